From an optimization exercise on the open Yosys and OpenROAD flow, aimed at small area; shortcuts taken in it are not production practice.
Only simulation tests tie the RTL to the original design; equivalence was not proved.
Runs are listed by start time; runs that overlapped did not see each other's results, and the first one shown may already differ from the original design.
Some runs may be left out. An edit can pass the tests and still lose a function that they never use.
The clock port is modelled as an ideal driver; clocking choices that lean on that would not hold on a real chip.

$ cat design/flow/constraint.sdc
create_clock -name core_clock -period 9.0 [get_ports {Clock}]
set_input_delay 1.8000 -clock core_clock [delete_from_list [all_inputs] [get_ports {Clock}]]
set_output_delay 1.8000 -clock core_clock [all_outputs]
set_load 0.01 [all_outputs]
$ cat design/flow/design.v
package cache_cmd_pkg;
  localparam logic [3:0] CMD_READ      = 4'd0;
  localparam logic [3:0] CMD_WRITE     = 4'd1;
  localparam logic [3:0] CMD_INVAL     = 4'd3;   
  localparam logic [3:0] CMD_SNOOP_RFO = 4'd4;   
  localparam logic [3:0] CMD_CLEAR     = 4'd8;
  localparam int REQ_BITS = 4 + 32;
endpackage
package cache_line_pkg;
  localparam logic [1:0] MODIFIED  = 2'd0;
  localparam logic [1:0] EXCLUSIVE = 2'd1;
  localparam logic [1:0] SHARED    = 2'd2;
  localparam logic [1:0] INVALID   = 2'd3;
  localparam int EV_RD    = 4;
  localparam int EV_WR    = 3;
  localparam int EV_HIT   = 2;
  localparam int EV_MISS  = 1;
  localparam int EV_WBACK = 0;
endpackage
module cache_apb_front (
  input  logic                                Clock,
  input  logic                                reset,
  input  logic                                psel,
  input  logic                                penable,
  input  logic                                pwrite,
  input  logic [7:0]                          paddr,
  input  logic [31:0]                         pwdata,
  output logic [31:0]                         prdata,
  output logic                                pready,
  output logic                                pslverr,
  output logic                                push,
  output logic [cache_cmd_pkg::REQ_BITS-1:0]  req,
  input  logic                                full,
  input  logic                                busy,
  input  logic                                empty,
  input  logic [1:0]                          probe_state,
  input  logic [5*16-1:0]        counts
);
  logic [32-1:0] addr_q;
  logic                        access;
  logic                        cmd_ok;
  logic                        idle;
  assign access = psel && penable;
  assign idle   = empty && !busy;   
  assign req    = {pwdata[3:0], addr_q};
  always_comb
  begin
    case (pwdata[3:0])
      cache_cmd_pkg::CMD_READ, cache_cmd_pkg::CMD_WRITE, cache_cmd_pkg::CMD_INVAL,
      cache_cmd_pkg::CMD_SNOOP_RFO, cache_cmd_pkg::CMD_CLEAR: cmd_ok = 1'b1;
      default: cmd_ok = 1'b0;
    endcase
  end
  always_comb
  begin
    pready  = 1'b0;
    pslverr = 1'b0;
    push    = 1'b0;
    prdata  = '0;
    if (access && pwrite)
    begin
      case (paddr)
        8'h00: pready = 1'b1;
        8'h04:
        begin
          if (!cmd_ok)
          begin
            pready  = 1'b1;
            pslverr = 1'b1;
          end
          else if (!full)   
          begin
            pready = 1'b1;
            push   = 1'b1;
          end
        end
        default:
        begin
          pready  = 1'b1;
          pslverr = 1'b1;
        end
      endcase
    end
    else if (access && idle)
    begin
      pready = 1'b1;
      case (paddr)
        8'h00:   prdata = addr_q;
        8'h08:  prdata = 32'(probe_state);
        8'h10:  prdata = 32'(counts[0*16 +: 16]);
        8'h14: prdata = 32'(counts[1*16 +: 16]);
        8'h18:   prdata = 32'(counts[2*16 +: 16]);
        8'h1C: prdata = 32'(counts[3*16 +: 16]);
        8'h20: prdata = 32'(counts[4*16 +: 16]);
        default:     pslverr = 1'b1;
      endcase
    end
  end
  always_ff @(posedge Clock or posedge reset)
  begin
    if (reset)
      addr_q <= '0;
    else if (access && pwrite && paddr == 8'h00)
      addr_q <= pwdata;
  end
endmodule
module cache_req_fifo (
  input  logic                               Clock,
  input  logic                               reset,
  input  logic                               push,
  input  logic                               pop,
  input  logic [cache_cmd_pkg::REQ_BITS-1:0] din,
  output logic [cache_cmd_pkg::REQ_BITS-1:0] dout,
  output logic                               full,
  output logic                               empty
);
  logic [4-1:0][cache_cmd_pkg::REQ_BITS-1:0] mem;
  logic [$clog2(4)-1:0]                      wr_ptr;
  logic [$clog2(4)-1:0]                      rd_ptr;
  logic [$clog2(4):0]                        count;
  assign full  = (count == 4);
  assign empty = (count == 0);
  assign dout  = mem[rd_ptr];
  always_ff @(posedge Clock)
  begin
    if (push)
      mem[wr_ptr] <= din;
  end
  always_ff @(posedge Clock or posedge reset)
  begin
    if (reset)
    begin
      wr_ptr <= '0;
      rd_ptr <= '0;
      count  <= '0;
    end
    else
    begin
      if (push)
        wr_ptr <= wr_ptr + 1'b1;
      if (pop)
        rd_ptr <= rd_ptr + 1'b1;
      if (push && !pop)
        count <= count + 1'b1;
      else if (pop && !push)
        count <= count - 1'b1;
    end
  end
endmodule
module cache_mesi_engine (
  input  logic                               Clock,
  input  logic                               reset,
  input  logic                               empty,
  input  logic [cache_cmd_pkg::REQ_BITS-1:0] head,
  output logic                               pop,
  output logic                               busy,
  input  logic [32-1:0]        probe_addr,
  output logic [1:0]                         probe_state,
  output logic                               touch,
  output logic                               lru_clear,
  output logic [($clog2(16))-1:0]         lru_set,
  output logic [($clog2(4))-1:0]         lru_way,
  input  logic [($clog2(4))-1:0]         victim,
  output logic [4:0]                         events   
);
  localparam int LINES   = 16 * 4;
  localparam int OFF     = ($clog2(64));
  localparam int SET_LSB = ($clog2(64));
  localparam int TAG_LSB = ($clog2(64)) + ($clog2(16));
  logic [LINES-1:0][(32 - ($clog2(16)) - ($clog2(64)))-1:0] line_tag;
  logic [LINES-1:0][1:0]                 line_state;
  logic [cache_cmd_pkg::REQ_BITS-1:0] req_q;
  logic [3:0]                         cmd_q;
  logic [(32 - ($clog2(16)) - ($clog2(64)))-1:0]         tag_q;
  logic                               hit_q;
  logic [($clog2(4))-1:0]         way_q;
  logic [($clog2(16))-1:0]         set_q;
  logic [3:0]                         head_cmd;
  logic [($clog2(16))-1:0]         head_set;
  logic [(32 - ($clog2(16)) - ($clog2(64)))-1:0]         head_tag;
  logic [($clog2(16))-1:0]         probe_set;
  logic [(32 - ($clog2(16)) - ($clog2(64)))-1:0]         probe_tag;
  logic                               hit;
  logic [($clog2(4))-1:0]         hit_way;
  logic                               has_free;
  logic [($clog2(4))-1:0]         free_way;
  logic [1:0]                         cur_state;
  logic [1:0]                         next_state;
  assign head_cmd  = head[32 +: 4];
  assign head_set  = head[SET_LSB +: ($clog2(16))];
  assign head_tag  = head[TAG_LSB +: (32 - ($clog2(16)) - ($clog2(64)))];
  assign cmd_q     = req_q[32 +: 4];
  assign set_q     = req_q[SET_LSB +: ($clog2(16))];
  assign tag_q     = req_q[TAG_LSB +: (32 - ($clog2(16)) - ($clog2(64)))];
  assign probe_set = probe_addr[SET_LSB +: ($clog2(16))];
  assign probe_tag = probe_addr[TAG_LSB +: (32 - ($clog2(16)) - ($clog2(64)))];
  assign pop       = !busy && !empty;
  assign cur_state = line_state[{set_q, way_q}];
  assign lru_set   = busy ? set_q : head_set;   
  assign lru_way   = way_q;
  always_comb
  begin
    hit         = 1'b0;
    hit_way     = '0;
    has_free    = 1'b0;
    free_way    = '0;
    probe_state = cache_line_pkg::INVALID;
    for (int w = 4 - 1; w >= 0; w--)
    begin
      if (line_state[{head_set, w[($clog2(4))-1:0]}] != cache_line_pkg::INVALID &&
          line_tag[{head_set, w[($clog2(4))-1:0]}] == head_tag)
      begin
        hit     = 1'b1;
        hit_way = w[($clog2(4))-1:0];
      end
      if (line_state[{head_set, w[($clog2(4))-1:0]}] == cache_line_pkg::INVALID)
      begin
        has_free = 1'b1;
        free_way = w[($clog2(4))-1:0];
      end
      if (line_state[{probe_set, w[($clog2(4))-1:0]}] != cache_line_pkg::INVALID &&
          line_tag[{probe_set, w[($clog2(4))-1:0]}] == probe_tag)
        probe_state = line_state[{probe_set, w[($clog2(4))-1:0]}];
    end
  end
  always_comb
  begin
    events     = '0;
    touch      = 1'b0;
    lru_clear  = 1'b0;
    next_state = cache_line_pkg::INVALID;
    if (busy)
    begin
      case (cmd_q)
        cache_cmd_pkg::CMD_READ, cache_cmd_pkg::CMD_WRITE:
        begin
          events[cache_line_pkg::EV_RD]    = (cmd_q == cache_cmd_pkg::CMD_READ);
          events[cache_line_pkg::EV_WR]    = (cmd_q == cache_cmd_pkg::CMD_WRITE);
          events[cache_line_pkg::EV_HIT]   = hit_q;
          events[cache_line_pkg::EV_MISS]  = !hit_q;
          events[cache_line_pkg::EV_WBACK] = !hit_q && cur_state == cache_line_pkg::MODIFIED;   
          touch = 1'b1;
          if (cmd_q == cache_cmd_pkg::CMD_WRITE)
            next_state = cache_line_pkg::MODIFIED;
          else if (!hit_q)
            next_state = cache_line_pkg::EXCLUSIVE;
          else
            next_state = (cur_state == cache_line_pkg::EXCLUSIVE) ? cache_line_pkg::SHARED : cur_state;
        end
        cache_cmd_pkg::CMD_INVAL:
        begin
          touch = hit_q;
          events[cache_line_pkg::EV_WBACK] = hit_q && cur_state == cache_line_pkg::MODIFIED;
        end
        cache_cmd_pkg::CMD_SNOOP_RFO: touch = hit_q;
        cache_cmd_pkg::CMD_CLEAR:     lru_clear = 1'b1;
        default: ;
      endcase
    end
  end
  always_ff @(posedge Clock)
  begin
    if (pop)
    begin
      req_q <= head;
      hit_q <= hit;
      way_q <= hit ? hit_way : (has_free ? free_way : victim);
    end
  end
  always_ff @(posedge Clock or posedge reset)
  begin
    if (reset)
      busy <= 1'b0;
    else
      busy <= pop;   
  end
  for (genvar e = 0; e < LINES; e++)
  begin : g_line
    localparam logic [($clog2(4))-1:0] W = e % 4;
    localparam logic [($clog2(16))-1:0] S = e / 4;
    always_ff @(posedge Clock or posedge reset)
    begin
      if (reset)
      begin
        line_tag[e]   <= '0;
        line_state[e] <= cache_line_pkg::INVALID;
      end
      else if (busy)
      begin
        case (cmd_q)
          cache_cmd_pkg::CMD_READ, cache_cmd_pkg::CMD_WRITE:
            if (set_q == S && way_q == W)
            begin
              line_tag[e]   <= tag_q;
              line_state[e] <= next_state;
            end
          cache_cmd_pkg::CMD_INVAL, cache_cmd_pkg::CMD_SNOOP_RFO:
            if (hit_q && set_q == S && way_q == W)
              line_state[e] <= cache_line_pkg::INVALID;
          cache_cmd_pkg::CMD_CLEAR:
            line_state[e] <= cache_line_pkg::INVALID;
          default: ;
        endcase
      end
    end
  end
endmodule
module cache_lru_ranks (
  input  logic                       Clock,
  input  logic                       reset,
  input  logic                       touch,
  input  logic                       clear,
  input  logic [($clog2(16))-1:0] set,
  input  logic [($clog2(4))-1:0] way,
  output logic [($clog2(4))-1:0] victim
);
  localparam int LINES = 16 * 4;
  logic [LINES-1:0][($clog2(4))-1:0] ranks;
  logic [($clog2(4))-1:0]            old_rank;
  assign old_rank = ranks[{set, way}];
  always_comb
  begin
    victim = '0;
    for (int w = 0; w < 4; w++)
    begin
      if (ranks[{set, w[($clog2(4))-1:0]}] == '0)   
        victim = w[($clog2(4))-1:0];
    end
  end
  for (genvar e = 0; e < LINES; e++)
  begin : g_rank
    localparam logic [($clog2(4))-1:0] W = e % 4;
    localparam logic [($clog2(16))-1:0] S = e / 4;
    always_ff @(posedge Clock or posedge reset)
    begin
      if (reset)
        ranks[e] <= W;
      else if (clear)
        ranks[e] <= W;
      else if (touch && set == S)
      begin
        if (way == W)
          ranks[e] <= '1;   
        else if (ranks[e] > old_rank)
          ranks[e] <= ranks[e] - 1'b1;
      end
    end
  end
endmodule
module cache_stats (
  input  logic                         Clock,
  input  logic                         reset,
  input  logic [4:0]                   events,   
  output logic [5*16-1:0] counts
);
  logic [4:0] flags;
  assign flags = {events[cache_line_pkg::EV_WBACK], events[cache_line_pkg::EV_MISS],
                  events[cache_line_pkg::EV_HIT], events[cache_line_pkg::EV_WR],
                  events[cache_line_pkg::EV_RD]};
  always_ff @(posedge Clock or posedge reset)
  begin
    if (reset)
      counts <= '0;
    else
    begin
      for (int i = 0; i < 5; i++)
      begin
        if (flags[i] && counts[i*16 +: 16] != '1)   
          counts[i*16 +: 16] <=
            counts[i*16 +: 16] + 1'b1;
      end
    end
  end
endmodule
module cache_top (
  input  logic        Clock,
  input  logic        reset,
  input  logic        psel,
  input  logic        penable,
  input  logic        pwrite,
  input  logic [7:0]  paddr,
  input  logic [31:0] pwdata,
  output logic [31:0] prdata,
  output logic        pready,
  output logic        pslverr
);
  logic [cache_cmd_pkg::REQ_BITS-1:0] req;
  logic [cache_cmd_pkg::REQ_BITS-1:0] head;
  logic                               push;
  logic                               pop;
  logic                               full;
  logic                               empty;
  logic                               busy;
  logic [1:0]                         probe_state;
  logic                               touch;
  logic                               lru_clear;
  logic [($clog2(16))-1:0]         lru_set;
  logic [($clog2(4))-1:0]         lru_way;
  logic [($clog2(4))-1:0]         victim;
  logic [4:0]                         events;
  logic [5*16-1:0]       counts;
  cache_apb_front front0 (
    .Clock(Clock), .reset(reset), .psel(psel), .penable(penable), .pwrite(pwrite),
    .paddr(paddr), .pwdata(pwdata), .prdata(prdata), .pready(pready), .pslverr(pslverr),
    .push(push), .req(req), .full(full), .busy(busy), .empty(empty),
    .probe_state(probe_state), .counts(counts)
  );
  cache_req_fifo fifo0 (
    .Clock(Clock), .reset(reset), .push(push), .pop(pop), .din(req), .dout(head),
    .full(full), .empty(empty)
  );
  cache_mesi_engine engine0 (
    .Clock(Clock), .reset(reset), .empty(empty), .head(head), .pop(pop), .busy(busy),
    .probe_addr(req[32-1:0]), .probe_state(probe_state), .touch(touch),
    .lru_clear(lru_clear), .lru_set(lru_set), .lru_way(lru_way), .victim(victim),
    .events(events)
  );
  cache_lru_ranks lru0 (
    .Clock(Clock), .reset(reset), .touch(touch), .clear(lru_clear), .set(lru_set),
    .way(lru_way), .victim(victim)
  );
  cache_stats stats0 (
    .Clock(Clock), .reset(reset), .events(events), .counts(counts)
  );
endmodule
$ cat design/flow/config.mk
export PLATFORM = sky130hd
export DESIGN_NAME = cache_top
export DESIGN_NICKNAME = cache_top
export VERILOG_FILES = /design/flow/design.v
export SDC_FILE = /design/flow/constraint.sdc
export NUM_CORES = 4
export LEC_CHECK = 0
export CAP_MARGIN = 20
export CORE_MARGIN = 2
export CORE_UTILIZATION = 40
export SLEW_MARGIN = 20
$ cat design/flow/run.sh
#!/bin/bash
# synth_recipe.tcl (not shown) runs the flow's synth.tcl, then flattens the netlist and writes it again
# the make line also repeats each setting of config.mk as NAME=value (left out here)
make -C /OpenROAD-flow-scripts/flow DESIGN_CONFIG=/design/flow/config.mk WORK_HOME=/design/flow/orfs CLKGATE_MAP_FILE= SYNTH_SCRIPT=/design/flow/synth_recipe.tcl finish
==> impl_metrics.toml, run 1 <==
[finish]
area_growth_pct = 10.89
drive_above_1_share = 0.3688
num-nets-final = 8780

[cts]
ctsLongestPathBuffers = 4
postCtsSetupBuffers = 0
cts_resized = 0
cts_num_sinks = 1937
postCtsHoldBufs = 0
ctsRootBufferMaster = "clkbuf_16"
numCtsBuffers = 214
path_clk_slew_ns = 0.07
tritoncts = "built"
htreeDepth = 4
clock_latency_ns = 0.91

[timing]
setup_viol = 0
fin_crit_sh = 0.9324
setup_tns_ns = 0
rsz0062_at_grt = "false"
worst_clock_skew_ns = 0.06915
layout_min_cycle_time_ns = 8.392
finalHoldViolCount = 0
slew_headroom = 0.2249
max_freq_mhz = 119.2
tightest_slew_ns = 1.160
slew_viol_final = 0

[floorplan]
fp-row-count = 193
core-area_um2 = 277000
dieArea_um2 = 283100
pin_count = 79
initial_core_util = 0.4027
fp.dieW_um = 532.0
die_y_um = 532.0

[logic_synthesis]
synth.avg_cell_area_um2 = 12.70
async_flop_share = 0.9210
syn_nets = 8966
ys.flop_type = "dfrtp_1"
synth_edf_count = 153
synth_cell_types = 91
yosys_register_bits = 1937
ys_seq_area_frac = 0.4436
yosysWarnings = 5
syn_inst = 8780
syn_area_um2 = 111500

[detailed_routing]
routed_wirelength_um = 395300
viasPerCell = 6.405
ant_nets = 0
drt_iter0_markers = 9271
drcViolationCount = 0
drtPass1Iterations = 9
post_drt_wl_per_cell_um = 31.66
vias = 79980

[global_routing]
grt_usage = 0.2730
grt_pass1_vias = 79570
grt_max_degree = 177
antenna_found_initial = 19
grt_pass1_wl_um = 571800
grt-ovfl-total = 0

[setup_path]
cp_top_family = "simple AND/OR/NAND/NOR gates"
rr_worst_depth = 12
arrival_ns = 6.59
crit_path_top_delay_cell = "dfrtp_4"
crit_cells = 13
crit_fanout = 31
cp.required_ns = 7.20
crit_path_end_kind = "output pin"
crit_type = "register to output pin"
slowest_delay_ns = 1.02
path_buf_inv = 3
worstSetupStartpointType = "register"
cp_cell_sequence = "buf_4 -> mux4_2 -> mux4_2 -> xnor2_1 -> nand4_1 -> nor4_1 -> buf_4 -> nand3_1 -> nand4_1 -> o221ai_1 -> a21o_1 -> a31oi_1 -> clkdlybuf4s50_1"

[placed_design]
io_buffer_count = 78
hpwl_um = 248300
place.gp.congestion = 0.9346

[worst_hold_path]
hold_path.class = "register to register"
min_path_cells = 1

[job]
cap_violations = 0

[run_status]
status = "finished clean"
==> final cells by class <==
type,count,area (um2)
clock buffers,306,6185
multi-input cells,5857,58010
clock inverters,79,984.7
diodes,19,47.55
inverters,201,787.0
flip-flops and latches,1937,49500
fillers,24860,153300
well taps,3705,4636
repair buffers,383,3531
==> final timing paths <==
kind                                               from                            endpoint  slack [ns]
min reg2reg                stats0.counts[7]$_DFFE_PP0P_        stats0.counts[7]$_DFFE_PP0P_        0.49
max reg2reg                 fifo0.rd_ptr[0]$_DFFE_PP0P_          engine0.way_q[0]$_DFFE_PP_        2.17
min in group asynchronous                         reset   engine0.line_tag[797]$_DFFE_PP0P_        1.49
max in group asynchronous                         reset  engine0.line_tag[1107]$_DFFE_PP0P_        5.45
max                        front0.addr_q[6]$_DFFE_PP0P_                           prdata[0]        0.61
min                        stats0.counts[7]$_DFFE_PP0P_        stats0.counts[7]$_DFFE_PP0P_        0.49
==> flip-flops by register name, indices dropped and copies added, names as in the netlist, 3 cells and up <==
name	count
engine0.line_tag	1408
engine0.line_state	128
fifo0.mem	120
front0.addr_q	32
fifo0.count	3
engine0.req_q	30
stats0.counts	80
lru0.ranks	128
==> cells by family after synthesis <==
| logic type | Yosys count | synth area share |
|---|---|---|
| adder cells (fa/ha/maj) | 141 | 0.01589 |
| XOR/XNOR | 386 | 0.03031 |
| buffers and inverters | 986 | 0.03944 |
| AND/OR/NAND/NOR | 1321 | 0.05444 |
| AO/OA/AOI/OAI | 1237 | 0.07174 |
| multiplexers | 2772 | 0.3445 |
| flip-flops | 1937 | 0.4436 |
==> worst register-to-register path, cell delays in order (launching register included) <==
cell	delay (ns)
dfrtp_2	0.70
mux4_4	0.89
clkinv_8	0.66
nor2_4	1.00
buf_4	0.56
a22oi_1	0.32
a21oi_1	0.21
o22ai_1	0.16
or4_1	0.51
a21oi_1	0.24
nand4_1	0.74
a21boi_1	0.39
o21ba_1	0.19
==> cell usage in the layout (no fill, tap or decap), types with 32 or more instances in the layout <==
| cell | synthesis | routed |
|---|---|---|
| clkbuf_8 | 0 | 42 |
| edfxtp_1 | 153 | 153 |
| mux2_2 | 1601 | 1601 |
| inv_1 | 193 | 192 |
| nand2_1 | 646 | 645 |
| dfrtp_1 | 1592 | 1586 |
| nor3_1 | 60 | 43 |
| o21ai_0 | 172 | 171 |
| nand4_1 | 46 | 46 |
| a22oi_1 | 79 | 79 |
| buf_4 | 46 | 268 |
| nand2b_1 | 33 | 32 |
| a211oi_1 | 54 | 54 |
| xnor2_1 | 260 | 260 |
| and3_1 | 84 | 83 |
| nor2b_1 | 104 | 92 |
| a221oi_1 | 35 | 35 |
| clkbuf_16 | 0 | 217 |
| a32oi_1 | 42 | 42 |
| clkbuf_1 | 439 | 47 |
| o22ai_1 | 109 | 109 |
| clkinv_2 | 1 | 38 |
| nor2_1 | 175 | 162 |
| mux2i_1 | 479 | 477 |
| xor2_1 | 126 | 126 |
| ha_1 | 140 | 138 |
| dfstp_2 | 192 | 192 |
| clkdlybuf4s50_1 | 0 | 78 |
| a21oi_1 | 416 | 415 |
| nand3_1 | 86 | 85 |
| mux4_2 | 686 | 684 |
| a31oi_1 | 73 | 72 |
==> cell usage after synthesis, types with 109 or more instances <==
cell,n,area share
buf_1,185,0.0062
edfxtp_1,153,0.041
inv_1,193,0.0065
dfstp_2,192,0.045
xnor2_1,260,0.020
o21ai_0,172,0.0077
nand2_1,646,0.022
mux4_2,686,0.14
dfrtp_1,1592,0.36
a21oi_1,416,0.019
ha_1,140,0.016
clkbuf_1,439,0.015
o22ai_1,109,0.0061
mux2_2,1601,0.16
nor2_1,175,0.0059
xor2_1,126,0.0099
mux2i_1,479,0.043
==> through the flow <==
stage                     setup WS (ns)    util  instances  hold WS, ns  instance area [um2]
after floorplan                  -17.39       -       8780       0.4476               111500
after global placement            1.494  0.4198      12070       0.4716               116300
after detailed placement          1.605  0.4201      12080       0.4762               116400
after CTS                        0.6563  0.4460      12460       0.4851               123500
after global routing             0.4437  0.4464      12470       0.4971               123600
final                            0.6082  0.4465      12490       0.4868               123700
==> metal layers <==
metal | vias to the layer above | global-route usage | wire length (um) | part of all wire
met5 | - | 0 | 55 | 0.00014
met4 | 10 | 0.1251 | 20290 | 0.051
met3 | 975 | 0.06711 | 38860 | 0.098
met2 | 4181 | 0.4179 | 177200 | 0.45
met1 | 42270 | 0.3652 | 158800 | 0.40
li1 | 32550 | - | - | -
Power of run 1 is not shown: the default activity estimate is doubtful for this run.
==> run 2, diff against run 1 <==
==> design/flow/design.v (replaced) <==
package cache_cmd_pkg;
  localparam logic [3:0] CMD_READ      = 4'd0;
  localparam logic [3:0] CMD_WRITE     = 4'd1;
  localparam logic [3:0] CMD_INVAL     = 4'd3;   
  localparam logic [3:0] CMD_SNOOP_RFO = 4'd4;   
  localparam logic [3:0] CMD_CLEAR     = 4'd8;
  localparam int REQ_BITS = 4 + 32;
endpackage
package cache_line_pkg;
  localparam logic [1:0] MODIFIED  = 2'd0;
  localparam logic [1:0] EXCLUSIVE = 2'd1;
  localparam logic [1:0] SHARED    = 2'd2;
  localparam logic [1:0] INVALID   = 2'd3;
  localparam int EV_RD    = 4;
  localparam int EV_WR    = 3;
  localparam int EV_HIT   = 2;
  localparam int EV_MISS  = 1;
  localparam int EV_WBACK = 0;
endpackage
module cache_top (
  input  logic        Clock,
  input  logic        reset,
  input  logic        psel,
  input  logic        penable,
  input  logic        pwrite,
  input  logic [7:0]  paddr,
  input  logic [31:0] pwdata,
  output logic [31:0] prdata,
  output logic        pready,
  output logic        pslverr
);
  localparam logic [1:0] MODIFIED  = cache_line_pkg::MODIFIED;
  localparam logic [1:0] EXCLUSIVE = cache_line_pkg::EXCLUSIVE;
  localparam logic [1:0] SHARED    = cache_line_pkg::SHARED;
  localparam logic [1:0] INVALID   = cache_line_pkg::INVALID;
  logic [31:0]           addr_q;
  logic [5:0]            tidx;     
  logic                  swp;      
  logic [3:0]            ph;       
  logic [2:0]            cpos;     
  logic                  cclr;     
  logic                  hit_a;    
  logic                  free_a;
  logic [1:0]            cw;       
  logic [1:0]            cr;
  logic [1:0]            cs;
  logic [63:0][25:0]     ring;     
  logic [4:0][15:0]      cring;
  logic       access;
  logic [3:0] cmd;
  logic       c_rd, c_wr, c_inv, c_snp, c_clr, c_rw, cmd_ok;
  logic       a_addr, a_cmd, a_probe, a_cnt;
  logic [2:0] cnt_idx;
  logic [3:0] aset;
  logic [21:0] atag;
  assign access  = psel && penable;
  assign cmd     = pwdata[3:0];
  assign c_rd    = (cmd == cache_cmd_pkg::CMD_READ);
  assign c_wr    = (cmd == cache_cmd_pkg::CMD_WRITE);
  assign c_inv   = (cmd == cache_cmd_pkg::CMD_INVAL);
  assign c_snp   = (cmd == cache_cmd_pkg::CMD_SNOOP_RFO);
  assign c_clr   = (cmd == cache_cmd_pkg::CMD_CLEAR);
  assign c_rw    = c_rd || c_wr;
  assign cmd_ok  = c_rw || c_inv || c_snp || c_clr;
  assign a_addr  = (paddr == 8'h00);
  assign a_cmd   = (paddr == 8'h04);
  assign a_probe = (paddr == 8'h08);
  assign a_cnt   = (paddr == 8'h10) || (paddr == 8'h14) || (paddr == 8'h18) ||
                   (paddr == 8'h1C) || (paddr == 8'h20);
  assign cnt_idx = paddr[5] ? 3'd4 : {1'b0, paddr[3:2]};
  assign aset    = addr_q[9:6];
  assign atag    = addr_q[31:10];
  logic start, scan, first, apply, win;
  logic scan_req;
  assign scan_req = access && (pwrite ? (a_cmd && (c_rw || c_inv || c_snp)) : a_probe);
  assign start    = (ph == 4'd0) && scan_req && (tidx == {aset, 2'b00});
  assign first    = (ph == 4'd0);
  assign scan     = start || (ph != 4'd0 && ph < 4'd4);
  assign apply    = pwrite && (ph[3:2] == 2'b01);    
  assign win      = pwrite && (ph[3] || ph[2]);      
  always_ff @(posedge Clock or posedge reset)
  begin
    if (reset)
      ph <= '0;
    else if (start)
      ph <= 4'd1;
    else if (ph != 4'd0)
    begin
      if (ph == 4'd8 || (ph == 4'd4 && !pwrite))
        ph <= '0;
      else
        ph <= ph + 1'b1;
    end
  end
  always_ff @(posedge Clock or posedge reset)
  begin
    if (reset)
    begin
      tidx <= 6'd4;
      swp  <= 1'b1;
    end
    else
    begin
      tidx <= tidx + 1'b1;
      if (tidx == 6'd3)    
        swp <= access && pwrite && a_cmd && c_clr;
    end
  end
  logic [21:0] ttag;
  logic [1:0]  tw, tst, trk;
  logic        stale_t;
  logic        match, h, fr;
  assign ttag    = ring[59][25:4];
  assign tst     = stale_t ? INVALID : ring[59][3:2];
  assign trk     = stale_t ? tw : ring[59][1:0];
  assign tw      = tidx[1:0];
  assign stale_t = swp && (tidx[5:2] != 4'd0);
  assign match   = (tst != INVALID) && (ttag == atag);
  assign h       = !first && hit_a;
  assign fr      = !first && free_a;
  always_ff @(posedge Clock)
  begin
    if (scan)
    begin
      if (match || (!h && !fr && (tst == INVALID || trk == 2'd0)))
      begin
        cw <= tw;
        cr <= trk;
        cs <= tst;
      end
      hit_a  <= h || match;
      free_a <= fr || (tst == INVALID);
    end
  end
  logic [21:0] ftag, ntag;
  logic [1:0]  fw, fst, frk, nst, nrk;
  logic        chosen;
  assign fw     = tidx[1:0];
  assign ftag   = ring[63][25:4];
  assign fst    = swp ? INVALID : ring[63][3:2];
  assign frk    = swp ? fw : ring[63][1:0];
  assign chosen = (fw == cw);
  always_comb
  begin
    ntag = ftag;
    nst  = fst;
    nrk  = frk;
    if (apply && (c_rw || hit_a))
    begin
      if (chosen)
      begin
        nrk = 2'd3;
        if (c_rw)
          ntag = atag;
        if (c_wr)
          nst = MODIFIED;
        else if (c_rd)
          nst = !hit_a ? EXCLUSIVE : (fst == EXCLUSIVE) ? SHARED : fst;
        else
          nst = INVALID;
      end
      else if (frk > cr)
        nrk = frk - 1'b1;
    end
  end
  always_ff @(posedge Clock)
    ring <= {ring[62:0], {ntag, nst, nrk}};
  logic [15:0] head, cnew;
  logic        ev, inc;
  assign head = cring[4];
  always_comb
  begin
    case (cpos)
      3'd0:    ev = c_rd;
      3'd1:    ev = c_wr;
      3'd2:    ev = c_rw && hit_a;
      3'd3:    ev = c_rw && !hit_a;
      default: ev = (cs == MODIFIED) && (c_rw ? !hit_a : (c_inv && hit_a));
    endcase
  end
  assign inc  = win && ev && (head != 16'hFFFF);
  assign cnew = cclr ? 16'd0 : head + {15'd0, inc};
  always_ff @(posedge Clock)
    cring <= {cring[3:0], cnew};
  always_ff @(posedge Clock or posedge reset)
  begin
    if (reset)
    begin
      cpos <= '0;
      cclr <= 1'b1;
    end
    else
    begin
      cpos <= (cpos == 3'd4) ? 3'd0 : cpos + 1'b1;
      if (cpos == 3'd4)
        cclr <= 1'b0;
    end
  end
  always_ff @(posedge Clock or posedge reset)
  begin
    if (reset)
      addr_q <= '0;
    else if (access && pwrite && a_addr)
      addr_q <= pwdata;
  end
  always_comb
  begin
    pready  = 1'b1;
    pslverr = 1'b0;
    if (pwrite)
    begin
      if (a_cmd && cmd_ok)
        pready = c_clr ? (tidx == 6'd3) : (ph == 4'd8);
      else if (!a_addr)
        pslverr = 1'b1;
    end
    else
    begin
      if (a_probe)
        pready = (ph == 4'd4);
      else if (a_cnt)
        pready = (cpos == cnt_idx) && !cclr;
      else if (!a_addr)
        pslverr = 1'b1;
    end
  end
  always_comb
  begin
    if (!paddr[3] && !paddr[4] && !paddr[5])
      prdata = addr_q;
    else if (paddr[3] && !paddr[4])
      prdata = {30'd0, hit_a ? cs : INVALID};
    else
      prdata = {16'd0, head};
  end
endmodule
==> run 2 against run 1 <==
  * Still clean
  * Flip-flop and latch count is 138 lower
  * Final cell count is 70% lower
  * Clock skew fell by 0.053 ns
  * Worst setup slack improved by 2.0 ns
  * Critical path depth fell by 5
  * Core utilization up 3.7 points
  * Register-to-register slack better by 3.6 ns
  * Global-route usage decreased by 17 points
  * Area after synthesis decreased by 65%
  * Fmax up 31%
  * Non-clock buffer count decreased by 299
  * Largest cell class is now flip-flops and latches
  * Highest routed layer is now met4
==> impl_metrics.toml, run 2 <==
[setup_path]
rr_startpoint = "ph[0]$_DFFE_PP0P_"
cp_top_family = "buffers and inverters"
rr_worst_depth = 7
arrival_ns = 4.63
slowest_delay_ns = 0.77
crit_fanout = 13
r2r_slack_ns = 5.80
crit_type = "input port to output pin"
path_buf_inv = 3
path_common_cell = "clkdlybuf4s50_1"
cp_cell_sequence = "clkdlybuf4s50_1 -> nor3_4 -> buf_4 -> nand3_1 -> a21o_1 -> o21ai_1 -> o21ai_0 -> clkdlybuf4s50_1"
crit_path_top_delay_cell = "nor3_4"
crit_path_end_kind = "output pin"
worstSetupStartpointType = "input port"
r2r_end = "cw[0]$_DFFE_PP_"
cp.required_ns = 7.20

[logic_synthesis]
synth_edf_count = 8
yosys_register_bits = 1799
yosysWarnings = 1
ys_seq_area_frac = 0.9334
synth_cell_types = 54
syn_inst = 2159
async_flop_share = 0.02613
synth_compound_area_frac = 0.01173
yosysMostFrequentCell = "dfxtp_1"
synthSimpleGateAreaFrac = 0.01935
ys.flop_type = "dfxtp_1"
synth_comb_area_leader = "simple AND/OR/NAND/NOR gates"
synth_xor_area_frac = 0.01103
yosys-top-cells-area = "dfxtp_1 (90%), dfrtp_1 (2.8%), mux2_2 (1.4%), edfxtp_1 (0.62%), xor2_1 (0.56%)"
synth_mux_area_frac = 0.01617
synthTopCellsByCount = "dfxtp_1 (1744), mux2_2 (49), dfrtp_1 (44)"
syn_area_um2 = 38920
syn_nets = 2217
yosysTopAreaCellShare = 0.8969
synthAdderAreaFrac = 0.004179
synth.largest_area_cell = "dfxtp_1"
synth.avg_cell_area_um2 = 18.03

[floorplan]
fp.dieW_um = 316.0
die_y_um = 316.0
fp-row-count = 114
core-area_um2 = 96570
dieArea_um2 = 99820
initial_core_util = 0.4031
pin_count = 79

[placed_design]
hpwl_um = 27980
place.gp.congestion = 0.7858
io_buffer_count = 78

[cts]
htreeDepth = 4
cts_num_sinks = 1799
postCtsSetupBuffers = 0
cts_resized = 0
ctsRootBufferMaster = "clkbuf_16"
path_clk_slew_ns = 0.06
ctsLongestPathBuffers = 3
numCtsBuffers = 156
clock_latency_ns = 0.71
tritoncts = "built"
postCtsHoldBufs = 0

[global_routing]
grt_pass1_vias = 15510
grt-ovfl-total = 0
grt_max_degree = 48
antenna_found_initial = 3
grt_usage = 0.1075
grt_pass1_wl_um = 84040

[detailed_routing]
ant_nets = 0
drt_iter0_markers = 685
viasPerCell = 3.876
vias = 14680
routed_wirelength_um = 51440
drcViolationCount = 0
post_drt_wl_per_cell_um = 13.58
drtPass1Iterations = 5

[timing]
max_freq_mhz = 155.6
rsz0062_at_grt = "false"
layout_min_cycle_time_ns = 6.427
tightest_slew_ns = 0.9904
finalHoldViolCount = 0
setup_viol = 0
slew_headroom = 0.3376
slew_viol_final = 0
setup_tns_ns = 0
worst_clock_skew_ns = 0.01656
fin_crit_sh = 0.7141

[worst_hold_path]
min_to = "ring[472]$_DFF_P_"
worstHoldStart = "ring[446]$_DFF_P_"
min_path_cells = 0
hold_path.class = "register to register"

[run_status]
status = "finished clean"

[finish]
layout_common_cells = "dfxtp_1 (1744), clkbuf_16 (164), clkdlybuf4s50_1 (78), mux2_2 (49), dfrtp_1 (44)"
area_growth_pct = 19.89
drive_above_1_share = 0.1279
num-nets-final = 2437
reg_top3 = "ring: 1664 flops, cring: 80 flops, addr_q: 32 flops"
fillers = 7918
largest_reg_flops = 1664
utilization = 0.4833
final_common_cell = "dfxtp_1"
regMostFlops = "ring"

[job]
cap_violations = 0
## run 2: layout make-up
type | count | area, um2 | area share
repair buffers | 84 | 825.8 | 0.01769
clock buffers | 238 | 4782 | 0.1025
multi-input cells | 321 | 2444 | 0.05236
flip-flops and latches | 1799 | 36330 | 0.7785
clock inverters | 51 | 620.6 | 0.01330
well taps | 1276 | 1597 | 0.03421
diodes | 1 | 2.502 | 0.00005362
inverters | 17 | 63.81 | 0.001367
## run 2: worst register-to-register path: stages (launching register included)
cell and delay [ns]:
dfrtp_1 0.42, inv_1 0.10, ha_1 0.31, or3b_1 0.51, or3_1 0.47, nor4_2 0.23
nand2_1 0.16, a22oi_1 0.61
## run 2: routing by layer
layer | global-route usage | vias up | part of all wire
met2 | 0.1493 | 286 | 0.41
met1 | 0.1558 | 6956 | 0.52
met5 | 0 | - | 0
met4 | 0.05192 | 0 | 0.027
li1 | - | 7324 | -
met3 | 0.02735 | 113 | 0.050
## run 2: logic make-up after synthesis
| group | count (synthesis) |
|---|---|
| AO/OA/AOI/OAI | 68 |
| XOR/XNOR | 49 |
| adder cells (fa/ha/maj) | 13 |
| buffers and inverters | 39 |
| flip-flops | 1799 |
| multiplexers | 56 |
| AND/OR/NAND/NOR | 135 |
## run 2: metrics by stage
stage / setup slack (ns) / hold slack (ns) / std cells / area, um2
after floorplan: 4.106 / 0.3096 / 2159 / 38920
after global placement: 2.633 / 0.3098 / 3497 / 41260
after detailed placement: 2.611 / 0.3121 / 3497 / 41260
after CTS: 2.597 / 0.3083 / 3786 / 46670
after global routing: 2.493 / 0.3202 / 3786 / 46670
final: 2.573 / 0.3113 / 3787 / 46670
## run 2: how the worst max path moves through the flow
stage                         end  depth (start not counted)  slack (ns)      start
final                      pready                          8        2.57   paddr[3]
after detailed placement  pslverr                          8        2.61   paddr[3]
after CTS                 pslverr                          8        2.60   paddr[3]
after global placement    pslverr                          8        2.63   paddr[3]
after floorplan            pready                          5        4.11  pwdata[0]
after global routing      pslverr                          8        2.49   paddr[3]
Power of run 2 is not shown: the default activity estimate is doubtful for this run.
==> run 3, diff against run 2 <==
--- a/design/flow/design.v
+++ b/design/flow/design.v
@@ -42,9 +42,11 @@
   logic                  hit_a;    
   logic                  free_a;
   logic [1:0]            cw;       
-  logic [1:0]            cr;
-  logic [1:0]            cs;
-  logic [63:0][25:0]     ring;     
+  logic [1:0]            cs;       
+  logic [1:0]            vw;       
+  logic                  wbf;      
+  logic [63:0][23:0]     ring;     
+  logic [15:0][5:0]      lru;
   logic [4:0][15:0]      cring;
   logic       access;
   logic [3:0] cmd;
@@ -77,7 +79,7 @@
   assign first    = (ph == 4'd0);
   assign scan     = start || (ph != 4'd0 && ph < 4'd4);
   assign apply    = pwrite && (ph[3:2] == 2'b01);    
-  assign win      = pwrite && (ph[3] || ph[2]);      
+  assign win      = ph[3];                           
   always_ff @(posedge Clock or posedge reset)
   begin
     if (reset)
@@ -86,7 +88,7 @@
       ph <= 4'd1;
     else if (ph != 4'd0)
     begin
-      if (ph == 4'd8 || (ph == 4'd4 && !pwrite))
+      if (ph == 4'd12 || (ph == 4'd4 && !pwrite))
         ph <= '0;
       else
         ph <= ph + 1'b1;
@@ -107,64 +109,96 @@
     end
   end
   logic [21:0] ttag;
-  logic [1:0]  tw, tst, trk;
+  logic [1:0]  tw, tst;
   logic        stale_t;
   logic        match, h, fr;
-  assign ttag    = ring[59][25:4];
-  assign tst     = stale_t ? INVALID : ring[59][3:2];
-  assign trk     = stale_t ? tw : ring[59][1:0];
+  logic [5:0]  tl;
+  logic [1:0]  tv;
   assign tw      = tidx[1:0];
   assign stale_t = swp && (tidx[5:2] != 4'd0);
+  assign ttag    = ring[59][23:2];
+  assign tst     = stale_t ? INVALID : ring[59][1:0];
   assign match   = (tst != INVALID) && (ttag == atag);
   assign h       = !first && hit_a;
   assign fr      = !first && free_a;
+  assign tl = lru[11];
+  always_comb
+  begin
+    if (stale_t || (tl[5] && tl[4] && tl[3]))
+      tv = 2'd0;
+    else if (tl[2] && tl[1])
+      tv = 2'd1;
+    else if (tl[0])
+      tv = 2'd2;
+    else
+      tv = 2'd3;
+  end
   always_ff @(posedge Clock)
   begin
     if (scan)
     begin
-      if (match || (!h && !fr && (tst == INVALID || trk == 2'd0)))
-      begin
+      if (match || (!h && !fr && tst == INVALID))
         cw <= tw;
-        cr <= trk;
+      if (match)
         cs <= tst;
-      end
       hit_a  <= h || match;
       free_a <= fr || (tst == INVALID);
+      if (tw == aset[3:2])
+        vw <= tv;
     end
   end
   logic [21:0] ftag, ntag;
-  logic [1:0]  fw, fst, frk, nst, nrk;
-  logic        chosen;
+  logic [1:0]  fw, fst, nst, cway;
+  logic [3:0]  fset;
+  logic        chosen, touch;
+  logic [5:0]  fl, nl;
   assign fw     = tidx[1:0];
-  assign ftag   = ring[63][25:4];
-  assign fst    = swp ? INVALID : ring[63][3:2];
-  assign frk    = swp ? fw : ring[63][1:0];
-  assign chosen = (fw == cw);
+  assign fset   = tidx[5:2] - 1'b1;
+  assign ftag   = ring[63][23:2];
+  assign fst    = swp ? INVALID : ring[63][1:0];
+  assign cway   = (hit_a || free_a) ? cw : vw;
+  assign chosen = (fw == cway);
+  assign touch  = c_rw || hit_a;
   always_comb
   begin
     ntag = ftag;
     nst  = fst;
-    nrk  = frk;
-    if (apply && (c_rw || hit_a))
-    begin
-      if (chosen)
-      begin
-        nrk = 2'd3;
-        if (c_rw)
-          ntag = atag;
-        if (c_wr)
-          nst = MODIFIED;
-        else if (c_rd)
-          nst = !hit_a ? EXCLUSIVE : (fst == EXCLUSIVE) ? SHARED : fst;
-        else
-          nst = INVALID;
-      end
-      else if (frk > cr)
-        nrk = frk - 1'b1;
-    end
-  end
-  always_ff @(posedge Clock)
-    ring <= {ring[62:0], {ntag, nst, nrk}};
+    if (apply && touch && chosen)
+    begin
+      if (c_rw)
+        ntag = atag;
+      if (c_wr)
+        nst = MODIFIED;
+      else if (c_rd)
+        nst = !hit_a ? EXCLUSIVE : (fst == EXCLUSIVE) ? SHARED : fst;
+      else
+        nst = INVALID;
+    end
+  end
+  always_ff @(posedge Clock)
+  begin
+    ring <= {ring[62:0], {ntag, nst}};
+    if (apply && chosen)
+      wbf <= (fst == MODIFIED) && (c_rw ? !hit_a : (c_inv && hit_a));
+  end
+  logic lmatch;
+  assign lmatch = (fw == fset[3:2]);
+  assign fl     = (lmatch && swp) ? 6'b111111 : lru[15];
+  always_comb
+  begin
+    nl = fl;
+    if (apply && touch && lmatch)
+    begin
+      case (cway)
+        2'd0: nl = {3'b000, fl[2:0]};
+        2'd1: nl = {1'b1, fl[4:3], 2'b00, fl[0]};
+        2'd2: nl = {fl[5], 1'b1, fl[3], 1'b1, fl[1], 1'b0};
+        default: nl = {fl[5:4], 1'b1, fl[2], 2'b11};
+      endcase
+    end
+  end
+  always_ff @(posedge Clock)
+    lru <= {lru[14:0], nl};
   logic [15:0] head, cnew;
   logic        ev, inc;
   assign head = cring[4];
@@ -175,7 +209,7 @@
       3'd1:    ev = c_wr;
       3'd2:    ev = c_rw && hit_a;
       3'd3:    ev = c_rw && !hit_a;
-      default: ev = (cs == MODIFIED) && (c_rw ? !hit_a : (c_inv && hit_a));
+      default: ev = wbf;
     endcase
   end
   assign inc  = win && ev && (head != 16'hFFFF);
@@ -210,7 +244,7 @@
     if (pwrite)
     begin
       if (a_cmd && cmd_ok)
-        pready = c_clr ? (tidx == 6'd3) : (ph == 4'd8);
+        pready = c_clr ? (tidx == 6'd3) : (ph == 4'd12);
       else if (!a_addr)
         pslverr = 1'b1;
     end
--- a/design/flow/config.mk
+++ b/design/flow/config.mk
@@ -8,4 +8,6 @@
 export CAP_MARGIN = 20
 export CORE_MARGIN = 2
 export CORE_UTILIZATION = 40
+export CTS_BUF_LIST = sky130_fd_sc_hd__clkbuf_4 sky130_fd_sc_hd__clkbuf_8
+export CTS_CLUSTER_SIZE = 30
 export SLEW_MARGIN = 20
==> run 3 against run 2 <==
  * Still clean on timing, DRC and antenna
  * First-iteration DRC count fell by 6.9%
  * Hold slack worse by 0.020 ns
  * Via count up 4.3%
  * Core utilization up 0.31 points
  * Area after synthesis decreased by 0.78%
  * Flip-flop and latch count fell by 31
  * Fmax is 2.5% higher
  * Clock skew grew 0.044 ns
  * Critical path depth shrank 3
  * Final cell count up 3.6%
  * Die area shrank 0.77%
  * Final area down 0.69%
  * Highest routed layer unchanged
==> impl_metrics.toml, run 3 <==
[setup_path]
crit_fanout = 23
path_buf_inv = 3
worstSetupStartpointType = "input port"
crit_type = "input port to output pin"
cp_cell_sequence = "clkdlybuf4s50_1 -> nor3_4 -> buf_4 -> a22o_1 -> clkdlybuf4s50_1"
path_common_cell = "clkdlybuf4s50_1"
cp.required_ns = 7.20
arrival_ns = 4.47
crit_path_end_kind = "output pin"
cp_top_family = "buffers and inverters"
crit_path_top_delay_cell = "nor3_4"
slowest_delay_ns = 0.73
r2r_slack_ns = 5.73

[floorplan]
die_y_um = 314.7
pin_count = 79
dieArea_um2 = 99050
fp.dieW_um = 314.7
core-area_um2 = 95290
fp-row-count = 113
initial_core_util = 0.4053

[cts]
path_clk_slew_ns = 0.07
postCtsSetupBuffers = 0
ctsRootBufferMaster = "clkbuf_8"
cts_resized = 0
cts_num_sinks = 1768
htreeDepth = 4
tritoncts = "built"
numCtsBuffers = 232
postCtsHoldBufs = 0
clock_latency_ns = 0.85
ctsLongestPathBuffers = 3

[placed_design]
dp_slack_ns = 2.605
io_buffer_count = 78
place.gp.congestion = 0.8374
hpwl_um = 28470

[job]
cap_violations = 0

[global_routing]
grt_pass1_vias = 16260
grt_usage = 0.1103
grt_max_degree = 48
antenna_found_initial = 1
grt-ovfl-total = 0
grt_pass1_wl_um = 86480

[detailed_routing]
drcViolationCount = 0
top_layer = "met4"
drt_iter0_markers = 638
wl_met3_um = 3321
ant_nets = 0
vias = 15310
routed_wirelength_um = 52500
wl_met2_um = 20950
post_drt_wl_per_cell_um = 13.38
drtPass1Iterations = 4
met1_length_um = 27120
viasPerCell = 3.900

[finish]
regMostFlops = "ring"
reg_top3 = "ring: 1536 flops, lru: 96 flops, cring: 80 flops"
layout_common_cells = "dfxtp_1 (1712), clkbuf_8 (306), clkdlybuf4s50_1 (78), clkbuf_4 (72), dfrtp_1 (44)"
utilization = 0.4864
largest_reg_flops = 1536
final_common_cell = "dfxtp_1"
num-nets-final = 2510
area_growth_pct = 20.01
drive_above_1_share = 0.1782

[logic_synthesis]
yosysTopAreaCellShare = 0.8874
yosysWarnings = 1
synthTopCellsByCount = "dfxtp_1 (1712), dfrtp_1 (44), mux2_1 (41)"
syn_area_um2 = 38620
yosys-top-cells-area = "dfxtp_1 (89%), dfrtp_1 (2.9%), mux2_1 (1.2%), edfxtp_1 (0.70%), xor2_1 (0.57%)"
synth.avg_cell_area_um2 = 17.88
async_flop_share = 0.02658
ys.flop_type = "dfxtp_1"
syn_nets = 2217
synth_cell_types = 69
synth_edf_count = 9
yosysMostFrequentCell = "dfxtp_1"
syn_inst = 2160
synth.largest_area_cell = "dfxtp_1"
yosys_register_bits = 1768
ys_seq_area_frac = 0.9250

[timing]
tightest_slew_ns = 0.8006
whs_ns = 0.2912
setup_tns_ns = 0
slew_viol_final = 0
finalHoldViolCount = 0
rsz0062_at_grt = "false"
worst_clock_skew_ns = 0.06062
fin_ws_ns = 2.732
setup_viol = 0
max_freq_mhz = 159.5
layout_min_cycle_time_ns = 6.268
fin_crit_sh = 0.6964
slew_headroom = 0.4663

[worst_hold_path]
hold_path.class = "register to register"

[run_status]
status = "finished clean"
==> run 3: stage by stage <==
stage	std cells	cell area [um2]
after floorplan	2160	38620
after global placement	3484	40890
after detailed placement	3484	40890
after CTS	3919	46340
after global routing	3920	46340
final	3924	46350
==> run 3: cell type report <==
class                      instances  area, um2
antenna                            5      12.51
clock buffer                     378       4752
clock inverter                    57      694.4
fill                            7942      48950
inverter                          13      48.80
multi-input combinational        356       2724
sequential                      1768      35720
tap                             1265       1583
timing repair buffer              82      810.8
==> run 3: worst paths after layout <==
kind | startpoint | depth (start not counted) | endpoint
worst max-delay path | paddr[3] | 5 | prdata[6]
worst min-delay path | ring[394]$_DFF_P_ | 0 | ring[418]$_DFF_P_
worst max register to register | ph[0]$_DFFE_PP0P_ | 7 | vw[0]$_SDFFCE_PP0P_
worst min register to register | ring[394]$_DFF_P_ | 0 | ring[418]$_DFF_P_
max in group asynchronous | reset | 3 | addr_q[26]$_DFFE_PP0P_
min in group asynchronous | reset | 3 | addr_q[17]$_DFFE_PP0P_
==> run 3: cells by family after synthesis <==
logic type | after synthesis | synth area share
buffers and inverters | 36 | 0.004633
adders and majority gates | 12 | 0.003888
muxes | 58 | 0.01678
AOI/OAI and AO/OA | 91 | 0.01659
DFF | 1768 | 0.9250
xor gates and xnor gates | 46 | 0.01043
and+or+nand+nor | 149 | 0.02268
==> run 3: per-layer routing <==
layer  up-vias  GRT usage
li1       7605          -
met2       317     0.1479
met5         -          0
met3        93    0.03730
met1      7290     0.1594
met4         0    0.05108
Power of run 3 is not shown: the default activity estimate is doubtful for this run.
==> run 4, diff against run 3 <==
--- a/design/flow/config.mk
+++ b/design/flow/config.mk
@@ -7,7 +7,7 @@
 export LEC_CHECK = 0
 export CAP_MARGIN = 20
 export CORE_MARGIN = 2
-export CORE_UTILIZATION = 40
-export CTS_BUF_LIST = sky130_fd_sc_hd__clkbuf_4 sky130_fd_sc_hd__clkbuf_8
+export CORE_UTILIZATION = 60
+export CTS_BUF_LIST = sky130_fd_sc_hd__clkbuf_8
 export CTS_CLUSTER_SIZE = 30
 export SLEW_MARGIN = 20
==> run 4 against run 3 <==
  * Via count shrank 0.71%
  * Final area decreased by 2.8%
  * Core utilization increased by 22 points
  * Critical path type unchanged
  * Highest routed layer is now met5
==> impl_metrics.toml, run 4 <==
[logic_synthesis]
synth_edf_count = 9
synthAdderAreaFrac = 0.003888
yosysWarnings = 1
yosysTopAreaCellShare = 0.8874
synth_cell_types = 69
synth_compound_area_frac = 0.01659
synth.avg_cell_area_um2 = 17.88
synth_comb_area_leader = "simple AND/OR/NAND/NOR gates"
ys_seq_area_frac = 0.9250
ys.flop_type = "dfxtp_1"
syn_nets = 2217
synth_mux_area_frac = 0.01678
yosysMostFrequentCell = "dfxtp_1"
synth.largest_area_cell = "dfxtp_1"
yosys_register_bits = 1768
synth_xor_area_frac = 0.01043
synthTopCellsByCount = "dfxtp_1 (1712), dfrtp_1 (44), mux2_1 (41)"
syn_inst = 2160
async_flop_share = 0.02658
yosys-top-cells-area = "dfxtp_1 (89%), dfrtp_1 (2.9%), mux2_1 (1.2%), edfxtp_1 (0.70%), xor2_1 (0.57%)"
synthSimpleGateAreaFrac = 0.02268
syn_area_um2 = 38620

[timing]
whs_ns = 0.2953
max_freq_mhz = 159.3
fin_ws_ns = 2.724
fin_crit_sh = 0.6973
layout_min_cycle_time_ns = 6.276
finalHoldViolCount = 0
tightest_slew_ns = 0.9676
worst_clock_skew_ns = 0.03918
rsz0062_at_grt = "false"
slew_viol_final = 0
slew_headroom = 0.3528
setup_viol = 0
setup_tns_ns = 0

[floorplan]
pin_count = 79
initial_core_util = 0.6034
fp-row-count = 93
core-area_um2 = 64000
fp.dieW_um = 257.7
dieArea_um2 = 66410
die_y_um = 257.7

[detailed_routing]
ant_nets = 0
drtPass1Iterations = 4
vias = 15200
viasPerCell = 4.349
routed_wirelength_um = 49930
post_drt_wl_per_cell_um = 14.29
drt_iter0_markers = 615
drcViolationCount = 0

[global_routing]
grt_max_degree = 48
grt_pass1_wl_um = 82430
antenna_found_initial = 5
grt-busiest-layer = "met1"
grt_usage = 0.1578
gr-usage-met2 = 0.2103
grt-ovfl-total = 0
gr-usage-met1 = 0.2315
grtUsageMet3 = 0.04859
grt_pass1_vias = 16030

[finish]
final_common_cell = "dfxtp_1"
area_growth_pct = 16.69
regMostFlops = "ring"
layout_common_cells = "dfxtp_1 (1712), clkbuf_8 (293), inv_1 (96), clkdlybuf4s50_1 (78), dfrtp_1 (44)"
final_cell_count_no_fill = 3494
num-nets-final = 2514
fillers = 4146
drive_above_1_share = 0.1407
largest_reg_flops = 1536
reg_top3 = "ring: 1536 flops, lru: 96 flops, cring: 80 flops"

[setup_path]
worstSetupStartpointType = "input port"
cp_top_family = "simple AND/OR/NAND/NOR gates"
cp_cell_sequence = "clkdlybuf4s50_1 -> nor3_4 -> nand3_1 -> or2_1 -> o21ai_0 -> o21ai_0 -> clkdlybuf4s50_1"
slowest_delay_ns = 0.87
crit_fanout = 20
crit_cells = 7
rr_worst_depth = 12
crit_path_top_delay_cell = "nor3_4"
cp.required_ns = 7.20
crit_type = "input port to output pin"
arrival_ns = 4.48
path_buf_inv = 2
crit_path_end_kind = "output pin"

[cts]
postCtsHoldBufs = 0
numCtsBuffers = 235
cts_resized = 0
postCtsSetupBuffers = 0
htreeDepth = 4
cts_num_sinks = 1768
tritoncts = "built"
path_clk_slew_ns = 0.06
ctsRootBufferMaster = "clkbuf_8"
ctsLongestPathBuffers = 3
clock_latency_ns = 0.82

[job]
cap_violations = 0

[run_status]
status = "finished clean"

[placed_design]
place.gp.congestion = 0.8335
hpwl_um = 26610
io_buffer_count = 78
place_inst = 3075
dp_slack_ns = 2.663

[worst_hold_path]
hold_path.class = "register to register"
min_path_cells = 0
-- run 4: cell count changes in the layout (fill, tap and decap cells not counted), sizes merged --
cell / delta
buf: +1
bufinv: -6
clkbuf: -85
clkinv: -11
clkinvlp: +1
diode: -2
inv: +82
-- run 4: cell type report --
cell class	instances	area [um2]	area share
clock buffer	293	4033	0.08948
tap	855	1070	0.02374
sequential	1768	35720	0.7927
antenna	3	7.507	0.0001666
inverter	13	48.80	0.001083
clock inverter	123	643.1	0.01427
multi-input combinational	356	2724	0.06044
timing repair buffer	83	818.3	0.01816
-- run 4: cell families (layout without fill, tap and decap cells) --
group / after synthesis / count (layout)
buf+inv: 36 / 512
fa+ha+maj: 12 / 12
simple gates: 149 / 149
mux: 58 / 58
xor+xnor: 46 / 46
other cells: 0 / 3
flops: 1768 / 1768
compound gates: 91 / 91
-- run 4: layer usage --
layer,vias up,part of all wire
li1,7580,-
met1,7187,0.52
met2,310,0.40
met3,117,0.054
met4,2,0.028
met5,-,0.00026
-- run 4: worst reg2reg max path: cells and delay by family, from the launching register on --
kind                       cells  cell delay [ns]
and+or+nand+nor                4             0.97
adders and majority gates      3             0.94
AOI/OAI and AO/OA              4             0.48
DFF                            1             0.45
buffers and inverters          1             0.09
-- run 4: final timing paths --
path | start | end | slack [ns]
max | paddr[3] | pready | 2.72
min | ring[864]$_DFF_P_ | ring[888]$_DFF_P_ | 0.30
max reg2reg | cpos[0]$_DFF_PP0_ | cring[14]$_SDFF_PP0_ | 6.02
min reg2reg | ring[864]$_DFF_P_ | ring[888]$_DFF_P_ | 0.30
max in group asynchronous | reset | addr_q[1]$_DFFE_PP0P_ | 6.87
min in group asynchronous | reset | addr_q[19]$_DFFE_PP0P_ | 1.50
-- run 4: through the flow --
step / utilization / area [um2]
after detailed placement: 0.6310 / 40380
after CTS: 0.7041 / 45060
final: 0.7042 / 45070
after global placement: 0.6310 / 40380
after floorplan: - / 38620
after global routing: 0.7041 / 45060
Power of run 4 is not shown: the default activity estimate is doubtful for this run.
==> run 5, diff against run 4 <==
==> design/flow/flow/run.sh (new file) <==
#!/bin/bash
# Standard layout with CTS dummy loads off and small port buffers.
set -euo pipefail
export CTS_ARGS="-sink_clustering_enable -repair_clock_nets -dont_use_dummy_load -sink_clustering_size 30 -buf_list {sky130_fd_sc_hd__clkbuf_4 sky130_fd_sc_hd__clkbuf_8}"
export BUFFER_PORTS_ARGS="-buffer_cell sky130_fd_sc_hd__buf_1"
bash standard.sh > standard.log 2>&1
==> design/flow/standard.sh (new file) <==
#!/bin/bash
# synth_recipe.tcl (not shown) runs the flow's synth.tcl, then flattens the netlist and writes it again
# the make line also repeats each setting of config.mk as NAME=value (left out here)
make -C /OpenROAD-flow-scripts/flow DESIGN_CONFIG=/design/flow/config.mk WORK_HOME=/design/flow/orfs CLKGATE_MAP_FILE= SYNTH_SCRIPT=/design/flow/synth_recipe.tcl "${@:-finish}"
--- a/design/flow/config.mk
+++ b/design/flow/config.mk
@@ -8,6 +8,5 @@
 export CAP_MARGIN = 20
 export CORE_MARGIN = 2
 export CORE_UTILIZATION = 60
-export CTS_BUF_LIST = sky130_fd_sc_hd__clkbuf_8
-export CTS_CLUSTER_SIZE = 30
+export PLACE_DENSITY = 0.75
 export SLEW_MARGIN = 20
removed: design/flow/run.sh
==> run 5 against run 4 <==
  * Still clean on timing, DRC and antenna
  * Die area did not move
  * Via count fell by 1.9%
  * Non-clock buffer count fell by 1
  * Area after synthesis did not move
  * Critical path depth did not move
  * Clock-buffer cell count fell by 64
  * Global-route usage rose by 1.3 points
==> impl_metrics.toml, run 5 <==
[run_status]
status = "finished clean"

[cts]
postCtsSetupBuffers = 0
htreeDepth = 4
ctsLongestPathBuffers = 3
path_clk_slew_ns = 0.07
clock_latency_ns = 0.82
postCtsHoldBufs = 0
tritoncts = "built"
ctsRootBufferMaster = "clkbuf_8"
cts_num_sinks = 1768
cts_resized = 0
numCtsBuffers = 229

[logic_synthesis]
yosysMostFrequentCell = "dfxtp_1"
async_flop_share = 0.02658
syn_area_um2 = 38620
yosysWarnings = 1
yosys-top-cells-area = "dfxtp_1 (89%), dfrtp_1 (2.9%), mux2_1 (1.2%), edfxtp_1 (0.70%), xor2_1 (0.57%)"
synth_cell_types = 69
synth.avg_cell_area_um2 = 17.88
syn_nets = 2217
ys.flop_type = "dfxtp_1"
yosysTopAreaCellShare = 0.8874
yosys_register_bits = 1768
synth.largest_area_cell = "dfxtp_1"
synthTopCellsByCount = "dfxtp_1 (1712), dfrtp_1 (44), mux2_1 (41)"
ys_seq_area_frac = 0.9250
syn_inst = 2160
synth_edf_count = 9

[floorplan]
dieArea_um2 = 66410
initial_core_util = 0.6034
pin_count = 79
core-area_um2 = 64000
die_y_um = 257.7
fp-row-count = 93
fp.dieW_um = 257.7

[placed_design]
hpwl_um = 29300
placed_area_um2 = 39890
place.gp.congestion = 0.8100
io_buffer_count = 78

[finish]
num-nets-final = 2507
layout_common_cells = "dfxtp_1 (1712), clkbuf_8 (229), buf_1 (78), dfrtp_1 (44), mux2_1 (41)"
regMostFlops = "ring"
drive_above_1_share = 0.1095
stdcell_area_um2 = 43050
reg_top3 = "ring: 1536 flops, lru: 96 flops, cring: 80 flops"
area_growth_pct = 11.47
final_common_cell = "dfxtp_1"
largest_reg_flops = 1536

[global_routing]
grt_pass1_vias = 16310
grt_usage = 0.1704
grt_pass1_wl_um = 87840
antenna_found_initial = 5
grt_max_degree = 48
grt-ovfl-total = 0

[detailed_routing]
vias = 14900
drcViolationCount = 0
drtPass1Iterations = 6
viasPerCell = 4.509
drt_iter0_markers = 676
post_drt_wl_per_cell_um = 16.34
routed_wirelength_um = 54010
ant_nets = 0

[timing]
fin_crit_sh = 0.6020
slew_viol_final = 0
worst_clock_skew_ns = 0.07703
tightest_slew_ns = 0.8351
setup_viol = 0
setup_tns_ns = 0
max_freq_mhz = 184.6
whs_ns = 0.2894
finalHoldViolCount = 0
slew_headroom = 0.4354
rsz0062_at_grt = "false"
layout_min_cycle_time_ns = 5.418

[setup_path]
crit_path_top_delay_cell = "nor4b_1"
arrival_ns = 3.62
slowest_delay_ns = 0.78
crit_path_end_kind = "output pin"
crit_fanout = 7
worstSetupStartpointType = "input port"
crit_type = "input port to output pin"
cp.required_ns = 7.20
cp_cell_sequence = "buf_1 -> nor4b_1 -> a21oi_1 -> or2_1 -> o21ai_0 -> o21ai_0 -> buf_1"
path_buf_inv = 2
cp_top_family = "simple AND/OR/NAND/NOR gates"

[worst_hold_path]
hold_path.class = "register to register"

[job]
cap_violations = 0
==> run 5: metrics by stage <==
| stage | utilization | cells | setup slack [ns] |
|---|---|---|---|
| after floorplan | - | 2160 | 4.162 |
| after global placement | 0.6233 | 3074 | 3.650 |
| after detailed placement | 0.6233 | 3074 | 3.586 |
| after CTS | 0.6726 | 3303 | 3.592 |
| after global routing | 0.6726 | 3305 | 3.474 |
| final | 0.6726 | 3305 | 3.582 |
==> run 5: routing by layer <==
metal,vias to the layer above,global-route usage,share of wire
li1,7372,-,-
met1,7124,0.2413,0.49
met2,310,0.2519,0.44
met3,96,0.04476,0.044
met4,0,0.07001,0.020
met5,-,0,0
==> run 5: logic make-up after synthesis <==
kind of cell / count (synthesis) / share of synthesized area
AO/OA/AOI/OAI: 91 / 0.01659
XOR/XNOR: 46 / 0.01043
adder cells (fa/ha/maj): 12 / 0.003888
buffers and inverters: 36 / 0.004633
flip-flops: 1768 / 0.9250
multiplexers: 58 / 0.01678
AND/OR/NAND/NOR: 149 / 0.02268
==> run 5: final timing paths <==
kind | startpoint | endpoint | slack (ns) | cells after the start
max | pwdata[0] | pready | 3.58 | 7
min | ring[508]$_DFF_P_ | ring[532]$_DFF_P_ | 0.29 | 0
max reg2reg | ph[0]$_DFFE_PP0P_ | vw[1]$_SDFFCE_PP0P_ | 5.96 | 7
min reg2reg | ring[508]$_DFF_P_ | ring[532]$_DFF_P_ | 0.29 | 0
max in group asynchronous | reset | addr_q[7]$_DFFE_PP0P_ | 7.17 | 3
min in group asynchronous | reset | addr_q[12]$_DFFE_PP0P_ | 1.20 | 3
==> run 5: worst reg2reg max path: stages, from the launching register on <==
cell and delay (ns):
dfrtp_1 0.42, inv_1 0.12, ha_1 0.32, nor3b_1 0.44, nand4_1 0.15, nor4_1 0.67
a21oi_1 0.21, nor3_1 0.37
==> run 5: layout make-up <==
type	instances	area, um2
flip-flops and latches	1768	35720
fillers	4040	20950
clock buffers	229	3152
multi-input cells	356	2726
well taps	855	1070
repair buffers	82	322.8
inverters	13	48.80
diodes	2	5.005
Power of run 5 is not shown: the default activity estimate is doubtful for this run.
==> run 6, diff against run 5 <==
==> design/flow/flow/run.sh (replaced) <==
#!/bin/bash
# Standard layout with CTS dummy loads off and small port buffers.
set -euo pipefail
export CTS_ARGS="-sink_clustering_enable -repair_clock_nets -dont_use_dummy_load -buf_list {sky130_fd_sc_hd__clkbuf_8 sky130_fd_sc_hd__clkbuf_16}"
export BUFFER_PORTS_ARGS="-buffer_cell sky130_fd_sc_hd__buf_1"
bash standard.sh > standard.log 2>&1
==> run 6 against run 5 <==
  * Still clean on timing, DRC and antenna
  * Hold slack gained 0.0090 ns
  * Routed wire length grew 7.8%
  * Clock skew shrank 0.019 ns
  * Fmax is essentially flat
  * Worst setup slack gained 0.0025 ns
  * Flip-flop and latch count is the same
  * Final cell count shrank 2.4%
  * Core utilization grew 0.94 points
  * First-iteration DRC count grew 18%
  * Non-clock buffer count is the same
  * Via count shrank 0.79%
  * Final area grew 1.4%
  * Critical endpoint unchanged
==> impl_metrics.toml, run 6 <==
[run_status]
status = "finished clean"

[logic_synthesis]
synth_cell_types = 69
async_flop_share = 0.02658
syn_inst = 2160
synthTopCellsByCount = "dfxtp_1 (1712), dfrtp_1 (44), mux2_1 (41)"
synth.avg_cell_area_um2 = 17.88
syn_area_um2 = 38620
yosysWarnings = 1
ys_seq_area_frac = 0.9250
ys.flop_type = "dfxtp_1"
yosysMostFrequentCell = "dfxtp_1"
synth.largest_area_cell = "dfxtp_1"
syn_nets = 2217
yosysTopAreaCellShare = 0.8874
yosys-top-cells-area = "dfxtp_1 (89%), dfrtp_1 (2.9%), mux2_1 (1.2%), edfxtp_1 (0.70%), xor2_1 (0.57%)"
yosys_register_bits = 1768
synth_edf_count = 9

[finish]
num-nets-final = 2428
regMostFlops = "ring"
area_growth_pct = 13.02
layout_common_cells = "dfxtp_1 (1712), clkbuf_16 (150), buf_1 (78), dfrtp_1 (44), mux2_1 (41)"
drive_above_1_share = 0.07978
reg_top3 = "ring: 1536 flops, lru: 96 flops, cring: 80 flops"
largest_reg_flops = 1536
final_common_cell = "dfxtp_1"

[timing]
slew_headroom = 0.4307
finalHoldViolCount = 0
rsz0062_at_grt = "false"
setup_viol = 0
tightest_slew_ns = 0.8421
layout_min_cycle_time_ns = 5.416
setup_tns_ns = 0
slew_viol_final = 0
max_freq_mhz = 184.6
worst_clock_skew_ns = 0.05781
fin_crit_sh = 0.6018

[global_routing]
antenna_found_initial = 4
grt_usage = 0.1830
grt-ovfl-total = 0
grt_pass1_wl_um = 92740
grt_pass1_vias = 16270
grt_max_degree = 48

[cts]
postCtsHoldBufs = 0
tritoncts = "built"
postCtsSetupBuffers = 0
clock_latency_ns = 0.72
numCtsBuffers = 150
ctsLongestPathBuffers = 3
ctsRootBufferMaster = "clkbuf_16"
path_clk_slew_ns = 0.06
cts_resized = 0
cts_num_sinks = 1768
htreeDepth = 4

[detailed_routing]
drt_iter0_markers = 800
viasPerCell = 4.584
vias = 14780
drcViolationCount = 0
routed_wirelength_um = 58200
post_drt_wl_per_cell_um = 18.05
drtPass1Iterations = 5
ant_nets = 0

[floorplan]
die_y_um = 257.7
dieArea_um2 = 66410
pin_count = 79
fp.dieW_um = 257.7
initial_core_util = 0.6034
fp-row-count = 93
core-area_um2 = 64000

[setup_path]
crit_fanout = 7
crit_type = "input port to output pin"
arrival_ns = 3.62
cp.required_ns = 7.20
crit_path_end_kind = "output pin"
rr_worst_depth = 7
worstSetupStartpointType = "input port"

[placed_design]
place.gp.congestion = 0.8100
hpwl_um = 29300
io_buffer_count = 78

[worst_hold_path]
hold_path.class = "register to register"
min_path_cells = 0

[job]
cap_violations = 0
-- run 6: cell counts after synthesis --
No cell type changed its count.
-- run 6: routing by layer --
layer / GRT usage / wire length (um)
met1: 0.2484 / 26860
met5: 0 / 27
met3: 0.04564 / 2703
met2: 0.2849 / 27240
met4: 0.07386 / 1365
-- run 6: cells by family (layout without fill, tap and decap cells) --
kind of cell,count (synthesis),in the layout,share of synthesized area
AOI/OAI and AO/OA,91,91,0.01659
xor gates and xnor gates,46,46,0.01043
adders and majority gates,12,12,0.003888
buffers and inverters,36,245,0.004633
DFF,1768,1768,0.9250
muxes,58,58,0.01678
other,0,1,0
and+or+nand+nor,149,149,0.02268
-- run 6: metrics by stage --
step	instance area (um2)	hold slack, ns	std cells	utilization	setup WS (ns)
floorplan	38620	0.3096	2160	-	4.162
global placement	39890	0.3100	3074	0.6233	3.650
detailed placement	39890	0.3121	3074	0.6233	3.586
CTS	43640	0.2991	3224	0.6820	3.590
global route	43640	0.3003	3224	0.6820	3.474
finish	43650	0.2984	3225	0.6820	3.584
-- run 6: cell type report --
cell class | count | area (um2)
Antenna cell | 1 | 2.502
Inverter | 13 | 48.80
Fill cell | 3986 | 20350
Timing Repair Buffer | 82 | 322.8
Multi-Input combinational cell | 356 | 2726
Tap cell | 855 | 1070
Clock buffer | 150 | 3754
Sequential cell | 1768 | 35720
-- run 6: worst paths after layout --
check,from,to,slack (ns)
max in group asynchronous,reset,addr_q[6]$_DFFE_PP0P_,7.09
hold reg to reg,ring[821]$_DFF_P_,ring[845]$_DFF_P_,0.30
setup / recovery,pwdata[0],pready,3.58
hold / removal,ring[821]$_DFF_P_,ring[845]$_DFF_P_,0.30
min in group asynchronous,reset,addr_q[12]$_DFFE_PP0P_,1.29
setup reg to reg,ph[0]$_DFFE_PP0P_,vw[0]$_SDFFCE_PP0P_,5.94
-- run 6: worst max-delay path: stages --
cell     delay (ns)
buf_1          0.20
nor4b_1        0.79
a21oi_1        0.11
or2_1          0.28
o21ai_0        0.15
o21ai_0        0.11
buf_1          0.17
Power of run 6 is not shown: the default activity estimate is doubtful for this run.
==> run 7, diff against run 6 <==
==> design/flow/flow/run.sh (replaced) <==
#!/bin/bash
# Standard layout with custom CTS arguments and small port buffers.
set -euo pipefail
export CTS_ARGS="-sink_clustering_enable -repair_clock_nets -dont_use_dummy_load -sink_clustering_size 35 -sink_clustering_max_diameter 80 -buf_list {sky130_fd_sc_hd__clkbuf_16}"
export BUFFER_PORTS_ARGS="-buffer_cell sky130_fd_sc_hd__buf_1"
bash standard.sh > standard.log 2>&1
==> run 7 against run 6 <==
  * Fmax is 0.32% lower
  * Non-clock buffer count stayed put
  * Sequential share of layout area is 4.6 points higher
  * Via count is 5.6% lower
  * First-iteration DRC count is 7.1% lower
  * Critical path depth is 2 lower
  * Die area stayed put
  * Final cell count is 2.9% lower
  * Worst setup slack worse by 0.018 ns
  * Critical path type unchanged
  * Critical endpoint is now prdata[3]
  * Highest routed layer unchanged
==> impl_metrics.toml, run 7 <==
[run_status]
status = "finished clean"

[setup_path]
crit_fanout = 27
crit_path_end_kind = "output pin"
crit_type = "input port to output pin"
cp.required_ns = 7.20
rr_worst_depth = 7
worstSetupStartpointType = "input port"
arrival_ns = 3.63

[logic_synthesis]
ys.flop_type = "dfxtp_1"
synth_edf_count = 9
syn_inst = 2160
synthTopCellsByCount = "dfxtp_1 (1712), dfrtp_1 (44), mux2_1 (41)"
async_flop_share = 0.02658
synth.largest_area_cell = "dfxtp_1"
synth.avg_cell_area_um2 = 17.88
syn_nets = 2217
syn_area_um2 = 38620
yosys_register_bits = 1768
yosysWarnings = 1
ys_seq_area_frac = 0.9250
yosysTopAreaCellShare = 0.8874
yosysMostFrequentCell = "dfxtp_1"
yosys-top-cells-area = "dfxtp_1 (89%), dfrtp_1 (2.9%), mux2_1 (1.2%), edfxtp_1 (0.70%), xor2_1 (0.57%)"
synth_cell_types = 69

[floorplan]
fp.dieW_um = 257.7
fp-row-count = 93
dieArea_um2 = 66410
die_y_um = 257.7
initial_core_util = 0.6034
pin_count = 79
core-area_um2 = 64000

[cts]
postCtsSetupBuffers = 0
cts_num_sinks = 1768
postCtsHoldBufs = 0
numCtsBuffers = 57
ctsRootBufferMaster = "clkbuf_16"
cts_resized = 0
htreeDepth = 2
clock_latency_ns = 0.65
tritoncts = "built"
path_clk_slew_ns = 0.12
ctsLongestPathBuffers = 3

[finish]
drive_above_1_share = 0.04218
num_antenna_cells = 0
area_growth_pct = 6.985
num-nets-final = 2335
stdcell_area_um2 = 41320
multi_input_area_um2 = 2726
largest_reg_flops = 1536
fillers = 4293
seq_area_um2 = 35720
final_common_cell = "dfxtp_1"
layout_common_cells = "dfxtp_1 (1712), buf_1 (78), clkbuf_16 (57), dfrtp_1 (44), mux2_1 (41)"
regMostFlops = "ring"
reg_top3 = "ring: 1536 flops, lru: 96 flops, cring: 80 flops"

[detailed_routing]
drtPass1Iterations = 5
viasPerCell = 4.458
drt_iter0_markers = 743
ant_nets = 0
drcViolationCount = 0
routed_wirelength_um = 50900
post_drt_wl_per_cell_um = 16.26
vias = 13960

[timing]
layout_min_cycle_time_ns = 5.433
max_freq_mhz = 184.0
setup_viol = 0
rsz0062_at_grt = "false"
slew_headroom = 0.4195
slew_viol_final = 0
setup_tns_ns = 0
fin_crit_sh = 0.6037
whs_ns = 0.2766
worst_clock_skew_ns = 0.08219
tightest_slew_ns = 0.8586
finalHoldViolCount = 0

[global_routing]
grt-ovfl-total = 0
grt_pass1_wl_um = 81230
grt_usage = 0.1556
grt_max_degree = 48
antenna_found_initial = 4
grt_pass1_vias = 14380

[worst_hold_path]
hold_path.class = "register to register"
min_path_cells = 0

[job]
cap_violations = 0

[placed_design]
placed_area_um2 = 39890
hpwl_um = 29300
io_buffer_count = 78
place.gp.congestion = 0.8100
run 7: changes by cell type in the layout (fill, tap and decap cells not counted), sizes merged:
cell,change
diode,-1
clkbuf,-93
run 7: area by class of cell:
type,instances,area share
clock buffers,57,0.03452
inverters,13,0.001181
multi-input cells,356,0.06599
flip-flops and latches,1768,0.8646
well taps,855,0.02589
repair buffers,82,0.007813
run 7: logic make-up after synthesis:
family	Yosys count	synth area share
simple gates	149	0.02268
fa+ha+maj	12	0.003888
compound gates	91	0.01659
buf+inv	36	0.004633
xor+xnor	46	0.01043
mux	58	0.01678
flops	1768	0.9250
run 7: final timing paths:
path | start | to | slack (ns)
setup / recovery | paddr[3] | prdata[3] | 3.57
hold / removal | lru[15]$_DFF_P_ | lru[21]$_DFF_P_ | 0.28
setup reg to reg | ph[0]$_DFFE_PP0P_ | vw[0]$_SDFFCE_PP0P_ | 5.97
hold reg to reg | lru[15]$_DFF_P_ | lru[21]$_DFF_P_ | 0.28
max in group asynchronous | reset | addr_q[7]$_DFFE_PP0P_ | 7.00
min in group asynchronous | reset | addr_q[12]$_DFFE_PP0P_ | 1.34
run 7: layer usage:
layer | vias to the layer above | track usage | wire, um
met2 | 202 | 0.2271 | 21100
met3 | 87 | 0.02758 | 1969
met1 | 6624 | 0.2391 | 26510
li1 | 7041 | - | -
met4 | 4 | 0.04737 | 1294
met5 | - | 0 | 27
run 7: metrics by stage:
stage,std cells,setup WS (ns),util
2_1_floorplan,2160,4.162,-
3_3_place_gp,3074,3.650,0.6233
5_1_grt,3131,3.449,0.6456
4_1_cts,3131,3.583,0.6456
6_report,3131,3.567,0.6456
3_5_place_dp,3074,3.586,0.6233
run 7: critical path, cell delays in order:
cell    delay, ns
buf_1        0.21
nor3_4       0.71
buf_4        0.51
a22o_1       0.22
buf_1        0.16
Power of run 7 is not shown: the default activity estimate is doubtful for this run.
==> run 8, diff against run 7 <==
==> design/flow/flow/run.sh (replaced) <==
#!/bin/bash
# Standard layout with custom CTS arguments and small port buffers.
set -euo pipefail
export CTS_ARGS="-sink_clustering_enable -repair_clock_nets -dont_use_dummy_load -sink_clustering_size 20 -sink_clustering_max_diameter 60 -buf_list {sky130_fd_sc_hd__clkbuf_8}"
export BUFFER_PORTS_ARGS="-buffer_cell sky130_fd_sc_hd__buf_1"
bash standard.sh > standard.log 2>&1
==> run 8 against run 7 <==
  * Flip-flop and latch count did not move
  * First-iteration DRC count rose by 5.2%
  * Register-to-register slack got worse by 0.07 ns
  * Die area did not move
  * Global-route usage barely moved
  * Critical path type unchanged
  * Routed wire length fell by 1.6%
  * Non-clock buffer count did not move
  * Final area fell by 0.15%
  * Synthesized cell count did not move
  * Clock skew fell by 0.016 ns
==> impl_metrics.toml, run 8 <==
[run_status]
status = "finished clean"

[timing]
fin_crit_sh = 0.6046
slew_viol_final = 0
layout_min_cycle_time_ns = 5.441
setup_viol = 0
setup_tns_ns = 0
finalHoldViolCount = 0
tightest_slew_ns = 0.8889
worst_clock_skew_ns = 0.06611
max_freq_mhz = 183.8
rsz0062_at_grt = "false"
slew_headroom = 0.3990

[setup_path]
rr_worst_depth = 7
crit_path_end_kind = "output pin"
arrival_ns = 3.64
critPathLaunch = "pwdata[0]"
crit_type = "input port to output pin"
cp.required_ns = 7.20
crit_path_end = "pready"
rr_startpoint = "ph[0]$_DFFE_PP0P_"
crit_path_top_delay_cell = "nor4b_1"
slowest_delay_ns = 0.82
worstSetupStartpointType = "input port"
r2r_end = "vw[1]$_SDFFCE_PP0P_"
r2r_slack_ns = 5.90
crit_fanout = 7
cp_cell_sequence = "buf_1 -> nor4b_1 -> a21oi_1 -> or2_1 -> o21ai_0 -> o21ai_0 -> buf_1"

[logic_synthesis]
synth.largest_area_cell = "dfxtp_1"
async_flop_share = 0.02658
synthTopCellsByCount = "dfxtp_1 (1712), dfrtp_1 (44), mux2_1 (41)"
yosysWarnings = 1
ys.flop_type = "dfxtp_1"
yosysMostFrequentCell = "dfxtp_1"
synth_edf_count = 9
ys_seq_area_frac = 0.9250
yosys-top-cells-area = "dfxtp_1 (89%), dfrtp_1 (2.9%), mux2_1 (1.2%), edfxtp_1 (0.70%), xor2_1 (0.57%)"
yosysTopAreaCellShare = 0.8874
syn_area_um2 = 38620
syn_inst = 2160
yosys_register_bits = 1768
synth_cell_types = 69
synth.avg_cell_area_um2 = 17.88
syn_nets = 2217

[global_routing]
gr-usage-met2 = 0.2226
grt_usage = 0.1556
grt_max_degree = 48
grt-busiest-layer = "met1"
grtUsageMet3 = 0.03318
grt-ovfl-total = 0
gr-usage-met1 = 0.2362
grt_pass1_vias = 14670
antenna_found_initial = 6
grt_pass1_wl_um = 80900

[cts]
ctsRootBufferMaster = "clkbuf_8"
tritoncts = "built"
cts_resized = 0
path_clk_slew_ns = 0.11
postCtsHoldBufs = 0
clock_latency_ns = 0.72
ctsLongestPathBuffers = 3
cts_num_sinks = 1768
htreeDepth = 3
numCtsBuffers = 99
postCtsSetupBuffers = 0

[floorplan]
die_y_um = 257.7
dieArea_um2 = 66410
fp-row-count = 93
core-area_um2 = 64000
initial_core_util = 0.6034
fp.dieW_um = 257.7
pin_count = 79

[detailed_routing]
routed_wirelength_um = 50110
drcViolationCount = 0
viasPerCell = 4.469
post_drt_wl_per_cell_um = 15.79
vias = 14190
drtPass1Iterations = 5
drt_iter0_markers = 782
ant_nets = 0

[placed_design]
place_inst = 3074
io_buffer_count = 78
place.gp.congestion = 0.8100
hpwl_um = 29300

[job]
cap_violations = 0

[finish]
final_cell_count_no_fill = 3174
area_growth_pct = 6.826
largest_reg_flops = 1536
regMostFlops = "ring"
num-nets-final = 2377
layout_common_cells = "dfxtp_1 (1712), clkbuf_8 (99), buf_1 (78), dfrtp_1 (44), mux2_1 (41)"
drive_above_1_share = 0.05953
final_common_cell = "dfxtp_1"
reg_top3 = "ring: 1536 flops, lru: 96 flops, cring: 80 flops"

[worst_hold_path]
hold_path.class = "register to register"
## run 8: cell types whose count changed in the layout (fill, tap and decap cells not counted), sizes merged
cell | before | now
clkbuf | 57 | 99
diode | 0 | 1
## run 8: worst min-delay path by stage
stage	from	to	slack, ns	depth (start not counted)
final	cring[53]$_DFF_P_	cring[69]$_DFF_P_	0.29	0
after floorplan	cring[0]$_SDFF_PP0_	cring[16]$_DFF_P_	0.31	0
after CTS	cring[53]$_DFF_P_	cring[69]$_DFF_P_	0.30	0
after detailed placement	ring[983]$_DFF_P_	ring[1007]$_DFF_P_	0.31	0
after global routing	ring[310]$_DFF_P_	ring[334]$_DFF_P_	0.30	0
after global placement	cring[55]$_DFF_P_	cring[71]$_DFF_P_	0.31	0
## run 8: worst max-delay path: cells and delay by family
family	cells	cell delay, ns
AOI/OAI and AO/OA	3	0.38
buffers and inverters	2	0.36
and+or+nand+nor	2	1.10
## run 8: layout make-up
| type | count | area [um2] |
|---|---|---|
| tap | 855 | 1070 |
| inverter | 13 | 48.80 |
| multi-input combinational | 356 | 2726 |
| fill | 4287 | 22740 |
| antenna | 1 | 2.502 |
| sequential | 1768 | 35720 |
| clock buffer | 99 | 1363 |
| timing repair buffer | 82 | 322.8 |
## run 8: routing by layer
layer	routed length, um	vias up
li1	-	7118
met2	20560	261
met4	1490	4
met1	25940	6689
met3	2081	114
met5	32	-
## run 8: per-stage QoR
step	utilization	cell area (um2)	setup slack, ns	hold slack, ns
after detailed placement	0.6233	39890	3.586	0.3121
after floorplan	-	38620	4.162	0.3096
after global routing	0.6446	41260	3.474	0.3037
after global placement	0.6233	39890	3.650	0.3100
final	0.6446	41260	3.559	0.2948
after CTS	0.6446	41250	3.592	0.2974
## run 8: cell families after synthesis
kind of cell / synth area share
AOI/OAI and AO/OA: 0.01659
xor gates and xnor gates: 0.01043
adders and majority gates: 0.003888
muxes: 0.01678
and+or+nand+nor: 0.02268
DFF: 0.9250
buffers and inverters: 0.004633
Power of run 8 is not shown: the default activity estimate is doubtful for this run.
==> run 9, diff against run 8 <==
--- a/design/flow/design.v
+++ b/design/flow/design.v
@@ -46,7 +46,7 @@
   logic [1:0]            vw;       
   logic                  wbf;      
   logic [63:0][23:0]     ring;     
-  logic [15:0][5:0]      lru;
+  logic [15:0][4:0]      lru;
   logic [4:0][15:0]      cring;
   logic       access;
   logic [3:0] cmd;
@@ -112,7 +112,7 @@
   logic [1:0]  tw, tst;
   logic        stale_t;
   logic        match, h, fr;
-  logic [5:0]  tl;
+  logic [4:0]  tl;
   logic [1:0]  tv;
   assign tw      = tidx[1:0];
   assign stale_t = swp && (tidx[5:2] != 4'd0);
@@ -122,17 +122,7 @@
   assign h       = !first && hit_a;
   assign fr      = !first && free_a;
   assign tl = lru[11];
-  always_comb
-  begin
-    if (stale_t || (tl[5] && tl[4] && tl[3]))
-      tv = 2'd0;
-    else if (tl[2] && tl[1])
-      tv = 2'd1;
-    else if (tl[0])
-      tv = 2'd2;
-    else
-      tv = 2'd3;
-  end
+  assign tv = stale_t ? 2'd0 : tl[4:3];
   always_ff @(posedge Clock)
   begin
     if (scan)
@@ -151,7 +141,7 @@
   logic [1:0]  fw, fst, nst, cway;
   logic [3:0]  fset;
   logic        chosen, touch;
-  logic [5:0]  fl, nl;
+  logic [4:0]  fl, nl;
   assign fw     = tidx[1:0];
   assign fset   = tidx[5:2] - 1'b1;
   assign ftag   = ring[63][23:2];
@@ -183,18 +173,25 @@
   end
   logic lmatch;
   assign lmatch = (fw == fset[3:2]);
-  assign fl     = (lmatch && swp) ? 6'b111111 : lru[15];
-  always_comb
-  begin
-    nl = fl;
-    if (apply && touch && lmatch)
-    begin
-      case (cway)
-        2'd0: nl = {3'b000, fl[2:0]};
-        2'd1: nl = {1'b1, fl[4:3], 2'b00, fl[0]};
-        2'd2: nl = {fl[5], 1'b1, fl[3], 1'b1, fl[1], 1'b0};
-        default: nl = {fl[5:4], 1'b1, fl[2], 2'b11};
-      endcase
+  assign fl     = (lmatch && swp) ? 5'b00010 : lru[15];
+  logic [3:0] rest;
+  logic [1:0] lo, hi, lc, ld;
+  always_comb
+  begin
+    rest = ~((4'b0001 << fl[4:3]) | (4'b0001 << fl[2:1]));
+    lo   = rest[0] ? 2'd0 : rest[1] ? 2'd1 : 2'd2;
+    hi   = rest[3] ? 2'd3 : rest[2] ? 2'd2 : 2'd1;
+    lc   = fl[0] ? hi : lo;
+    ld   = fl[0] ? lo : hi;
+    nl   = fl;
+    if (apply && touch && lmatch && cway != ld)
+    begin
+      if (cway == lc)
+        nl[0] = !fl[0];
+      else if (cway == fl[2:1])
+        nl = {fl[4:3], lc, ld > fl[2:1]};
+      else
+        nl = {fl[2:1], lc, ld > fl[4:3]};
     end
   end
   always_ff @(posedge Clock)
==> run 9 against run 8 <==
  * Final area shrank 0.37%
  * Via count grew 1.5%
  * Flip-flop and latch count shrank 16
  * Largest cell class unchanged
  * Highest routed layer is now met4
  * Worst setup slack better by 0.18 ns
  * Core utilization up 0.58 points
  * Area after synthesis shrank 0.38%
==> impl_metrics.toml, run 9 <==
[global_routing]
grt_pass1_wl_um = 79270
grt-ovfl-total = 0
grt_usage = 0.1502
antenna_found_initial = 2
grt_pass1_vias = 14700
grt_max_degree = 48

[worst_hold_path]
min_path_cells = 0
hold_path.class = "register to register"
worstHoldStart = "ring[781]$_DFF_P_"
min_to = "ring[805]$_DFF_P_"

[cts]
tritoncts = "built"
htreeDepth = 3
path_clk_slew_ns = 0.11
numCtsBuffers = 99
clock_latency_ns = 0.65
cts_num_sinks = 1752
postCtsHoldBufs = 0
postCtsSetupBuffers = 0
cts_resized = 0
ctsRootBufferMaster = "clkbuf_8"
ctsLongestPathBuffers = 3

[detailed_routing]
drcViolationCount = 0
vias = 14400
top_layer = "met4"
drtPass1Iterations = 6
viasPerCell = 4.508
drt_iter0_markers = 695
post_drt_wl_per_cell_um = 15.18
wl_met2_um = 19420
met1_length_um = 25630
wl_met3_um = 2078
routed_wirelength_um = 48510
ant_nets = 0

[finish]
reg_top3 = "ring: 1536 flops, cring: 80 flops, lru: 80 flops"
area_growth_pct = 6.836
layout_common_cells = "dfxtp_1 (1696), clkbuf_8 (99), buf_1 (78), mux2_2 (58), dfrtp_1 (44)"
seq_area_um2 = 35400
largest_reg_flops = 1536
drive_above_1_share = 0.07371
fillers = 4191
multi_input_area_um2 = 2888
regMostFlops = "ring"
final_common_cell = "dfxtp_1"
num-nets-final = 2405

[logic_synthesis]
synthTopCellsByCount = "dfxtp_1 (1696), mux2_2 (58), dfrtp_1 (44)"
ys.flop_type = "dfxtp_1"
ys_seq_area_frac = 0.9202
synth_cell_types = 55
syn_nets = 2251
synth_edf_count = 9
yosys-top-cells-area = "dfxtp_1 (88%), dfrtp_1 (2.9%), mux2_2 (1.7%), edfxtp_1 (0.70%), xnor2_1 (0.64%)"
synth.avg_cell_area_um2 = 17.53
yosysWarnings = 1
yosys_register_bits = 1752
yosysMostFrequentCell = "dfxtp_1"
async_flop_share = 0.02683
synth.largest_area_cell = "dfxtp_1"
syn_inst = 2195
syn_area_um2 = 38470
yosysTopAreaCellShare = 0.8825

[timing]
slew_headroom = 0.4015
setup_tns_ns = 0
layout_min_cycle_time_ns = 5.257
tightest_slew_ns = 0.8895
rsz0062_at_grt = "false"
worst_clock_skew_ns = 0.05797
setup_viol = 0
max_freq_mhz = 190.2
slew_viol_final = 0
fin_crit_sh = 0.5841
finalHoldViolCount = 0

[floorplan]
dieArea_um2 = 66160
fp-row-count = 92
initial_core_util = 0.6088
fp.dieW_um = 257.2
pin_count = 79
die_y_um = 257.2
core-area_um2 = 63200

[setup_path]
cp.required_ns = 7.20
crit_path_top_delay_cell = "nor4_1"
slowest_delay_ns = 0.65
rr_worst_depth = 14
crit_path_end_kind = "output pin"
crit_fanout = 4
crit_type = "input port to output pin"
r2r_end = "cring[14]$_SDFF_PP0_"
worstSetupStartpointType = "input port"
rr_startpoint = "cpos[0]$_DFF_PP0_"
r2r_slack_ns = 5.76
cp_cell_sequence = "buf_1 -> nor4_1 -> a31oi_1 -> nand2_1 -> o21ai_0 -> a21oi_1 -> a21oi_1 -> buf_1"
arrival_ns = 3.46

[job]
cap_violations = 0

[run_status]
status = "finished clean"

[placed_design]
place.gp.congestion = 0.8693
hpwl_um = 27600
io_buffer_count = 78
## run 9: cell types whose count changed after synthesis, moves of 5 or more
cell,before,now
buf_2,5,16
dfxtp_1,1712,1696
mux2_1,41,0
nor2_1,23,28
xnor2_1,21,28
nand2_1,22,36
or3_1,6,11
mux2_2,13,58
## run 9: routing by layer
layer  vias to the layer above  GRT usage
met3                       114    0.03172
met4                         0    0.05281
met1                      6774     0.2338
met2                       301     0.2083
met5                         -          0
li1                       7214          -
## run 9: critical path, delay by kind of cell
kind / cells / cell delay, ns
buffers and inverters: 2 / 0.20
AOI/OAI and AO/OA: 4 / 0.63
and+or+nand+nor: 2 / 0.82
## run 9: layout make-up
type                    count  area share
diodes                      2   0.0001218
clock buffers              99     0.03315
inverters                  17    0.001552
multi-input cells         397     0.07026
flip-flops and latches   1752      0.8613
well taps                 846     0.02575
repair buffers             82    0.007854
## run 9: worst max-delay path by stage
stage	startpoint	endpoint	slack [ns]
6_report	paddr[1]	pslverr	3.74
5_1_grt	paddr[0]	pslverr	3.66
4_1_cts	paddr[1]	pslverr	3.85
3_5_place_dp	paddr[1]	pslverr	3.85
3_3_place_gp	paddr[3]	pready	4.01
2_1_floorplan	paddr[3]	prdata[10]	4.30
## run 9: logic make-up after synthesis
family | share of synthesized area
AOI/OAI and AO/OA | 0.01854
xor gates and xnor gates | 0.01161
adders and majority gates | 0.003577
buffers and inverters | 0.005008
DFF | 0.9202
muxes | 0.01854
and+or+nand+nor | 0.02254
## run 9: stage by stage
stage	std cells	hold WS, ns	cell area, um2	worst slack [ns]	util
3_5_place_dp	3094	0.3121	39740	3.855	0.6288
5_1_grt	3194	0.2616	41100	3.659	0.6504
6_report	3195	0.2634	41100	3.743	0.6504
4_1_cts	3193	0.2681	41100	3.848	0.6503
2_1_floorplan	2195	0.3096	38470	4.303	-
3_3_place_gp	3094	0.3104	39740	4.006	0.6288
Power of run 9 is not shown: the default activity estimate is doubtful for this run.
==> run 10, diff against run 9 <==
==> design/flow/flow/run.sh (replaced) <==
#!/bin/bash
# Standard layout with custom CTS arguments and small port buffers.
set -euo pipefail
export CTS_ARGS="-sink_clustering_enable -repair_clock_nets -dont_use_dummy_load -sink_clustering_size 11 -sink_clustering_max_diameter 50 -buf_list {sky130_fd_sc_hd__clkbuf_4}"
export BUFFER_PORTS_ARGS="-buffer_cell sky130_fd_sc_hd__buf_1"
bash standard.sh > standard.log 2>&1
==> run 10 against run 9 <==
  * Still clean on timing, DRC and antenna
  * Global-route usage rose by 0.50 points
  * Clock-buffer cell count rose by 80
  * Routed wire length rose by 1.6%
  * Final area barely moved
  * Register-to-register slack improved by 0.05 ns
  * Worst setup slack improved by 0.033 ns
  * Hold slack improved by 0.011 ns
  * Synthesized cell count did not move
  * Non-clock buffer count did not move
  * Flip-flop and latch count did not move
  * Clock skew rose by 0.0084 ns
  * Final cell count rose by 2.6%
  * Critical path type unchanged
  * Largest cell class unchanged
  * Highest routed layer unchanged
==> impl_metrics.toml, run 10 <==
[cts]
cts_resized = 0
postCtsHoldBufs = 0
postCtsSetupBuffers = 0
path_clk_slew_ns = 0.11
htreeDepth = 4
numCtsBuffers = 179
ctsLongestPathBuffers = 3
tritoncts = "built"
ctsRootBufferMaster = "clkbuf_4"
clock_latency_ns = 0.98
cts_num_sinks = 1752

[detailed_routing]
ant_nets = 0
drcViolationCount = 0
routed_wirelength_um = 49290
viasPerCell = 4.531
drt_iter0_markers = 679
drtPass1Iterations = 6
post_drt_wl_per_cell_um = 15.04
vias = 14850

[timing]
setup_tns_ns = 0
worst_clock_skew_ns = 0.06639
max_freq_mhz = 191.4
rsz0062_at_grt = "false"
setup_viol = 0
slew_headroom = 0.4597
slew_viol_final = 0
fin_crit_sh = 0.5804
finalHoldViolCount = 0
layout_min_cycle_time_ns = 5.224
tightest_slew_ns = 0.8104

[placed_design]
io_buffer_count = 78
hpwl_um = 27600
place.gp.congestion = 0.8693
place_inst = 3094

[logic_synthesis]
yosysWarnings = 1
synth_cell_types = 55
yosys_register_bits = 1752
synth.avg_cell_area_um2 = 17.53
yosysMostFrequentCell = "dfxtp_1"
yosysTopAreaCellShare = 0.8825
ys.flop_type = "dfxtp_1"
syn_nets = 2251
yosys-top-cells-area = "dfxtp_1 (88%), dfrtp_1 (2.9%), mux2_2 (1.7%), edfxtp_1 (0.70%), xnor2_1 (0.64%)"
async_flop_share = 0.02683
syn_inst = 2195
ys_seq_area_frac = 0.9202
syn_area_um2 = 38470
synth.largest_area_cell = "dfxtp_1"
synth_edf_count = 9
synthTopCellsByCount = "dfxtp_1 (1696), mux2_2 (58), dfrtp_1 (44)"

[floorplan]
fp-row-count = 92
die_y_um = 257.2
fp.dieW_um = 257.2
pin_count = 79
dieArea_um2 = 66160
core-area_um2 = 63200
initial_core_util = 0.6088

[finish]
layout_common_cells = "dfxtp_1 (1696), clkbuf_4 (179), buf_1 (78), mux2_2 (58), dfrtp_1 (44)"
num-nets-final = 2485
seq_area_um2 = 35400
largest_reg_flops = 1536
multi_input_area_um2 = 2888
final_common_cell = "dfxtp_1"
regMostFlops = "ring"
drive_above_1_share = 0.1042
area_growth_pct = 6.807
fillers = 4281
final_cell_count_no_fill = 3278
reg_top3 = "ring: 1536 flops, cring: 80 flops, lru: 80 flops"

[global_routing]
grt_pass1_vias = 15520
grt_pass1_wl_um = 80880
antenna_found_initial = 3
grt_usage = 0.1552
grt-ovfl-total = 0
grt_max_degree = 48

[worst_hold_path]
min_path_cells = 0
hold_path.class = "register to register"

[run_status]
status = "finished clean"

[job]
cap_violations = 0

[setup_path]
worstSetupStartpointType = "input port"
cp.required_ns = 7.20
rr_worst_depth = 14
crit_path_end_kind = "output pin"
crit_type = "input port to output pin"
arrival_ns = 3.42
crit_fanout = 4
-- run 10: layout make-up --
cell class	count	area share
antenna	5	0.0003045
inverter	17	0.001553
tap	846	0.02576
multi-input combinational	397	0.07028
timing repair buffer	82	0.007856
sequential	1752	0.8615
clock buffer	179	0.03270
-- run 10: final timing paths --
kind	startpoint	end	slack [ns]
worst max-delay path	paddr[1]	pslverr	3.78
worst min-delay path	ring[620]$_DFF_P_	ring[644]$_DFF_P_	0.27
worst max register to register	cpos[1]$_DFF_PP0_	cring[14]$_SDFF_PP0_	5.81
worst min register to register	ring[620]$_DFF_P_	ring[644]$_DFF_P_	0.27
max in group asynchronous	reset	ph[1]$_DFFE_PP0P_	7.36
min in group asynchronous	reset	addr_q[17]$_DFFE_PP0P_	0.95
-- run 10: metal layers --
layer | wire, um | track usage
met4 | 1038 | 0.06621
met1 | 25550 | 0.2299
met2 | 20170 | 0.2109
met5 | 0 | 0
met3 | 2530 | 0.04836
-- run 10: per-stage QoR --
step | hold WS, ns | cell area [um2] | utilization | setup WS (ns)
after global routing | 0.2684 | 41090 | 0.6502 | 3.659
after floorplan | 0.3096 | 38470 | - | 4.303
after detailed placement | 0.3121 | 39740 | 0.6288 | 3.855
after CTS | 0.2794 | 41080 | 0.6500 | 3.848
after global placement | 0.3104 | 39740 | 0.6288 | 4.006
final | 0.2742 | 41090 | 0.6502 | 3.776
-- run 10: logic make-up (layout without fill, tap and decap cells) --
logic type                 Yosys count  count (layout)  synth area share
AOI/OAI and AO/OA                  107             107           0.01854
xor gates and xnor gates            51              51           0.01161
adders and majority gates           11              11          0.003577
buffers and inverters               46             278          0.005008
DFF                               1752            1752            0.9202
muxes                               64              64           0.01854
other                                0               5                 0
and+or+nand+nor                    164             164           0.02254
-- run 10: worst max-delay path: stages --
cell and delay (ns):
buf_1 0.07, nor4_1 0.62, a31oi_1 0.28, nand2_1 0.18, o21ai_0 0.11, a21oi_1 0.17, a21oi_1 0.06, buf_1 0.13
Power of run 10 is not shown: the default activity estimate is doubtful for this run.
==> run 11, diff against run 10 <==
==> design/flow/flow/run.sh (replaced) <==
#!/bin/bash
# Standard layout with custom CTS arguments and small port buffers.
set -euo pipefail
export CTS_ARGS="-sink_clustering_enable -repair_clock_nets -dont_use_dummy_load -sink_clustering_size 12 -sink_clustering_max_diameter 50 -buf_list {sky130_fd_sc_hd__clkbuf_4}"
export BUFFER_PORTS_ARGS="-buffer_cell sky130_fd_sc_hd__buf_1"
bash standard.sh > standard.log 2>&1
==> run 11 against run 10 <==
  * Via count shrank 0.40%
  * Flip-flop and latch count stayed put
  * Highest routed layer unchanged
  * Core utilization is 0.15 points lower
  * Area after synthesis unchanged
  * Sequential share of layout area increased by 0.21 points
  * Register-to-register slack got worse by 0.02 ns
  * Routed wire length shrank 0.15%
  * Still clean
  * Final area is 0.24% lower
  * First-iteration DRC count shrank 3.7%
  * Hold slack worse by 0.0056 ns
  * Global-route usage about the same
  * Final cell count decreased by 0.46%
==> impl_metrics.toml, run 11 <==
[setup_path]
crit_type = "input port to output pin"
cp_top_family = "simple AND/OR/NAND/NOR gates"
crit_path_end_kind = "output pin"
cp_cell_sequence = "buf_1 -> nor4_1 -> a31oi_1 -> nand2_1 -> o21ai_0 -> a21oi_1 -> a21oi_1 -> buf_1"
rr_startpoint = "cpos[0]$_DFF_PP0_"
crit_path_top_delay_cell = "nor4_1"
crit_fanout = 4
cp.required_ns = 7.20
path_buf_inv = 2
critPathLaunch = "paddr[1]"
worstSetupStartpointType = "input port"
slowest_delay_ns = 0.62
arrival_ns = 3.41

[timing]
finalHoldViolCount = 0
setup_viol = 0
rsz0062_at_grt = "false"
slew_headroom = 0.4451
slew_viol_final = 0
max_freq_mhz = 191.8
worst_clock_skew_ns = 0.1362
whs_ns = 0.2686
layout_min_cycle_time_ns = 5.213
fin_crit_sh = 0.5793
tightest_slew_ns = 0.8323
setup_tns_ns = 0

[finish]
reg_top3 = "ring: 1536 flops, cring: 80 flops, lru: 80 flops"
largest_reg_flops = 1536
regMostFlops = "ring"
fillers = 4260
multi_input_area_um2 = 2888
final_common_cell = "dfxtp_1"
layout_common_cells = "dfxtp_1 (1696), clkbuf_4 (167), buf_1 (78), mux2_2 (58), dfrtp_1 (44)"
drive_above_1_share = 0.09979
area_growth_pct = 6.553
seq_area_um2 = 35400
num-nets-final = 2473

[detailed_routing]
vias = 14800
routed_wirelength_um = 49210
ant_nets = 0
post_drt_wl_per_cell_um = 15.08
viasPerCell = 4.534
drcViolationCount = 0
drt_iter0_markers = 654
drtPass1Iterations = 6

[logic_synthesis]
synth_cell_types = 55
async_flop_share = 0.02683
yosysTopAreaCellShare = 0.8825
synth_edf_count = 9
yosys-top-cells-area = "dfxtp_1 (88%), dfrtp_1 (2.9%), mux2_2 (1.7%), edfxtp_1 (0.70%), xnor2_1 (0.64%)"
synth.avg_cell_area_um2 = 17.53
yosys_register_bits = 1752
yosysMostFrequentCell = "dfxtp_1"
yosysWarnings = 1
ys.flop_type = "dfxtp_1"
syn_area_um2 = 38470
synthTopCellsByCount = "dfxtp_1 (1696), mux2_2 (58), dfrtp_1 (44)"
ys_seq_area_frac = 0.9202
synth.largest_area_cell = "dfxtp_1"
syn_inst = 2195
syn_nets = 2251

[cts]
numCtsBuffers = 167
postCtsHoldBufs = 0
cts_num_sinks = 1752
path_clk_slew_ns = 0.12
postCtsSetupBuffers = 0
tritoncts = "built"
htreeDepth = 4
cts_resized = 0
ctsLongestPathBuffers = 3
clock_latency_ns = 1.01
ctsRootBufferMaster = "clkbuf_4"

[worst_hold_path]
worstHoldStart = "ring[1403]$_DFF_P_"
hold_path.class = "register to register"

[floorplan]
initial_core_util = 0.6088
dieArea_um2 = 66160
fp-row-count = 92
fp.dieW_um = 257.2
pin_count = 79
core-area_um2 = 63200
die_y_um = 257.2

[global_routing]
grt_pass1_vias = 15370
grt-ovfl-total = 0
grt_usage = 0.1548
grt_pass1_wl_um = 80570
grt_max_degree = 48
antenna_found_initial = 2

[run_status]
status = "finished clean"

[job]
cap_violations = 0

[placed_design]
hpwl_um = 27600
place.gp.congestion = 0.8693
io_buffer_count = 78
## run 11: cell counts after synthesis
Identical to the previous run, type by type.
## run 11: layout make-up
class | instances | share of cell area
diodes | 2 | 0.0001221
clock buffers | 167 | 0.03058
inverters | 17 | 0.001557
multi-input cells | 397 | 0.07044
flip-flops and latches | 1752 | 0.8636
well taps | 846 | 0.02582
repair buffers | 82 | 0.007875
## run 11: routing by layer
layer / global-route usage / vias to the layer above / routed length, um
met1: 0.2299 / 6950 / 25610
li1: - / 7415 / -
met2: 0.2106 / 316 / 19960
met5: 0 / - / 0
met3: 0.04915 / 114 / 2575
met4: 0.06250 / 0 / 1066
## run 11: logic make-up (layout without fill, tap and decap cells)
kind of cell             Yosys count  count (layout)  share of synthesized area
buffers and inverters             46             266                   0.005008
AND/OR/NAND/NOR                  164             164                    0.02254
flip-flops                      1752            1752                     0.9202
adder cells (fa/ha/maj)           11              11                   0.003577
XOR/XNOR                          51              51                    0.01161
multiplexers                      64              64                    0.01854
AO/OA/AOI/OAI                    107             107                    0.01854
other                              0               2                          0
## run 11: per-stage QoR
step                      instances  setup slack (ns)  instance area (um2)    util
after global placement         3094             4.006                39740  0.6288
after global routing           3262             3.659                40990  0.6487
final                          3263             3.787                40990  0.6487
after CTS                      3261             3.848                40990  0.6486
after detailed placement       3094             3.855                39740  0.6288
after floorplan                2195             4.303                38470       -
## run 11: worst paths after layout
path,to,slack [ns],depth (start not counted)
max in group asynchronous,ph[1]$_DFFE_PP0P_,7.30,3
worst max register to register,cring[14]$_SDFF_PP0_,5.79,14
min in group asynchronous,addr_q[17]$_DFFE_PP0P_,0.98,3
worst max-delay path,pslverr,3.79,8
worst min-delay path,ring[1427]$_DFF_P_,0.27,0
worst min register to register,ring[1427]$_DFF_P_,0.27,0
Power of run 11 is not shown: the default activity estimate is doubtful for this run.
==> run 12, diff against run 11 <==
==> design/flow/flow/run.sh (replaced) <==
#!/bin/bash
# Standard layout with custom CTS arguments and small port buffers.
set -euo pipefail
export CTS_ARGS="-sink_clustering_enable -repair_clock_nets -dont_use_dummy_load -sink_clustering_size 11 -sink_clustering_max_diameter 30 -buf_list {sky130_fd_sc_hd__clkbuf_4}"
export BUFFER_PORTS_ARGS="-buffer_cell sky130_fd_sc_hd__buf_1"
bash standard.sh > standard.log 2>&1
==> run 12 against run 11 <==
  * Die area did not move
  * Core utilization rose by 0.37 points
  * Synthesized cell count did not move
  * Final area is 0.57% higher
  * Global-route usage is 0.091 points higher
  * Via count is 1.3% higher
  * Flip-flop and latch count did not move
  * Area after synthesis is the same
  * Critical path depth stayed put
  * Sequential share of layout area fell by 0.49 points
  * Critical path type unchanged
  * Largest cell class unchanged
==> impl_metrics.toml, run 12 <==
[logic_synthesis]
yosysWarnings = 1
synth.avg_cell_area_um2 = 17.53
synth.largest_area_cell = "dfxtp_1"
synthTopCellsByCount = "dfxtp_1 (1696), mux2_2 (58), dfrtp_1 (44)"
yosys-top-cells-area = "dfxtp_1 (88%), dfrtp_1 (2.9%), mux2_2 (1.7%), edfxtp_1 (0.70%), xnor2_1 (0.64%)"
async_flop_share = 0.02683
syn_inst = 2195
yosysMostFrequentCell = "dfxtp_1"
yosys_register_bits = 1752
synth_cell_types = 55
ys.flop_type = "dfxtp_1"
ys_seq_area_frac = 0.9202
syn_area_um2 = 38470
synth_edf_count = 9
syn_nets = 2251
yosysTopAreaCellShare = 0.8825

[finish]
drive_above_1_share = 0.1108
multi_input_area_um2 = 2888
final_common_cell = "dfxtp_1"
area_growth_pct = 7.164
stdcell_area_um2 = 41230
final_cell_count_no_fill = 3297
largest_reg_flops = 1536
seq_area_um2 = 35400
num-nets-final = 2503
regMostFlops = "ring"
fillers = 4248
layout_common_cells = "dfxtp_1 (1696), clkbuf_4 (197), buf_1 (78), mux2_2 (58), dfrtp_1 (44)"
reg_top3 = "ring: 1536 flops, cring: 80 flops, lru: 80 flops"

[floorplan]
fp-row-count = 92
fp.dieW_um = 257.2
pin_count = 79
die_y_um = 257.2
initial_core_util = 0.6088
dieArea_um2 = 66160
core-area_um2 = 63200

[detailed_routing]
ant_nets = 0
viasPerCell = 4.546
drt_iter0_markers = 604
drtPass1Iterations = 5
vias = 14990
routed_wirelength_um = 49120
drcViolationCount = 0
post_drt_wl_per_cell_um = 14.90

[cts]
htreeDepth = 4
numCtsBuffers = 197
postCtsSetupBuffers = 0
ctsLongestPathBuffers = 3
cts_num_sinks = 1752
tritoncts = "built"
clock_latency_ns = 1.03
cts_resized = 0
postCtsHoldBufs = 0
path_clk_slew_ns = 0.10
ctsRootBufferMaster = "clkbuf_4"

[setup_path]
worstSetupStartpointType = "input port"
arrival_ns = 3.40
crit_fanout = 4
cp_cell_sequence = "buf_1 -> nor4_1 -> a31oi_1 -> nand2_1 -> o21ai_0 -> a21oi_1 -> a21oi_1 -> buf_1"
crit_type = "input port to output pin"
r2r_slack_ns = 5.80
slowest_delay_ns = 0.62
cp.required_ns = 7.20
crit_path_end_kind = "output pin"
crit_path_top_delay_cell = "nor4_1"

[timing]
layout_min_cycle_time_ns = 5.202
tightest_slew_ns = 0.8121
worst_clock_skew_ns = 0.1013
finalHoldViolCount = 0
slew_viol_final = 0
setup_viol = 0
whs_ns = 0.2472
fin_crit_sh = 0.5780
max_freq_mhz = 192.2
setup_tns_ns = 0
rsz0062_at_grt = "false"
slew_headroom = 0.4586

[job]
cap_violations = 0

[global_routing]
antenna_found_initial = 3
grt_pass1_vias = 15650
grt-ovfl-total = 0
grt_pass1_wl_um = 81010
grt_usage = 0.1557
grt_max_degree = 48

[run_status]
status = "finished clean"

[worst_hold_path]
hold_path.class = "register to register"

[placed_design]
hpwl_um = 27600
io_buffer_count = 78
placed_area_um2 = 39740
place.gp.congestion = 0.8693
place_inst = 3094
-- run 12: cell counts after synthesis --
Identical to the previous run, type by type.
-- run 12: critical path: cells and delay by family --
kind | cells | cell delay [ns]
and+or+nand+nor | 2 | 0.79
buffers and inverters | 2 | 0.20
AOI/OAI and AO/OA | 4 | 0.61
-- run 12: path summary, 6_finish.rpt --
kind | from | endpoint | depth (start not counted)
worst max register to register | cpos[0]$_DFF_PP0_ | cring[14]$_SDFF_PP0_ | 14
worst min register to register | ring[576]$_DFF_P_ | ring[600]$_DFF_P_ | 0
min in group asynchronous | reset | addr_q[16]$_DFFE_PP0P_ | 3
worst max-delay path | paddr[1] | pslverr | 8
max in group asynchronous | reset | addr_q[8]$_DFFE_PP0P_ | 3
worst min-delay path | ring[576]$_DFF_P_ | ring[600]$_DFF_P_ | 0
-- run 12: stage by stage --
stage                     setup slack [ns]    util
after floorplan                      4.303       -
after global placement               4.006  0.6288
after detailed placement             3.855  0.6288
after CTS                            3.848  0.6522
after global routing                 3.659  0.6523
final                                3.798  0.6524
-- run 12: cells by family (layout without fill, tap and decap cells) --
logic type / after synthesis / in the layout / share of synthesized area
multiplexers: 64 / 64 / 0.01854
XOR/XNOR: 51 / 51 / 0.01161
buffers and inverters: 46 / 296 / 0.005008
AND/OR/NAND/NOR: 164 / 164 / 0.02254
AO/OA/AOI/OAI: 107 / 107 / 0.01854
adder cells (fa/ha/maj): 11 / 11 / 0.003577
other: 0 / 6 / 0
flip-flops: 1752 / 1752 / 0.9202
-- run 12: routing by layer --
metal	global-route usage	routed length, um
met1	0.2293	25380
met2	0.2117	20010
met3	0.04374	2482
met4	0.07736	1239
met5	0	0
-- run 12: area by class of cell --
| type | instances | area share |
|---|---|---|
| Multi-Input combinational cell | 397 | 0.07004 |
| Inverter | 17 | 0.001548 |
| Clock buffer | 197 | 0.03587 |
| Sequential cell | 1752 | 0.8587 |
| Tap cell | 846 | 0.02567 |
| Timing Repair Buffer | 82 | 0.007830 |
| Antenna cell | 6 | 0.0003642 |
Power of run 12 is not shown: the default activity estimate is doubtful for this run.
==> run 13, diff against run 12 <==
==> design/flow/flow/run.sh (replaced) <==
#!/bin/bash
# Standard layout with custom CTS arguments and small port buffers.
set -euo pipefail
export CTS_ARGS="-sink_clustering_enable -repair_clock_nets -dont_use_dummy_load -sink_clustering_size 12 -sink_clustering_max_diameter 50 -buf_list {sky130_fd_sc_hd__clkbuf_4} -root_buf sky130_fd_sc_hd__clkbuf_16 -tree_buf sky130_fd_sc_hd__clkbuf_8"
export BUFFER_PORTS_ARGS="-buffer_cell sky130_fd_sc_hd__buf_1"
bash standard.sh > standard.log 2>&1
==> run 13 against run 12 <==
  * Still clean on timing, DRC and antenna
  * Global-route usage about the same
  * First-iteration DRC count increased by 0.99%
  * Non-clock buffer count unchanged
  * Flip-flop and latch count unchanged
  * Routed wire length increased by 0.64%
  * Clock-buffer cell count decreased by 30
  * Synthesized cell count unchanged
  * Highest routed layer unchanged
  * Worst setup slack got worse by 0.0022 ns
  * Core utilization decreased by 0.19 points
==> impl_metrics.toml, run 13 <==
[detailed_routing]
drcViolationCount = 0
routed_wirelength_um = 49430
drt_iter0_markers = 610
wl_met3_um = 2476
post_drt_wl_per_cell_um = 15.16
vias = 14820
ant_nets = 0
viasPerCell = 4.545
top_layer = "met4"
wl_met2_um = 20050
met1_length_um = 25610
drtPass1Iterations = 5

[finish]
final_common_cell = "dfxtp_1"
layout_common_cells = "dfxtp_1 (1696), clkbuf_4 (150), buf_1 (78), mux2_2 (58), dfrtp_1 (44)"
num_antenna_cells = 0
reg_top3 = "ring: 1536 flops, cring: 80 flops, lru: 80 flops"
area_growth_pct = 6.846
num-nets-final = 2473
drive_above_1_share = 0.09979
largest_reg_flops = 1536
regMostFlops = "ring"
fillers = 4238

[cts]
postCtsHoldBufs = 0
clock_latency_ns = 0.69
cts_resized = 0
postCtsSetupBuffers = 0
htreeDepth = 4
ctsRootBufferMaster = "clkbuf_16"
cts_num_sinks = 1752
path_clk_slew_ns = 0.11
numCtsBuffers = 167
tritoncts = "built"
ctsLongestPathBuffers = 3

[timing]
fin_ws_ns = 3.796
rsz0062_at_grt = "false"
finalHoldViolCount = 0
slew_headroom = 0.4499
worst_clock_skew_ns = 0.1061
max_freq_mhz = 192.2
setup_viol = 0
setup_tns_ns = 0
slew_viol_final = 0
layout_min_cycle_time_ns = 5.204
fin_crit_sh = 0.5782
tightest_slew_ns = 0.8251

[global_routing]
grt_pass1_vias = 15430
antenna_found_initial = 1
grt_pass1_wl_um = 81070
grt-ovfl-total = 0
grt_usage = 0.1561
grt_max_degree = 48

[setup_path]
crit_type = "input port to output pin"
cp_top_family = "simple AND/OR/NAND/NOR gates"
arrival_ns = 3.40
crit_path_end_kind = "output pin"
cp.required_ns = 7.20
slowest_delay_ns = 0.62
worstSetupStartpointType = "input port"
cp_cell_sequence = "buf_1 -> nor4_1 -> a31oi_1 -> nand2_1 -> o21ai_0 -> a21oi_1 -> a21oi_1 -> buf_1"
crit_fanout = 4
path_buf_inv = 2
crit_path_top_delay_cell = "nor4_1"

[run_status]
status = "finished clean"

[logic_synthesis]
syn_area_um2 = 38470
ys.flop_type = "dfxtp_1"
synth_cell_types = 55
yosysWarnings = 1
syn_nets = 2251
yosys_register_bits = 1752
yosys-top-cells-area = "dfxtp_1 (88%), dfrtp_1 (2.9%), mux2_2 (1.7%), edfxtp_1 (0.70%), xnor2_1 (0.64%)"
synth_edf_count = 9
yosysMostFrequentCell = "dfxtp_1"
async_flop_share = 0.02683
synthTopCellsByCount = "dfxtp_1 (1696), mux2_2 (58), dfrtp_1 (44)"
ys_seq_area_frac = 0.9202
syn_inst = 2195
synth.avg_cell_area_um2 = 17.53
synth.largest_area_cell = "dfxtp_1"
yosysTopAreaCellShare = 0.8825

[floorplan]
pin_count = 79
fp-row-count = 92
core-area_um2 = 63200
initial_core_util = 0.6088
die_y_um = 257.2
dieArea_um2 = 66160
fp.dieW_um = 257.2

[placed_design]
hpwl_um = 27600
dp_slack_ns = 3.855
place.gp.congestion = 0.8693
io_buffer_count = 78

[job]
cap_violations = 0

[worst_hold_path]
hold_path.class = "register to register"
-- run 13: cell types whose count changed in the layout (fill, tap and decap cells not counted) --
cell / change
clkbuf_4: -47
clkbuf_8: +16
clkbuf_16: +1
diode_2: -6
-- run 13: cell families after synthesis --
family | count (synthesis) | share of synthesized area
AO/OA/AOI/OAI | 107 | 0.01854
XOR/XNOR | 51 | 0.01161
adder cells (fa/ha/maj) | 11 | 0.003577
buffers and inverters | 46 | 0.005008
flip-flops | 1752 | 0.9202
multiplexers | 64 | 0.01854
AND/OR/NAND/NOR | 164 | 0.02254
-- run 13: metrics by stage --
| stage | instances | utilization | area (um2) | hold WS [ns] |
|---|---|---|---|---|
| 2_1_floorplan | 2195 | - | 38470 | 0.3096 |
| 3_3_place_gp | 3094 | 0.6288 | 39740 | 0.3104 |
| 3_5_place_dp | 3094 | 0.6288 | 39740 | 0.3121 |
| 4_1_cts | 3261 | 0.6505 | 41110 | 0.2879 |
| 5_1_grt | 3261 | 0.6505 | 41110 | 0.2813 |
| 6_report | 3261 | 0.6505 | 41110 | 0.2792 |
-- run 13: worst register-to-register path, delay by kind of cell (launching register included) --
family | cells | cell delay (ns)
AO/OA/AOI/OAI | 3 | 0.29
XOR/XNOR | 1 | 0.16
adder cells (fa/ha/maj) | 3 | 0.79
buffers and inverters | 1 | 0.14
flip-flops | 1 | 0.46
multiplexers | 1 | 0.18
AND/OR/NAND/NOR | 5 | 1.06
-- run 13: layout make-up --
type,instances,area [um2],share of cell area
inverter,17,63.81,0.001552
tap,846,1059,0.02575
multi-input combinational,397,2888,0.07025
clock buffer,167,1371,0.03336
sequential,1752,35400,0.8612
timing repair buffer,82,322.8,0.007853
-- run 13: final timing paths --
kind | end | start | slack, ns | cells past startpoint
max | pslverr | paddr[1] | 3.80 | 8
min | ring[644]$_DFF_P_ | ring[620]$_DFF_P_ | 0.28 | 0
max reg2reg | cring[14]$_SDFF_PP0_ | cpos[0]$_DFF_PP0_ | 5.80 | 14
min reg2reg | ring[644]$_DFF_P_ | ring[620]$_DFF_P_ | 0.28 | 0
max in group asynchronous | ph[1]$_DFFE_PP0P_ | reset | 7.02 | 3
min in group asynchronous | addr_q[17]$_DFFE_PP0P_ | reset | 1.29 | 3
-- run 13: layer usage --
metal,GRT usage,vias to the layer above
met5,0,-
met4,0.07138,0
met3,0.04541,123
met2,0.2129,325
met1,0.2306,6958
li1,-,7414
Power of run 13 is not shown: the default activity estimate is doubtful for this run.
==> run 14, diff against run 13 <==
==> design/flow/flow/run.sh (replaced) <==
#!/bin/bash
# Standard layout with custom CTS arguments, small port buffers, and a
# post-CTS step that upsizes leaf clock buffers with slow clock-pin slews.
set -euo pipefail
HERE=$(cd "$(dirname "$0")" && pwd)
export CTS_ARGS="-sink_clustering_enable -repair_clock_nets -dont_use_dummy_load -sink_clustering_size 15 -sink_clustering_max_diameter 50 -buf_list {sky130_fd_sc_hd__clkbuf_4}"
export BUFFER_PORTS_ARGS="-buffer_cell sky130_fd_sc_hd__buf_1"
export POST_CTS_TCL="$HERE/post_cts.tcl"
export LEAF_SLEW_LIMIT=0.10
bash standard.sh > standard.log 2>&1
==> design/flow/flow/post_cts.tcl (new file) <==
# Upsize clock leaf buffers whose flip-flop clock pins would see a slow slew.
set thr $::env(LEAF_SLEW_LIMIT)
estimate_parasitics -placement
set n_up 0
foreach inst [get_cells -hier *] {
  set m [get_property $inst ref_name]
  if {$m ne "sky130_fd_sc_hd__clkbuf_4"} { continue }
  set pin [get_pins -of_objects $inst -filter "direction==output"]
  set net [get_nets -of_objects $pin]
  set mx 0
  foreach p [get_pins -of_objects $net -filter "direction==input"] {
    set s [get_property $p slew_max]
    if {$s > $mx} { set mx $s }
  }
  if {$mx > $thr} {
    replace_cell $inst sky130_fd_sc_hd__clkbuf_8
    incr n_up
  }
}
puts "post_cts: upsized $n_up leaf buffers over $thr"
detailed_placement
check_placement -verbose
estimate_parasitics -placement
==> run 14 against run 13 <==
  * Clock skew decreased by 0.046 ns
  * Sequential share of layout area fell by 0.99 points
  * Final cell count down 0.89%
  * Fmax up 0.24%
  * First-iteration DRC count grew 28%
  * Register-to-register slack lost 0.05 ns
  * Area after synthesis unchanged
  * Routed wire length increased by 0.61%
  * Worst setup slack better by 0.012 ns
  * Critical path depth stayed put
  * Global-route usage is 0.10 points higher
  * Still clean on timing, DRC and antenna
  * Clock-buffer cell count decreased by 30
  * Critical path type unchanged
==> impl_metrics.toml, run 14 <==
[global_routing]
grt-ovfl-total = 0
grt_pass1_wl_um = 81520
grt_max_degree = 48
grt_usage = 0.1571
grt_pass1_vias = 15200
antenna_found_initial = 1

[timing]
whs_ns = 0.2863
fin_crit_sh = 0.5769
layout_min_cycle_time_ns = 5.192
slew_headroom = 0.4553
tightest_slew_ns = 0.8170
slew_viol_final = 0
worst_clock_skew_ns = 0.05997
rsz0062_at_grt = "false"
max_freq_mhz = 192.6
finalHoldViolCount = 0
setup_viol = 0
setup_tns_ns = 0

[cts]
path_clk_slew_ns = 0.09
tritoncts = "built"
clock_latency_ns = 0.79
cts_num_sinks = 1752

[finish]
final_cell_count_no_fill = 3232
layout_common_cells = "dfxtp_1 (1696), clkbuf_8 (131), buf_1 (78), mux2_2 (58), dfrtp_1 (44)"
regMostFlops = "ring"
reg_top3 = "ring: 1536 flops, cring: 80 flops, lru: 80 flops"
area_growth_pct = 8.091
largest_reg_flops = 1536
utilization = 0.6581
final_common_cell = "dfxtp_1"
drive_above_1_share = 0.08847
num-nets-final = 2443

[logic_synthesis]
synthTopCellsByCount = "dfxtp_1 (1696), mux2_2 (58), dfrtp_1 (44)"
yosysTopAreaCellShare = 0.8825
synth.avg_cell_area_um2 = 17.53
synth_cell_types = 55
yosys_register_bits = 1752
yosysWarnings = 1
ys.flop_type = "dfxtp_1"
syn_inst = 2195
async_flop_share = 0.02683
synth_edf_count = 9
syn_area_um2 = 38470
syn_nets = 2251
ys_seq_area_frac = 0.9202
yosys-top-cells-area = "dfxtp_1 (88%), dfrtp_1 (2.9%), mux2_2 (1.7%), edfxtp_1 (0.70%), xnor2_1 (0.64%)"
yosysMostFrequentCell = "dfxtp_1"
synth.largest_area_cell = "dfxtp_1"

[detailed_routing]
routed_wirelength_um = 49730
vias = 14700
drt_iter0_markers = 780
viasPerCell = 4.549
ant_nets = 0
drtPass1Iterations = 5
post_drt_wl_per_cell_um = 15.39
drcViolationCount = 0

[floorplan]
initial_core_util = 0.6088
fp-row-count = 92
core-area_um2 = 63200
dieArea_um2 = 66160
die_y_um = 257.2
fp.dieW_um = 257.2
pin_count = 79

[setup_path]
arrival_ns = 3.39
path_buf_inv = 2
cp.required_ns = 7.20
crit_path_end_kind = "output pin"
cp_top_family = "simple AND/OR/NAND/NOR gates"
crit_type = "input port to output pin"
slowest_delay_ns = 0.61
crit_fanout = 4
worstSetupStartpointType = "input port"
crit_path_top_delay_cell = "nor4_1"
cp_cell_sequence = "buf_1 -> nor4_1 -> a31oi_1 -> nand2_1 -> o21ai_0 -> a21oi_1 -> a21oi_1 -> buf_1"

[placed_design]
place.gp.congestion = 0.8693
place_inst = 3094
io_buffer_count = 78
hpwl_um = 27600

[job]
cap_violations = 0

[worst_hold_path]
hold_path.class = "register to register"

[run_status]
status = "finished clean"
-- run 14: metrics by stage --
stage | area [um2] | setup slack, ns
2_1_floorplan | 38470 | 4.303
5_1_grt | 41580 | 3.659
3_3_place_gp | 39740 | 4.006
3_5_place_dp | 39740 | 3.855
6_report | 41590 | 3.808
-- run 14: cells by family after synthesis --
kind of cell,Yosys count,share of synthesized area
muxes,64,0.01854
AOI/OAI and AO/OA,107,0.01854
buffers and inverters,46,0.005008
and+or+nand+nor,164,0.02254
adders and majority gates,11,0.003577
xor gates and xnor gates,51,0.01161
DFF,1752,0.9202
-- run 14: cell type report --
class	count	area, um2
Tap cell	846	1059
Clock buffer	137	1848
Antenna cell	1	2.502
Inverter	17	63.81
Multi-Input combinational cell	397	2888
Sequential cell	1752	35400
Timing Repair Buffer	82	322.8
Fill cell	4135	21610
-- run 14: path summary, 6_finish.rpt --
kind	from	end	slack, ns	depth (start not counted)
worst max-delay path	paddr[1]	pslverr	3.81	8
worst min-delay path	lru[35]$_DFF_P_	lru[40]$_DFF_P_	0.29	0
worst max register to register	cpos[0]$_DFF_PP0_	cring[14]$_SDFF_PP0_	5.75	14
worst min register to register	lru[35]$_DFF_P_	lru[40]$_DFF_P_	0.29	0
max in group asynchronous	reset	ph[1]$_DFFE_PP0P_	7.16	3
min in group asynchronous	reset	addr_q[17]$_DFFE_PP0P_	1.20	3
-- run 14: metal layers --
metal / vias up / GRT usage / routed length, um
met5: - / 0 / 0
met4: 0 / 0.06444 / 1364
met3: 124 / 0.04236 / 2324
met2: 341 / 0.2167 / 20400
met1: 6944 / 0.2353 / 25640
li1: 7294 / - / -
Power of run 14 is not shown: the default activity estimate is doubtful for this run.
==> run 15, diff against run 14 <==
==> design/flow/flow/run.sh (replaced) <==
#!/bin/bash
# Standard layout with custom CTS arguments, small port buffers, and a
# post-CTS step that upsizes leaf clock buffers with slow clock-pin slews.
set -euo pipefail
HERE=$(cd "$(dirname "$0")" && pwd)
export CTS_ARGS="-sink_clustering_enable -repair_clock_nets -dont_use_dummy_load -sink_clustering_size 14 -sink_clustering_max_diameter 50 -buf_list {sky130_fd_sc_hd__clkbuf_4}"
export BUFFER_PORTS_ARGS="-buffer_cell sky130_fd_sc_hd__buf_1"
export POST_CTS_TCL="$HERE/post_cts.tcl"
export LEAF_SLEW_LIMIT=0.095
bash standard.sh > standard.log 2>&1
==> run 15 against run 14 <==
  * Critical path depth did not move
  * Synthesized cell count stayed put
  * Final area up 0.30%
  * Highest routed layer unchanged
  * Sequential share of layout area fell by 0.25 points
  * Die area unchanged
  * Via count hardly changed
  * First-iteration DRC count is 2.9% lower
  * Hold slack worse by 0.011 ns
  * Flip-flop and latch count unchanged
  * Still clean
==> impl_metrics.toml, run 15 <==
[setup_path]
crit_type = "input port to output pin"
rr_worst_depth = 14
cp_top_family = "simple AND/OR/NAND/NOR gates"
worstSetupStartpointType = "input port"
r2r_slack_ns = 5.77
cp_cell_sequence = "buf_1 -> nor4_1 -> a31oi_1 -> nand2_1 -> o21ai_0 -> a21oi_1 -> a21oi_1 -> buf_1"
rr_startpoint = "cpos[1]$_DFF_PP0_"
cp.required_ns = 7.20
r2r_end = "cring[14]$_SDFF_PP0_"
crit_path_top_delay_cell = "nor4_1"
crit_path_end_kind = "output pin"
slowest_delay_ns = 0.62
path_buf_inv = 2
crit_fanout = 4
arrival_ns = 3.39
critPathLaunch = "paddr[1]"

[detailed_routing]
drtPass1Iterations = 5
viasPerCell = 4.542
routed_wirelength_um = 49930
ant_nets = 0
drt_iter0_markers = 757
post_drt_wl_per_cell_um = 15.41
drcViolationCount = 0
vias = 14720

[logic_synthesis]
syn_area_um2 = 38470
synth_cell_types = 55
async_flop_share = 0.02683
ys.flop_type = "dfxtp_1"
yosys_register_bits = 1752
yosysTopAreaCellShare = 0.8825
synthTopCellsByCount = "dfxtp_1 (1696), mux2_2 (58), dfrtp_1 (44)"
ys_seq_area_frac = 0.9202
syn_nets = 2251
synth.avg_cell_area_um2 = 17.53
syn_inst = 2195
yosysWarnings = 1
yosysMostFrequentCell = "dfxtp_1"
yosys-top-cells-area = "dfxtp_1 (88%), dfrtp_1 (2.9%), mux2_2 (1.7%), edfxtp_1 (0.70%), xnor2_1 (0.64%)"
synth.largest_area_cell = "dfxtp_1"
synth_edf_count = 9

[timing]
finalHoldViolCount = 0
layout_min_cycle_time_ns = 5.189
fin_ws_ns = 3.811
slew_viol_final = 0
setup_viol = 0
tightest_slew_ns = 0.8187
max_freq_mhz = 192.7
worst_clock_skew_ns = 0.05967
slew_headroom = 0.4542
rsz0062_at_grt = "false"
fin_crit_sh = 0.5765
setup_tns_ns = 0

[cts]
path_clk_slew_ns = 0.08
tritoncts = "built"
cts_num_sinks = 1752
clock_latency_ns = 0.80

[floorplan]
core-area_um2 = 63200
initial_core_util = 0.6088
pin_count = 79
fp-row-count = 92
fp.dieW_um = 257.2
die_y_um = 257.2
dieArea_um2 = 66160

[finish]
largest_reg_flops = 1536
layout_common_cells = "dfxtp_1 (1696), clkbuf_8 (141), buf_1 (78), mux2_2 (58), dfrtp_1 (44)"
reg_top3 = "ring: 1536 flops, cring: 80 flops, lru: 80 flops"
num-nets-final = 2451
utilization = 0.6600
fillers = 4124
final_cell_count_no_fill = 3240
area_growth_pct = 8.410
regMostFlops = "ring"
final_common_cell = "dfxtp_1"
drive_above_1_share = 0.09152

[global_routing]
grt_usage = 0.1576
grt_max_degree = 48
grt-ovfl-total = 0
grt_pass1_wl_um = 81860
grt_pass1_vias = 15370
antenna_found_initial = 1

[placed_design]
hpwl_um = 27600
place_inst = 3094
dp_slack_ns = 3.855
place.gp.congestion = 0.8693
io_buffer_count = 78

[worst_hold_path]
min_to = "ring[654]$_DFF_P_"
hold_path.class = "register to register"
worstHoldStart = "ring[630]$_DFF_P_"
min_path_cells = 0

[job]
cap_violations = 0

[run_status]
status = "finished clean"
-- run 15: kinds of logic (layout without fill, tap and decap cells) --
| group | Yosys count | count (layout) | share of synthesized area |
|---|---|---|---|
| buffers and inverters | 46 | 244 | 0.005008 |
| adder cells (fa/ha/maj) | 11 | 11 | 0.003577 |
| multiplexers | 64 | 64 | 0.01854 |
| AO/OA/AOI/OAI | 107 | 107 | 0.01854 |
| other | 0 | 1 | 0 |
| XOR/XNOR | 51 | 51 | 0.01161 |
| AND/OR/NAND/NOR | 164 | 164 | 0.02254 |
| flip-flops | 1752 | 1752 | 0.9202 |
-- run 15: stage by stage --
| stage | hold WS (ns) | cell area, um2 |
|---|---|---|
| final | 0.2753 | 41710 |
| after global routing | 0.2850 | 41710 |
| after detailed placement | 0.3121 | 39740 |
| after global placement | 0.3104 | 39740 |
| after floorplan | 0.3096 | 38470 |
-- run 15: metal layers --
metal / GRT usage / routed length, um / share of wire / up-vias
li1: - / - / - / 7303
met1: 0.2345 / 25460 / 0.51 / 6946
met2: 0.2174 / 20460 / 0.41 / 329
met3: 0.04255 / 2475 / 0.050 / 137
met4: 0.06831 / 1528 / 0.031 / 0
met5: 0 / 0 / 0 / -
-- run 15: worst max-delay path by stage --
stage	endpoint	slack [ns]	depth (start not counted)
after floorplan	prdata[10]	4.30	3
after global placement	pready	4.01	7
after detailed placement	pslverr	3.85	8
after global routing	pslverr	3.66	8
final	pslverr	3.81	8
-- run 15: layout make-up --
class / instances / area (um2) / area share
antenna: 1 / 2.502 / 0.00006000
timing repair buffer: 82 / 322.8 / 0.007740
sequential: 1752 / 35400 / 0.8488
clock buffer: 145 / 1971 / 0.04725
tap: 846 / 1059 / 0.02538
multi-input combinational: 397 / 2888 / 0.06924
inverter: 17 / 63.81 / 0.001530
-- run 15: worst register-to-register path: cells and delay by family, from the launching register on --
kind	cells	cell delay [ns]
compound gates	3	0.30
xor+xnor	1	0.17
fa+ha+maj	3	0.81
buf+inv	1	0.14
flops	1	0.44
mux	1	0.19
simple gates	5	1.04
Power of run 15 is not shown: the default activity estimate is doubtful for this run.
==> run 16, diff against run 15 <==
--- a/design/flow/design.v
+++ b/design/flow/design.v
@@ -43,10 +43,7 @@
   logic                  free_a;
   logic [1:0]            cw;       
   logic [1:0]            cs;       
-  logic [1:0]            vw;       
-  logic                  wbf;      
   logic [63:0][23:0]     ring;     
-  logic [15:0][4:0]      lru;
   logic [4:0][15:0]      cring;
   logic       access;
   logic [3:0] cmd;
@@ -79,7 +76,7 @@
   assign first    = (ph == 4'd0);
   assign scan     = start || (ph != 4'd0 && ph < 4'd4);
   assign apply    = pwrite && (ph[3:2] == 2'b01);    
-  assign win      = ph[3];                           
+  assign win      = pwrite && (ph[3] || ph[2]);      
   always_ff @(posedge Clock or posedge reset)
   begin
     if (reset)
@@ -88,7 +85,7 @@
       ph <= 4'd1;
     else if (ph != 4'd0)
     begin
-      if (ph == 4'd12 || (ph == 4'd4 && !pwrite))
+      if (ph == 4'd8 || (ph == 4'd4 && !pwrite))
         ph <= '0;
       else
         ph <= ph + 1'b1;
@@ -112,8 +109,6 @@
   logic [1:0]  tw, tst;
   logic        stale_t;
   logic        match, h, fr;
-  logic [4:0]  tl;
-  logic [1:0]  tv;
   assign tw      = tidx[1:0];
   assign stale_t = swp && (tidx[5:2] != 4'd0);
   assign ttag    = ring[59][23:2];
@@ -121,81 +116,53 @@
   assign match   = (tst != INVALID) && (ttag == atag);
   assign h       = !first && hit_a;
   assign fr      = !first && free_a;
-  assign tl = lru[11];
-  assign tv = stale_t ? 2'd0 : tl[4:3];
   always_ff @(posedge Clock)
   begin
     if (scan)
     begin
-      if (match || (!h && !fr && tst == INVALID))
+      if (first || match || (!h && !fr && tst == INVALID))
+      begin
         cw <= tw;
-      if (match)
         cs <= tst;
+      end
       hit_a  <= h || match;
       free_a <= fr || (tst == INVALID);
-      if (tw == aset[3:2])
-        vw <= tv;
-    end
-  end
-  logic [21:0] ftag, ntag;
-  logic [1:0]  fw, fst, nst, cway;
-  logic [3:0]  fset;
-  logic        chosen, touch;
-  logic [4:0]  fl, nl;
+    end
+  end
+  logic [21:0] ftag, gtag, ntag;
+  logic [1:0]  fw, fst, gst, nst;
+  logic        touch;
   assign fw     = tidx[1:0];
-  assign fset   = tidx[5:2] - 1'b1;
   assign ftag   = ring[63][23:2];
   assign fst    = swp ? INVALID : ring[63][1:0];
-  assign cway   = (hit_a || free_a) ? cw : vw;
-  assign chosen = (fw == cway);
+  assign gtag   = ring[62][23:2];
+  assign gst    = swp ? INVALID : ring[62][1:0];
   assign touch  = c_rw || hit_a;
   always_comb
   begin
     ntag = ftag;
     nst  = fst;
-    if (apply && touch && chosen)
-    begin
-      if (c_rw)
+    if (apply && touch && fw >= cw)
+    begin
+      if (fw != 2'd3)
+      begin
+        ntag = gtag;
+        nst  = gst;
+      end
+      else
+      begin
         ntag = atag;
-      if (c_wr)
-        nst = MODIFIED;
-      else if (c_rd)
-        nst = !hit_a ? EXCLUSIVE : (fst == EXCLUSIVE) ? SHARED : fst;
-      else
-        nst = INVALID;
+        if (c_wr)
+          nst = MODIFIED;
+        else if (c_rd)
+          nst = !hit_a ? EXCLUSIVE : (cs == EXCLUSIVE) ? SHARED : cs;
+        else
+          nst = INVALID;
+      end
     end
   end
   always_ff @(posedge Clock)
-  begin
     ring <= {ring[62:0], {ntag, nst}};
-    if (apply && chosen)
-      wbf <= (fst == MODIFIED) && (c_rw ? !hit_a : (c_inv && hit_a));
-  end
-  logic lmatch;
-  assign lmatch = (fw == fset[3:2]);
-  assign fl     = (lmatch && swp) ? 5'b00010 : lru[15];
-  logic [3:0] rest;
-  logic [1:0] lo, hi, lc, ld;
-  always_comb
-  begin
-    rest = ~((4'b0001 << fl[4:3]) | (4'b0001 << fl[2:1]));
-    lo   = rest[0] ? 2'd0 : rest[1] ? 2'd1 : 2'd2;
-    hi   = rest[3] ? 2'd3 : rest[2] ? 2'd2 : 2'd1;
-    lc   = fl[0] ? hi : lo;
-    ld   = fl[0] ? lo : hi;
-    nl   = fl;
-    if (apply && touch && lmatch && cway != ld)
-    begin
-      if (cway == lc)
-        nl[0] = !fl[0];
-      else if (cway == fl[2:1])
-        nl = {fl[4:3], lc, ld > fl[2:1]};
-      else
-        nl = {fl[2:1], lc, ld > fl[4:3]};
-    end
-  end
-  always_ff @(posedge Clock)
-    lru <= {lru[14:0], nl};
   logic [15:0] head, cnew;
   logic        ev, inc;
   assign head = cring[4];
@@ -206,7 +173,7 @@
       3'd1:    ev = c_wr;
       3'd2:    ev = c_rw && hit_a;
       3'd3:    ev = c_rw && !hit_a;
-      default: ev = wbf;
+      default: ev = (cs == MODIFIED) && (c_rw ? !hit_a : (c_inv && hit_a));
     endcase
   end
   assign inc  = win && ev && (head != 16'hFFFF);
@@ -241,7 +208,7 @@
     if (pwrite)
     begin
       if (a_cmd && cmd_ok)
-        pready = c_clr ? (tidx == 6'd3) : (ph == 4'd12);
+        pready = c_clr ? (tidx == 6'd3) : (ph == 4'd8);
       else if (!a_addr)
         pslverr = 1'b1;
     end
==> design/flow/flow/run.sh (replaced) <==
#!/bin/bash
# Standard layout with custom CTS arguments and small port buffers.
set -euo pipefail
export CTS_ARGS="-sink_clustering_enable -repair_clock_nets -dont_use_dummy_load -sink_clustering_size 11 -sink_clustering_max_diameter 50 -buf_list {sky130_fd_sc_hd__clkbuf_4}"
export BUFFER_PORTS_ARGS="-buffer_cell sky130_fd_sc_hd__buf_1"
bash standard.sh > standard.log 2>&1
removed: design/flow/flow/post_cts.tcl
==> run 16 against run 15 <==
  * Still clean on timing, DRC and antenna
  * Final cell count decreased by 5.1%
  * Die area shrank 5.4%
  * Worst setup slack got worse by 0.13 ns
  * Critical path depth decreased by 1
  * First-iteration DRC count is 13% lower
  * Synthesized cell count shrank 6.3%
  * Routed wire length shrank 7.9%
==> impl_metrics.toml, run 16 <==
[run_status]
status = "finished clean"

[cts]
ctsLongestPathBuffers = 3
postCtsHoldBufs = 0
tritoncts = "built"
cts_num_sinks = 1669
numCtsBuffers = 170
cts_resized = 0
ctsRootBufferMaster = "clkbuf_4"
path_clk_slew_ns = 0.10
htreeDepth = 4
postCtsSetupBuffers = 0
clock_latency_ns = 1.02

[setup_path]
cp.required_ns = 7.20
crit_fanout = 31
worstSetupStartpointType = "input port"
crit_path_end_kind = "output pin"
crit_type = "input port to output pin"
arrival_ns = 3.52

[timing]
layout_min_cycle_time_ns = 5.319
max_freq_mhz = 188.0
setup_viol = 0
slew_headroom = 0.3759
tightest_slew_ns = 0.9275
slew_viol_final = 0
finalHoldViolCount = 0
rsz0062_at_grt = "false"
fin_crit_sh = 0.5910
worst_clock_skew_ns = 0.05756
setup_tns_ns = 0

[finish]
reg_top3 = "ring: 1536 flops, cring: 80 flops, addr_q: 32 flops"
stdcell_area_um2 = 38890
largest_reg_flops = 1536
final_common_cell = "dfxtp_1"
fillers = 4147
drive_above_1_share = 0.08789
layout_common_cells = "dfxtp_1 (1616), clkbuf_4 (170), buf_1 (78), nor2_1 (47), dfrtp_1 (44)"
regMostFlops = "ring"
num-nets-final = 2347
area_growth_pct = 6.911

[logic_synthesis]
syn_inst = 2056
yosysTopAreaCellShare = 0.8894
yosysWarnings = 1
syn_area_um2 = 36370
synth.avg_cell_area_um2 = 17.69
yosys_register_bits = 1669
synthTopCellsByCount = "dfxtp_1 (1616), nor2_1 (48), dfrtp_1 (44)"
synth_cell_types = 50
yosys-top-cells-area = "dfxtp_1 (89%), dfrtp_1 (3.0%), mux2_1 (0.68%), mux2i_1 (0.66%), xor2_1 (0.60%)"
async_flop_share = 0.02816
yosysMostFrequentCell = "dfxtp_1"
synth.largest_area_cell = "dfxtp_1"
synth_edf_count = 6
ys.flop_type = "dfxtp_1"
syn_nets = 2114
ys_seq_area_frac = 0.9268

[detailed_routing]
drt_iter0_markers = 658
drtPass1Iterations = 5
drcViolationCount = 0
post_drt_wl_per_cell_um = 14.95
viasPerCell = 4.498
vias = 13830
ant_nets = 0
routed_wirelength_um = 45980

[floorplan]
dieArea_um2 = 62610
initial_core_util = 0.6049
pin_count = 79
fp-row-count = 90
die_y_um = 250.2
core-area_um2 = 60130
fp.dieW_um = 250.2

[global_routing]
grt_usage = 0.1548
grt_pass1_vias = 14660
grt_pass1_wl_um = 75760
grt_max_degree = 48
grt-ovfl-total = 0
antenna_found_initial = 2

[worst_hold_path]
hold_path.class = "register to register"

[placed_design]
place.gp.congestion = 0.8499
io_buffer_count = 78
hpwl_um = 25560
placed_area_um2 = 37590

[job]
cap_violations = 0
==> run 16: cell types whose count changed after synthesis, sizes merged, moves of 6 or more <==
cell   delta
mux2     -25
xnor2     -7
mux2i    +18
dfxtp    -80
or3      -10
nand2    -11
nor2     +20
buf       -6
o21ai    -17
a21oi    +11
==> run 16: cell type report <==
type	instances	area (um2)	area share
well taps	782	978.4	0.02516
diodes	6	15.01	0.0003861
multi-input cells	347	2507	0.06448
clock buffers	170	1276	0.03282
inverters	18	67.56	0.001738
repair buffers	83	330.3	0.008494
flip-flops and latches	1669	33710	0.8669
==> run 16: critical path, stage by stage <==
cell     delay, ns
buf_1         0.16
nor3_4        0.55
buf_4         0.49
nand2_1       0.18
nor2_1        0.13
a21oi_1       0.06
buf_1         0.14
==> run 16: cell families (layout without fill, tap and decap cells) <==
kind of cell               count (synthesis)  in the layout  share of synthesized area
and+or+nand+nor                          152            152                    0.02226
AOI/OAI and AO/OA                         79             79                    0.01386
other                                      0              6                          0
DFF                                     1669           1669                     0.9268
muxes                                     57             57                    0.01682
adders and majority gates                 13             13                   0.004472
xor gates and xnor gates                  46             46                    0.01108
buffers and inverters                     40            271                   0.004678
==> run 16: stage by stage <==
stage               cells  setup slack [ns]    util  hold slack, ns
floorplan            2056             4.354       -          0.3096
global placement     2899             3.752  0.6252          0.3098
detailed placement   2899             3.658  0.6252          0.3121
CTS                  3069             3.656  0.6464          0.2937
global route         3074             3.546  0.6466          0.2979
finish               3075             3.681  0.6467          0.2842
==> run 16: routing by layer <==
| metal | up-vias | GRT usage | share of wire |
|---|---|---|---|
| met4 | 0 | 0.07802 | 0.032 |
| met3 | 113 | 0.04552 | 0.058 |
| met1 | 6455 | 0.2235 | 0.50 |
| met2 | 304 | 0.2137 | 0.41 |
| li1 | 6960 | - | - |
| met5 | - | 0 | 0 |
==> run 16: final timing paths <==
kind / startpoint / endpoint / slack, ns / cells after the start
worst max-delay path: paddr[3] / pslverr / 3.68 / 7
worst min-delay path: ring[134]$_DFF_P_ / ring[158]$_DFF_P_ / 0.28 / 0
worst max register to register: cpos[0]$_DFF_PP0_ / cring[14]$_SDFF_PP0_ / 5.87 / 13
worst min register to register: ring[134]$_DFF_P_ / ring[158]$_DFF_P_ / 0.28 / 0
max in group asynchronous: reset / addr_q[2]$_DFFE_PP0P_ / 7.45 / 3
min in group asynchronous: reset / addr_q[25]$_DFFE_PP0P_ / 0.97 / 3
Power of run 16 is not shown: the default activity estimate is doubtful for this run.
==> run 17, diff against run 16 <==
==> design/flow/flow/run.sh (replaced) <==
#!/bin/bash
# Standard layout with custom CTS arguments and small port buffers.
set -euo pipefail
export CTS_ARGS="-sink_clustering_enable -repair_clock_nets -dont_use_dummy_load -sink_clustering_size 12 -sink_clustering_max_diameter 50 -buf_list {sky130_fd_sc_hd__clkbuf_4}"
export BUFFER_PORTS_ARGS="-buffer_cell sky130_fd_sc_hd__buf_1"
bash standard.sh > standard.log 2>&1
==> run 17 against run 16 <==
  * Sequential share of layout area increased by 0.22 points
  * Non-clock buffer count unchanged
  * Via count decreased by 0.55%
  * Hold slack improved by 0.0012 ns
  * Die area unchanged
  * Flip-flop and latch count unchanged
  * Synthesized cell count unchanged
  * Critical path depth unchanged
  * First-iteration DRC count decreased by 6.8%
  * Area after synthesis unchanged
  * Final cell count decreased by 0.49%
  * Worst setup slack improved by 0.0031 ns
  * Largest cell class unchanged
  * Highest routed layer unchanged
==> impl_metrics.toml, run 17 <==
[run_status]
status = "finished clean"

[logic_synthesis]
yosysWarnings = 1
syn_area_um2 = 36370
synth.avg_cell_area_um2 = 17.69
synth_cell_types = 50
synth_edf_count = 6
syn_inst = 2056
async_flop_share = 0.02816
yosysMostFrequentCell = "dfxtp_1"
ys.flop_type = "dfxtp_1"
yosys_register_bits = 1669
ys_seq_area_frac = 0.9268
yosys-top-cells-area = "dfxtp_1 (89%), dfrtp_1 (3.0%), mux2_1 (0.68%), mux2i_1 (0.66%), xor2_1 (0.60%)"
yosysTopAreaCellShare = 0.8894
syn_nets = 2114
synthTopCellsByCount = "dfxtp_1 (1616), nor2_1 (48), dfrtp_1 (44)"
synth.largest_area_cell = "dfxtp_1"

[setup_path]
slowest_delay_ns = 0.53
cp.required_ns = 7.20
worstSetupStartpointType = "input port"
crit_type = "input port to output pin"
cp_cell_sequence = "buf_1 -> nor3_4 -> buf_4 -> nand2_1 -> nor2_1 -> a21oi_1 -> buf_1"
crit_fanout = 31
crit_path_end_kind = "output pin"
cp_top_family = "simple AND/OR/NAND/NOR gates"
path_buf_inv = 3
arrival_ns = 3.52
crit_path_top_delay_cell = "nor3_4"
path_common_cell = "buf_1"

[cts]
path_clk_slew_ns = 0.11
tritoncts = "built"
ctsRootBufferMaster = "clkbuf_4"
cts_resized = 0
ctsLongestPathBuffers = 3
cts_num_sinks = 1669
numCtsBuffers = 158
htreeDepth = 4
postCtsHoldBufs = 0
postCtsSetupBuffers = 0
clock_latency_ns = 0.97

[detailed_routing]
drt_iter0_markers = 613
post_drt_wl_per_cell_um = 14.93
drtPass1Iterations = 4
drcViolationCount = 0
viasPerCell = 4.495
vias = 13760
ant_nets = 0
routed_wirelength_um = 45680

[timing]
rsz0062_at_grt = "false"
tightest_slew_ns = 0.9178
max_freq_mhz = 188.1
worst_clock_skew_ns = 0.07657
slew_headroom = 0.3825
fin_crit_sh = 0.5906
layout_min_cycle_time_ns = 5.315
finalHoldViolCount = 0
setup_tns_ns = 0
slew_viol_final = 0
setup_viol = 0

[finish]
drive_above_1_share = 0.08308
largest_reg_flops = 1536
layout_common_cells = "dfxtp_1 (1616), clkbuf_4 (158), buf_1 (78), nor2_1 (47), dfrtp_1 (44)"
reg_top3 = "ring: 1536 flops, cring: 80 flops, addr_q: 32 flops"
fillers = 4123
final_common_cell = "dfxtp_1"
area_growth_pct = 6.643
utilization = 0.6450
num-nets-final = 2335
stdcell_area_um2 = 38790
regMostFlops = "ring"

[floorplan]
core-area_um2 = 60130
fp.dieW_um = 250.2
initial_core_util = 0.6049
die_y_um = 250.2
pin_count = 79
fp-row-count = 90
dieArea_um2 = 62610

[placed_design]
place.gp.congestion = 0.8499
placed_area_um2 = 37590
hpwl_um = 25560
io_buffer_count = 78

[global_routing]
grt-ovfl-total = 0
grt_max_degree = 48
grt_pass1_vias = 14510
grt_usage = 0.1527
antenna_found_initial = 2
grt_pass1_wl_um = 74780

[worst_hold_path]
hold_path.class = "register to register"

[job]
cap_violations = 0
==> run 17: cell counts after synthesis <==
Identical to the previous run, type by type.
==> run 17: worst reg2reg max path, stage by stage (launching register included) <==
cell and delay (ns):
dfrtp_1 0.49, ha_1 0.25, ha_1 0.21, nor3_1 0.16, o2111ai_1 0.13, a21boi_0 0.16, nor4b_1 0.43, ha_1 0.29
ha_1 0.25, and3_1 0.24, nor2b_1 0.20, xnor2_1 0.14, nor2_1 0.05
==> run 17: through the flow <==
step | setup WS, ns | cells | hold slack [ns]
6_report | 3.685 | 3060 | 0.2854
4_1_cts | 3.656 | 3057 | 0.2643
3_3_place_gp | 3.752 | 2899 | 0.3098
3_5_place_dp | 3.658 | 2899 | 0.3121
2_1_floorplan | 4.354 | 2056 | 0.3096
5_1_grt | 3.546 | 3060 | 0.2628
==> run 17: area by class of cell <==
type / count / area (um2) / share of cell area
inverters: 18 / 67.56 / 0.001742
well taps: 782 / 978.4 / 0.02522
diodes: 3 / 7.507 / 0.0001935
repair buffers: 83 / 330.3 / 0.008516
flip-flops and latches: 1669 / 33710 / 0.8691
clock buffers: 158 / 1186 / 0.03058
multi-input cells: 347 / 2507 / 0.06464
==> run 17: layer usage <==
metal / part of all wire / up-vias / routed length (um) / GRT usage
li1: - / 6940 / - / -
met1: 0.51 / 6442 / 23130 / 0.2224
met2: 0.41 / 272 / 18720 / 0.2121
met3: 0.054 / 102 / 2474 / 0.04240
met4: 0.030 / 0 / 1358 / 0.07357
met5: 0 / - / 0 / 0
==> run 17: kinds of logic (layout without fill, tap and decap cells) <==
family | count (synthesis) | in the layout | share of synthesized area
fa+ha+maj | 13 | 13 | 0.004472
simple gates | 152 | 152 | 0.02226
compound gates | 79 | 79 | 0.01386
mux | 57 | 57 | 0.01682
buf+inv | 40 | 259 | 0.004678
xor+xnor | 46 | 46 | 0.01108
other cells | 0 | 3 | 0
flops | 1669 | 1669 | 0.9268
==> run 17: worst paths after layout <==
check | start | end | slack [ns] | cells past startpoint
max | paddr[3] | pslverr | 3.68 | 7
min | ring[1273]$_DFF_P_ | ring[1297]$_DFF_P_ | 0.29 | 0
max reg2reg | cpos[0]$_DFF_PP0_ | cring[14]$_SDFF_PP0_ | 5.84 | 12
min reg2reg | ring[1273]$_DFF_P_ | ring[1297]$_DFF_P_ | 0.29 | 0
max in group asynchronous | reset | addr_q[2]$_DFFE_PP0P_ | 7.36 | 3
min in group asynchronous | reset | addr_q[25]$_DFFE_PP0P_ | 0.99 | 3
Power of run 17 is not shown: the default activity estimate is doubtful for this run.
==> run 18, diff against run 17 <==
--- a/design/flow/design.v
+++ b/design/flow/design.v
@@ -40,7 +40,6 @@
   logic [2:0]            cpos;     
   logic                  cclr;     
   logic                  hit_a;    
-  logic                  free_a;
   logic [1:0]            cw;       
   logic [1:0]            cs;       
   logic [63:0][23:0]     ring;     
@@ -108,25 +107,23 @@
   logic [21:0] ttag;
   logic [1:0]  tw, tst;
   logic        stale_t;
-  logic        match, h, fr;
+  logic        match, h;
   assign tw      = tidx[1:0];
   assign stale_t = swp && (tidx[5:2] != 4'd0);
   assign ttag    = ring[59][23:2];
   assign tst     = stale_t ? INVALID : ring[59][1:0];
   assign match   = (tst != INVALID) && (ttag == atag);
   assign h       = !first && hit_a;
-  assign fr      = !first && free_a;
   always_ff @(posedge Clock)
   begin
     if (scan)
     begin
-      if (first || match || (!h && !fr && tst == INVALID))
+      if (first || match || (!h && tst == INVALID))
       begin
         cw <= tw;
         cs <= tst;
       end
       hit_a  <= h || match;
-      free_a <= fr || (tst == INVALID);
     end
   end
   logic [21:0] ftag, gtag, ntag;
==> run 18 against run 17 <==
  * Routed wire length up 0.39%
  * Still clean on timing, DRC and antenna
  * First-iteration DRC count down 6.5%
  * Synthesized cell count fell by 0.24%
  * Critical endpoint is now pready
==> impl_metrics.toml, run 18 <==
[finish]
stdcell_area_um2 = 38750
drive_above_1_share = 0.09219
layout_common_cells = "dfxtp_1 (1616), clkbuf_4 (158), buf_1 (78), nor2_1 (45), dfrtp_1 (44)"
final_common_cell = "dfxtp_1"
reg_top3 = "ring: 1536 flops, cring: 80 flops, addr_q: 32 flops"
fillers = 4108
regMostFlops = "ring"
largest_reg_flops = 1536
area_growth_pct = 6.544
num-nets-final = 2327
final_cell_count_no_fill = 3051

[detailed_routing]
viasPerCell = 4.508
vias = 13750
drtPass1Iterations = 5
post_drt_wl_per_cell_um = 15.03
drcViolationCount = 0
ant_nets = 0
routed_wirelength_um = 45860
drt_iter0_markers = 573

[worst_hold_path]
min_to = "ring[1500]$_DFF_P_"
min_path_cells = 0
worstHoldStart = "ring[1476]$_DFF_P_"
hold_path.class = "register to register"

[cts]
numCtsBuffers = 158
postCtsSetupBuffers = 0
ctsRootBufferMaster = "clkbuf_4"
tritoncts = "built"
postCtsHoldBufs = 0
htreeDepth = 4
clock_latency_ns = 0.99
path_clk_slew_ns = 0.12
cts_num_sinks = 1668
cts_resized = 0
ctsLongestPathBuffers = 3

[setup_path]
crit_fanout = 37
arrival_ns = 3.35
slowest_delay_ns = 0.45
cp.required_ns = 7.20
cp_cell_sequence = "buf_1 -> nor3_4 -> buf_4 -> nand3_1 -> o21ai_0 -> nand3_1 -> buf_1"
crit_path_top_delay_cell = "buf_4"
r2r_slack_ns = 6.02
crit_type = "input port to output pin"
r2r_end = "cring[14]$_SDFF_PP0_"
crit_path_end_kind = "output pin"
rr_worst_depth = 13
rr_startpoint = "cpos[0]$_DFF_PP0_"
worstSetupStartpointType = "input port"

[logic_synthesis]
async_flop_share = 0.02818
yosys_register_bits = 1668
yosysWarnings = 1
syn_area_um2 = 36370
synth.avg_cell_area_um2 = 17.73
yosysMostFrequentCell = "dfxtp_1"
syn_inst = 2051
synth.largest_area_cell = "dfxtp_1"
syn_nets = 2109
ys.flop_type = "dfxtp_1"
yosys-top-cells-area = "dfxtp_1 (89%), dfrtp_1 (3.0%), mux2_2 (0.90%), mux2i_1 (0.69%), xor2_1 (0.60%)"
yosysTopAreaCellShare = 0.8896
synth_edf_count = 5
synth_cell_types = 58
synthTopCellsByCount = "dfxtp_1 (1616), nor2_1 (45), dfrtp_1 (44)"
ys_seq_area_frac = 0.9262

[global_routing]
grt-ovfl-total = 0
grt_pass1_wl_um = 75030
grt_usage = 0.1529
grt_max_degree = 48
antenna_found_initial = 3
grt_pass1_vias = 14450

[timing]
setup_viol = 0
max_freq_mhz = 194.2
worst_clock_skew_ns = 0.1075
tightest_slew_ns = 0.8242
rsz0062_at_grt = "false"
fin_crit_sh = 0.5722
slew_headroom = 0.4488
slew_viol_final = 0
setup_tns_ns = 0
whs_ns = 0.2195
finalHoldViolCount = 0
layout_min_cycle_time_ns = 5.150

[floorplan]
dieArea_um2 = 62600
die_y_um = 250.2
fp.dieW_um = 250.2
initial_core_util = 0.6048
pin_count = 79
fp-row-count = 90
core-area_um2 = 60130

[placed_design]
io_buffer_count = 78
placed_area_um2 = 37550
place.gp.congestion = 0.8158
hpwl_um = 26300
place_inst = 2891

[job]
cap_violations = 0

[run_status]
status = "finished clean"
run 18: worst max-delay path by stage:
stage / slack, ns / depth (start not counted) / startpoint / endpoint
6_report: 3.85 / 7 / paddr[3] / pready
4_1_cts: 3.88 / 7 / paddr[3] / pready
2_1_floorplan: 4.36 / 5 / pwdata[0] / pready
3_5_place_dp: 3.88 / 7 / paddr[3] / pready
5_1_grt: 3.63 / 7 / pwdata[0] / pready
3_3_place_gp: 3.93 / 7 / paddr[3] / pready
run 18: cell type report:
class / count / area [um2] / area share
Sequential cell: 1668 / 33680 / 0.8693
Multi-Input combinational cell: 341 / 2502 / 0.06458
Clock buffer: 158 / 1186 / 0.03061
Tap cell: 782 / 978.4 / 0.02525
Timing Repair Buffer: 82 / 322.8 / 0.008331
Inverter: 18 / 70.07 / 0.001808
Antenna cell: 2 / 5.005 / 0.0001292
run 18: metal layers:
layer / part of all wire / vias up / track usage
li1: - / 6903 / -
met1: 0.53 / 6464 / 0.2280
met2: 0.40 / 282 / 0.2071
met3: 0.051 / 105 / 0.04479
met4: 0.027 / 0 / 0.06775
met5: 0 / - / 0
run 18: logic make-up after synthesis:
logic type	after synthesis	synth area share
flops	1668	0.9262
simple gates	147	0.02195
compound gates	77	0.01380
mux	58	0.01710
xor+xnor	46	0.01108
buf+inv	42	0.005436
fa+ha+maj	13	0.004473
run 18: metrics by stage:
stage,setup slack (ns),util
floorplan,4.365,-
global placement,3.934,0.6245
detailed placement,3.884,0.6245
CTS,3.877,0.6443
global route,3.627,0.6443
finish,3.850,0.6443
run 18: worst max-delay path, delay by kind of cell:
family | cells | cell delay (ns)
compound gates | 1 | 0.28
buf+inv | 3 | 0.76
simple gates | 3 | 0.50
Power of run 18 is not shown: the default activity estimate is doubtful for this run.
==> run 19, diff against run 18 <==
==> design/flow/flow/run.sh (replaced) <==
#!/bin/bash
# Standard layout with custom CTS arguments and small port buffers.
set -euo pipefail
export CTS_ARGS="-sink_clustering_enable -repair_clock_nets -dont_use_dummy_load -sink_clustering_size 12 -sink_clustering_max_diameter 40 -buf_list {sky130_fd_sc_hd__clkbuf_4}"
export BUFFER_PORTS_ARGS="-buffer_cell sky130_fd_sc_hd__buf_1"
bash standard.sh > standard.log 2>&1
--- a/design/flow/config.mk
+++ b/design/flow/config.mk
@@ -7,6 +7,6 @@
 export LEC_CHECK = 0
 export CAP_MARGIN = 20
 export CORE_MARGIN = 2
-export CORE_UTILIZATION = 60
-export PLACE_DENSITY = 0.75
+export CORE_UTILIZATION = 55
+export PLACE_DENSITY = 0.7
 export SLEW_MARGIN = 20
==> run 19 against run 18 <==
  * Hold slack improved by 0.048 ns
  * Via count increased by 0.63%
  * Register-to-register slack got worse by 0.11 ns
  * Clock skew decreased by 0.031 ns
  * Die area increased by 8.9%
  * Clock-buffer cell count increased by 4
  * Highest routed layer unchanged
  * Final area increased by 0.41%
  * Sequential share of layout area decreased by 0.35 points
  * Critical endpoint unchanged
  * Critical path depth unchanged
==> impl_metrics.toml, run 19 <==
[logic_synthesis]
synth_edf_count = 5
async_flop_share = 0.02818
yosysMostFrequentCell = "dfxtp_1"
ys_seq_area_frac = 0.9262
synth.largest_area_cell = "dfxtp_1"
yosysTopAreaCellShare = 0.8896
yosysWarnings = 1
synth_cell_types = 58
yosys_register_bits = 1668
synth.avg_cell_area_um2 = 17.73
syn_inst = 2051
ys.flop_type = "dfxtp_1"
yosys-top-cells-area = "dfxtp_1 (89%), dfrtp_1 (3.0%), mux2_2 (0.90%), mux2i_1 (0.69%), xor2_1 (0.60%)"
synthTopCellsByCount = "dfxtp_1 (1616), nor2_1 (45), dfrtp_1 (44)"
syn_area_um2 = 36370
syn_nets = 2109

[setup_path]
crit_path_end_kind = "output pin"
arrival_ns = 3.40
crit_type = "input port to output pin"
cp_cell_sequence = "buf_1 -> nor3_4 -> buf_4 -> nand3_1 -> o21ai_0 -> nand3_1 -> buf_1"
crit_fanout = 39
worstSetupStartpointType = "input port"
rr_worst_depth = 12
rr_startpoint = "cpos[1]$_DFF_PP0_"
slowest_delay_ns = 0.49
cp.required_ns = 7.20
r2r_end = "cring[14]$_SDFF_PP0_"
crit_path_top_delay_cell = "buf_4"
r2r_slack_ns = 5.91

[timing]
layout_min_cycle_time_ns = 5.201
finalHoldViolCount = 0
setup_tns_ns = 0
slew_headroom = 0.4118
tightest_slew_ns = 0.8742
setup_viol = 0
worst_clock_skew_ns = 0.07638
fin_crit_sh = 0.5779
slew_viol_final = 0
rsz0062_at_grt = "false"
max_freq_mhz = 192.3

[cts]
postCtsHoldBufs = 0
clock_latency_ns = 1.00
ctsRootBufferMaster = "clkbuf_4"
tritoncts = "built"
path_clk_slew_ns = 0.12
ctsLongestPathBuffers = 3
cts_num_sinks = 1668
postCtsSetupBuffers = 0
htreeDepth = 4
numCtsBuffers = 162
cts_resized = 0

[global_routing]
grt_usage = 0.1390
grt-ovfl-total = 0
grt_pass1_vias = 14280
grt_pass1_wl_um = 74040
grt_max_degree = 48
antenna_found_initial = 2

[floorplan]
fp.dieW_um = 261.1
core-area_um2 = 65630
pin_count = 79
die_y_um = 261.1
initial_core_util = 0.5541
fp-row-count = 94
dieArea_um2 = 68190

[detailed_routing]
drtPass1Iterations = 5
post_drt_wl_per_cell_um = 14.40
routed_wirelength_um = 45300
met1_length_um = 23820
wl_met3_um = 2605
drt_iter0_markers = 696
ant_nets = 0
wl_met2_um = 17780
top_layer = "met4"
drcViolationCount = 0
vias = 13840
viasPerCell = 4.400

[placed_design]
io_buffer_count = 78
hpwl_um = 25010
place.gp.congestion = 0.8395

[finish]
reg_top3 = "ring: 1536 flops, cring: 80 flops, addr_q: 32 flops"
layout_common_cells = "dfxtp_1 (1616), clkbuf_4 (162), buf_1 (78), nor2_1 (45), dfrtp_1 (44)"
drive_above_1_share = 0.09419
regMostFlops = "ring"
largest_reg_flops = 1536
area_growth_pct = 6.978
num-nets-final = 2332
final_common_cell = "dfxtp_1"

[worst_hold_path]
min_path_cells = 0
min_to = "ring[846]$_DFF_P_"
worstHoldStart = "ring[822]$_DFF_P_"
hold_path.class = "register to register"

[run_status]
status = "finished clean"

[job]
cap_violations = 0
run 19: how the worst max path moves through the flow:
stage | startpoint | to | slack [ns]
finish | paddr[3] | pready | 3.80
global route | paddr[3] | pready | 3.64
CTS | paddr[3] | pready | 3.79
detailed placement | paddr[3] | pready | 3.80
global placement | paddr[3] | pslverr | 3.92
floorplan | pwdata[0] | pready | 4.36
run 19: cell families (layout without fill, tap and decap cells):
logic type,count (synthesis),count (layout),synth area share
AOI/OAI and AO/OA,77,77,0.01380
xor gates and xnor gates,46,46,0.01108
adders and majority gates,13,13,0.004473
buffers and inverters,42,263,0.005436
DFF,1668,1668,0.9262
muxes,58,58,0.01710
other,0,10,0
and+or+nand+nor,147,147,0.02195
run 19: layout make-up:
| class | instances | area, um2 |
|---|---|---|
| fill | 4827 | 26720 |
| timing repair buffer | 83 | 330.3 |
| clock buffer | 162 | 1216 |
| multi-input combinational | 341 | 2502 |
| inverter | 18 | 67.56 |
| tap | 864 | 1081 |
| antenna | 10 | 25.02 |
| sequential | 1668 | 33680 |
run 19: metal layers:
metal,vias up,track usage
li1,6927,-
met1,6508,0.2059
met2,309,0.1851
met3,97,0.04133
met4,0,0.06929
met5,-,0
run 19: stage by stage:
step	utilization	setup WS, ns	hold slack, ns	area, um2	instances
3_5_place_dp	0.5739	3.798	0.3121	37660	2974
3_3_place_gp	0.5739	3.915	0.3096	37660	2974
5_1_grt	0.5927	3.639	0.2532	38900	3144
2_1_floorplan	-	4.365	0.3096	36370	2051
6_report	0.5928	3.799	0.2671	38900	3146
4_1_cts	0.5924	3.789	0.2487	38880	3136
run 19: worst max-delay path, delay by kind of cell:
| kind | cells | cell delay [ns] |
|---|---|---|
| compound gates | 1 | 0.29 |
| simple gates | 3 | 0.52 |
| buf+inv | 3 | 0.79 |
Power of run 19 is not shown: the default activity estimate is doubtful for this run.
==> run 20, diff against run 19 <==
==> design/flow/flow/run.sh (replaced) <==
#!/bin/bash
# Standard layout with custom CTS arguments and small port buffers.
set -euo pipefail
export CTS_ARGS="-sink_clustering_enable -repair_clock_nets -dont_use_dummy_load -sink_clustering_size 24 -sink_clustering_max_diameter 40 -buf_list {sky130_fd_sc_hd__clkbuf_8}"
export BUFFER_PORTS_ARGS="-buffer_cell sky130_fd_sc_hd__buf_1"
bash standard.sh > standard.log 2>&1
==> run 20 against run 19 <==
  * Synthesized cell count is the same
  * Worst setup slack gained 0.0085 ns
  * Routed wire length is essentially flat
  * First-iteration DRC count grew 7.9%
  * Sequential share of layout area shrank 1.2 points
  * Global-route usage shrank 0.10 points
  * Area after synthesis is the same
  * Hold slack gained 0.0072 ns
  * Core utilization grew 0.83 points
  * Via count shrank 1.7%
==> impl_metrics.toml, run 20 <==
[finish]
regMostFlops = "ring"
final_common_cell = "dfxtp_1"
num-nets-final = 2300
num_antenna_cells = 0
area_growth_pct = 8.484
reg_top3 = "ring: 1536 flops, cring: 80 flops, addr_q: 32 flops"
largest_reg_flops = 1536
fillers = 4723
layout_common_cells = "dfxtp_1 (1616), clkbuf_8 (130), buf_1 (78), nor2_1 (45), dfrtp_1 (44)"
drive_above_1_share = 0.08125
final_cell_count_no_fill = 3104

[setup_path]
crit_path_top_delay_cell = "buf_4"
crit_path_end_kind = "output pin"
path_buf_inv = 3
rr_startpoint = "addr_q[19]$_DFFE_PP0P_"
r2r_end = "cw[0]$_DFFE_PP_"
crit_cells = 7
crit_path_end = "pready"
critPathLaunch = "paddr[3]"
slowest_delay_ns = 0.49
worstSetupStartpointType = "input port"
arrival_ns = 3.39
cp.required_ns = 7.20
crit_fanout = 37
rr_worst_depth = 5
r2r_slack_ns = 5.91
cp_top_family = "buffers and inverters"
cp_cell_sequence = "buf_1 -> nor3_4 -> buf_4 -> nand3_1 -> o21ai_0 -> nand3_1 -> buf_1"
crit_type = "input port to output pin"

[floorplan]
die_y_um = 261.1
core-area_um2 = 65630
fp-row-count = 94
initial_core_util = 0.5541
dieArea_um2 = 68190
pin_count = 79
fp.dieW_um = 261.1

[timing]
rsz0062_at_grt = "false"
fin_ws_ns = 3.808
layout_min_cycle_time_ns = 5.192
fin_crit_sh = 0.5769
slew_headroom = 0.3319
worst_clock_skew_ns = 0.07099
tightest_slew_ns = 0.9930
setup_tns_ns = 0
setup_viol = 0
slew_viol_final = 0
finalHoldViolCount = 0
max_freq_mhz = 192.6

[global_routing]
grt_pass1_wl_um = 73570
antenna_found_initial = 0
grt_max_degree = 48
grt-ovfl-total = 0
grt_usage = 0.1380
grt_pass1_vias = 13920

[placed_design]
dp_slack_ns = 3.798
place.gp.congestion = 0.8395
place_inst = 2974
hpwl_um = 25010
io_buffer_count = 78

[job]
cap_violations = 0

[cts]
postCtsHoldBufs = 0
cts_num_sinks = 1668
htreeDepth = 4
tritoncts = "built"
ctsRootBufferMaster = "clkbuf_8"
clock_latency_ns = 0.78
postCtsSetupBuffers = 0
path_clk_slew_ns = 0.08
ctsLongestPathBuffers = 3
numCtsBuffers = 130
cts_resized = 0

[logic_synthesis]
synth_cell_types = 58
syn_inst = 2051
yosys_register_bits = 1668
ys_seq_area_frac = 0.9262
async_flop_share = 0.02818
syn_nets = 2109
yosysTopAreaCellShare = 0.8896
syn_area_um2 = 36370
yosys-top-cells-area = "dfxtp_1 (89%), dfrtp_1 (3.0%), mux2_2 (0.90%), mux2i_1 (0.69%), xor2_1 (0.60%)"
yosysMostFrequentCell = "dfxtp_1"
synthTopCellsByCount = "dfxtp_1 (1616), nor2_1 (45), dfrtp_1 (44)"
synth.avg_cell_area_um2 = 17.73
synth.largest_area_cell = "dfxtp_1"
yosysWarnings = 1
ys.flop_type = "dfxtp_1"
synth_edf_count = 5

[worst_hold_path]
hold_path.class = "register to register"

[detailed_routing]
viasPerCell = 4.384
post_drt_wl_per_cell_um = 14.58
vias = 13610
drt_iter0_markers = 751
routed_wirelength_um = 45270
ant_nets = 0
drcViolationCount = 0
drtPass1Iterations = 4

[run_status]
status = "finished clean"
run 20: changes by cell type in the layout (fill, tap and decap cells not counted), sizes merged:
cell,change
clkbuf,-32
diode,-10
run 20: worst min path at each step:
| stage | from | endpoint | slack (ns) | depth (start not counted) |
|---|---|---|---|---|
| floorplan | cring[0]$_SDFF_PP0_ | cring[16]$_DFF_P_ | 0.31 | 0 |
| global placement | cring[35]$_DFF_P_ | cring[51]$_DFF_P_ | 0.31 | 0 |
| detailed placement | ring[1038]$_DFF_P_ | ring[1062]$_DFF_P_ | 0.31 | 0 |
| CTS | ring[593]$_DFF_P_ | ring[617]$_DFF_P_ | 0.27 | 0 |
| global route | ring[593]$_DFF_P_ | ring[617]$_DFF_P_ | 0.27 | 0 |
| finish | ring[689]$_DFF_P_ | ring[713]$_DFF_P_ | 0.27 | 0 |
run 20: per-layer routing:
metal | routed length [um] | GRT usage
met1 | 23700 | 0.2070
met2 | 17770 | 0.1868
met3 | 2603 | 0.03513
met4 | 1189 | 0.06518
met5 | 0 | 0
run 20: logic make-up (layout without fill, tap and decap cells):
logic type / Yosys count / in the layout / synth area share
multiplexers: 58 / 58 / 0.01710
buffers and inverters: 42 / 231 / 0.005436
AND/OR/NAND/NOR: 147 / 147 / 0.02195
flip-flops: 1668 / 1668 / 0.9262
AO/OA/AOI/OAI: 77 / 77 / 0.01380
adder cells (fa/ha/maj): 13 / 13 / 0.004473
XOR/XNOR: 46 / 46 / 0.01108
run 20: metrics by stage:
step	cell area, um2	utilization	hold WS (ns)
finish	39450	0.6011	0.2743
global route	39450	0.6011	0.2665
CTS	39450	0.6011	0.2676
detailed placement	37660	0.5739	0.3121
global placement	37660	0.5739	0.3096
floorplan	36370	-	0.3096
run 20: area by class of cell:
cell class | instances | area, um2 | share of cell area
clock buffers | 130 | 1789 | 0.04535
inverters | 18 | 67.56 | 0.001713
multi-input cells | 341 | 2502 | 0.06343
flip-flops and latches | 1668 | 33680 | 0.8537
well taps | 864 | 1081 | 0.02740
repair buffers | 83 | 330.3 | 0.008373
Power of run 20 is not shown: the default activity estimate is doubtful for this run.

-- afterwards: timing with drivers on the ports --
How much do the figures lean on ideal ports? The routed layouts below were timed once more, with nothing changed but the port constraints.
Step 1 sets driving cells, clkbuf_16 on the clock port and buf_2 on the other inputs (assumed; they add their load-dependent delay and slew).
Step 2 adds t to the input delays and takes it off the output delays; t is the mean of the earliest and latest rising clock arrival at the registers after step 1. Input paths then give back, and output paths get back, about the clock's delay inside the block.
a / b / c = ideal ports / drivers / drivers and shift; a / b = the first two.
| run | shift t [ns] | setup slack, ns | hold WS [ns] | worst register clock-pin slew, ns | pins driven straight from the clock port |
|---|---|---|---|---|---|
| run 1 | 0.971 | 0.608 / 0.511 / 1.482 | 0.487 / 0.487 / 0.487 | 0.07 / 0.07 | 1 |
| run 2 | 0.766 | 2.573 / 2.544 / 2.544 | 0.311 / 0.311 / 0.311 | 0.07 / 0.07 | 1 |
| run 3 | 0.882 | 2.732 / 2.696 / 2.696 | 0.291 / 0.291 / 0.291 | 0.07 / 0.07 | 1 |
| run 4 | 0.859 | 2.724 / 2.702 / 2.702 | 0.295 / 0.295 / 0.295 | 0.07 / 0.07 | 1 |
| run 5 | 0.836 | 3.582 / 3.558 / 3.558 | 0.289 / 0.289 / 0.289 | 0.07 / 0.07 | 1 |
| run 6 | 0.744 | 3.584 / 3.560 / 3.560 | 0.298 / 0.298 / 0.298 | 0.07 / 0.07 | 1 |
| run 7 | 0.670 | 3.567 / 3.544 / 3.544 | 0.277 / 0.277 / 0.277 | 0.12 / 0.12 | 1 |
| run 8 | 0.739 | 3.559 / 3.535 / 3.535 | 0.295 / 0.295 / 0.295 | 0.11 / 0.11 | 1 |
| run 9 | 0.710 | 3.743 / 3.720 / 3.720 | 0.263 / 0.263 / 0.263 | 0.12 / 0.12 | 1 |
| run 10 | 1.017 | 3.776 / 3.753 / 3.753 | 0.274 / 0.274 / 0.274 | 0.11 / 0.11 | 1 |
| run 11 | 1.000 | 3.787 / 3.763 / 3.763 | 0.269 / 0.269 / 0.269 | 0.12 / 0.12 | 1 |
| run 12 | 1.030 | 3.798 / 3.775 / 3.775 | 0.247 / 0.247 / 0.247 | 0.11 / 0.11 | 1 |
| run 13 | 0.698 | 3.796 / 3.773 / 3.773 | 0.279 / 0.279 / 0.279 | 0.12 / 0.12 | 1 |
| run 14 | 0.810 | 3.808 / 3.785 / 3.785 | 0.286 / 0.286 / 0.286 | 0.10 / 0.10 | 1 |
| run 15 | 0.816 | 3.811 / 3.788 / 3.788 | 0.275 / 0.275 / 0.275 | 0.09 / 0.09 | 1 |
| run 16 | 1.032 | 3.681 / 3.659 / 3.659 | 0.284 / 0.284 / 0.284 | 0.12 / 0.12 | 1 |
| run 17 | 1.000 | 3.685 / 3.662 / 3.662 | 0.285 / 0.285 / 0.285 | 0.12 / 0.12 | 1 |
| run 18 | 0.982 | 3.850 / 3.825 / 3.825 | 0.220 / 0.220 / 0.220 | 0.12 / 0.12 | 1 |
| run 19 | 1.010 | 3.799 / 3.779 / 3.779 | 0.267 / 0.267 / 0.267 | 0.12 / 0.12 | 1 |
| run 20 | 0.780 | 3.808 / 3.787 / 3.787 | 0.274 / 0.274 / 0.274 | 0.12 / 0.12 | 1 |
After both steps setup and hold are still met in every run listed. For run 3, which loses most, drivers alone change the setup slack by -0.036 ns; drivers and shift together by -0.036 ns.
